This design comes from an exercise in tuning for small area on the open sky130 flow, not from production work. At most, simulation tests tie the RTL to the original design; equivalence was not proved. The runs stand in the order in which they began. Some may have run side by side, so a run need not build on the results above it, and the first need not be the original design. The series may have gaps, and a smaller design here may also do less where the tests do not look. The RTL of runs 5, 6 and 20 was laid out without a check of its function. The clock port is modelled as an ideal driver; clocking choices that lean on that would not hold on a real chip.

`flow/run.sh`:
```
#!/bin/bash
# synth_recipe.tcl (not shown) runs the flow's synth.tcl, then flattens the netlist and writes it again
# the make line also repeats each setting of config.mk as NAME=value (left out here)
make -C /OpenROAD-flow-scripts/flow DESIGN_CONFIG=/design/flow/config.mk WORK_HOME=/design/flow/orfs CLKGATE_MAP_FILE= SYNTH_SCRIPT=/design/flow/synth_recipe.tcl finish
```
`flow/config.mk`:
```
export PLATFORM = sky130hd
export DESIGN_NAME = matmul_sequencer
export DESIGN_NICKNAME = matmul_sequencer
export VERILOG_FILES = /design/flow/design.v
export SDC_FILE = /design/flow/constraint.sdc
export NUM_CORES = 4
export LEC_CHECK = 0
export CAP_MARGIN = 20
export CORE_MARGIN = 2
export CORE_UTILIZATION = 40
export PLACE_DENSITY = 0.6
export SLEW_MARGIN = 20
```
`flow/constraint.sdc`:
```
create_clock -name core_clock -period 11.0 [get_ports {clk}]
set_input_delay 2.2000 -clock core_clock [delete_from_list [all_inputs] [get_ports {clk}]]
set_output_delay 2.2000 -clock core_clock [all_outputs]
set_load 0.01 [all_outputs]
```
`flow/design.v`:
```
module matmul_sequencer #(
  parameter int MAX_M = 4,
  parameter int MAX_N = 4,
  parameter int MAX_P = 4
) (
  input  logic               clk,
  input  logic               rst,
  input  logic               rx_valid,
  input  logic [7:0]         rx_data,
  output logic [7:0]         tx_data,
  output logic               tx_valid,
  input  logic               tx_ready,
  output logic               busy,
  output logic               done,
  output logic               err
);
  localparam int MW = $clog2(MAX_M) + 1;
  localparam int NW = $clog2(MAX_N) + 1;
  localparam int PW = $clog2(MAX_P) + 1;
  localparam int MA = (MAX_M > 1) ? $clog2(MAX_M) : 1;
  localparam int NA = (MAX_N > 1) ? $clog2(MAX_N) : 1;
  localparam int PA = (MAX_P > 1) ? $clog2(MAX_P) : 1;
  typedef enum logic [2:0] {
    HDR, LOAD_A, LOAD_B, COMPUTE, SEND
  } state_t;
  state_t        state_q;
  logic [1:0]    bcnt_q, hcnt_q;
  logic [23:0]   word_q;
  logic [31:0]   acc_q;
  logic [MW-1:0] m_q, i_q;
  logic [NW-1:0] n_q, k_q;
  logic [PW-1:0] p_q, j_q;
  logic [7:0]    tx_data_q;
  logic          tx_valid_q, busy_q;
  logic          done_q, err_q;
  logic [31:0] a_q [0:(1<<MA)-1][0:(1<<NA)-1];
  logic [31:0] b_q [0:(1<<NA)-1][0:(1<<PA)-1];
  logic [31:0] c_q [0:(1<<MA)-1][0:(1<<PA)-1];
  logic [31:0]   word_d, acc_d, prod, lim;
  logic [31:0]   c_rd, c_first;
  logic [7:0]    byte_sel;
  logic          loading, wdone, dim_ok;
  logic          i_last, j_last, k_last;
  logic [MA-1:0] ai;
  logic [NA-1:0] ak;
  logic [PA-1:0] bj;
  assign ai      = i_q[MA-1:0];
  assign ak      = k_q[NA-1:0];
  assign bj      = j_q[PA-1:0];
  assign word_d  = {word_q, rx_data};
  assign loading = (state_q == HDR) ||
                   (state_q == LOAD_A) ||
                   (state_q == LOAD_B);
  assign wdone   = loading && rx_valid &&
                   (bcnt_q == 2'd3);
  assign i_last  = (i_q == m_q - MW'(1));
  assign j_last  = (j_q == p_q - PW'(1));
  assign k_last  = (k_q == n_q - NW'(1));
  assign prod  = a_q[ai][ak] * b_q[ak][bj];
  assign acc_d = ((k_q == '0) ? 32'd0 : acc_q) + prod;
  assign c_rd  = c_q[ai][bj];
  assign c_first = (m_q == MW'(1) && p_q == PW'(1)) ?
                   acc_d : c_q[0][0];
  always_comb begin
    lim = 32'(MAX_P);
    unique case (hcnt_q)
      2'd0:    lim = 32'(MAX_M);
      2'd1:    lim = 32'(MAX_N);
      default: lim = 32'(MAX_P);
    endcase
  end
  assign dim_ok = (word_d != 32'd0) && (word_d <= lim);
  always_comb begin
    byte_sel = c_rd[7:0];
    unique case (bcnt_q)
      2'd0:    byte_sel = c_rd[31:24];
      2'd1:    byte_sel = c_rd[23:16];
      2'd2:    byte_sel = c_rd[15:8];
      default: byte_sel = c_rd[7:0];
    endcase
  end
  always_ff @(posedge clk) begin
    if (state_q == LOAD_A && wdone)
      a_q[ai][ak] <= word_d;
    if (state_q == LOAD_B && wdone)
      b_q[ak][bj] <= word_d;
    if (state_q == COMPUTE && k_last)
      c_q[ai][bj] <= acc_d;
  end
  always_ff @(posedge clk or posedge rst) begin
    if (rst) begin
      state_q    <= HDR;
      bcnt_q     <= '0;
      hcnt_q     <= '0;
      word_q     <= '0;
      acc_q      <= '0;
      m_q        <= '0;
      n_q        <= '0;
      p_q        <= '0;
      i_q        <= '0;
      j_q        <= '0;
      k_q        <= '0;
      tx_data_q  <= '0;
      tx_valid_q <= 1'b0;
      busy_q     <= 1'b0;
      done_q     <= 1'b0;
      err_q      <= 1'b0;
    end else begin
      done_q <= 1'b0;
      err_q  <= 1'b0;
      if (loading && rx_valid) begin
        word_q <= word_d[23:0];
        bcnt_q <= bcnt_q + 2'd1;
      end
      unique case (state_q)
        HDR: if (wdone) begin
          if (!dim_ok) begin
            err_q  <= 1'b1;
            hcnt_q <= '0;
          end else begin
            unique case (hcnt_q)
              2'd0:    m_q <= word_d[MW-1:0];
              2'd1:    n_q <= word_d[NW-1:0];
              default: p_q <= word_d[PW-1:0];
            endcase
            hcnt_q <= hcnt_q + 2'd1;
            if (hcnt_q == 2'd2) begin
              state_q <= LOAD_A;
              hcnt_q  <= '0;
              i_q     <= '0;
              k_q     <= '0;
            end
          end
        end
        LOAD_A: if (wdone) begin
          if (k_last) begin
            k_q <= '0;
            if (i_last) begin
              state_q <= LOAD_B;
              i_q     <= '0;
              j_q     <= '0;
            end else begin
              i_q <= i_q + MW'(1);
            end
          end else begin
            k_q <= k_q + NW'(1);
          end
        end
        LOAD_B: if (wdone) begin
          if (j_last) begin
            j_q <= '0;
            if (k_last) begin
              state_q <= COMPUTE;
              busy_q  <= 1'b1;
              k_q     <= '0;
              i_q     <= '0;
            end else begin
              k_q <= k_q + NW'(1);
            end
          end else begin
            j_q <= j_q + PW'(1);
          end
        end
        COMPUTE: begin
          acc_q <= acc_d;
          if (k_last) begin
            k_q <= '0;
            if (j_last) begin
              j_q <= '0;
              if (i_last) begin
                state_q    <= SEND;
                i_q        <= '0;
                bcnt_q     <= '0;
                tx_valid_q <= 1'b1;
                tx_data_q  <= c_first[31:24];
              end else begin
                i_q <= i_q + MW'(1);
              end
            end else begin
              j_q <= j_q + PW'(1);
            end
          end else begin
            k_q <= k_q + NW'(1);
          end
        end
        SEND: begin
          if (tx_valid_q) begin
            if (tx_ready) begin
              tx_valid_q <= 1'b0;
              bcnt_q     <= bcnt_q + 2'd1;
              if (bcnt_q == 2'd3) begin
                if (j_last) begin
                  j_q <= '0;
                  if (i_last) begin
                    state_q <= HDR;
                    i_q     <= '0;
                    busy_q  <= 1'b0;
                    done_q  <= 1'b1;
                  end else begin
                    i_q <= i_q + MW'(1);
                  end
                end else begin
                  j_q <= j_q + PW'(1);
                end
              end
            end
          end else begin
            tx_valid_q <= 1'b1;
            tx_data_q  <= byte_sel;
          end
        end
        default: state_q <= HDR;
      endcase
    end
  end
  assign tx_data  = tx_data_q;
  assign tx_valid = tx_valid_q;
  assign busy     = busy_q;
  assign done     = done_q;
  assign err      = err_q;
endmodule
```
==> flow_metrics.tcl, run 1 <==
set metrics [dict create \
    outcome "no timing/DRC/antenna violations" \
    cts_made_buffers 168 \
    place.gp.congestion 0.8984 \
    synth-edff-count 1536 \
    placed_area_um2 83760 \
    fin_skew_ns 0.07182 \
    worst_pin_slew_ns 1.119 \
    endpoint_kind "flip-flop" \
    drt_first_pass_iters 6 \
    drt-total-wl_um 215900 \
    ctsResizeCount 0 \
    root_buffer "clkbuf_16" \
    critPathLaunchType "flip-flop" \
    clock_path_buffers 3 \
    die_w_um 449.7 \
    syn_avg_cell_area_um2 16.92 \
    fin_area_um2 89520 \
    worstSkewPairLatency_ns 0.85 \
    cts_hold_buf 0 \
    ios 24 \
    setup_violations 0 \
    hpwl_um 135800 \
    fin_util_pct 45.34 \
    fp-row-count 163 \
    core_region_area_um2 197400 \
    h-tree-depth 4 \
    cp_max_fo 31 \
    dieArea_um2 202200 \
    seq_area_frac_synth_pct 60.99 \
    syn_inst 4694 \
    rsz0062_at_grt "no" \
    ys_async_sr_fraction_pct 5.709 \
    fmax_mhz 98.58 \
    cp_slowest_cell "dfrtp_4" \
    io_buffers 23 \
    filler_cell_count 17190 \
    post_synth_num_cell_types 73 \
    max-slew-margin-rel_pct 25.16 \
    slowest_delay_ns 0.85 \
    regArea_um2 48470 \
    grt_pass1_wl_um 312300 \
    worstPathRequired_ns 11.47 \
    hold_path.class "flip-flop to flip-flop" \
    grt_pass1_vias 43740 \
    antenna_found_initial 6 \
    post-cts-setup-buffers 0 \
    final_hold_viol_count 0 \
    pre_cts_ws_ns 0.7488 \
    layout.nets 5488 \
    vias_per_cell 5.528 \
    overflow 0 \
    start_util_pct 40.24 \
    drv_cap 0 \
    syn-cell-area_um2 79440 \
    drt_iter0_drc 4395 \
    fin_tns_setup_ns 0 \
    syn_nets 5290 \
    syn_to_final_growth_pct 12.68 \
    drive_gt1_share_pct 21.36 \
    min_period_ns 10.14 \
    die_y_um 449.7 \
    cts.clk_slew.worst_paths_ns 0.06 \
    vias 42470 \
    multiInputGateArea_um2 28130 \
    ant_nets 0 \
    cp.arrival_ns 10.61 \
    route.detailed.drc 0 \
    ys.flop_type "edfxtp_1" \
    post_drt_wl_per_cell_um 28.10 \
    min_period_over_period_pct 92.22 \
    grt_max_degree 58 \
    grtUsageTotal_pct 21.42 \
    cts_tree "built" \
    drv_slew 0 \
    path_class "flip-flop to flip-flop" \
    clock_sinks 1629 \
    ys_seq_elements 1629 \
    yosys_warnings 1 \
    fin_ws_ns 0.8555 \
]
layout by cell type, fill, tap and decap left out, types with 9 or more instances in the layout:
cell type / instances
nand3_1: 30
dfrtp_1: 87
bufinv_16: 15
fa_1: 438
nor2b_1: 11
a21oi_1: 45
clkbuf_16: 168
or2_2: 43
mux4_1: 19
and3_2: 45
clkbuf_8: 18
nand2_1: 338
clkinv_1: 25
clkdlybuf4s50_1: 21
mux2_2: 47
clkbuf_1: 44
clkinv_2: 22
a221oi_2: 13
ha_1: 146
edfxtp_1: 1536
a21o_1: 17
xor2_1: 23
o21ai_0: 40
buf_4: 209
nor4_1: 9
nand2b_1: 40
a22oi_1: 19
inv_1: 523
nor2_1: 325
and2_1: 28
a211oi_1: 9
mux4_2: 421
xnor2_1: 57
a22o_1: 23
mux2i_1: 16
layer usage:
metal,track usage [%],vias up,part of all wire [%]
met5,0,-,0.0060
met4,6.664,2,3.0
met3,3.334,342,6.7
met2,34.61,1630,48
met1,29.96,22900,42
li1,-,17590,-
registers in the layout, summed over array words and instances, names as in the netlist, 8 cells and up:
register and flops:
c_q 512, b_q 512, word_q 24, tx_data_q 8, a_q 512, acc_q 32
logic make-up after synthesis:
group / after synthesis / share of synthesized area [%]
muxes: 506 / 13.48
DFF: 1629 / 60.99
xor gates and xnor gates: 94 / 1.150
buffers and inverters: 739 / 3.928
AOI/OAI and AO/OA: 233 / 2.095
and+or+nand+nor: 908 / 5.016
adders and majority gates: 585 / 13.35
stage by stage:
stage	std cells	hold slack, ns
floorplan	4694	0.4497
global placement	7362	0.4831
detailed placement	7362	0.4875
CTS	7678	0.4995
global route	7679	0.5171
finish	7682	0.4968
final timing paths:
kind	start	endpoint	slack (ns)	depth (start not counted)
hold / removal	acc_q[8]$_DFFE_PP0P_	acc_q[8]$_DFFE_PP0P_	0.50	1
setup / recovery	k_q[0]$_DFFE_PP0P_	c_q[2][29]$_DFFE_PP_	0.86	31
min in group asynchronous	rst	err_q$_DFF_PP0_	1.91	2
hold reg to reg	acc_q[8]$_DFFE_PP0P_	acc_q[8]$_DFFE_PP0P_	0.50	1
max in group asynchronous	rst	j_q[1]$_DFFE_PP0P_	7.74	3
setup reg to reg	k_q[0]$_DFFE_PP0P_	c_q[2][29]$_DFFE_PP_	0.86	31
Yosys cell counts, types with 4 or more instances:
master	n	area (µm²)
nand2b_1	40	250.2
mux4_2	421	9482
clkbuf_1	115	431.7
a221oi_2	5	75.07
nand4_1	4	25.02
dfrtp_1	93	2327
buf_12	5	100.1
inv_1	525	1971
buf_6	17	191.4
a221oi_1	15	131.4
a22o_1	23	201.4
a221o_1	6	60.06
buf_4	10	75.07
a21oi_1	45	225.2
ha_1	146	1827
xnor2_1	62	543.0
buf_1	15	56.30
a31oi_1	8	50.05
edfxtp_1	1536	46120
a211oi_1	9	67.56
o21ai_1	6	30.03
mux4_1	19	499.2
buf_8	4	60.06
mux2_2	47	529.3
xnor3_1	6	135.1
buf_2	44	220.2
o21ai_0	44	220.2
o211ai_1	6	45.04
nand2_1	339	1272
or2_2	43	269.0
a21o_1	17	127.6
xor2_1	25	219.0
mux2i_1	18	180.2
nor4_1	9	56.30
nor3_1	10	50.05
nand3_1	30	150.1
a22oi_1	19	142.6
and2_1	28	175.2
nor2_1	325	1220
and3_1	55	344.1
nor2b_1	13	81.33
fa_1	438	8768
critical path, delay by kind of cell (launching register included):
family	cells	cell delay (ns)
AND/OR/NAND/NOR	4	0.65
adder cells (fa/ha/maj)	9	3.59
flip-flops	1	0.85
multiplexers	1	0.53
AO/OA/AOI/OAI	7	2.09
buffers and inverters	10	2.03
final cells by class:
class	count	area share, %
clock inverters	86	1.219
inverters	529	2.224
flip-flops and latches	1629	54.15
multi-input cells	2326	31.42
clock buffers	230	5.158
well taps	2640	3.690
diodes	4	0.01118
repair buffers	238	2.133
Power of run 1 is not shown: the default activity estimate is doubtful for this run.
==> run 2: changes to the inputs <==
==> flow/design.v (replaced) <==
module matmul_sequencer (
  input  logic       clk,
  input  logic       rst,
  input  logic       rx_valid,
  input  logic [7:0] rx_data,
  output logic [7:0] tx_data,
  output logic       tx_valid,
  input  logic       tx_ready,
  output logic       busy,
  output logic       done,
  output logic       err
);
  localparam logic [2:0] HDR   = 3'd0;
  localparam logic [2:0] LDA   = 3'd1;
  localparam logic [2:0] LDB   = 3'd2;
  localparam logic [2:0] FLUSH = 3'd3;
  localparam logic [2:0] CAPA  = 3'd4;
  localparam logic [2:0] CAPB  = 3'd5;
  localparam logic [2:0] MUL   = 3'd6;
  localparam logic [2:0] SEND  = 3'd7;
  logic [2:0]    st_q;
  logic [1:0]    bcnt_q, hcnt_q;
  logic [1:0]    m_q, n_q, p_q;       
  logic [1:0]    i_q, j_q, k_q;
  logic [4:0]    ph_q;                
  logic [4:0]    pslot_q;             
  logic          pend_q;
  logic          done_q, err_q;
  logic [31:0]   x_q, y_q, acc_q;
  logic [1023:0] ring_q;
  logic        loading, wdone, dim_ok;
  logic [31:0] word_d, tap;
  logic [4:0]  ins_pos, tap_slot, a_slot, b_slot;
  logic        tap_a, tap_b;
  assign loading = (st_q == HDR) || (st_q == LDA) || (st_q == LDB);
  assign wdone   = loading && rx_valid && (bcnt_q == 2'd3);
  assign word_d  = {acc_q[23:0], rx_data};
  assign dim_ok  = (acc_q[23:0] == 24'd0) && (rx_data != 8'd0) &&
                   (rx_data <= 8'd4);
  assign a_slot   = {1'b0, i_q, k_q};
  assign b_slot   = {1'b1, k_q, j_q};
  assign tap      = ring_q[1023:992];
  assign tap_slot = ~ph_q;
  assign tap_a    = (tap_slot == a_slot);
  assign tap_b    = (tap_slot == b_slot);
  assign ins_pos  = pslot_q + ph_q + 5'd1;
  always_ff @(posedge clk) begin
    for (int q = 0; q < 32; q++) begin
      if ((q % 4) == 0 && pend_q && ins_pos == 5'(q))
        ring_q[32*q +: 32] <= x_q;
      else
        ring_q[32*q +: 32] <= ring_q[32*((q+31)%32) +: 32];
    end
  end
  always_ff @(posedge clk) begin
    if (st_q == MUL)
      acc_q <= acc_q + (y_q[0] ? x_q : 32'd0);
    else if ((loading && rx_valid) || st_q == FLUSH ||
             (st_q == SEND && tx_ready))
      acc_q <= {acc_q[23:0], loading ? rx_data : 8'd0};
  end
  always_ff @(posedge clk) begin
    if ((st_q == LDA || st_q == LDB) && wdone)
      x_q <= word_d;
    else if (st_q == CAPA && tap_a)
      x_q <= tap;
    else if (st_q == MUL)
      x_q <= {x_q[30:0], 1'b0};
  end
  always_ff @(posedge clk) begin
    if (st_q == CAPB && tap_b)
      y_q <= tap;
    else
      y_q <= {1'b0, y_q[31:1]};
  end
  always_ff @(posedge clk or posedge rst) begin
    if (rst) begin
      st_q    <= HDR;
      bcnt_q  <= '0;
      hcnt_q  <= '0;
      m_q     <= '0;
      n_q     <= '0;
      p_q     <= '0;
      i_q     <= '0;
      j_q     <= '0;
      k_q     <= '0;
      ph_q    <= '0;
      pslot_q <= '0;
      pend_q  <= 1'b0;
      done_q  <= 1'b0;
      err_q   <= 1'b0;
    end else begin
      done_q <= 1'b0;
      err_q  <= 1'b0;
      ph_q   <= ph_q + 5'd1;
      if (pend_q && ins_pos[1:0] == 2'd0)
        pend_q <= 1'b0;
      if (loading && rx_valid)
        bcnt_q <= bcnt_q + 2'd1;
      case (st_q)
        HDR: if (wdone) begin
          if (!dim_ok) begin
            err_q  <= 1'b1;
            hcnt_q <= '0;
          end else begin
            case (hcnt_q)
              2'd0:    m_q <= rx_data[1:0] - 2'd1;
              2'd1:    n_q <= rx_data[1:0] - 2'd1;
              default: p_q <= rx_data[1:0] - 2'd1;
            endcase
            hcnt_q <= hcnt_q + 2'd1;
            if (hcnt_q == 2'd2) begin
              st_q   <= LDA;
              hcnt_q <= '0;
            end
          end
        end
        LDA: if (wdone) begin
          pend_q  <= 1'b1;
          pslot_q <= a_slot;
          if (k_q == n_q) begin
            k_q <= '0;
            if (i_q == m_q) begin
              st_q <= LDB;
              i_q  <= '0;
            end else begin
              i_q <= i_q + 2'd1;
            end
          end else begin
            k_q <= k_q + 2'd1;
          end
        end
        LDB: if (wdone) begin
          pend_q  <= 1'b1;
          pslot_q <= b_slot;
          if (j_q == p_q) begin
            j_q <= '0;
            if (k_q == n_q) begin
              st_q <= FLUSH;
              k_q  <= '0;
            end else begin
              k_q <= k_q + 2'd1;
            end
          end else begin
            j_q <= j_q + 2'd1;
          end
        end
        FLUSH: begin
          bcnt_q <= bcnt_q + 2'd1;
          if (bcnt_q == 2'd3)
            st_q <= CAPA;
        end
        CAPA: if (tap_a) begin
          st_q <= CAPB;
        end
        CAPB: if (tap_b) begin
          st_q <= MUL;
        end
        MUL: begin
          if (tap_b) begin
            if (k_q == n_q)
              st_q <= SEND;
            else begin
              k_q  <= k_q + 2'd1;
              st_q <= CAPA;
            end
          end
        end
        SEND: if (tx_ready) begin
          bcnt_q <= bcnt_q + 2'd1;
          if (bcnt_q == 2'd3) begin
            k_q  <= '0;
            st_q <= CAPA;
            if (j_q == p_q) begin
              j_q <= '0;
              if (i_q == m_q) begin
                i_q    <= '0;
                st_q   <= HDR;
                done_q <= 1'b1;
              end else begin
                i_q <= i_q + 2'd1;
              end
            end else begin
              j_q <= j_q + 2'd1;
            end
          end
        end
        default: st_q <= HDR;
      endcase
    end
  end
  assign tx_data  = acc_q[31:24];
  assign tx_valid = (st_q == SEND);
  assign busy     = st_q[2] || (st_q == FLUSH);
  assign done     = done_q;
  assign err      = err_q;
endmodule
==> flow_metrics.tcl, run 2 <==
set metrics [dict create \
    cts_hold_buf 0 \
    syn-cell-area_um2 32010 \
    endpoint_kind "primary output" \
    drt-total-wl_um 56840 \
    path_class "flip-flop to primary output" \
    cp.arrival_ns 2.76 \
    synth_top_area_cell "dfxtp_1" \
    worstPathRequired_ns 8.80 \
    fmax_mhz 201.6 \
    root_buffer "clkbuf_16" \
    io_buffers 23 \
    synth_area_leaders "dfxtp_1 (66%), mux2_2 (8.8%), edfxtp_1 (6.0%), dfrtp_1 (2.5%), ha_1 (1.5%)" \
    ys_seq_elements 1152 \
    syn_to_final_growth_pct 14.82 \
    core_region_area_um2 79130 \
    layout_commonest_cell "dfxtp_1" \
    clock_path_buffers 3 \
    post_drt_wl_per_cell_um 16.91 \
    clock_sinks 1152 \
    layout.nets 2274 \
    cts.clk_slew.worst_paths_ns 0.07 \
    ant_nets 0 \
    max-slew-margin-rel_pct 37.41 \
    grt_max_degree 74 \
    post-cts-setup-buffers 0 \
    critPathLaunchType "flip-flop" \
    antenna_found_initial 0 \
    yosysMostFrequentCell "dfxtp_1" \
    ctsResizeCount 0 \
    ios 24 \
    cts_tree "built" \
    h-tree-depth 3 \
    post_synth_num_cell_types 79 \
    setup_violations 0 \
    min_period_over_period_pct 45.09 \
    start_util_pct 40.46 \
    syn_nets 2245 \
    final_hold_viol_count 0 \
    ys.flop_type "dfxtp_1" \
    largest_reg_flops 1024 \
    fin_util_pct 46.46 \
    cts_made_buffers 104 \
    vias 15440 \
    drive_gt1_share_pct 21.64 \
    ys_async_sr_fraction_pct 2.778 \
    final_cell_mix "dfxtp_1 (1,056), mux2_2 (251), clkbuf_16 (104)" \
    grt_pass1_vias 15880 \
    outcome "no timing/DRC/antenna violations" \
    rr_worst_depth 10 \
    worst_pin_slew_ns 0.9389 \
    place.gp.congestion 0.8498 \
    hpwl_um 33810 \
    drv_slew 0 \
    synth_top_area_share_pct 66.03 \
    die_y_um 286.9 \
    worstSkewPairLatency_ns 0.67 \
    min_period_ns 4.959 \
    cp_slowest_cell "a21oi_1" \
    regMostFlops "ring_q" \
    fp-row-count 103 \
    seq_area_frac_synth_pct 74.54 \
    drt_iter0_drc 766 \
    synth_commonest_cells "dfxtp_1 (1,056), mux2_2 (251), nand2_1 (106), o21ai_0 (87), edfxtp_1 (64)" \
    synth-edff-count 64 \
    route.detailed.drc 0 \
    rsz0062_at_grt "no" \
    fin_skew_ns 0.04278 \
    syn_avg_cell_area_um2 14.59 \
    drt_first_pass_iters 5 \
    crit_chain "a21oi_1 > inv_1 > clkdlybuf4s50_1" \
    die_w_um 286.9 \
    holdPathStages 0 \
    drv_cap 0 \
    grt_pass1_wl_um 90950 \
    fin_tns_setup_ns 0 \
    yosys_warnings 1 \
    vias_per_cell 4.594 \
    dieArea_um2 82310 \
    slowest_delay_ns 0.70 \
    overflow 0 \
    hold_path.class "flip-flop to flip-flop" \
    syn_inst 2194 \
    grtUsageTotal_pct 14.04 \
    cp_max_fo 23 \
    num_antenna_cells 0 \
]
run 2: changes by cell type in the layout (fill, tap and decap cells not counted), moves of 44 or more:
cell and change:
mux2_2 +204, dfxtp_1 +1056, nor2_1 -291, fa_1 -437, nand2_1 -236, dfrtp_1 -55, buf_4 -196, mux4_2 -421
o21ai_0 +47, edfxtp_1 -1472, ha_1 -108, and3_2 -44, inv_1 -503, clkbuf_16 -64
run 2: area by class of cell:
class,instances,area [µm²]
Clock buffer,149,3042
Clock inverter,45,641.9
Fill cell,6997,42370
Inverter,20,75.07
Multi-Input combinational cell,909,7497
Sequential cell,1152,23860
Tap cell,1050,1314
Timing Repair Buffer,36,327.8
run 2: final timing paths:
| kind | startpoint | end | slack (ns) |
|---|---|---|---|
| min reg2reg | ring_q[594]$_DFF_P_ | ring_q[626]$_DFF_P_ | 0.31 |
| min in group asynchronous | rst | bcnt_q[1]$_DFF_PP0_ | 1.92 |
| min | ring_q[594]$_DFF_P_ | ring_q[626]$_DFF_P_ | 0.31 |
| max | st_q[2]$_DFFE_PP0P_ | busy | 6.04 |
| max reg2reg | x_q[0]$_DFFE_PP_ | acc_q[30]$_DFFE_PP_ | 7.33 |
| max in group asynchronous | rst | pend_q$_DFF_PP0_ | 8.73 |
run 2: worst max-delay path, delay by kind of cell, from the launching register on:
kind            cells  cell delay, ns
compound gates      1            0.70
buf+inv             2            0.72
flops               1            0.66
run 2: cells by family (layout without fill, tap and decap cells):
group	after synthesis	after routing	share of synthesized area (%)
AO/OA/AOI/OAI	222	222	4.295
buffers and inverters	133	250	2.255
AND/OR/NAND/NOR	278	278	4.409
XOR/XNOR	42	42	1.219
multiplexers	328	328	11.74
adder cells (fa/ha/maj)	39	39	1.548
flip-flops	1152	1152	74.54
run 2: metrics by stage:
stage                     hold WS [ns]  std cells  cell area (µm²)  setup slack [ns]
after global placement          0.3102       3167            33070             5.859
after detailed placement        0.3121       3167            33080             5.791
final                           0.3094       3361            36760             6.041
after floorplan                 0.3096       2194            32010             5.646
after global routing            0.3266       3361            36760             5.904
after CTS                       0.3121       3361            36760             6.018
run 2: routing by layer:
| metal | up-vias | GRT usage, % | wire length [µm] |
|---|---|---|---|
| li1 | 7519 | - | - |
| met3 | 119 | 3.048 | 2256 |
| met1 | 7544 | 19.77 | 28130 |
| met5 | - | 0 | 0 |
| met4 | 0 | 5.286 | 1782 |
| met2 | 258 | 21.15 | 24680 |
Power of run 2 is not shown: the default activity estimate is doubtful for this run.
==> run 3: changes to the inputs <==
--- a/flow/config.mk
+++ b/flow/config.mk
@@ -5,8 +5,10 @@
 export SDC_FILE = /design/flow/constraint.sdc
 export NUM_CORES = 4
 export LEC_CHECK = 0
+export ABC_AREA = 1
 export CAP_MARGIN = 20
 export CORE_MARGIN = 2
-export CORE_UTILIZATION = 40
-export PLACE_DENSITY = 0.6
+export CORE_UTILIZATION = 65
+export CTS_BUF_LIST = sky130_fd_sc_hd__clkbuf_2 sky130_fd_sc_hd__clkbuf_4 sky130_fd_sc_hd__clkbuf_8
+export PLACE_DENSITY = 0.75
 export SLEW_MARGIN = 20
==> flow_metrics.tcl, run 3 <==
set metrics [dict create \
    vias_per_cell 5.070 \
    crit_start "st_q[0]$_DFFE_PP0P_" \
    endpoint_kind "primary output" \
    vias 19400 \
    ys_seq_elements 1152 \
    h-tree-depth 4 \
    fp-row-count 81 \
    regToRegStartpoint "ph_q[0]$_DFF_PP0_" \
    dieArea_um2 51060 \
    start_util_pct 65.70 \
    final_cell_mix "dfxtp_1 (1,056), nand2_1 (723), inv_1 (262)" \
    final_hold_viol_count 0 \
    io_buffers 23 \
    ys_async_sr_fraction_pct 2.778 \
    syn_to_final_growth_pct 12.88 \
    antenna_found_initial 1 \
    ios 24 \
    route.detailed.drc 0 \
    worstSkewPairLatency_ns 0.81 \
    regArea_um2 23860 \
    critPathLaunchType "flip-flop" \
    overflow 0 \
    rr_worst_depth 13 \
    clock_path_buffers 3 \
    cts_made_buffers 161 \
    path_class "flip-flop to primary output" \
    grt_pass1_vias 19870 \
    grt_pass1_wl_um 105600 \
    cp.arrival_ns 2.77 \
    setup.worst_path.end "busy" \
    fin_util_pct 74.16 \
    ant_nets 0 \
    worstPathRequired_ns 8.80 \
    syn_nets 2982 \
    rsz0062_at_grt "no" \
    num_antenna_cells 0 \
    grt_max_degree 65 \
    hpwl_um 38870 \
    fin_tns_setup_ns 0 \
    cp_max_fo 6 \
    filler_cell_count 3238 \
    synth-edff-count 64 \
    post-cts-setup-buffers 0 \
    layout_commonest_cell "dfxtp_1" \
    largest_reg_flops 1024 \
    drv_slew 0 \
    synth_commonest_cells "dfxtp_1 (1,056), nand2_1 (723), inv_1 (262), o21ai_0 (212), nor2_1 (136)" \
    regMostFlops "ring_q" \
    reg2reg_to "ring_q[29]$_DFF_P_" \
    syn-cell-area_um2 32030 \
    ys.flop_type "dfxtp_1" \
    root_buffer "clkbuf_8" \
    outcome "no timing/DRC/antenna violations" \
    synth_top_area_share_pct 66.01 \
    multiInputGateArea_um2 6680 \
    post_synth_num_cell_types 45 \
    yosys_warnings 1 \
    die_w_um 226.0 \
    hold_path.class "flip-flop to flip-flop" \
    seq_area_frac_synth_pct 74.51 \
    hp-start "ring_q[427]$_DFF_P_" \
    cts_tree "built" \
    worst_pin_slew_ns 1.002 \
    cts_hold_buf 0 \
    place.gp.congestion 0.8761 \
    clock_sinks 1152 \
    syn_avg_cell_area_um2 10.93 \
    setup_violations 0 \
    ctsResizeCount 0 \
    syn_inst 2931 \
    core_region_area_um2 48750 \
    cts.clk_slew.worst_paths_ns 0.07 \
    drt-total-wl_um 66070 \
    drt_first_pass_iters 5 \
    min_period_over_period_pct 45.14 \
    layout.nets 3093 \
    drt_iter0_drc 1364 \
    max-slew-margin-rel_pct 32.93 \
    drv_cap 0 \
    yosysMostFrequentCell "dfxtp_1" \
    min_period_ns 4.966 \
    fmax_mhz 201.4 \
    synth_area_leaders "dfxtp_1 (66%), nand2_1 (8.5%), edfxtp_1 (6.0%), o21ai_0 (3.3%), inv_1 (3.1%)" \
    grtUsageTotal_pct 26.97 \
    drive_gt1_share_pct 10.28 \
    post_drt_wl_per_cell_um 17.27 \
    r2r_setup_slack_ns 7.45 \
    synth_top_area_cell "dfxtp_1" \
    die_y_um 226.0 \
    fin_skew_ns 0.03733 \
]
==> run 3: cell types whose count changed in the layout (fill, tap and decap cells not counted), sizes merged, moves of 11 or more <==
cell	previous run	this run
nand2	106	736
mux2	289	0
inv	28	277
o21ai	92	314
clkbuf	149	253
nor2	38	142
nand3	21	67
mux2i	39	0
and2	34	2
o22ai	4	35
a21oi	47	27
a21o	16	2
xnor2	23	12
xor2	19	8
==> run 3: area by class of cell <==
type                            count  share of cell area (%)
Clock buffer                      253                   8.524
Tap cell                          664                   2.298
Multi-Input combinational cell   1426                   18.48
Inverter                          267                   2.772
Clock inverter                     30                   1.059
Sequential cell                  1152                   66.00
Timing Repair Buffer               34                  0.8652
==> run 3: worst min-delay path by stage <==
stage	endpoint	cells past startpoint	slack (ns)
after floorplan	ring_q[1000]$_DFF_P_	0	0.31
after global placement	ring_q[625]$_DFF_P_	0	0.31
after detailed placement	ring_q[191]$_DFF_P_	0	0.31
after CTS	ring_q[109]$_DFF_P_	0	0.30
after global routing	ring_q[109]$_DFF_P_	0	0.30
final	ring_q[459]$_DFF_P_	0	0.30
==> run 3: kinds of logic after synthesis <==
family	count (synthesis)	synth area share [%]
flip-flops	1152	74.51
adder cells (fa/ha/maj)	39	1.547
XOR/XNOR	20	0.6290
AND/OR/NAND/NOR	976	12.26
AO/OA/AOI/OAI	391	6.360
buffers and inverters	353	4.692
==> run 3: critical path, stage by stage (launching register included) <==
cell	delay, ns
dfrtp_1	0.46
nand2_1	0.21
inv_1	0.09
nor2_1	0.40
inv_1	0.26
clkdlybuf4s50_1	0.55
==> run 3: per-stage QoR <==
step                      hold slack, ns  setup slack (ns)  instances  cell area, µm²
after CTS                         0.2960             6.023       3826           36150
after global routing              0.3029             5.976       3826           36150
after global placement            0.3099             6.369       3543           32690
final                             0.3011             6.034       3826           36150
after detailed placement          0.3121             6.305       3543           32690
after floorplan                   0.3096             6.907       2931           32030
==> run 3: per-layer routing <==
layer | GRT usage, % | wire length [µm] | vias to the layer above
li1 | - | - | 9489
met1 | 35.67 | 30060 | 9325
met3 | 5.386 | 3229 | 120
met5 | 0 | 0 | -
met4 | 11.09 | 1656 | 0
met2 | 43.69 | 31120 | 465
Power of run 3 is not shown: the default activity estimate is doubtful for this run.
==> run 4: changes to the inputs <==
--- a/flow/config.mk
+++ b/flow/config.mk
@@ -8,7 +8,7 @@
 export ABC_AREA = 1
 export CAP_MARGIN = 20
 export CORE_MARGIN = 2
-export CORE_UTILIZATION = 65
-export CTS_BUF_LIST = sky130_fd_sc_hd__clkbuf_2 sky130_fd_sc_hd__clkbuf_4 sky130_fd_sc_hd__clkbuf_8
-export PLACE_DENSITY = 0.75
+export CORE_UTILIZATION = 40
+export CTS_BUF_LIST = sky130_fd_sc_hd__clkbuf_4
+export PLACE_DENSITY = 0.6
 export SLEW_MARGIN = 20
==> flow_metrics.tcl, run 4 <==
set metrics [dict create \
    outcome "no timing/DRC/antenna violations" \
    regMostFlops "ring_q" \
    fin_area_um2 36480 \
    yosysMostFrequentCell "dfxtp_1" \
    cts_hold_buf 0 \
    drv_cap 0 \
    top_layer_used "met4" \
    syn_to_final_growth_pct 13.91 \
    synth-edff-count 64 \
    wl_met1_um 32000 \
    min_period_over_period_pct 46.86 \
    crit_family "buffers and inverters" \
    place.gp.congestion 0.8900 \
    seq_area_frac_synth_pct 74.51 \
    hold_path.class "flip-flop to flip-flop" \
    vias_per_cell 4.425 \
    cp_max_fo 6 \
    ys.flop_type "dfxtp_1" \
    regToRegStartpoint "ph_q[1]$_DFF_PP0_" \
    fp-row-count 103 \
    core_region_area_um2 79130 \
    route.met3.wl_um 3325 \
    slowest_delay_ns 0.55 \
    final_hold_viol_count 0 \
    fin_util_pct 46.11 \
    hold_slack_ns 0.2500 \
    drt-total-wl_um 64450 \
    layout_commonest_cell "dfxtp_1" \
    worstSkewPairLatency_ns 1.07 \
    cp_slowest_cell "clkdlybuf4s50_1" \
    clock_sinks 1152 \
    rsz0062_at_grt "no" \
    largest_reg_flops 1024 \
    path_class "flip-flop to primary output" \
    synth_area_leaders "dfxtp_1 (66%), nand2_1 (8.5%), edfxtp_1 (6.0%), o21ai_0 (3.3%), inv_1 (3.1%)" \
    crit_cells 5 \
    fmax_mhz 194.0 \
    syn_inst 2931 \
    worst_pin_slew_ns 1.039 \
    synth_top_area_share_pct 66.01 \
    min_period_ns 5.155 \
    holdPathStages 0 \
    grt_pass1_vias 19130 \
    post_synth_num_cell_types 45 \
    endpoint_kind "primary output" \
    drt_first_pass_iters 5 \
    ys_async_sr_fraction_pct 2.778 \
    reg2reg_to "ring_q[396]$_DFF_P_" \
    max-slew-margin-rel_pct 30.74 \
    post-cts-setup-buffers 0 \
    cp_common_cell "inv_1" \
    critPathLaunchType "flip-flop" \
    hold_end "ring_q[963]$_DFF_P_" \
    placed_area_um2 33180 \
    yosys_warnings 1 \
    drt_iter0_drc 1228 \
    cp.arrival_ns 2.95 \
    start_util_pct 40.47 \
    ant_nets 0 \
    grt_pass1_wl_um 101700 \
    cts_made_buffers 293 \
    vias 19460 \
    drive_gt1_share_pct 14.05 \
    route.detailed.drc 0 \
    post_drt_wl_per_cell_um 14.65 \
    worst-path-buf-inv 3 \
    syn_avg_cell_area_um2 10.93 \
    overflow 0 \
    layout.nets 3228 \
    worstPathRequired_ns 8.80 \
    root_buffer "clkbuf_4" \
    ys_seq_elements 1152 \
    cts_tree "built" \
    fin_tns_setup_ns 0 \
    hp-start "ring_q[931]$_DFF_P_" \
    die_y_um 287.0 \
    synth_top_area_cell "dfxtp_1" \
    setup_violations 0 \
    r2r_setup_slack_ns 7.37 \
    rr_worst_depth 11 \
    ios 24 \
    grt_max_degree 65 \
    hpwl_um 38220 \
    syn-cell-area_um2 32030 \
    h-tree-depth 5 \
    syn_nets 2982 \
    clock_path_buffers 4 \
    dieArea_um2 82350 \
    drv_slew 0 \
    io_buffers 23 \
    synth_commonest_cells "dfxtp_1 (1,056), nand2_1 (723), inv_1 (262), o21ai_0 (212), nor2_1 (136)" \
    final_cell_mix "dfxtp_1 (1,056), nand2_1 (723), clkbuf_4 (409)" \
    ctsResizeCount 0 \
    met2WireLength_um 27710 \
    die_w_um 287.0 \
    fin_skew_ns 0.09361 \
    grtUsageTotal_pct 15.87 \
    crit_chain "nand2_1 > inv_1 > nor2_1 > inv_1 > clkdlybuf4s50_1" \
    antenna_found_initial 4 \
    cts.clk_slew.worst_paths_ns 0.07 \
]
## run 4: cell count changes in the layout (fill, tap and decap cells not counted), moves of 5 or more
cell | before | now
inv_2 | 5 | 11
clkinv_1 | 0 | 40
bufinv_16 | 5 | 0
clkbuf_8 | 189 | 0
clkbuf_4 | 64 | 409
## run 4: final cells by class
type,count,area (µm²)
Antenna cell,3,7.507
Clock buffer,409,3070
Clock inverter,55,224.0
Fill cell,7484,42650
Inverter,267,1002
Multi-Input combinational cell,1426,6666
Sequential cell,1152,23860
Tap cell,1050,1314
Timing Repair Buffer,37,335.3
## run 4: cells by family (layout without fill, tap and decap cells)
group | count (synthesis) | in the layout | share of synthesized area (%)
flip-flops | 1152 | 1152 | 74.51
AND/OR/NAND/NOR | 976 | 976 | 12.26
AO/OA/AOI/OAI | 391 | 391 | 6.360
buffers and inverters | 353 | 768 | 4.692
adder cells (fa/ha/maj) | 39 | 39 | 1.547
XOR/XNOR | 20 | 20 | 0.6290
other | 0 | 3 | 0
## run 4: worst max-delay path by stage
stage                                   end  slack [ns]           startpoint
after floorplan            x_q[0]$_DFFE_PP_        6.91             rx_valid
after global placement    x_q[18]$_DFFE_PP_        5.92             rx_valid
after detailed placement  x_q[23]$_DFFE_PP_        5.88             rx_valid
after CTS                              busy        5.78  st_q[1]$_DFFE_PP0P_
after global routing                   busy        5.69  st_q[1]$_DFFE_PP0P_
final                                  busy        5.85  st_q[1]$_DFFE_PP0P_
## run 4: worst reg2reg max path: stages, from the launching register on
cell	delay, ns
dfrtp_1	0.46
ha_1	0.34
nand2_1	0.09
nand2_1	0.06
nand2_2	0.08
nand2_1	0.06
nand2_2	0.10
nand2_4	0.08
xor2_4	0.62
buf_4	0.49
nand2_4	0.64
o21ai_1	0.47
## run 4: routing by layer
| layer | up-vias | global-route usage [%] |
|---|---|---|
| met5 | - | 0 |
| met4 | 0 | 7.305 |
| met3 | 106 | 3.976 |
| met2 | 465 | 23.30 |
| met1 | 9018 | 22.00 |
| li1 | 9875 | - |
## run 4: through the flow
stage | setup slack, ns | std cells
2_1_floorplan | 6.907 | 2931
3_3_place_gp | 5.924 | 3932
3_5_place_dp | 5.885 | 3932
4_1_cts | 5.784 | 4396
5_1_grt | 5.691 | 4399
6_report | 5.845 | 4399
Power of run 4 is not shown: the default activity estimate is doubtful for this run.
==> run 5: changes to the inputs <==
--- a/flow/design.v
+++ b/flow/design.v
@@ -26,12 +26,13 @@
   logic [4:0]    pslot_q;             
   logic          pend_q;
   logic          done_q, err_q;
-  logic [31:0]   x_q, y_q, acc_q;
+  logic [31:0]   x_q, acc_q;
   logic [1023:0] ring_q;
   logic        loading, wdone, dim_ok;
   logic [31:0] word_d, tap;
   logic [4:0]  ins_pos, tap_slot, a_slot, b_slot;
-  logic        tap_a, tap_b;
+  logic        tap_a, tap_b, ybit;
+  logic [4:0]  b_pos;
   assign loading = (st_q == HDR) || (st_q == LDA) || (st_q == LDB);
   assign wdone   = loading && rx_valid && (bcnt_q == 2'd3);
   assign word_d  = {acc_q[23:0], rx_data};
@@ -44,6 +45,12 @@
   assign tap_a    = (tap_slot == a_slot);
   assign tap_b    = (tap_slot == b_slot);
   assign ins_pos  = pslot_q + ph_q + 5'd1;
+  assign b_pos    = b_slot + ph_q;
+  always_comb begin
+    ybit = 1'b0;
+    for (int q = 0; q < 32; q++)
+      if (b_pos == 5'(q)) ybit = ring_q[33*q];
+  end
   always_ff @(posedge clk) begin
     for (int q = 0; q < 32; q++) begin
       if ((q % 4) == 0 && pend_q && ins_pos == 5'(q))
@@ -54,7 +61,7 @@
   end
   always_ff @(posedge clk) begin
     if (st_q == MUL)
-      acc_q <= acc_q + (y_q[0] ? x_q : 32'd0);
+      acc_q <= acc_q + (ybit ? x_q : 32'd0);
     else if ((loading && rx_valid) || st_q == FLUSH ||
              (st_q == SEND && tx_ready))
       acc_q <= {acc_q[23:0], loading ? rx_data : 8'd0};
@@ -68,31 +75,33 @@
       x_q <= {x_q[30:0], 1'b0};
   end
   always_ff @(posedge clk) begin
-    if (st_q == CAPB && tap_b)
-      y_q <= tap;
-    else
-      y_q <= {1'b0, y_q[31:1]};
+    ph_q <= ph_q + 5'd1;
+    if (st_q == HDR && wdone && dim_ok) begin
+      case (hcnt_q)
+        2'd0:    m_q <= rx_data[1:0] - 2'd1;
+        2'd1:    n_q <= rx_data[1:0] - 2'd1;
+        default: p_q <= rx_data[1:0] - 2'd1;
+      endcase
+    end
+    if (st_q == LDA && wdone)
+      pslot_q <= a_slot;
+    if (st_q == LDB && wdone)
+      pslot_q <= b_slot;
   end
   always_ff @(posedge clk or posedge rst) begin
     if (rst) begin
       st_q    <= HDR;
       bcnt_q  <= '0;
       hcnt_q  <= '0;
-      m_q     <= '0;
-      n_q     <= '0;
-      p_q     <= '0;
       i_q     <= '0;
       j_q     <= '0;
       k_q     <= '0;
-      ph_q    <= '0;
-      pslot_q <= '0;
       pend_q  <= 1'b0;
       done_q  <= 1'b0;
       err_q   <= 1'b0;
     end else begin
       done_q <= 1'b0;
       err_q  <= 1'b0;
-      ph_q   <= ph_q + 5'd1;
       if (pend_q && ins_pos[1:0] == 2'd0)
         pend_q <= 1'b0;
       if (loading && rx_valid)
@@ -103,11 +112,6 @@
             err_q  <= 1'b1;
             hcnt_q <= '0;
           end else begin
-            case (hcnt_q)
-              2'd0:    m_q <= rx_data[1:0] - 2'd1;
-              2'd1:    n_q <= rx_data[1:0] - 2'd1;
-              default: p_q <= rx_data[1:0] - 2'd1;
-            endcase
             hcnt_q <= hcnt_q + 2'd1;
             if (hcnt_q == 2'd2) begin
               st_q   <= LDA;
@@ -117,7 +121,6 @@
         end
         LDA: if (wdone) begin
           pend_q  <= 1'b1;
-          pslot_q <= a_slot;
           if (k_q == n_q) begin
             k_q <= '0;
             if (i_q == m_q) begin
@@ -132,7 +135,6 @@
         end
         LDB: if (wdone) begin
           pend_q  <= 1'b1;
-          pslot_q <= b_slot;
           if (j_q == p_q) begin
             j_q <= '0;
             if (k_q == n_q) begin
==> flow/config.mk (replaced) <==
export PLATFORM = sky130hd
export DESIGN_NAME = matmul_sequencer
export DESIGN_NICKNAME = matmul_sequencer
export VERILOG_FILES = /design/flow/design.v
export SDC_FILE = /design/flow/constraint.sdc
export NUM_CORES = 4
export LEC_CHECK = 0
export CAP_MARGIN = 20
export CORE_MARGIN = 2
export CORE_UTILIZATION = 60
export CTS_BUF_LIST = sky130_fd_sc_hd__clkbuf_16
export CTS_CLUSTER_DIAMETER = 60
export CTS_CLUSTER_SIZE = 36
export PLACE_DENSITY = 0.8
export SLEW_MARGIN = 20
==> flow_metrics.tcl, run 5 <==
set metrics [dict create \
    outcome "no timing/DRC/antenna violations" \
    antenna_found_initial 1 \
    min_period_over_period_pct 56.07 \
    wl_met1_um 25760 \
    root_buffer "clkbuf_16" \
    vias_per_cell 5.248 \
    ios 24 \
    grt_max_degree 52 \
    syn_to_final_growth_pct 7.935 \
    cts_tree "built" \
    filler_cell_count 3477 \
    yosys_warnings 1 \
    hp-start "ring_q[715]$_DFF_P_" \
    multiInputGateArea_um2 7032 \
    rsz0062_at_grt "no" \
    drt-total-wl_um 53710 \
    grt_pass1_vias 14810 \
    syn_nets 2169 \
    placed_cells 2717 \
    clock_sinks 1120 \
    grt_pass1_wl_um 83930 \
    clock_path_buffers 3 \
    overflow 0 \
    drv_cap 0 \
    regArea_um2 23240 \
    critPathLaunchType "flip-flop" \
    crit_chain "ha_1 > fa_1 > nand3_1 > a21oi_1 > o32ai_2 > or3_1 > o311a_4 > a32oi_4 > and3_1 > ha_1 > a21o_1 > a2111oi_1 > o211ai_1 > a21oi_1 > o21bai_1 > a211oi_1 > o31ai_1 > xnor2_1 > o21ai_0" \
    layout.nets 2149 \
    synthSimpleGateAreaFrac_pct 4.495 \
    met2WireLength_um 24180 \
    syn_avg_cell_area_um2 14.54 \
    worstPathRequired_ns 11.35 \
    synth-edff-count 74 \
    synth_adder_area_share_pct 1.840 \
    ys_seq_elements 1120 \
    top_layer_used "met4" \
    synth_area_leaders "dfxtp_1 (67%), mux2_2 (9.5%), edfxtp_1 (7.2%), ha_1 (1.7%), nand2_1 (1.5%)" \
    setup_violations 0 \
    fmax_mhz 162.1 \
    reg2reg_to "acc_q[21]$_DFFE_PP_" \
    synth_top_area_cell "dfxtp_1" \
    holdPathStages 0 \
    largest_reg_flops 1024 \
    drt_first_pass_iters 5 \
    syn_inst 2113 \
    cp_max_fo 32 \
    yosysMostFrequentCell "dfxtp_1" \
    final_cell_mix "dfxtp_1 (1,030), mux2_2 (258), nand2_1 (121)" \
    vias 14690 \
    slowest_delay_ns 0.92 \
    ant_nets 0 \
    place.gp.congestion 0.8919 \
    post_drt_wl_per_cell_um 19.19 \
    reg_top3 "ring_q (1024), acc_q (32), x_q (32)" \
    path_class "flip-flop to flip-flop" \
    die_w_um 230.3 \
    io_buffers 23 \
    synth_top_area_share_pct 67.10 \
    num_antenna_cells 0 \
    seq_area_frac_synth_pct 75.63 \
    min_period_ns 6.167 \
    synthXorXnorAreaFrac_pct 1.523 \
    fin_skew_ns 0.04664 \
    max-slew-margin-rel_pct 28.75 \
    cts_hold_buf 0 \
    synth_compound_area_share_pct 4.666 \
    core_region_area_um2 50380 \
    hpwl_um 33730 \
    finalNonFillerCells 2799 \
    cts_made_buffers 46 \
    r2r_setup_slack_ns 4.83 \
    synth_commonest_cells "dfxtp_1 (1,030), mux2_2 (258), nand2_1 (123), edfxtp_1 (74), o21ai_0 (56)" \
    drv_slew 0 \
    fin_tns_setup_ns 0 \
    die_y_um 230.3 \
    cts.clk_slew.worst_paths_ns 0.12 \
    syn-cell-area_um2 30730 \
    cp.arrival_ns 6.52 \
    start_util_pct 61.00 \
    drt_iter0_drc 930 \
    dieArea_um2 53050 \
    cp_slowest_cell "fa_1" \
    endpoint_kind "flip-flop" \
    regMostFlops "ring_q" \
    h-tree-depth 2 \
    route.met3.wl_um 2032 \
    ctsResizeCount 0 \
    post_synth_num_cell_types 74 \
    route.detailed.drc 0 \
    synth_comb_area_leader "multiplexers" \
    rr_worst_depth 19 \
    grtUsageTotal_pct 20.40 \
    hold_path.class "flip-flop to flip-flop" \
    fp-row-count 82 \
    ys.flop_type "dfxtp_1" \
    drive_gt1_share_pct 17.63 \
    regToRegStartpoint "j_q[0]$_DFFE_PP0P_" \
    post-cts-setup-buffers 0 \
    ys_async_sr_fraction_pct 1.429 \
    layout_commonest_cell "dfxtp_1" \
    hold_end "ring_q[747]$_DFF_P_" \
    final_hold_viol_count 0 \
    worstSkewPairLatency_ns 0.64 \
    muxShareOfSynthArea_pct 10.16 \
    worst_pin_slew_ns 1.059 \
]
## run 5: cell types whose count changed after synthesis, moves of 37 or more
cell     change
and3_1      +37
inv_1      -244
mux2_2     +258
nand2_1    -600
nand3_1     -48
nor2_1      -98
o21ai_0    -156
o21ai_1     -98
## run 5: area by class of cell
| class | instances | share of cell area, % |
|---|---|---|
| Inverter | 18 | 0.2037 |
| Multi-Input combinational cell | 871 | 21.20 |
| Timing Repair Buffer | 36 | 0.9883 |
| Sequential cell | 1120 | 70.07 |
| Tap cell | 672 | 2.535 |
| Clock inverter | 36 | 1.531 |
| Clock buffer | 46 | 3.470 |
## run 5: worst max-delay path by stage
stage	start	end	slack [ns]	cells after the start
4_1_cts	j_q[0]$_DFFE_PP0P_	acc_q[21]$_DFFE_PP_	4.86	19
5_1_grt	j_q[0]$_DFFE_PP0P_	acc_q[28]$_DFFE_PP_	4.43	20
2_1_floorplan	j_q[0]$_DFFE_PP0P_	acc_q[28]$_DFFE_PP_	5.91	21
6_report	j_q[0]$_DFFE_PP0P_	acc_q[21]$_DFFE_PP_	4.83	19
3_3_place_gp	j_q[0]$_DFFE_PP0P_	acc_q[21]$_DFFE_PP_	5.06	17
3_5_place_dp	j_q[0]$_DFFE_PP0P_	acc_q[21]$_DFFE_PP_	4.90	19
## run 5: worst max-delay path: cells and delay by family, from the launching register on
kind / cells / cell delay [ns]
xor+xnor: 1 / 0.14
flops: 1 / 0.47
fa+ha+maj: 3 / 1.44
simple gates: 3 / 0.76
compound gates: 12 / 3.07
## run 5: stage by stage
stage	utilization [%]	hold WS, ns	worst slack [ns]	instance area, µm²
2_1_floorplan	-	0.3096	5.909	30730
3_3_place_gp	62.55	0.3096	5.064	31510
3_5_place_dp	62.55	0.3121	4.904	31510
4_1_cts	65.84	0.3226	4.864	33170
5_1_grt	65.84	0.3251	4.426	33170
6_report	65.84	0.3163	4.833	33170
## run 5: layer usage
metal  track usage, %  vias up
met2            31.97      279
met4            7.460        0
li1                 -     7119
met1            29.10     7184
met3            2.840      106
met5                0        -
## run 5: kinds of logic (layout without fill, tap and decap cells)
| family | after synthesis | after routing |
|---|---|---|
| AOI/OAI and AO/OA | 215 | 215 |
| xor gates and xnor gates | 51 | 51 |
| buffers and inverters | 122 | 136 |
| and+or+nand+nor | 286 | 286 |
| adders and majority gates | 44 | 44 |
| muxes | 275 | 275 |
| DFF | 1120 | 1120 |
Power of run 5 is not shown: the default activity estimate is doubtful for this run.
==> run 6: changes to the inputs <==
--- a/flow/config.mk
+++ b/flow/config.mk
@@ -8,8 +8,8 @@
 export CAP_MARGIN = 20
 export CORE_MARGIN = 2
 export CORE_UTILIZATION = 60
-export CTS_BUF_LIST = sky130_fd_sc_hd__clkbuf_16
-export CTS_CLUSTER_DIAMETER = 60
-export CTS_CLUSTER_SIZE = 36
+export CTS_BUF_LIST = sky130_fd_sc_hd__clkbuf_8
+export CTS_CLUSTER_DIAMETER = 40
+export CTS_CLUSTER_SIZE = 18
 export PLACE_DENSITY = 0.8
 export SLEW_MARGIN = 20
==> flow_metrics.tcl, run 6 <==
set metrics [dict create \
    worstSkewPairLatency_ns 0.73 \
    fin_util_pct 67.01 \
    setup_violations 0 \
    die_w_um 230.3 \
    drive_gt1_share_pct 21.10 \
    syn_inst 2113 \
    yosys_warnings 1 \
    min_period_ns 6.186 \
    ios 24 \
    h-tree-depth 3 \
    rr_worst_depth 19 \
    place.gp.congestion 0.8919 \
    clock_path_buffers 3 \
    placed_cells 2717 \
    max-slew-margin-rel_pct 30.08 \
    ant_nets 0 \
    cts_tree "built" \
    cp.arrival_ns 6.64 \
    synth_top_area_share_pct 67.10 \
    drv_cap 0 \
    rsz0062_at_grt "no" \
    syn_avg_cell_area_um2 14.54 \
    syn_nets 2169 \
    drt-total-wl_um 54300 \
    min_period_over_period_pct 56.24 \
    fmax_mhz 161.7 \
    placed_area_um2 31510 \
    fin_area_um2 33760 \
    cts_made_buffers 98 \
    route.detailed.drc 0 \
    holdPathStages 0 \
    grtUsageTotal_pct 20.86 \
    cts.clk_slew.worst_paths_ns 0.09 \
    post_drt_wl_per_cell_um 18.76 \
    io_buffers 23 \
    core_region_area_um2 50380 \
    critPathLaunchType "flip-flop" \
    worstPathRequired_ns 11.46 \
    largest_reg_flops 1024 \
    synth_top_area_cell "dfxtp_1" \
    reg2reg_to "acc_q[21]$_DFFE_PP_" \
    drv_slew 0 \
    cts_hold_buf 0 \
    post-cts-setup-buffers 0 \
    layout.nets 2201 \
    ys_async_sr_fraction_pct 1.429 \
    vias_per_cell 5.220 \
    drt_iter0_drc 796 \
    die_y_um 230.3 \
    dieArea_um2 53050 \
    overflow 0 \
    hp-start "ring_q[49]$_DFF_P_" \
    filler_cell_count 3396 \
    synth-edff-count 74 \
    fin_skew_ns 0.03269 \
    ys_seq_elements 1120 \
    outcome "no timing/DRC/antenna violations" \
    yosysMostFrequentCell "dfxtp_1" \
    hpwl_um 33730 \
    syn_to_final_growth_pct 9.849 \
    grt_pass1_wl_um 85590 \
    ys.flop_type "dfxtp_1" \
    regToRegStartpoint "j_q[0]$_DFFE_PP0P_" \
    hold_end "ring_q[81]$_DFF_P_" \
    grt_pass1_vias 15430 \
    grt_max_degree 52 \
    final_cell_mix "dfxtp_1 (1,030), mux2_2 (258), nand2_1 (121)" \
    start_util_pct 61.00 \
    cp_max_fo 32 \
    antenna_found_initial 1 \
    num_antenna_cells 0 \
    synth_area_leaders "dfxtp_1 (67%), mux2_2 (9.5%), edfxtp_1 (7.2%), ha_1 (1.7%), nand2_1 (1.5%)" \
    r2r_setup_slack_ns 4.81 \
    path_class "flip-flop to flip-flop" \
    crit_start "j_q[0]$_DFFE_PP0P_" \
    finalNonFillerCells 2895 \
    drt_first_pass_iters 5 \
    seq_area_frac_synth_pct 75.63 \
    final_hold_viol_count 0 \
    fin_tns_setup_ns 0 \
    hold_path.class "flip-flop to flip-flop" \
    clock_sinks 1120 \
    worst_pin_slew_ns 1.045 \
    endpoint_kind "flip-flop" \
    synth_commonest_cells "dfxtp_1 (1,030), mux2_2 (258), nand2_1 (123), edfxtp_1 (74), o21ai_0 (56)" \
    regMostFlops "ring_q" \
    ctsResizeCount 0 \
    fp-row-count 82 \
    layout_commonest_cell "dfxtp_1" \
    vias 15110 \
    syn-cell-area_um2 30730 \
    root_buffer "clkbuf_8" \
    reg_top3 "ring_q (1024), acc_q (32), x_q (32)" \
    post_synth_num_cell_types 74 \
]
[run 6: cell counts after synthesis]
No cell type changed its count.
[run 6: worst max path at each step]
stage                          endpoint  slack (ns)  depth (start not counted)
floorplan           acc_q[28]$_DFFE_PP_        5.91                         21
global placement    acc_q[21]$_DFFE_PP_        5.06                         17
CTS                 acc_q[21]$_DFFE_PP_        4.90                         19
detailed placement  acc_q[21]$_DFFE_PP_        4.90                         19
global route        acc_q[28]$_DFFE_PP_        4.43                         20
finish              acc_q[21]$_DFFE_PP_        4.81                         19
[run 6: layout make-up]
class                   count  area [µm²]  share of cell area (%)
well taps                 672       840.8                   2.491
inverters                  18       67.56                  0.2001
clock buffers             102        1404                   4.159
multi-input cells         871        7038                   20.85
clock inverters            76       837.1                   2.480
flip-flops and latches   1120       23240                   68.85
repair buffers             36       327.8                  0.9711
[run 6: worst max-delay path, stage by stage, from the launching register on]
cell and delay, ns:
dfrtp_1 0.46, ha_1 0.25, fa_1 0.92, nand3_1 0.15, a21oi_1 0.20, o32ai_2 0.12, or3_1 0.35, o311a_4 0.14
a32oi_4 0.72, and3_1 0.26, ha_1 0.27, a21o_1 0.19, a2111oi_1 0.63, o211ai_1 0.28, a21oi_1 0.28, o21bai_1 0.11
a211oi_1 0.25, o31ai_1 0.10, xnor2_1 0.14, o21ai_0 0.08
[run 6: stage by stage]
| stage | hold WS, ns | setup slack [ns] |
|---|---|---|
| 2_1_floorplan | 0.3096 | 5.909 |
| 3_3_place_gp | 0.3096 | 5.064 |
| 3_5_place_dp | 0.3121 | 4.904 |
| 4_1_cts | 0.3115 | 4.899 |
| 5_1_grt | 0.3098 | 4.432 |
| 6_report | 0.3116 | 4.814 |
[run 6: cells by family (layout without fill, tap and decap cells)]
| kind of cell | after synthesis | in the layout | synth area share (%) |
|---|---|---|---|
| flops | 1120 | 1120 | 75.63 |
| buf+inv | 122 | 232 | 1.681 |
| mux | 275 | 275 | 10.16 |
| simple gates | 286 | 286 | 4.495 |
| compound gates | 215 | 215 | 4.666 |
| xor+xnor | 51 | 51 | 1.523 |
| fa+ha+maj | 44 | 44 | 1.840 |
[run 6: per-layer routing]
metal	track usage [%]	vias up	routed length, µm
met3	4.253	123	2402
met5	0	-	0
met4	8.206	0	1699
met2	32.32	329	24500
li1	-	7258	-
met1	28.93	7401	25700
Power of run 6 is not shown: the default activity estimate is doubtful for this run.
==> run 7: changes to the inputs <==
--- a/flow/design.v
+++ b/flow/design.v
@@ -33,6 +33,9 @@
   logic [4:0]  ins_pos, tap_slot, a_slot, b_slot;
   logic        tap_a, tap_b, ybit;
   logic [4:0]  b_pos;
+  logic [7:0]  ins_q, insn_q;
+  logic        pend_d;
+  logic [4:0]  pslot_d, ins_pos_d;
   assign loading = (st_q == HDR) || (st_q == LDA) || (st_q == LDB);
   assign wdone   = loading && rx_valid && (bcnt_q == 2'd3);
   assign word_d  = {acc_q[23:0], rx_data};
@@ -40,7 +43,7 @@
                    (rx_data <= 8'd4);
   assign a_slot   = {1'b0, i_q, k_q};
   assign b_slot   = {1'b1, k_q, j_q};
-  assign tap      = ring_q[1023:992];
+  assign tap      = ~ring_q[1023:992];
   assign tap_slot = ~ph_q;
   assign tap_a    = (tap_slot == a_slot);
   assign tap_b    = (tap_slot == b_slot);
@@ -49,22 +52,39 @@
   always_comb begin
     ybit = 1'b0;
     for (int q = 0; q < 32; q++)
-      if (b_pos == 5'(q)) ybit = ring_q[33*q];
+      if (b_pos == 5'(q)) ybit = ring_q[33*q] ^ b_pos[2];
   end
   always_ff @(posedge clk) begin
     for (int q = 0; q < 32; q++) begin
-      if ((q % 4) == 0 && pend_q && ins_pos == 5'(q))
-        ring_q[32*q +: 32] <= x_q;
+      if ((q % 4) == 0)
+        ring_q[32*q +: 32] <= ~(((((q / 4) % 2) == 1 ? x_q : ~x_q) |
+                                 {32{insn_q[q/4]}}) &
+                                (ring_q[32*((q+31)%32) +: 32] |
+                                 {32{ins_q[q/4]}}));
       else
         ring_q[32*q +: 32] <= ring_q[32*((q+31)%32) +: 32];
     end
   end
-  always_ff @(posedge clk) begin
-    if (st_q == MUL)
-      acc_q <= acc_q + (ybit ? x_q : 32'd0);
-    else if ((loading && rx_valid) || st_q == FLUSH ||
-             (st_q == SEND && tx_ready))
+  always_comb begin
+    pend_d = pend_q && (ins_pos[1:0] != 2'd0);
+    pslot_d = pslot_q;
+    if ((st_q == LDA || st_q == LDB) && wdone) begin
+      pend_d  = 1'b1;
+      pslot_d = (st_q == LDA) ? a_slot : b_slot;
+    end
+    ins_pos_d = pslot_d + ph_q + 5'd2;
+  end
+  always_ff @(posedge clk) begin
+    for (int g = 0; g < 8; g++) begin
+      ins_q[g]  <= pend_d && (ins_pos_d == 5'(4*g));
+      insn_q[g] <= !(pend_d && (ins_pos_d == 5'(4*g)));
+    end
+  end
+  always_ff @(posedge clk) begin
+    if ((loading && rx_valid) || st_q == FLUSH || (st_q == SEND && tx_ready))
       acc_q <= {acc_q[23:0], loading ? rx_data : 8'd0};
+    else
+      acc_q <= acc_q + ((st_q == MUL && ybit) ? x_q : 32'd0);
   end
   always_ff @(posedge clk) begin
     if ((st_q == LDA || st_q == LDB) && wdone)
@@ -75,7 +95,6 @@
       x_q <= {x_q[30:0], 1'b0};
   end
   always_ff @(posedge clk) begin
-    ph_q <= ph_q + 5'd1;
     if (st_q == HDR && wdone && dim_ok) begin
       case (hcnt_q)
         2'd0:    m_q <= rx_data[1:0] - 2'd1;
@@ -83,10 +102,7 @@
         default: p_q <= rx_data[1:0] - 2'd1;
       endcase
     end
-    if (st_q == LDA && wdone)
-      pslot_q <= a_slot;
-    if (st_q == LDB && wdone)
-      pslot_q <= b_slot;
+    pslot_q <= pslot_d;
   end
   always_ff @(posedge clk or posedge rst) begin
     if (rst) begin
@@ -99,7 +115,9 @@
       pend_q  <= 1'b0;
       done_q  <= 1'b0;
       err_q   <= 1'b0;
+      ph_q    <= '0;
     end else begin
+      ph_q   <= ph_q + 5'd1;
       done_q <= 1'b0;
       err_q  <= 1'b0;
       if (pend_q && ins_pos[1:0] == 2'd0)
--- a/flow/config.mk
+++ b/flow/config.mk
@@ -8,8 +8,8 @@
 export CAP_MARGIN = 20
 export CORE_MARGIN = 2
 export CORE_UTILIZATION = 60
-export CTS_BUF_LIST = sky130_fd_sc_hd__clkbuf_8
-export CTS_CLUSTER_DIAMETER = 40
-export CTS_CLUSTER_SIZE = 18
+export CTS_BUF_LIST = sky130_fd_sc_hd__clkbuf_8 sky130_fd_sc_hd__clkbuf_16
+export CTS_CLUSTER_DIAMETER = 45
+export CTS_CLUSTER_SIZE = 24
 export PLACE_DENSITY = 0.8
 export SLEW_MARGIN = 20
==> flow_metrics.tcl, run 7 <==
set metrics [dict create \
    place.gp.congestion 0.9174 \
    fmax_mhz 142.4 \
    vias_per_cell 5.579 \
    core_region_area_um2 48950 \
    clock_path_buffers 3 \
    synth_adder_area_share_pct 2.094 \
    h-tree-depth 3 \
    reg2reg_to "acc_q[30]$_DFF_P_" \
    placed_area_um2 30520 \
    drt_first_pass_iters 7 \
    largest_reg_flops 1024 \
    io_buffers 23 \
    min_period_ns 7.024 \
    ant_nets 0 \
    cts_hold_buf 0 \
    grt_pass1_wl_um 96810 \
    post_drt_wl_per_cell_um 21.65 \
    outcome "no timing/DRC/antenna violations" \
    drv_cap 0 \
    setup_violations 0 \
    fin_tns_setup_ns 0 \
    dieArea_um2 51390 \
    synth_commonest_cells "dfxtp_1 (1,077), o22ai_1 (259), nand2_1 (97), o21ai_0 (90), clkbuf_1 (80)" \
    synth-edff-count 38 \
    final_hold_viol_count 0 \
    root_buffer "clkbuf_16" \
    regToRegStartpoint "ph_q[0]$_DFF_PP0_" \
    min_period_over_period_pct 63.86 \
    synthXorXnorAreaFrac_pct 1.699 \
    synth_top_area_share_pct 72.46 \
    post-cts-setup-buffers 0 \
    muxShareOfSynthArea_pct 0.7737 \
    syn_to_final_growth_pct 10.85 \
    hold_end "ring_q[337]$_DFF_P_" \
    worstSkewPairLatency_ns 0.63 \
    drt_iter0_drc 1337 \
    fin_area_um2 32980 \
    drt-total-wl_um 63720 \
    antenna_found_initial 2 \
    yosys_warnings 1 \
    yosysMostFrequentCell "dfxtp_1" \
    ctsResizeCount 0 \
    post_synth_num_cell_types 69 \
    hold_path.class "flip-flop to flip-flop" \
    grtUsageTotal_pct 25.24 \
    hpwl_um 36170 \
    grt_max_degree 69 \
    endpoint_kind "flip-flop" \
    clock_sinks 1136 \
    drive_gt1_share_pct 7.199 \
    layout_commonest_cell "dfxtp_1" \
    seq_area_frac_synth_pct 78.06 \
    synth_area_leaders "dfxtp_1 (72%), o22ai_1 (5.4%), edfxtp_1 (3.8%), ha_1 (1.9%), dfrtp_1 (1.8%)" \
    die_y_um 226.7 \
    cts.clk_slew.worst_paths_ns 0.09 \
    drv_slew 0 \
    syn_inst 2214 \
    cp.arrival_ns 7.50 \
    holdPathStages 0 \
    syn_nets 2274 \
    fp-row-count 81 \
    max-slew-margin-rel_pct 18.25 \
    worst_pin_slew_ns 1.226 \
    final_cell_mix "dfxtp_1 (1,066), o22ai_1 (258), nand2_1 (97)" \
    ys_async_sr_fraction_pct 1.849 \
    ys.flop_type "dfxtp_1" \
    synth_top_area_cell "dfxtp_1" \
    die_w_um 226.7 \
    ys_seq_elements 1136 \
    fin_skew_ns 0.03671 \
    synthSimpleGateAreaFrac_pct 4.571 \
    layout.nets 2287 \
    cts_made_buffers 72 \
    rr_worst_depth 21 \
    syn_avg_cell_area_um2 13.44 \
    ios 24 \
    r2r_setup_slack_ns 3.98 \
    hp-start "ring_q[305]$_DFF_P_" \
    pre_cts_ws_ns 4.082 \
    syn-cell-area_um2 29750 \
    rsz0062_at_grt "no" \
    path_class "flip-flop to flip-flop" \
    critPathLaunchType "flip-flop" \
    route.detailed.drc 0 \
    reg_top3 "ring_q (1024), acc_q (32), x_q (32)" \
    worstPathRequired_ns 11.47 \
    hold_slack_ns 0.3109 \
    synth_compound_area_share_pct 10.37 \
    fin_ws_ns 3.976 \
    start_util_pct 60.79 \
    overflow 0 \
    cp_max_fo 31 \
    regMostFlops "ring_q" \
    synth_comb_area_leader "compound AO/OA/AOI/OAI gates" \
    vias 16420 \
    cts_tree "built" \
    grt_pass1_vias 16450 \
]
-- run 7: cell count changes after synthesis, moves of 29 or more --
cell | previous run | this run
a21oi_1 | 42 | 78
mux2_2 | 258 | 4
buf_1 | 38 | 0
clkbuf_1 | 42 | 80
o21ai_0 | 56 | 90
a22oi_1 | 30 | 1
dfxtp_1 | 1030 | 1077
inv_1 | 18 | 75
o22ai_1 | 4 | 259
edfxtp_1 | 74 | 38
and3_1 | 37 | 5
-- run 7: critical path, cell delays in order, from the launching register on --
cell and delay (ns):
dfrtp_1 0.51, ha_1 0.23, inv_1 0.06, fa_1 0.47, xnor2_1 0.87, nor2_1 0.12
a311o_1 0.36, a311oi_1 0.33, o221ai_2 0.15, o211a_1 0.50, and2_1 0.34, ha_1 0.23
fa_1 0.46, a211oi_1 0.24, nor2_1 0.13, o41ai_2 0.46, o211ai_1 0.21, a221oi_2 0.43
o221ai_1 0.27, a221oi_2 0.29, xor2_1 0.17, o21ai_1 0.07
-- run 7: worst max path at each step --
stage | from | endpoint | depth (start not counted)
finish | ph_q[0]$_DFF_PP0_ | acc_q[30]$_DFF_P_ | 21
global route | ph_q[0]$_DFF_PP0_ | acc_q[30]$_DFF_P_ | 21
CTS | ph_q[0]$_DFF_PP0_ | acc_q[30]$_DFF_P_ | 21
detailed placement | ph_q[0]$_DFF_PP0_ | acc_q[30]$_DFF_P_ | 21
global placement | ph_q[0]$_DFF_PP0_ | acc_q[30]$_DFF_P_ | 21
floorplan | ph_q[0]$_DFF_PP0_ | acc_q[30]$_DFF_P_ | 21
-- run 7: metrics by stage --
step | utilization [%] | std cells
floorplan | - | 2214
global placement | 62.35 | 2817
detailed placement | 62.36 | 2817
CTS | 67.38 | 2942
global route | 67.38 | 2942
finish | 67.38 | 2943
-- run 7: final cells by class --
cell class	instances	area [µm²]
Tap cell	664	830.8
Clock buffer	81	1993
Sequential cell	1136	23250
Inverter	75	281.5
Multi-Input combinational cell	907	5846
Clock inverter	44	464.2
Antenna cell	1	2.502
Fill cell	3262	15970
Timing Repair Buffer	35	320.3
-- run 7: metal layers --
| metal | wire length (µm) | part of all wire [%] | track usage, % | vias up |
|---|---|---|---|---|
| met1 | 28130 | 44 | 33.96 | 8093 |
| li1 | - | - | - | 7679 |
| met2 | 29640 | 47 | 40.91 | 521 |
| met5 | 0 | 0 | 0 | - |
| met4 | 2269 | 3.6 | 9.996 | 0 |
| met3 | 3676 | 5.8 | 4.250 | 125 |
-- run 7: cell families after synthesis --
| family | Yosys count |
|---|---|
| DFF | 1136 |
| adders and majority gates | 48 |
| xor gates and xnor gates | 56 |
| AOI/OAI and AO/OA | 501 |
| muxes | 20 |
| and+or+nand+nor | 282 |
| buffers and inverters | 171 |
Power of run 7 is not shown: the default activity estimate is doubtful for this run.
==> run 8: changes to the inputs <==
--- a/flow/config.mk
+++ b/flow/config.mk
@@ -8,8 +8,8 @@
 export CAP_MARGIN = 20
 export CORE_MARGIN = 2
 export CORE_UTILIZATION = 60
-export CTS_BUF_LIST = sky130_fd_sc_hd__clkbuf_8 sky130_fd_sc_hd__clkbuf_16
-export CTS_CLUSTER_DIAMETER = 45
-export CTS_CLUSTER_SIZE = 24
+export CTS_BUF_LIST = sky130_fd_sc_hd__clkbuf_16
+export CTS_CLUSTER_DIAMETER = 50
+export CTS_CLUSTER_SIZE = 30
 export PLACE_DENSITY = 0.8
 export SLEW_MARGIN = 20
==> flow_metrics.tcl, run 8 <==
set metrics [dict create \
    layout_commonest_cell "dfxtp_1" \
    core_region_area_um2 48950 \
    synth_area_leaders "dfxtp_1 (72%), o22ai_1 (5.4%), edfxtp_1 (3.8%), ha_1 (1.9%), dfrtp_1 (1.8%)" \
    ys.flop_type "dfxtp_1" \
    min_period_over_period_pct 64.23 \
    regToRegStartpoint "ph_q[0]$_DFF_PP0_" \
    syn_inst 2214 \
    grt_max_degree 69 \
    overflow 0 \
    dieArea_um2 51390 \
    final_hold_viol_count 0 \
    drv_slew 0 \
    cp.arrival_ns 7.57 \
    rsz0062_at_grt "no" \
    hp-start "ring_q[79]$_DFF_P_" \
    fin_util_pct 66.30 \
    wl_met1_um 27920 \
    largest_reg_flops 1024 \
    drt_iter0_drc 1274 \
    met2WireLength_um 27920 \
    post-cts-setup-buffers 0 \
    synth-edff-count 38 \
    route.detailed.drc 0 \
    syn-cell-area_um2 29750 \
    synth_top_area_cell "dfxtp_1" \
    critPathLaunchType "flip-flop" \
    hold_path.class "flip-flop to flip-flop" \
    synth_top_area_share_pct 72.46 \
    outcome "no timing/DRC/antenna violations" \
    syn_nets 2274 \
    syn_to_final_growth_pct 9.079 \
    vias 16160 \
    seq_area_frac_synth_pct 78.06 \
    drive_gt1_share_pct 6.217 \
    reg_top3 "ring_q (1024), acc_q (32), x_q (32)" \
    cp_max_fo 31 \
    place.gp.congestion 0.9174 \
    max-slew-margin-rel_pct 19.77 \
    drt_first_pass_iters 7 \
    final_cell_mix "dfxtp_1 (1,066), o22ai_1 (258), nand2_1 (97)" \
    layout.nets 2270 \
    grtUsageTotal_pct 24.27 \
    ctsResizeCount 0 \
    fin_skew_ns 0.03732 \
    post_synth_num_cell_types 69 \
    drt-total-wl_um 61680 \
    start_util_pct 60.79 \
    clock_sinks 1136 \
    cts_tree "built" \
    clock_path_buffers 3 \
    yosys_warnings 1 \
    fmax_mhz 141.5 \
    ant_nets 0 \
    worstPathRequired_ns 11.50 \
    worstSkewPairLatency_ns 0.65 \
    setup_violations 0 \
    filler_cell_count 3347 \
    ys_async_sr_fraction_pct 1.849 \
    rr_worst_depth 21 \
    post_drt_wl_per_cell_um 21.14 \
    grt_pass1_wl_um 93800 \
    min_period_ns 7.065 \
    h-tree-depth 2 \
    io_buffers 23 \
    antenna_found_initial 3 \
    die_y_um 226.7 \
    grt_pass1_vias 16030 \
    fp-row-count 81 \
    hpwl_um 36170 \
    drv_cap 0 \
    hold_slack_ns 0.3167 \
    holdPathStages 0 \
    fin_tns_setup_ns 0 \
    yosysMostFrequentCell "dfxtp_1" \
    path_class "flip-flop to flip-flop" \
    crit_start "ph_q[0]$_DFF_PP0_" \
    worst_pin_slew_ns 1.203 \
    regMostFlops "ring_q" \
    route.met3.wl_um 3639 \
    top_layer_used "met4" \
    synth_commonest_cells "dfxtp_1 (1,077), o22ai_1 (259), nand2_1 (97), o21ai_0 (90), clkbuf_1 (80)" \
    vias_per_cell 5.537 \
    syn_avg_cell_area_um2 13.44 \
    endpoint_kind "flip-flop" \
    cts.clk_slew.worst_paths_ns 0.10 \
    cts_made_buffers 55 \
    ys_seq_elements 1136 \
    cts_hold_buf 0 \
    ios 24 \
    root_buffer "clkbuf_16" \
    die_w_um 226.7 \
]
==> run 8: cell counts after synthesis <==
Identical to the previous run, type by type.
==> run 8: final timing paths <==
| check | end | slack (ns) |
|---|---|---|
| setup / recovery | acc_q[30]$_DFF_P_ | 3.93 |
| hold / removal | ring_q[111]$_DFF_P_ | 0.32 |
| setup reg to reg | acc_q[30]$_DFF_P_ | 3.93 |
| hold reg to reg | ring_q[111]$_DFF_P_ | 0.32 |
| max in group asynchronous | pend_q$_DFF_PP0_ | 8.42 |
| min in group asynchronous | bcnt_q[0]$_DFF_PP0_ | 2.03 |
==> run 8: metal layers <==
layer  up-vias  GRT usage [%]
li1       7645              -
met1      7893          33.19
met2       487          38.81
met3       133          4.030
met4         0          9.550
met5         -              0
==> run 8: stage by stage <==
step	instances	worst slack (ns)	area [µm²]
floorplan	2214	5.748	29750
global placement	2817	4.283	30520
detailed placement	2817	4.082	30520
CTS	2916	4.063	32450
global route	2917	3.414	32450
finish	2918	3.935	32460
==> run 8: logic make-up (layout without fill, tap and decap cells) <==
logic type,count (synthesis),count (layout),synth area share (%)
AOI/OAI and AO/OA,501,501,10.37
DFF,1136,1136,78.06
and+or+nand+nor,282,282,4.571
adders and majority gates,48,48,2.094
other,0,2,0
buffers and inverters,171,209,2.430
muxes,20,20,0.7737
xor gates and xnor gates,56,56,1.699
==> run 8: worst max-delay path, stage by stage (launching register included) <==
cell and delay, ns:
dfrtp_1 0.51, ha_1 0.24, inv_1 0.06, fa_1 0.47, xnor2_1 0.87, nor2_1 0.12
a311o_1 0.36, a311oi_1 0.33, o221ai_2 0.16, o211a_1 0.49, and2_1 0.34, ha_1 0.23
fa_1 0.46, a211oi_1 0.23, nor2_1 0.13, o41ai_2 0.50, o211ai_1 0.21, a221oi_2 0.43
o221ai_1 0.27, a221oi_2 0.29, xor2_1 0.17, o21ai_1 0.07
==> run 8: final cells by class <==
class / instances / area, µm² / area share, %
Antenna cell: 2 / 5.005 / 0.01542
Clock buffer: 57 / 1426 / 4.395
Clock inverter: 42 / 500.5 / 1.542
Inverter: 75 / 281.5 / 0.8674
Multi-Input combinational cell: 907 / 5846 / 18.01
Sequential cell: 1136 / 23250 / 71.62
Tap cell: 664 / 830.8 / 2.560
Timing Repair Buffer: 35 / 320.3 / 0.9869
Power of run 8 is not shown: the default activity estimate is doubtful for this run.
==> run 9: changes to the inputs <==
--- a/flow/config.mk
+++ b/flow/config.mk
@@ -9,7 +9,7 @@
 export CORE_MARGIN = 2
 export CORE_UTILIZATION = 60
 export CTS_BUF_LIST = sky130_fd_sc_hd__clkbuf_16
-export CTS_CLUSTER_DIAMETER = 50
-export CTS_CLUSTER_SIZE = 30
+export CTS_CLUSTER_DIAMETER = 55
+export CTS_CLUSTER_SIZE = 34
 export PLACE_DENSITY = 0.8
 export SLEW_MARGIN = 20
==> flow_metrics.tcl, run 9 <==
set metrics [dict create \
    outcome "no timing/DRC/antenna violations" \
    yosys_warnings 1 \
    synthXorXnorAreaFrac_pct 1.699 \
    syn_nets 2274 \
    regMostFlops "ring_q" \
    syn_to_final_growth_pct 8.246 \
    yosysMostFrequentCell "dfxtp_1" \
    syn_inst 2214 \
    drive_gt1_share_pct 5.327 \
    fin_skew_ns 0.02925 \
    post_synth_num_cell_types 69 \
    holdPathStages 0 \
    synthSimpleGateAreaFrac_pct 4.571 \
    synth_comb_area_leader "compound AO/OA/AOI/OAI gates" \
    drt-total-wl_um 61780 \
    cts.clk_slew.worst_paths_ns 0.11 \
    reg_top3 "ring_q (1024), acc_q (32), x_q (32)" \
    overflow 0 \
    ios 24 \
    grt_max_degree 69 \
    rsz0062_at_grt "no" \
    synth_compound_area_share_pct 10.37 \
    synth_top_area_share_pct 72.46 \
    die_w_um 226.7 \
    grt_pass1_wl_um 93900 \
    ys_seq_elements 1136 \
    dieArea_um2 51390 \
    regToRegStartpoint "ph_q[0]$_DFF_PP0_" \
    grt_pass1_vias 15870 \
    core_region_area_um2 48950 \
    drt_iter0_drc 1300 \
    vias_per_cell 5.570 \
    ant_nets 0 \
    grtUsageTotal_pct 24.25 \
    worst-path-buf-inv 1 \
    drt_first_pass_iters 8 \
    hold_end "ring_q[337]$_DFF_P_" \
    cts_hold_buf 0 \
    syn_avg_cell_area_um2 13.44 \
    fp-row-count 81 \
    synth-edff-count 38 \
    rr_worst_depth 21 \
    cts_tree "built" \
    post-cts-setup-buffers 0 \
    ctsResizeCount 0 \
    muxShareOfSynthArea_pct 0.7737 \
    syn-cell-area_um2 29750 \
    worst_pin_slew_ns 1.183 \
    drv_cap 0 \
    layout_commonest_cell "dfxtp_1" \
    worstSkewPairLatency_ns 0.63 \
    min_period_ns 7.040 \
    clock_sinks 1136 \
    endpoint_kind "flip-flop" \
    seq_area_frac_synth_pct 78.06 \
    synth_adder_area_share_pct 2.094 \
    crit_chain "ha_1 > inv_1 > fa_1 > xnor2_1 > nor2_1 > a311o_1 > a311oi_1 > o221ai_2 > o211a_1 > and2_1 > ha_1 > fa_1 > a211oi_1 > nor2_1 > o41ai_2 > o211ai_1 > a221oi_2 > o221ai_1 > a221oi_2 > xor2_1 > o21ai_1" \
    cp.arrival_ns 7.53 \
    hp-start "ring_q[305]$_DFF_P_" \
    h-tree-depth 2 \
    setup_violations 0 \
    synth_top_area_cell "dfxtp_1" \
    min_period_over_period_pct 64.00 \
    critPathLaunchType "flip-flop" \
    synth_area_leaders "dfxtp_1 (72%), o22ai_1 (5.4%), edfxtp_1 (3.8%), ha_1 (1.9%), dfrtp_1 (1.8%)" \
    vias 16140 \
    fin_tns_setup_ns 0 \
    fmax_mhz 142.0 \
    cp_max_fo 31 \
    ys_async_sr_fraction_pct 1.849 \
    die_y_um 226.7 \
    hpwl_um 36170 \
    antenna_found_initial 1 \
    r2r_setup_slack_ns 3.96 \
    synth_commonest_cells "dfxtp_1 (1,077), o22ai_1 (259), nand2_1 (97), o21ai_0 (90), clkbuf_1 (80)" \
    clock_path_buffers 3 \
    start_util_pct 60.79 \
    max-slew-margin-rel_pct 21.14 \
    place.gp.congestion 0.9174 \
    cts_made_buffers 46 \
    root_buffer "clkbuf_16" \
    ys.flop_type "dfxtp_1" \
    io_buffers 23 \
    reg2reg_to "acc_q[30]$_DFF_P_" \
    path_class "flip-flop to flip-flop" \
    crit_family "compound AO/OA/AOI/OAI gates" \
    num_antenna_cells 0 \
    post_drt_wl_per_cell_um 21.32 \
    cp_slowest_cell "xnor2_1" \
    final_cell_mix "dfxtp_1 (1,066), o22ai_1 (258), nand2_1 (97)" \
    hold_path.class "flip-flop to flip-flop" \
    layout.nets 2261 \
    route.detailed.drc 0 \
    largest_reg_flops 1024 \
    drv_slew 0 \
    final_hold_viol_count 0 \
    worstPathRequired_ns 11.49 \
    slowest_delay_ns 0.89 \
]
## run 9: cell counts after synthesis
Identical to the previous run, type by type.
## run 9: cell type report
cell class                      count  area [µm²]
Multi-Input combinational cell    907        5846
Clock buffer                       50        1251
Clock inverter                     31       432.9
Tap cell                          664       830.8
Timing Repair Buffer               35       320.3
Fill cell                        3360       16740
Sequential cell                  1136       23250
Inverter                           75       281.5
## run 9: worst max path at each step
stage / from / to / slack [ns] / cells after the start
floorplan: ph_q[0]$_DFF_PP0_ / acc_q[30]$_DFF_P_ / 5.75 / 21
global placement: ph_q[0]$_DFF_PP0_ / acc_q[30]$_DFF_P_ / 4.28 / 21
detailed placement: ph_q[0]$_DFF_PP0_ / acc_q[30]$_DFF_P_ / 4.08 / 21
CTS: ph_q[0]$_DFF_PP0_ / acc_q[30]$_DFF_P_ / 4.05 / 21
global route: ph_q[0]$_DFF_PP0_ / acc_q[30]$_DFF_P_ / 3.44 / 21
finish: ph_q[0]$_DFF_PP0_ / acc_q[30]$_DFF_P_ / 3.96 / 21
## run 9: kinds of logic after synthesis
| group | after synthesis |
|---|---|
| AO/OA/AOI/OAI | 501 |
| adder cells (fa/ha/maj) | 48 |
| XOR/XNOR | 56 |
| flip-flops | 1136 |
| AND/OR/NAND/NOR | 282 |
| buffers and inverters | 171 |
| multiplexers | 20 |
## run 9: routing by layer
layer  up-vias  global-route usage [%]  share of wire, %
met5         -                       0                 0
met4         0                   6.643               2.4
met3        96                   3.291               5.1
met2       457                   40.10                47
met1      7993                   33.66                46
li1       7595                       -                 -
## run 9: worst register-to-register path, delay by kind of cell, from the launching register on
kind	cells	cell delay, ns
compound gates	11	3.31
fa+ha+maj	4	1.39
xor+xnor	2	1.06
simple gates	3	0.60
flops	1	0.51
buf+inv	1	0.06
## run 9: through the flow
stage	instance area [µm²]	hold slack [ns]	cells	worst slack [ns]	utilization [%]
floorplan	29750	0.3096	2214	5.748	-
global placement	30520	0.3096	2817	4.283	62.35
detailed placement	30520	0.3121	2817	4.082	62.36
CTS	32210	0.3256	2898	4.055	65.80
global route	32210	0.3253	2898	3.441	65.80
finish	32210	0.3213	2898	3.960	65.80
Power of run 9 is not shown: the default activity estimate is doubtful for this run.
==> run 10: changes to the inputs <==
--- a/flow/config.mk
+++ b/flow/config.mk
@@ -7,9 +7,9 @@
 export LEC_CHECK = 0
 export CAP_MARGIN = 20
 export CORE_MARGIN = 2
-export CORE_UTILIZATION = 60
+export CORE_UTILIZATION = 70
 export CTS_BUF_LIST = sky130_fd_sc_hd__clkbuf_16
-export CTS_CLUSTER_DIAMETER = 55
-export CTS_CLUSTER_SIZE = 34
-export PLACE_DENSITY = 0.8
+export CTS_CLUSTER_DIAMETER = 50
+export CTS_CLUSTER_SIZE = 30
+export PLACE_DENSITY = 0.9
 export SLEW_MARGIN = 20
==> flow_metrics.tcl, run 10 <==
set metrics [dict create \
    outcome "no timing/DRC/antenna violations" \
    layout_commonest_cell "dfxtp_1" \
    synth_area_leaders "dfxtp_1 (72%), o22ai_1 (5.4%), edfxtp_1 (3.8%), ha_1 (1.9%), dfrtp_1 (1.8%)" \
    largest_reg_flops 1024 \
    filler_cell_count 2308 \
    cts_hold_buf 0 \
    fin_skew_ns 0.03281 \
    h-tree-depth 2 \
    synth-edff-count 38 \
    place.gp.congestion 0.9086 \
    min_period_over_period_pct 60.39 \
    overflow 0 \
    drt_iter0_drc 1651 \
    syn_to_final_growth_pct 7.948 \
    worstPathRequired_ns 11.50 \
    cp_max_fo 31 \
    cts.clk_slew.worst_paths_ns 0.10 \
    rsz0062_at_grt "no" \
    yosys_warnings 1 \
    core_region_area_um2 41950 \
    start_util_pct 70.94 \
    post-cts-setup-buffers 0 \
    clock_path_buffers 3 \
    root_buffer "clkbuf_16" \
    syn-cell-area_um2 29750 \
    setup.worst_path.end "acc_q[30]$_DFF_P_" \
    regMostFlops "ring_q" \
    die_w_um 210.2 \
    reg_top3 "ring_q (1024), acc_q (32), x_q (32)" \
    worst_pin_slew_ns 1.235 \
    io_buffers 23 \
    drv_slew 0 \
    synth_commonest_cells "dfxtp_1 (1,077), o22ai_1 (259), nand2_1 (97), o21ai_0 (90), clkbuf_1 (80)" \
    worstSkewPairLatency_ns 0.65 \
    synth_top_area_cell "dfxtp_1" \
    crit_start "ph_q[0]$_DFF_PP0_" \
    num_antenna_cells 0 \
    dieArea_um2 44170 \
    fin_tns_setup_ns 0 \
    final_hold_viol_count 0 \
    drt_first_pass_iters 6 \
    cp.arrival_ns 7.14 \
    post_synth_num_cell_types 69 \
    min_period_ns 6.642 \
    yosysMostFrequentCell "dfxtp_1" \
    syn_inst 2214 \
    grtUsageTotal_pct 31.98 \
    syn_nets 2274 \
    setup_violations 0 \
    post_drt_wl_per_cell_um 25.15 \
    synth_top_area_share_pct 72.46 \
    rr_worst_depth 22 \
    reg2reg_to "acc_q[30]$_DFF_P_" \
    regToRegStartpoint "ph_q[0]$_DFF_PP0_" \
    die_y_um 210.2 \
    multiInputGateArea_um2 5853 \
    ctsResizeCount 0 \
    fmax_mhz 150.5 \
    fp-row-count 75 \
    vias 17020 \
    antenna_found_initial 1 \
    ios 24 \
    route.detailed.drc 0 \
    grt_pass1_vias 17400 \
    endpoint_kind "flip-flop" \
    hpwl_um 40080 \
    ys_async_sr_fraction_pct 1.849 \
    hold_slack_ns 0.3169 \
    seq_area_frac_synth_pct 78.06 \
    vias_per_cell 6.116 \
    ys_seq_elements 1136 \
    cts_tree "built" \
    clock_sinks 1136 \
    drt-total-wl_um 70010 \
    hold_path.class "flip-flop to flip-flop" \
    final_cell_mix "dfxtp_1 (1,071), o22ai_1 (258), nand2_1 (97)" \
    drv_cap 0 \
    grt_pass1_wl_um 105300 \
    regArea_um2 23230 \
    cts_made_buffers 50 \
    max-slew-margin-rel_pct 17.65 \
    grt_max_degree 69 \
    path_class "flip-flop to flip-flop" \
    layout.nets 2269 \
    critPathLaunchType "flip-flop" \
    drive_gt1_share_pct 5.437 \
    syn_avg_cell_area_um2 13.44 \
    ant_nets 0 \
    r2r_setup_slack_ns 4.36 \
    ys.flop_type "dfxtp_1" \
]
[run 10: stage by stage]
step,setup WS (ns),instances,area [µm²],util [%]
3_3_place_gp,4.464,2695,30380,72.42
5_1_grt,3.966,2783,32120,76.57
4_1_cts,4.216,2782,32080,76.49
6_report,4.358,2783,32120,76.57
2_1_floorplan,5.748,2214,29750,-
3_5_place_dp,4.290,2695,30380,72.42
[run 10: cell families (layout without fill, tap and decap cells)]
group / Yosys count / count (layout) / synth area share [%]
muxes: 20 / 20 / 0.7737
AOI/OAI and AO/OA: 501 / 501 / 10.37
adders and majority gates: 48 / 48 / 2.094
buffers and inverters: 171 / 201 / 2.430
xor gates and xnor gates: 56 / 56 / 1.699
and+or+nand+nor: 282 / 282 / 4.571
DFF: 1136 / 1136 / 78.06
[run 10: worst min-delay path by stage]
stage / startpoint / to / slack (ns) / cells after the start
after detailed placement: ring_q[214]$_DFF_P_ / ring_q[246]$_DFF_P_ / 0.31 / 0
after global placement: ring_q[840]$_DFF_P_ / ring_q[872]$_DFF_P_ / 0.31 / 0
after CTS: ring_q[951]$_DFF_P_ / ring_q[983]$_DFF_P_ / 0.31 / 0
final: ring_q[852]$_DFF_P_ / ring_q[884]$_DFF_P_ / 0.32 / 0
after global routing: ring_q[951]$_DFF_P_ / ring_q[983]$_DFF_P_ / 0.32 / 0
after floorplan: ring_q[968]$_DFF_P_ / ring_q[1000]$_DFF_P_ / 0.31 / 0
[run 10: layout make-up]
type / count / share of cell area (%)
inverters: 75 / 0.8765
clock buffers: 51 / 3.973
flip-flops and latches: 1136 / 72.34
clock inverters: 36 / 1.336
well taps: 539 / 2.100
repair buffers: 39 / 1.153
multi-input cells: 907 / 18.22
[run 10: routing by layer]
layer | up-vias | part of all wire [%] | global-route usage, %
li1 | 7601 | - | -
met2 | 846 | 48 | 52.56
met4 | 0 | 5.1 | 15.51
met1 | 8345 | 40 | 41.64
met3 | 228 | 7.5 | 5.349
met5 | - | 0 | 0
[run 10: worst max-delay path, stage by stage (launching register included)]
cell	delay, ns
dfrtp_1	0.52
ha_1	0.22
inv_1	0.05
fa_1	1.02
mux4_2	0.60
nand2_1	0.08
nand2_1	0.05
mux2i_1	0.17
o221ai_2	0.13
o211a_1	0.17
buf_4	0.24
and2_1	0.21
ha_1	0.22
fa_1	0.45
a211oi_1	0.23
nor2_1	0.11
o41ai_2	0.45
o211ai_1	0.20
a221oi_2	0.49
o221ai_1	0.32
a221oi_2	0.30
xor2_1	0.17
o21ai_1	0.07
Power of run 10 is not shown: the default activity estimate is doubtful for this run.
==> run 11: changes to the inputs <==
--- a/flow/design.v
+++ b/flow/design.v
@@ -80,11 +80,31 @@
       insn_q[g] <= !(pend_d && (ins_pos_d == 5'(4*g)));
     end
   end
-  always_ff @(posedge clk) begin
-    if ((loading && rx_valid) || st_q == FLUSH || (st_q == SEND && tx_ready))
+  logic [31:0] addend;
+  logic [16:0] sum_lo;
+  logic [15:0] sum_hi;
+  logic        shift8, cy_q;
+  assign shift8 = (loading && rx_valid) || st_q == FLUSH ||
+                  (st_q == SEND && tx_ready);
+  assign addend = (st_q == MUL && ybit) ? x_q : 32'd0;
+  logic [32:0] cc;
+  logic [31:0] ss;
+  always_comb begin
+    cc[0] = 1'b0;
+    for (int b = 0; b < 32; b++) begin
+      logic ci;
+      ci = (b == 16) ? cy_q : cc[b];
+      ss[b]   = acc_q[b] ^ addend[b] ^ ci;
+      cc[b+1] = (acc_q[b] & addend[b]) | (acc_q[b] & ci) | (addend[b] & ci);
+    end
+  end
+  assign sum_lo = {cc[16], ss[15:0]};
+  assign sum_hi = ss[31:16];
+  always_ff @(posedge clk) begin
+    if (shift8)
       acc_q <= {acc_q[23:0], loading ? rx_data : 8'd0};
     else
-      acc_q <= acc_q + ((st_q == MUL && ybit) ? x_q : 32'd0);
+      acc_q <= {sum_hi, sum_lo[15:0]};
   end
   always_ff @(posedge clk) begin
     if ((st_q == LDA || st_q == LDB) && wdone)
@@ -116,7 +136,9 @@
       done_q  <= 1'b0;
       err_q   <= 1'b0;
       ph_q    <= '0;
+      cy_q    <= 1'b0;
     end else begin
+      cy_q   <= !shift8 && sum_lo[16];
       ph_q   <= ph_q + 5'd1;
       done_q <= 1'b0;
       err_q  <= 1'b0;
@@ -177,7 +199,7 @@
           st_q <= MUL;
         end
         MUL: begin
-          if (tap_b) begin
+          if (x_q == 32'd0) begin
             if (k_q == n_q)
               st_q <= SEND;
             else begin
--- a/flow/config.mk
+++ b/flow/config.mk
@@ -7,9 +7,9 @@
 export LEC_CHECK = 0
 export CAP_MARGIN = 20
 export CORE_MARGIN = 2
-export CORE_UTILIZATION = 70
+export CORE_UTILIZATION = 60
 export CTS_BUF_LIST = sky130_fd_sc_hd__clkbuf_16
-export CTS_CLUSTER_DIAMETER = 50
-export CTS_CLUSTER_SIZE = 30
-export PLACE_DENSITY = 0.9
+export CTS_CLUSTER_DIAMETER = 55
+export CTS_CLUSTER_SIZE = 34
+export PLACE_DENSITY = 0.8
 export SLEW_MARGIN = 20
==> flow_metrics.tcl, run 11 <==
set metrics [dict create \
    ant_nets 0 \
    ys_seq_elements 1137 \
    regMostFlops "ring_q" \
    ctsResizeCount 0 \
    synth_top_area_cell "dfxtp_1" \
    drv_cap 0 \
    die_w_um 224.2 \
    ys_async_sr_fraction_pct 1.935 \
    cts_tree "built" \
    rsz0062_at_grt "no" \
    largest_reg_flops 1024 \
    post_drt_wl_per_cell_um 22.17 \
    final_hold_viol_count 0 \
    post_synth_num_cell_types 57 \
    outcome "no timing/DRC/antenna violations" \
    critPathLaunchType "flip-flop" \
    fin_util_pct 65.72 \
    grt_max_degree 62 \
    holdPathStages 0 \
    cp_slowest_cell "fa_1" \
    cts_made_buffers 46 \
    worstSkewPairLatency_ns 0.64 \
    rr_worst_depth 31 \
    reg2reg_to "acc_q[31]$_DFF_P_" \
    min_period_ns 10.42 \
    cp.arrival_ns 10.93 \
    hpwl_um 38070 \
    place.gp.congestion 0.8961 \
    fp-row-count 80 \
    syn-cell-area_um2 29100 \
    cts_hold_buf 0 \
    h-tree-depth 2 \
    drive_gt1_share_pct 5.229 \
    cts.clk_slew.worst_paths_ns 0.11 \
    final_cell_mix "dfxtp_1 (1,069), o22ai_1 (257), nand2_1 (184)" \
    fin_tns_setup_ns 0 \
    overflow 0 \
    drt-total-wl_um 61140 \
    layout.nets 2166 \
    syn_inst 2114 \
    yosysMostFrequentCell "dfxtp_1" \
    setup_violations 0 \
    route.detailed.drc 0 \
    worstPathRequired_ns 11.51 \
    drt_iter0_drc 1325 \
    fmax_mhz 95.94 \
    syn_nets 2173 \
    root_buffer "clkbuf_16" \
    min_period_over_period_pct 94.76 \
    grtUsageTotal_pct 24.57 \
    cp_common_cell "fa_1" \
    hold_end "ring_q[823]$_DFF_P_" \
    reg_top3 "ring_q (1024), acc_q (32), x_q (32)" \
    ios 24 \
    start_util_pct 60.81 \
    max-slew-margin-rel_pct 28.30 \
    cp_max_fo 17 \
    synth_top_area_share_pct 74.10 \
    grt_pass1_wl_um 93450 \
    regToRegStartpoint "ph_q[0]$_DFF_PP0_" \
    post-cts-setup-buffers 0 \
    die_y_um 224.2 \
    slowest_delay_ns 0.54 \
    core_region_area_um2 47850 \
    drt_first_pass_iters 8 \
    layout_commonest_cell "dfxtp_1" \
    dieArea_um2 50270 \
    antenna_found_initial 0 \
    hp-start "ring_q[791]$_DFF_P_" \
    syn_to_final_growth_pct 8.080 \
    worst_pin_slew_ns 1.075 \
    ys.flop_type "dfxtp_1" \
    fin_skew_ns 0.04887 \
    synth_area_leaders "dfxtp_1 (74%), o22ai_1 (5.5%), edfxtp_1 (3.9%), nand2_1 (2.4%), fa_1 (2.2%)" \
    hold_path.class "flip-flop to flip-flop" \
    drv_slew 0 \
    r2r_setup_slack_ns 0.58 \
    clock_path_buffers 3 \
    vias 15430 \
    synth_commonest_cells "dfxtp_1 (1,077), o22ai_1 (257), nand2_1 (184), o21ai_0 (92), clkbuf_1 (80)" \
    grt_pass1_vias 15740 \
    path_class "flip-flop to flip-flop" \
    endpoint_kind "flip-flop" \
    synth-edff-count 38 \
    yosys_warnings 1 \
    clock_sinks 1137 \
    seq_area_frac_synth_pct 79.92 \
    syn_avg_cell_area_um2 13.76 \
    io_buffers 23 \
    placed_area_um2 29830 \
    vias_per_cell 5.593 \
    fin_area_um2 31450 \
]
-- run 11: cell count changes after synthesis, sizes merged, moves of 8 or more --
cell	delta
a21oi	-62
nor2	-37
ha	-30
nand2	+87
xnor2	-13
a21o	-8
xor2	-13
fa	+29
inv	-15
-- run 11: logic make-up (layout without fill, tap and decap cells) --
family          after synthesis  in the layout  share of synthesized area (%)
compound gates              403            403                          8.442
xor+xnor                     29             29                         0.8988
fa+ha+maj                    47             47                          2.847
buf+inv                     157            185                          2.223
flops                      1137           1137                          79.92
mux                          15             15                         0.5375
other cells                   0              1                              0
simple gates                326            326                          5.135
-- run 11: layout make-up --
class | count | area, µm²
inverters | 60 | 225.2
diodes | 1 | 2.502
clock inverters | 36 | 406.6
clock buffers | 47 | 1176
well taps | 615 | 769.5
multi-input cells | 820 | 5210
flip-flops and latches | 1137 | 23260
fillers | 3309 | 16400
repair buffers | 42 | 392.9
-- run 11: routing by layer --
metal | global-route usage (%) | part of all wire, % | wire [µm]
met5 | 0 | 0 | 0
met2 | 40.63 | 47 | 28910
met3 | 3.462 | 5.6 | 3419
met4 | 7.819 | 2.7 | 1679
met1 | 33.89 | 44 | 27130
-- run 11: worst max path at each step --
stage,startpoint,slack [ns],end,cells after the start
3_5_place_dp,ph_q[0]$_DFF_PP0_,0.55,acc_q[31]$_DFF_P_,31
4_1_cts,ph_q[0]$_DFF_PP0_,0.49,acc_q[31]$_DFF_P_,31
2_1_floorplan,ph_q[0]$_DFF_PP0_,1.06,acc_q[31]$_DFF_P_,32
5_1_grt,ph_q[0]$_DFF_PP0_,0.08,acc_q[31]$_DFF_P_,31
3_3_place_gp,ph_q[0]$_DFF_PP0_,0.77,acc_q[31]$_DFF_P_,31
6_report,ph_q[0]$_DFF_PP0_,0.58,acc_q[31]$_DFF_P_,31
-- run 11: metrics by stage --
step	std cells	hold WS (ns)	worst slack [ns]
floorplan	2114	0.3096	1.058
global placement	2673	0.3096	0.7660
detailed placement	2673	0.3121	0.5546
CTS	2756	0.3045	0.4947
global route	2757	0.3108	0.07794
finish	2758	0.3103	0.5763
-- run 11: worst max-delay path, delay by kind of cell, from the launching register on --
kind	cells	cell delay, ns
adder cells (fa/ha/maj)	17	7.20
buffers and inverters	2	0.33
XOR/XNOR	1	0.24
flip-flops	1	0.47
AO/OA/AOI/OAI	5	0.81
AND/OR/NAND/NOR	6	1.26
Power of run 11 is not shown: the default activity estimate is doubtful for this run.
==> run 12: changes to the inputs <==
--- a/flow/config.mk
+++ b/flow/config.mk
@@ -9,7 +9,7 @@
 export CORE_MARGIN = 2
 export CORE_UTILIZATION = 60
 export CTS_BUF_LIST = sky130_fd_sc_hd__clkbuf_16
-export CTS_CLUSTER_DIAMETER = 55
+export CTS_CLUSTER_DIAMETER = 45
 export CTS_CLUSTER_SIZE = 34
 export PLACE_DENSITY = 0.8
 export SLEW_MARGIN = 20
==> flow_metrics.tcl, run 12 <==
set metrics [dict create \
    grt_pass1_vias 16470 \
    endpoint_kind "flip-flop" \
    post-cts-setup-buffers 0 \
    yosys_warnings 1 \
    overflow 0 \
    post_drt_wl_per_cell_um 22.79 \
    fmax_mhz 95.16 \
    slowest_delay_ns 0.54 \
    synth_top_area_cell "dfxtp_1" \
    route.detailed.drc 0 \
    layout_commonest_cell "dfxtp_1" \
    place.gp.congestion 0.8961 \
    rsz0062_at_grt "no" \
    filler_cell_count 3161 \
    grt_max_degree 62 \
    cts_tree "built" \
    root_buffer "clkbuf_16" \
    vias 15820 \
    min_period_ns 10.51 \
    yosysMostFrequentCell "dfxtp_1" \
    clock_sinks 1137 \
    synth_area_leaders "dfxtp_1 (74%), o22ai_1 (5.5%), edfxtp_1 (3.9%), nand2_1 (2.4%), fa_1 (2.2%)" \
    synth_commonest_cells "dfxtp_1 (1,077), o22ai_1 (257), nand2_1 (184), o21ai_0 (92), clkbuf_1 (80)" \
    ys_seq_elements 1137 \
    die_y_um 224.2 \
    placed_area_um2 29830 \
    hold_path.class "flip-flop to flip-flop" \
    worstSkewPairLatency_ns 0.64 \
    ctsResizeCount 0 \
    cp_common_cell "fa_1" \
    path_class "flip-flop to flip-flop" \
    min_period_over_period_pct 95.54 \
    worst_pin_slew_ns 1.088 \
    cp_slowest_cell "dfrtp_1" \
    hold_slack_ns 0.3159 \
    clock_path_buffers 3 \
    ant_nets 0 \
    seq_area_frac_synth_pct 79.92 \
    vias_per_cell 5.631 \
    crit_family "adder cells" \
    drt_iter0_drc 1290 \
    layout.nets 2193 \
    regMostFlops "ring_q" \
    drv_cap 0 \
    largest_reg_flops 1024 \
    critPathLaunchType "flip-flop" \
    die_w_um 224.2 \
    core_region_area_um2 47850 \
    cts_hold_buf 0 \
    h-tree-depth 3 \
    max-slew-margin-rel_pct 27.49 \
    fin_area_um2 32550 \
    ys_async_sr_fraction_pct 1.935 \
    fin_tns_setup_ns 0 \
    post_synth_num_cell_types 57 \
    grtUsageTotal_pct 25.85 \
    drv_slew 0 \
    synth-edff-count 38 \
    dieArea_um2 50270 \
    synth_top_area_share_pct 74.10 \
    hpwl_um 38070 \
    io_buffers 23 \
    cp.arrival_ns 11.03 \
    worstPathRequired_ns 11.52 \
    worst-path-buf-inv 2 \
    antenna_found_initial 1 \
    syn_to_final_growth_pct 11.88 \
    drt-total-wl_um 64050 \
    cts_made_buffers 73 \
    syn-cell-area_um2 29100 \
    syn_nets 2173 \
    syn_inst 2114 \
    start_util_pct 60.81 \
    outcome "no timing/DRC/antenna violations" \
    cp_max_fo 17 \
    drt_first_pass_iters 6 \
    ios 24 \
    drive_gt1_share_pct 7.566 \
    grt_pass1_wl_um 97220 \
    reg_top3 "ring_q (1024), acc_q (32), x_q (32)" \
    setup_violations 0 \
    cts.clk_slew.worst_paths_ns 0.11 \
    fin_skew_ns 0.02914 \
    final_cell_mix "dfxtp_1 (1,069), o22ai_1 (257), nand2_1 (184)" \
    ys.flop_type "dfxtp_1" \
    syn_avg_cell_area_um2 13.76 \
    r2r_setup_slack_ns 0.49 \
    final_hold_viol_count 0 \
    fp-row-count 80 \
]
[run 12: cell counts after synthesis]
No cell type changed its count.
[run 12: area by class of cell]
| cell class | instances | area, µm² | share of cell area [%] |
|---|---|---|---|
| tap | 615 | 769.5 | 2.364 |
| inverter | 60 | 225.2 | 0.6919 |
| antenna | 1 | 2.502 | 0.007688 |
| sequential | 1137 | 23260 | 71.46 |
| multi-input combinational | 820 | 5210 | 16.01 |
| timing repair buffer | 42 | 392.9 | 1.207 |
| clock inverter | 58 | 762.0 | 2.341 |
| clock buffer | 77 | 1927 | 5.919 |
[run 12: cell families after synthesis]
family,Yosys count,share of synthesized area (%)
flops,1137,79.92
mux,15,0.5375
simple gates,326,5.135
buf+inv,157,2.223
compound gates,403,8.442
xor+xnor,29,0.8988
fa+ha+maj,47,2.847
[run 12: worst reg2reg max path, delay by kind of cell, from the launching register on]
family,cells,cell delay [ns]
compound gates,5,0.80
xor+xnor,1,0.24
fa+ha+maj,17,7.24
buf+inv,2,0.33
flops,1,0.54
simple gates,6,1.27
[run 12: per-stage QoR]
stage | instances | worst slack (ns) | utilization [%]
2_1_floorplan | 2114 | 1.058 | -
3_3_place_gp | 2673 | 0.7660 | 62.35
3_5_place_dp | 2673 | 0.5546 | 62.35
4_1_cts | 2808 | 0.4868 | 67.97
5_1_grt | 2809 | 0.001824 | 68.03
6_report | 2810 | 0.4909 | 68.03
[run 12: metal layers]
layer | track usage [%] | routed length [µm] | part of all wire [%]
met1 | 34.37 | 27550 | 43
met3 | 4.598 | 3666 | 5.7
met2 | 42.47 | 30470 | 48
met4 | 10.34 | 2369 | 3.7
met5 | 0 | 0 | 0
[run 12: final timing paths]
check                              startpoint                   to  cells after the start
setup reg to reg            ph_q[0]$_DFF_PP0_    acc_q[31]$_DFF_P_                     31
max in group asynchronous                 rst    ph_q[1]$_DFF_PP0_                      3
hold / removal             ring_q[30]$_DFF_P_   ring_q[62]$_DFF_P_                      0
setup / recovery            ph_q[0]$_DFF_PP0_    acc_q[31]$_DFF_P_                     31
min in group asynchronous                 rst  bcnt_q[0]$_DFF_PP0_                      2
hold reg to reg            ring_q[30]$_DFF_P_   ring_q[62]$_DFF_P_                      0
Power of run 12 is not shown: the default activity estimate is doubtful for this run.
==> run 13: changes to the inputs <==
==> flow/flow/run.sh (new file) <==
#!/bin/bash
# The standard layout, with the port buffers made from the smallest buffer
# cell (sky130_fd_sc_hd__buf_1) instead of the one buffer_ports picks.
set -euo pipefail
cd "$(dirname "$0")/.."
export BUFFER_PORTS_ARGS="-buffer_cell sky130_fd_sc_hd__buf_1"
bash standard.sh finish > standard_finish.log 2>&1
==> flow/standard.sh (new file) <==
#!/bin/bash
# synth_recipe.tcl (not shown) runs the flow's synth.tcl, then flattens the netlist and writes it again
# the make line also repeats each setting of config.mk as NAME=value (left out here)
make -C /OpenROAD-flow-scripts/flow DESIGN_CONFIG=/design/flow/config.mk WORK_HOME=/design/flow/orfs CLKGATE_MAP_FILE= SYNTH_SCRIPT=/design/flow/synth_recipe.tcl "${@:-finish}"
--- a/flow/config.mk
+++ b/flow/config.mk
@@ -9,7 +9,7 @@
 export CORE_MARGIN = 2
 export CORE_UTILIZATION = 60
 export CTS_BUF_LIST = sky130_fd_sc_hd__clkbuf_16
-export CTS_CLUSTER_DIAMETER = 45
+export CTS_CLUSTER_DIAMETER = 55
 export CTS_CLUSTER_SIZE = 34
 export PLACE_DENSITY = 0.8
 export SLEW_MARGIN = 20
removed: flow/run.sh
==> flow_metrics.tcl, run 13 <==
set metrics [dict create \
    syn_nets 2173 \
    min_period_ns 10.42 \
    slowest_delay_ns 0.54 \
    post_drt_wl_per_cell_um 21.98 \
    synth_area_leaders "dfxtp_1 (74%), o22ai_1 (5.5%), edfxtp_1 (3.9%), nand2_1 (2.4%), fa_1 (2.2%)" \
    synth_top_area_share_pct 74.10 \
    endpoint_kind "flip-flop" \
    drive_gt1_share_pct 5.374 \
    syn_to_final_growth_pct 8.063 \
    overflow 0 \
    min_period_over_period_pct 94.76 \
    hpwl_um 37180 \
    rsz0062_at_grt "no" \
    grtUsageTotal_pct 24.29 \
    dieArea_um2 50270 \
    cp.arrival_ns 10.95 \
    cp_slowest_cell "fa_1" \
    syn_inst 2114 \
    grt_pass1_wl_um 92580 \
    syn_avg_cell_area_um2 13.76 \
    synth_commonest_cells "dfxtp_1 (1,077), o22ai_1 (257), nand2_1 (184), o21ai_0 (92), clkbuf_1 (80)" \
    drt-total-wl_um 60550 \
    die_w_um 224.2 \
    cts_hold_buf 0 \
    die_y_um 224.2 \
    yosys_warnings 1 \
    crit_family "adder cells" \
    clock_sinks 1137 \
    clock_path_buffers 3 \
    ys_seq_elements 1137 \
    regToRegStartpoint "j_q[0]$_DFFE_PP0P_" \
    antenna_found_initial 0 \
    num_antenna_cells 0 \
    start_util_pct 60.81 \
    layout.nets 2164 \
    critPathLaunchType "flip-flop" \
    ys.flop_type "dfxtp_1" \
    reg2reg_to "acc_q[31]$_DFF_P_" \
    cts_tree "built" \
    path_class "flip-flop to flip-flop" \
    setup_violations 0 \
    ant_nets 0 \
    layout_commonest_cell "dfxtp_1" \
    largest_reg_flops 1024 \
    max-slew-margin-rel_pct 26.04 \
    h-tree-depth 2 \
    final_cell_mix "dfxtp_1 (1,068), o22ai_1 (257), nand2_1 (184)" \
    drv_cap 0 \
    hp-start "ring_q[343]$_DFF_P_" \
    drt_iter0_drc 1340 \
    ys_async_sr_fraction_pct 1.935 \
    fin_skew_ns 0.04397 \
    worstSkewPairLatency_ns 0.64 \
    outcome "no timing/DRC/antenna violations" \
    rr_worst_depth 31 \
    seq_area_frac_synth_pct 79.92 \
    drt_first_pass_iters 5 \
    yosysMostFrequentCell "dfxtp_1" \
    vias_per_cell 5.593 \
    synth_top_area_cell "dfxtp_1" \
    grt_pass1_vias 15670 \
    placed_area_um2 29670 \
    post_synth_num_cell_types 57 \
    cp_common_cell "fa_1" \
    root_buffer "clkbuf_16" \
    holdPathStages 0 \
    drv_slew 0 \
    worstPathRequired_ns 11.52 \
    r2r_setup_slack_ns 0.58 \
    io_buffers 23 \
    grt_max_degree 62 \
    syn-cell-area_um2 29100 \
    fp-row-count 80 \
    ios 24 \
    filler_cell_count 3297 \
    fin_tns_setup_ns 0 \
    cts_made_buffers 48 \
    cts.clk_slew.worst_paths_ns 0.11 \
    hold_end "ring_q[375]$_DFF_P_" \
    crit_start "j_q[0]$_DFFE_PP0P_" \
    route.detailed.drc 0 \
    place.gp.congestion 0.9179 \
    synth-edff-count 38 \
    worst_pin_slew_ns 1.109 \
    final_hold_viol_count 0 \
    fmax_mhz 95.93 \
    hold_path.class "flip-flop to flip-flop" \
    fin_area_um2 31440 \
    worst-path-buf-inv 2 \
    reg_top3 "ring_q (1024), acc_q (32), x_q (32)" \
    core_region_area_um2 47850 \
    regMostFlops "ring_q" \
    cp_max_fo 32 \
    vias 15410 \
]
run 13: cell counts after synthesis:
Identical to the previous run, type by type.
run 13: logic make-up (layout without fill, tap and decap cells):
group                    Yosys count  after routing  share of synthesized area [%]
adder cells (fa/ha/maj)           47             47                          2.847
multiplexers                      15             15                         0.5375
AO/OA/AOI/OAI                    403            403                          8.442
AND/OR/NAND/NOR                  326            326                          5.135
buffers and inverters            157            183                          2.223
flip-flops                      1137           1137                          79.92
XOR/XNOR                          29             29                         0.8988
run 13: final cells by class:
type | count | area [µm²] | area share, %
flip-flops and latches | 1137 | 23260 | 73.99
multi-input cells | 820 | 5216 | 16.59
well taps | 615 | 769.5 | 2.447
clock inverters | 35 | 515.5 | 1.640
inverters | 60 | 225.2 | 0.7163
clock buffers | 50 | 1251 | 3.979
repair buffers | 38 | 198.9 | 0.6327
run 13: repair_timing:
action	CTS	global route
setup buffers	0	0
setup endpoints to repair	0	1
resized for setup	0	2
run 13: metal layers:
| layer | up-vias | global-route usage [%] | share of wire [%] |
|---|---|---|---|
| li1 | 7145 | - | - |
| met4 | 0 | 8.481 | 3.0 |
| met2 | 498 | 39.05 | 46 |
| met3 | 122 | 3.815 | 5.6 |
| met5 | - | 0 | 0 |
| met1 | 7644 | 33.91 | 45 |
run 13: worst max path at each step:
stage                        end  slack, ns  cells after the start
3_5_place_dp   acc_q[31]$_DFF_P_       0.47                     31
3_3_place_gp   acc_q[31]$_DFF_P_       0.67                     31
5_1_grt        acc_q[31]$_DFF_P_       0.01                     31
6_report       acc_q[31]$_DFF_P_       0.58                     31
4_1_cts        acc_q[31]$_DFF_P_       0.43                     31
2_1_floorplan  acc_q[31]$_DFF_P_       1.06                     32
run 13: stage by stage:
step | utilization (%) | setup slack [ns] | hold slack [ns] | cells
after global placement | 62.01 | 0.6706 | 0.3095 | 2670
after global routing | 65.71 | 0.01285 | 0.2911 | 2755
after CTS | 65.70 | 0.4303 | 0.2935 | 2755
final | 65.71 | 0.5759 | 0.2904 | 2755
after detailed placement | 62.01 | 0.4725 | 0.3121 | 2670
after floorplan | - | 1.058 | 0.3096 | 2114
Power of run 13 is not shown: the default activity estimate is doubtful for this run.
==> run 14: changes to the inputs <==
==> flow/flow/run.sh (replaced) <==
#!/bin/bash
# The standard layout with two changes: the port buffers use the smallest
# buffer cell (sky130_fd_sc_hd__buf_1), and clock tree synthesis adds no
# dummy loads to balance its leaf nets.
set -euo pipefail
cd "$(dirname "$0")/.."
export BUFFER_PORTS_ARGS="-buffer_cell sky130_fd_sc_hd__buf_1"
export CTS_ARGS="-sink_clustering_enable -repair_clock_nets -sink_clustering_size 30 -sink_clustering_max_diameter 50 -buf_list sky130_fd_sc_hd__clkbuf_16 -dont_use_dummy_load"
bash standard.sh finish > standard_finish.log 2>&1
==> flow_metrics.tcl, run 14 <==
set metrics [dict create \
    outcome "no timing/DRC/antenna violations" \
    ys_async_sr_fraction_pct 1.935 \
    clock_path_buffers 3 \
    layout.nets 2173 \
    vias 15420 \
    yosysMostFrequentCell "dfxtp_1" \
    endpoint_kind "flip-flop" \
    grt_pass1_vias 15650 \
    rsz0062_at_grt "no" \
    cp_common_cell "fa_1" \
    ant_nets 0 \
    setup_violations 0 \
    drv_slew 0 \
    final_cell_mix "dfxtp_1 (1,068), o22ai_1 (257), nand2_1 (184)" \
    ios 24 \
    post_synth_num_cell_types 57 \
    drt_first_pass_iters 5 \
    worst-path-buf-inv 2 \
    cp_max_fo 32 \
    drt-total-wl_um 60780 \
    ys_seq_elements 1137 \
    crit_family "adder cells" \
    worstPathRequired_ns 11.51 \
    grt_max_degree 62 \
    ctsResizeCount 0 \
    path_class "flip-flop to flip-flop" \
    layout_commonest_cell "dfxtp_1" \
    worst_pin_slew_ns 1.111 \
    filler_cell_count 3351 \
    io_buffers 23 \
    vias_per_cell 5.656 \
    synth_top_area_share_pct 74.10 \
    min_period_over_period_pct 94.38 \
    syn_nets 2173 \
    post-cts-setup-buffers 0 \
    syn_inst 2114 \
    route.detailed.drc 0 \
    yosys_warnings 1 \
    synth_top_area_cell "dfxtp_1" \
    dieArea_um2 50270 \
    ys.flop_type "dfxtp_1" \
    cts.clk_slew.worst_paths_ns 0.11 \
    cts_made_buffers 57 \
    reg_top3 "ring_q (1024), acc_q (32), x_q (32)" \
    h-tree-depth 2 \
    syn_to_final_growth_pct 6.894 \
    seq_area_frac_synth_pct 79.92 \
    drv_cap 0 \
    synth_area_leaders "dfxtp_1 (74%), o22ai_1 (5.5%), edfxtp_1 (3.9%), nand2_1 (2.4%), fa_1 (2.2%)" \
    largest_reg_flops 1024 \
    num_antenna_cells 0 \
    cts_tree "built" \
    fmax_mhz 96.32 \
    start_util_pct 60.81 \
    drive_gt1_share_pct 4.498 \
    clock_sinks 1137 \
    fin_util_pct 65.00 \
    fin_skew_ns 0.07248 \
    place.gp.congestion 0.9179 \
    drt_iter0_drc 1427 \
    grtUsageTotal_pct 24.36 \
    critPathLaunchType "flip-flop" \
    min_period_ns 10.38 \
    die_y_um 224.2 \
    final_hold_viol_count 0 \
    worstSkewPairLatency_ns 0.65 \
    root_buffer "clkbuf_16" \
    core_region_area_um2 47850 \
    antenna_found_initial 0 \
    fin_tns_setup_ns 0 \
    regMostFlops "ring_q" \
    max-slew-margin-rel_pct 25.91 \
    cts_hold_buf 0 \
    overflow 0 \
    grt_pass1_wl_um 92800 \
    fp-row-count 80 \
    cp.arrival_ns 10.89 \
    cp_slowest_cell "fa_1" \
    hpwl_um 37180 \
    syn-cell-area_um2 29100 \
    slowest_delay_ns 0.54 \
    syn_avg_cell_area_um2 13.76 \
    die_w_um 224.2 \
    post_drt_wl_per_cell_um 22.29 \
    synth_commonest_cells "dfxtp_1 (1,077), o22ai_1 (257), nand2_1 (184), o21ai_0 (92), clkbuf_1 (80)" \
    synth-edff-count 38 \
    hold_path.class "flip-flop to flip-flop" \
]
==> run 14: routing by layer <==
metal  wire (µm)  global-route usage, %
met5           0                      0
met4        1650                  7.712
met3        3246                  3.501
met2       28020                  39.45
met1       27870                  34.29
==> run 14: per-stage QoR <==
| stage | area (µm²) | setup WS [ns] | hold slack (ns) | std cells |
|---|---|---|---|---|
| floorplan | 29100 | 1.058 | 0.3096 | 2114 |
| global placement | 29670 | 0.6706 | 0.3095 | 2670 |
| detailed placement | 29670 | 0.4725 | 0.3121 | 2670 |
| CTS | 31090 | 0.4698 | 0.2703 | 2727 |
| global route | 31100 | 0.03146 | 0.2683 | 2727 |
| finish | 31100 | 0.6180 | 0.2685 | 2727 |
==> run 14: cell families after synthesis <==
group | share of synthesized area, %
AO/OA/AOI/OAI | 8.442
adder cells (fa/ha/maj) | 2.847
multiplexers | 0.5375
flip-flops | 79.92
AND/OR/NAND/NOR | 5.135
buffers and inverters | 2.223
XOR/XNOR | 0.8988
==> run 14: worst paths after layout <==
kind / start / end / slack, ns / cells past startpoint
min in group asynchronous: rst / bcnt_q[0]$_DFF_PP0_ / 1.61 / 2
hold / removal: ring_q[640]$_DFF_P_ / ring_q[672]$_DFF_P_ / 0.27 / 0
hold reg to reg: ring_q[640]$_DFF_P_ / ring_q[672]$_DFF_P_ / 0.27 / 0
setup / recovery: j_q[0]$_DFFE_PP0P_ / acc_q[31]$_DFF_P_ / 0.62 / 31
setup reg to reg: j_q[0]$_DFFE_PP0P_ / acc_q[31]$_DFF_P_ / 0.62 / 31
max in group asynchronous: rst / ph_q[0]$_DFF_PP0_ / 8.84 / 2
==> run 14: area by class of cell <==
| cell class | count | area [µm²] | share of cell area (%) |
|---|---|---|---|
| Tap cell | 615 | 769.5 | 2.474 |
| Inverter | 60 | 225.2 | 0.7241 |
| Sequential cell | 1137 | 23260 | 74.80 |
| Timing Repair Buffer | 38 | 198.9 | 0.6397 |
| Multi-Input combinational cell | 820 | 5216 | 16.77 |
| Clock buffer | 57 | 1426 | 4.586 |
==> run 14: worst register-to-register path: cells and delay by family (launching register included) <==
kind | cells | cell delay (ns)
adders and majority gates | 17 | 7.19
and+or+nand+nor | 6 | 1.34
AOI/OAI and AO/OA | 5 | 0.78
DFF | 1 | 0.44
buffers and inverters | 2 | 0.33
xor gates and xnor gates | 1 | 0.24
Power of run 14 is not shown: the default activity estimate is doubtful for this run.
==> run 15: changes to the inputs <==
==> flow/flow/run.sh (replaced) <==
#!/bin/bash
# The standard layout with two changes: the port buffers use the smallest
# buffer cell (sky130_fd_sc_hd__buf_1), and clock tree synthesis adds no
# dummy loads to balance its leaf nets.
set -euo pipefail
cd "$(dirname "$0")/.."
export BUFFER_PORTS_ARGS="-buffer_cell sky130_fd_sc_hd__buf_1"
export CTS_ARGS="-sink_clustering_enable -repair_clock_nets -sink_clustering_size 34 -sink_clustering_max_diameter 55 -buf_list sky130_fd_sc_hd__clkbuf_16 -dont_use_dummy_load"
bash standard.sh finish > standard_finish.log 2>&1
==> flow_metrics.tcl, run 15 <==
set metrics [dict create \
    layout_commonest_cell "dfxtp_1" \
    regArea_um2 23260 \
    synth_comb_area_leader "compound AO/OA/AOI/OAI gates" \
    antenna_found_initial 0 \
    grt_max_degree 62 \
    io_buffers 23 \
    finalNonFillerCells 2718 \
    die_y_um 224.2 \
    fp-row-count 80 \
    ios 24 \
    holdPathStages 0 \
    layout.nets 2164 \
    clock_path_buffers 3 \
    min_period_over_period_pct 94.26 \
    cts_tree "built" \
    cp_slowest_cell "fa_1" \
    filler_cell_count 3378 \
    post_synth_num_cell_types 57 \
    num_antenna_cells 0 \
    synth_commonest_cells "dfxtp_1 (1,077), o22ai_1 (257), nand2_1 (184), o21ai_0 (92), clkbuf_1 (80)" \
    placed_cells 2670 \
    vias 15290 \
    fin_tns_setup_ns 0 \
    critPathLaunchType "flip-flop" \
    cts.clk_slew.worst_paths_ns 0.11 \
    largest_reg_flops 1024 \
    start_util_pct 60.81 \
    regToRegStartpoint "j_q[0]$_DFFE_PP0P_" \
    cp_max_fo 32 \
    synth_adder_area_share_pct 2.847 \
    drv_cap 0 \
    r2r_setup_slack_ns 0.63 \
    seq_area_frac_synth_pct 79.92 \
    reg2reg_to "acc_q[31]$_DFF_P_" \
    yosys_warnings 1 \
    path_class "flip-flop to flip-flop" \
    rr_worst_depth 31 \
    cts_hold_buf 0 \
    muxShareOfSynthArea_pct 0.5375 \
    syn-cell-area_um2 29100 \
    ys_async_sr_fraction_pct 1.935 \
    drt-total-wl_um 60230 \
    drive_gt1_share_pct 4.089 \
    fmax_mhz 96.45 \
    drt_first_pass_iters 5 \
    final_hold_viol_count 0 \
    h-tree-depth 2 \
    vias_per_cell 5.624 \
    cts_made_buffers 48 \
    syn_inst 2114 \
    synth_top_area_share_pct 74.10 \
    syn_nets 2173 \
    yosysMostFrequentCell "dfxtp_1" \
    reg_top3 "ring_q (1024), acc_q (32), x_q (32)" \
    worstPathRequired_ns 11.49 \
    hold_path.class "flip-flop to flip-flop" \
    max-slew-margin-rel_pct 26.52 \
    route.detailed.drc 0 \
    syn_to_final_growth_pct 6.120 \
    synth_top_area_cell "dfxtp_1" \
    core_region_area_um2 47850 \
    synth_area_leaders "dfxtp_1 (74%), o22ai_1 (5.5%), edfxtp_1 (3.9%), nand2_1 (2.4%), fa_1 (2.2%)" \
    min_period_ns 10.37 \
    drt_iter0_drc 1483 \
    fin_skew_ns 0.08840 \
    grtUsageTotal_pct 24.12 \
    cp_common_cell "fa_1" \
    synth-edff-count 38 \
    worstSkewPairLatency_ns 0.64 \
    grt_pass1_vias 15590 \
    hold_end "ring_q[375]$_DFF_P_" \
    multiInputGateArea_um2 5216 \
    ys.flop_type "dfxtp_1" \
    hp-start "ring_q[343]$_DFF_P_" \
    setup_violations 0 \
    crit_start "j_q[0]$_DFFE_PP0P_" \
    hpwl_um 37180 \
    worst_pin_slew_ns 1.102 \
    overflow 0 \
    drv_slew 0 \
    rsz0062_at_grt "no" \
    grt_pass1_wl_um 91800 \
    regMostFlops "ring_q" \
    synthXorXnorAreaFrac_pct 0.8988 \
    clock_sinks 1137 \
    endpoint_kind "flip-flop" \
    synth_compound_area_share_pct 8.442 \
    cp.arrival_ns 10.86 \
    dieArea_um2 50270 \
    outcome "no timing/DRC/antenna violations" \
    place.gp.congestion 0.9179 \
    ant_nets 0 \
    synthSimpleGateAreaFrac_pct 5.135 \
    die_w_um 224.2 \
    syn_avg_cell_area_um2 13.76 \
    root_buffer "clkbuf_16" \
    post_drt_wl_per_cell_um 22.16 \
    final_cell_mix "dfxtp_1 (1,068), o22ai_1 (257), nand2_1 (184)" \
    ys_seq_elements 1137 \
    slowest_delay_ns 0.54 \
]
## run 15: cell counts after synthesis
Identical to the previous run, type by type.
## run 15: worst max-delay path: cells and delay by family, from the launching register on
kind / cells / cell delay [ns]
xor+xnor: 1 / 0.24
buf+inv: 2 / 0.33
flops: 1 / 0.45
simple gates: 6 / 1.33
fa+ha+maj: 17 / 7.17
compound gates: 5 / 0.76
## run 15: stage by stage
step           util [%]  instance area (µm²)  worst slack (ns)  hold slack, ns
4_1_cts           64.52                30870            0.4599          0.2358
2_1_floorplan         -                29100             1.058          0.3096
3_3_place_gp      62.01                29670            0.6706          0.3095
3_5_place_dp      62.01                29670            0.4725          0.3121
6_report          64.53                30880            0.6317          0.2311
5_1_grt           64.53                30880           0.02998          0.2401
## run 15: worst max-delay path by stage
stage                                   end  cells after the start  slack, ns
final                     acc_q[31]$_DFF_P_                     31       0.63
after floorplan           acc_q[31]$_DFF_P_                     32       1.06
after CTS                 acc_q[31]$_DFF_P_                     31       0.46
after detailed placement  acc_q[31]$_DFF_P_                     31       0.47
after global routing      acc_q[31]$_DFF_P_                     31       0.03
after global placement    acc_q[31]$_DFF_P_                     31       0.67
## run 15: cell type report
cell class | count | share of cell area [%]
sequential | 1137 | 75.35
multi-input combinational | 820 | 16.89
clock buffer | 48 | 3.890
tap | 615 | 2.492
inverter | 60 | 0.7294
timing repair buffer | 38 | 0.6443
## run 15: logic make-up after synthesis
logic type | Yosys count
multiplexers | 15
flip-flops | 1137
buffers and inverters | 157
adder cells (fa/ha/maj) | 47
AND/OR/NAND/NOR | 326
XOR/XNOR | 29
AO/OA/AOI/OAI | 403
## run 15: per-layer routing
layer | share of wire (%) | vias up | GRT usage, %
li1 | - | 7097 | -
met1 | 45 | 7612 | 33.77
met2 | 47 | 462 | 39.25
met3 | 5.5 | 114 | 3.540
met4 | 2.5 | 0 | 7.562
met5 | 0 | - | 0
## run 15: repair_timing
action	CTS	global route
setup buffers	0	0
endpoints found under the hold margin	0	0
setup endpoints to repair	0	1
resized for setup	0	2
Power of run 15 is not shown: the default activity estimate is doubtful for this run.
==> run 16: changes to the inputs <==
==> flow/flow/run.sh (replaced) <==
#!/bin/bash
# The standard layout with two changes: the port buffers use the smallest
# buffer cell (sky130_fd_sc_hd__buf_1), and clock tree synthesis adds no
# dummy loads to balance its leaf nets.
set -euo pipefail
cd "$(dirname "$0")/.."
export BUFFER_PORTS_ARGS="-buffer_cell sky130_fd_sc_hd__buf_1"
export CTS_ARGS="-sink_clustering_enable -repair_clock_nets -sink_clustering_size 38 -sink_clustering_max_diameter 45 -buf_list sky130_fd_sc_hd__clkbuf_16 -dont_use_dummy_load"
bash standard.sh finish > standard_finish.log 2>&1
==> flow_metrics.tcl, run 16 <==
set metrics [dict create \
    drt_iter0_drc 1496 \
    reg_top3 "ring_q (1024), acc_q (32), x_q (32)" \
    worstSkewPairLatency_ns 0.64 \
    ys_async_sr_fraction_pct 1.935 \
    synth_commonest_cells "dfxtp_1 (1,077), o22ai_1 (257), nand2_1 (184), o21ai_0 (92), clkbuf_1 (80)" \
    cp_slowest_cell "fa_1" \
    worstPathRequired_ns 11.44 \
    grt_pass1_vias 16020 \
    drt_first_pass_iters 7 \
    critPathLaunchType "flip-flop" \
    clock_path_buffers 3 \
    setup_violations 0 \
    place.gp.congestion 0.9179 \
    clock_sinks 1137 \
    drt-total-wl_um 61630 \
    vias 15570 \
    endpoint_kind "flip-flop" \
    core_region_area_um2 47850 \
    crit_family "adder cells" \
    io_buffers 23 \
    route.detailed.drc 0 \
    ios 24 \
    dieArea_um2 50270 \
    slowest_delay_ns 0.54 \
    final_cell_mix "dfxtp_1 (1,068), o22ai_1 (257), nand2_1 (184)" \
    ys.flop_type "dfxtp_1" \
    post_synth_num_cell_types 57 \
    cp_common_cell "fa_1" \
    min_period_over_period_pct 94.50 \
    seq_area_frac_synth_pct 79.92 \
    fin_skew_ns 0.08836 \
    ant_nets 0 \
    post_drt_wl_per_cell_um 22.46 \
    syn-cell-area_um2 29100 \
    fin_tns_setup_ns 0 \
    max-slew-margin-rel_pct 27.40 \
    cts_tree "built" \
    final_hold_viol_count 0 \
    yosysMostFrequentCell "dfxtp_1" \
    start_util_pct 60.81 \
    syn_inst 2114 \
    yosys_warnings 1 \
    ys_seq_elements 1137 \
    syn_to_final_growth_pct 8.356 \
    grtUsageTotal_pct 24.85 \
    drv_slew 0 \
    hpwl_um 37180 \
    min_period_ns 10.39 \
    antenna_found_initial 0 \
    worst_pin_slew_ns 1.089 \
    synth_area_leaders "dfxtp_1 (74%), o22ai_1 (5.5%), edfxtp_1 (3.9%), nand2_1 (2.4%), fa_1 (2.2%)" \
    layout.nets 2190 \
    rsz0062_at_grt "no" \
    num_antenna_cells 0 \
    h-tree-depth 3 \
    hold_path.class "flip-flop to flip-flop" \
    cts_hold_buf 0 \
    layout_commonest_cell "dfxtp_1" \
    drv_cap 0 \
    synth_top_area_cell "dfxtp_1" \
    overflow 0 \
    fmax_mhz 96.20 \
    path_class "flip-flop to flip-flop" \
    grt_max_degree 62 \
    cts_made_buffers 74 \
    worst-path-buf-inv 2 \
    cp_max_fo 32 \
    fp-row-count 80 \
    cts.clk_slew.worst_paths_ns 0.09 \
    largest_reg_flops 1024 \
    synth_top_area_share_pct 74.10 \
    outcome "no timing/DRC/antenna violations" \
    die_y_um 224.2 \
    drive_gt1_share_pct 5.261 \
    syn_nets 2173 \
    grt_pass1_wl_um 93960 \
    synth-edff-count 38 \
    regMostFlops "ring_q" \
    vias_per_cell 5.676 \
    syn_avg_cell_area_um2 13.76 \
    die_w_um 224.2 \
    root_buffer "clkbuf_16" \
    cp.arrival_ns 10.83 \
]
run 16: cell counts after synthesis:
No cell type changed its count.
run 16: metal layers:
layer	GRT usage, %	routed length, µm	vias up
li1	-	-	7159
met1	33.76	27300	7769
met2	40.22	28960	524
met3	5.095	3652	122
met4	8.374	1715	0
met5	0	0	-
run 16: worst reg2reg max path, delay by kind of cell, from the launching register on:
family | cells | cell delay [ns]
compound gates | 6 | 0.92
xor+xnor | 1 | 0.24
fa+ha+maj | 17 | 7.18
buf+inv | 2 | 0.32
flops | 1 | 0.45
simple gates | 5 | 1.14
run 16: metrics by stage:
stage | worst slack, ns | cell area, µm² | util (%) | std cells | hold WS [ns]
CTS | 0.4501 | 31520 | 65.88 | 2744 | 0.2509
finish | 0.6053 | 31530 | 65.89 | 2744 | 0.2537
detailed placement | 0.4725 | 29670 | 62.01 | 2670 | 0.3121
global placement | 0.6706 | 29670 | 62.01 | 2670 | 0.3095
global route | 0.01673 | 31530 | 65.89 | 2744 | 0.2541
floorplan | 1.058 | 29100 | - | 2114 | 0.3096
run 16: kinds of logic (layout without fill, tap and decap cells):
logic type	after synthesis	after routing	synth area share (%)
fa+ha+maj	47	47	2.847
flops	1137	1137	79.92
xor+xnor	29	29	0.8988
buf+inv	157	172	2.223
compound gates	403	403	8.442
mux	15	15	0.5375
simple gates	326	326	5.135
run 16: what timing repair did:
| action | 4_1_cts | 5_1_grt |
|---|---|---|
| resized for setup | 0 | 2 |
| setup buffers | 0 | 0 |
| setup endpoints to repair | 0 | 1 |
run 16: path summary, 6_finish.rpt:
| kind | from | endpoint | slack, ns | cells after the start |
|---|---|---|---|---|
| setup / recovery | j_q[0]$_DFFE_PP0P_ | acc_q[31]$_DFF_P_ | 0.61 | 31 |
| hold / removal | ring_q[343]$_DFF_P_ | ring_q[375]$_DFF_P_ | 0.25 | 0 |
| setup reg to reg | j_q[0]$_DFFE_PP0P_ | acc_q[31]$_DFF_P_ | 0.61 | 31 |
| hold reg to reg | ring_q[343]$_DFF_P_ | ring_q[375]$_DFF_P_ | 0.25 | 0 |
| max in group asynchronous | rst | ph_q[0]$_DFF_PP0_ | 8.82 | 2 |
| min in group asynchronous | rst | bcnt_q[0]$_DFF_PP0_ | 1.66 | 2 |
run 16: layout make-up:
class | instances | area, µm²
repair buffers | 38 | 198.9
inverters | 60 | 225.2
multi-input cells | 820 | 5216
fillers | 3303 | 16320
flip-flops and latches | 1137 | 23260
clock buffers | 74 | 1852
well taps | 615 | 769.5
Power of run 16 is not shown: the default activity estimate is doubtful for this run.
==> run 17: changes to the inputs <==
--- a/flow/design.v
+++ b/flow/design.v
@@ -46,7 +46,7 @@
   assign tap      = ~ring_q[1023:992];
   assign tap_slot = ~ph_q;
   assign tap_a    = (tap_slot == a_slot);
-  assign tap_b    = (tap_slot == b_slot);
+  assign tap_b    = (b_pos == 5'd31);
   assign ins_pos  = pslot_q + ph_q + 5'd1;
   assign b_pos    = b_slot + ph_q;
   always_comb begin
==> flow/flow/run.sh (replaced) <==
#!/bin/bash
# The standard layout with two changes: the port buffers use the smallest
# buffer cell (sky130_fd_sc_hd__buf_1), and clock tree synthesis adds no
# dummy loads to balance its leaf nets.
set -euo pipefail
cd "$(dirname "$0")/.."
export BUFFER_PORTS_ARGS="-buffer_cell sky130_fd_sc_hd__buf_1"
export CTS_ARGS="-sink_clustering_enable -repair_clock_nets -sink_clustering_size 36 -sink_clustering_max_diameter 60 -buf_list sky130_fd_sc_hd__clkbuf_16 -dont_use_dummy_load"
bash standard.sh finish > standard_finish.log 2>&1
==> flow_metrics.tcl, run 17 <==
set metrics [dict create \
    placed_area_um2 29520 \
    r2r_setup_slack_ns 0.64 \
    crit_family "adder cells" \
    vias_per_cell 5.682 \
    wl_met1_um 26700 \
    drt-total-wl_um 59050 \
    grtUsageTotal_pct 23.77 \
    reg_top3 "ring_q (1024), acc_q (32), x_q (32)" \
    min_period_over_period_pct 94.17 \
    drive_gt1_share_pct 5.299 \
    h-tree-depth 2 \
    fmax_mhz 96.54 \
    syn_inst 2055 \
    synth-edff-count 38 \
    fin_util_pct 64.37 \
    syn-cell-area_um2 28960 \
    ys_seq_elements 1137 \
    root_buffer "clkbuf_16" \
    layout.nets 2099 \
    grt_max_degree 69 \
    syn_to_final_growth_pct 5.916 \
    cp_slowest_cell "fa_1" \
    place.gp.congestion 0.8877 \
    num_antenna_cells 0 \
    setup.worst_path.end "acc_q[31]$_DFF_P_" \
    crit_cells 30 \
    regMostFlops "ring_q" \
    drv_slew 0 \
    dieArea_um2 50030 \
    hold_path.class "flip-flop to flip-flop" \
    grt_pass1_wl_um 89370 \
    die_y_um 223.7 \
    drt_first_pass_iters 5 \
    seq_area_frac_synth_pct 80.30 \
    worstPathRequired_ns 11.49 \
    worst-path-buf-inv 1 \
    largest_reg_flops 1024 \
    synth_commonest_cells "dfxtp_1 (1,077), o22ai_1 (260), nor2_1 (90), clkbuf_1 (76), inv_1 (68)" \
    cts_hold_buf 0 \
    route.met3.wl_um 4000 \
    post-cts-setup-buffers 0 \
    route.detailed.drc 0 \
    worst_pin_slew_ns 1.235 \
    fin_tns_setup_ns 0 \
    reg2reg_to "acc_q[31]$_DFF_P_" \
    post_synth_num_cell_types 55 \
    fin_area_um2 30670 \
    fin_skew_ns 0.06780 \
    synth_top_area_share_pct 74.46 \
    drv_cap 0 \
    fp-row-count 80 \
    ys_async_sr_fraction_pct 1.935 \
    endpoint_kind "flip-flop" \
    path_class "flip-flop to flip-flop" \
    syn_nets 2114 \
    final_hold_viol_count 0 \
    cts_tree "built" \
    top_layer_used "met4" \
    vias 15070 \
    start_util_pct 60.77 \
    drt_iter0_drc 1359 \
    ctsResizeCount 0 \
    clock_path_buffers 3 \
    worstSkewPairLatency_ns 0.61 \
    final_cell_mix "dfxtp_1 (1,065), o22ai_1 (260), nor2_1 (90)" \
    layout_commonest_cell "dfxtp_1" \
    rsz0062_at_grt "no" \
    overflow 0 \
    synth_area_leaders "dfxtp_1 (74%), o22ai_1 (5.6%), edfxtp_1 (3.9%), fa_1 (2.2%), dfrtp_1 (1.9%)" \
    min_period_ns 10.36 \
    ant_nets 0 \
    ys.flop_type "dfxtp_1" \
    synth_top_area_cell "dfxtp_1" \
    yosysMostFrequentCell "dfxtp_1" \
    cp_max_fo 12 \
    cts_made_buffers 44 \
    grt_pass1_vias 15210 \
    die_w_um 223.7 \
    regToRegStartpoint "ph_q[0]$_DFF_PP0_" \
    core_region_area_um2 47650 \
    outcome "no timing/DRC/antenna violations" \
    clock_sinks 1137 \
    yosys_warnings 1 \
    syn_avg_cell_area_um2 14.09 \
    crit_start "ph_q[0]$_DFF_PP0_" \
    ios 24 \
    critPathLaunchType "flip-flop" \
    rr_worst_depth 30 \
    cts.clk_slew.worst_paths_ns 0.12 \
    post_drt_wl_per_cell_um 22.26 \
    cp_common_cell "fa_1" \
    antenna_found_initial 0 \
    max-slew-margin-rel_pct 16.92 \
    setup_violations 0 \
    cp.arrival_ns 10.85 \
    io_buffers 23 \
    hpwl_um 35500 \
    slowest_delay_ns 0.83 \
    met2WireLength_um 26560 \
    hold_slack_ns 0.2543 \
]
## run 17: how the worst min path moves through the flow
| stage | from | slack [ns] | to | cells after the start |
|---|---|---|---|---|
| 2_1_floorplan | ring_q[968]$_DFF_P_ | 0.31 | ring_q[1000]$_DFF_P_ | 0 |
| 3_3_place_gp | ring_q[672]$_DFF_P_ | 0.31 | ring_q[704]$_DFF_P_ | 0 |
| 3_5_place_dp | ring_q[469]$_DFF_P_ | 0.31 | ring_q[501]$_DFF_P_ | 0 |
| 4_1_cts | ring_q[343]$_DFF_P_ | 0.26 | ring_q[375]$_DFF_P_ | 0 |
| 5_1_grt | ring_q[343]$_DFF_P_ | 0.25 | ring_q[375]$_DFF_P_ | 0 |
| 6_report | ring_q[968]$_DFF_P_ | 0.25 | ring_q[1000]$_DFF_P_ | 0 |
## run 17: through the flow
step	instances	setup WS, ns
6_report	2653	0.6413
5_1_grt	2653	0.06665
4_1_cts	2652	0.4869
3_5_place_dp	2608	0.5372
3_3_place_gp	2608	0.7531
2_1_floorplan	2055	1.333
## run 17: kinds of logic after synthesis
kind of cell | after synthesis | synth area share, %
flip-flops | 1137 | 80.30
AO/OA/AOI/OAI | 400 | 8.344
AND/OR/NAND/NOR | 240 | 3.816
buffers and inverters | 163 | 2.282
adder cells (fa/ha/maj) | 47 | 2.861
multiplexers | 39 | 1.517
XOR/XNOR | 29 | 0.8772
## run 17: routing by layer
| metal | GRT usage, % | up-vias |
|---|---|---|
| li1 | - | 6925 |
| met1 | 34.44 | 7514 |
| met2 | 36.85 | 524 |
| met5 | 0 | - |
| met3 | 4.014 | 111 |
| met4 | 7.656 | 0 |
## run 17: layout make-up
type | count | area, µm²
timing repair buffer | 34 | 188.9
multi-input combinational | 755 | 5084
inverter | 68 | 255.2
fill | 3343 | 16980
clock buffer | 44 | 1101
sequential | 1137 | 23270
tap | 615 | 769.5
Power of run 17 is not shown: the default activity estimate is doubtful for this run.
==> run 18: changes to the inputs <==
==> flow/flow/run.sh (replaced) <==
#!/bin/bash
# The standard layout with two changes: the port buffers use the smallest
# buffer cell (sky130_fd_sc_hd__buf_1), and clock tree synthesis adds no
# dummy loads to balance its leaf nets.
set -euo pipefail
cd "$(dirname "$0")/.."
export BUFFER_PORTS_ARGS="-buffer_cell sky130_fd_sc_hd__buf_1"
export CTS_ARGS="-sink_clustering_enable -repair_clock_nets -sink_clustering_size 34 -sink_clustering_max_diameter 55 -buf_list sky130_fd_sc_hd__clkbuf_16 -dont_use_dummy_load"
bash standard.sh finish > standard_finish.log 2>&1
==> flow_metrics.tcl, run 18 <==
set metrics [dict create \
    outcome "no timing/DRC/antenna violations" \
    grt_busiest_layer "met2" \
    fin_util_pct 64.68 \
    worst-path-buf-inv 2 \
    route.detailed.drc 0 \
    rsz0062_at_grt "no" \
    core_region_area_um2 47650 \
    grtUsageMet3_pct 4.105 \
    max-slew-margin-rel_pct 18.02 \
    fin_skew_ns 0.07447 \
    ys_seq_elements 1137 \
    place.gp.congestion 0.8877 \
    drt_first_pass_iters 6 \
    min_period_ns 10.45 \
    worstPathRequired_ns 11.53 \
    hold_slack_ns 0.2537 \
    h-tree-depth 2 \
    dieArea_um2 50030 \
    fp-row-count 80 \
    cp_max_fo 30 \
    largest_reg_flops 1024 \
    vias_per_cell 5.674 \
    post-cts-setup-buffers 0 \
    synth_commonest_cells "dfxtp_1 (1,077), o22ai_1 (260), nor2_1 (90), clkbuf_1 (76), inv_1 (68)" \
    syn_avg_cell_area_um2 14.09 \
    syn_inst 2055 \
    overflow 0 \
    io_buffers 23 \
    grt_pass1_wl_um 90870 \
    synth_top_area_share_pct 74.46 \
    fin_area_um2 30820 \
    layout.nets 2105 \
    cts_hold_buf 0 \
    vias 15090 \
    final_hold_viol_count 0 \
    die_w_um 223.7 \
    critPathLaunchType "flip-flop" \
    slowest_delay_ns 0.71 \
    antenna_found_initial 0 \
    drt_iter0_drc 1365 \
    seq_area_frac_synth_pct 80.30 \
    post_synth_num_cell_types 55 \
    syn_to_final_growth_pct 6.426 \
    synth_area_leaders "dfxtp_1 (74%), o22ai_1 (5.6%), edfxtp_1 (3.9%), fa_1 (2.2%), dfrtp_1 (1.9%)" \
    syn_nets 2114 \
    cp.arrival_ns 10.99 \
    placed_area_um2 29520 \
    hpwl_um 35500 \
    reg_top3 "ring_q (1024), acc_q (32), x_q (32)" \
    synth-edff-count 38 \
    grt_max_degree 69 \
    layout_commonest_cell "dfxtp_1" \
    final_cell_mix "dfxtp_1 (1,065), o22ai_1 (260), nor2_1 (90)" \
    grtUsageMet1_pct 34.67 \
    cp_common_cell "fa_1" \
    clock_path_buffers 3 \
    yosysMostFrequentCell "dfxtp_1" \
    drv_cap 0 \
    grt_pass1_vias 15390 \
    cts.clk_slew.worst_paths_ns 0.11 \
    min_period_over_period_pct 95.02 \
    root_buffer "clkbuf_16" \
    ys_async_sr_fraction_pct 1.935 \
    cts_made_buffers 50 \
    worst_pin_slew_ns 1.219 \
    crit_cells 28 \
    cts_tree "built" \
    ys.flop_type "dfxtp_1" \
    setup_violations 0 \
    regMostFlops "ring_q" \
    drive_gt1_share_pct 5.528 \
    crit_family "adder cells" \
    worstSkewPairLatency_ns 0.64 \
    path_class "flip-flop to flip-flop" \
    clock_sinks 1137 \
    ios 24 \
    endpoint_kind "flip-flop" \
    ctsResizeCount 0 \
    fin_tns_setup_ns 0 \
    hold_path.class "flip-flop to flip-flop" \
    drv_slew 0 \
    drt-total-wl_um 59800 \
    rr_worst_depth 28 \
    fmax_mhz 95.67 \
    use_met2_pct 37.62 \
    holdPathStages 0 \
    ant_nets 0 \
    grtUsageTotal_pct 24.20 \
    post_drt_wl_per_cell_um 22.48 \
    yosys_warnings 1 \
    start_util_pct 60.77 \
    cp_slowest_cell "xor2_1" \
    die_y_um 223.7 \
    synth_top_area_cell "dfxtp_1" \
    syn-cell-area_um2 28960 \
]
## run 18: cell count changes in the layout (fill, tap and decap cells not counted)
cell       previous run  this run
xor2_1                6         7
diode_2               0         1
clkbuf_16            44        50
dfxtp_4               1         2
xor2_2                1         0
dfxtp_2              11        10
## run 18: cells by family (layout without fill, tap and decap cells)
family / count (synthesis) / count (layout) / synth area share [%]
simple gates: 240 / 240 / 3.816
fa+ha+maj: 47 / 47 / 2.861
buf+inv: 163 / 152 / 2.282
xor+xnor: 29 / 29 / 0.8772
compound gates: 400 / 400 / 8.344
other cells: 0 / 1 / 0
mux: 39 / 39 / 1.517
flops: 1137 / 1137 / 80.30
## run 18: path summary, 6_finish.rpt
check	from	end	slack, ns
worst max-delay path	ph_q[0]$_DFF_PP0_	acc_q[15]$_DFF_P_	0.55
worst min-delay path	ring_q[968]$_DFF_P_	ring_q[1000]$_DFF_P_	0.25
worst max register to register	ph_q[0]$_DFF_PP0_	acc_q[15]$_DFF_P_	0.55
worst min register to register	ring_q[968]$_DFF_P_	ring_q[1000]$_DFF_P_	0.25
max in group asynchronous	rst	k_q[1]$_DFFE_PP0P_	9.09
min in group asynchronous	rst	bcnt_q[1]$_DFF_PP0_	1.49
## run 18: worst reg2reg max path: cells and delay by family (launching register included)
kind            cells  cell delay, ns
fa+ha+maj          18            7.44
xor+xnor            1            0.71
compound gates      3            0.62
flops               1            0.53
buf+inv             2            0.42
simple gates        3            0.39
mux                 1            0.26
## run 18: metrics by stage
step,std cells,setup slack [ns]
6_report,2660,0.5474
5_1_grt,2659,0.06261
4_1_cts,2658,0.5342
3_5_place_dp,2608,0.5372
3_3_place_gp,2608,0.7531
2_1_floorplan,2055,1.333
## run 18: routing by layer
metal | routed length (µm) | part of all wire (%)
met1 | 27150 | 45
met2 | 27090 | 45
met3 | 3766 | 6.3
met4 | 1795 | 3.0
met5 | 0 | 0
## run 18: layout make-up
cell class	count	area [µm²]
Tap cell	615	769.5
Antenna cell	1	2.502
Fill cell	3321	16830
Inverter	68	255.2
Timing Repair Buffer	34	188.9
Sequential cell	1137	23270
Clock buffer	50	1251
Multi-Input combinational cell	755	5076
Power of run 18 is not shown: the default activity estimate is doubtful for this run.
==> run 19: changes to the inputs <==
==> flow/flow/run.sh (replaced) <==
#!/bin/bash
# The standard layout (standard.sh) with three changes:
#  - synthesis maps with an area-oriented ABC script (flow/synth_abc.tcl);
#  - the port buffers use the smallest buffer cell, sky130_fd_sc_hd__buf_1;
#  - clock tree synthesis adds no dummy loads to balance its leaf nets.
set -euo pipefail
cd "$(dirname "$0")/.."
W=$PWD
export CUSTOM_ABC_SCRIPT=$W/flow/abc_area.script
export FLOW_SYNTH_TCL=$W/synth_recipe.tcl
export BUFFER_PORTS_ARGS="-buffer_cell sky130_fd_sc_hd__buf_1"
export CTS_ARGS="-sink_clustering_enable -repair_clock_nets -sink_clustering_size 34 -sink_clustering_max_diameter 55 -buf_list sky130_fd_sc_hd__clkbuf_16 -dont_use_dummy_load"
sed "s#SYNTH_SCRIPT=[^ ]*#SYNTH_SCRIPT=$W/flow/synth_abc.tcl#" standard.sh > standard_abc.sh
bash standard_abc.sh finish > standard_finish.log 2>&1
==> flow/flow/abc_area.script (new file) <==
&get -n
&st
&syn2
&dch -f
&nf -a -R 1000
&st
&synch2
&dch -f
&nf -a -R 1000
&st
&syn2
&dch -f
&nf -a -R 1000
&st
&synch2
&dch -f
&nf -a -R 1000
&st
&dch -f
&nf -a -R 1000
&st
&dch -f
&nf -a -R 1000
&put
topo
stime -c
==> flow/flow/synth_abc.tcl (new file) <==
# The standard synthesis (synth_recipe.tcl) unchanged, except that ABC's
# technology mapping runs the area-oriented script flow/abc_area.script
# instead of ORFS's speed script. ABC maps only combinational logic, so the
# registers are the same as the standard synthesis's.
proc abc {args} {
  set i [lsearch -exact $args -script]
  if { $i >= 0 } { lset args [expr {$i + 1}] $::env(CUSTOM_ABC_SCRIPT) }
  yosys abc {*}$args
}
source $::env(FLOW_SYNTH_TCL)
==> flow_metrics.tcl, run 19 <==
set metrics [dict create \
    die_w_um 221.1 \
    outcome "no timing/DRC/antenna violations" \
    worst_pin_slew_ns 1.142 \
    layout.nets 2010 \
    grt_max_degree 44 \
    vias_per_cell 5.721 \
    clock_path_buffers 3 \
    cts_tree "built" \
    synth_commonest_cells "dfxtp_1 (1,077), o22ai_1 (263), clkinv_1 (63), nand2_1 (62), edfxtp_1 (38)" \
    post_synth_num_cell_types 46 \
    fin_tns_setup_ns 0 \
    holdPathStages 0 \
    synth_area_leaders "dfxtp_1 (76%), o22ai_1 (5.8%), edfxtp_1 (4.0%), fa_1 (2.3%), dfrtp_1 (1.9%)" \
    largest_reg_flops 1024 \
    cts_hold_buf 0 \
    vias 14620 \
    grtUsageMet3_pct 4.063 \
    syn_inst 1874 \
    synth_top_area_cell "dfxtp_1" \
    endpoint_kind "flip-flop" \
    rr_worst_depth 30 \
    regMostFlops "ring_q" \
    ys.flop_type "dfxtp_1" \
    grtUsageTotal_pct 23.94 \
    regToRegStartpoint "ph_q[0]$_DFF_PP0_" \
    fin_skew_ns 0.07474 \
    post_drt_wl_per_cell_um 22.96 \
    grt_pass1_vias 14700 \
    grtUsageMet1_pct 33.70 \
    start_util_pct 60.72 \
    cp_max_fo 31 \
    syn_to_final_growth_pct 7.551 \
    cp_common_cell "fa_1" \
    rsz0062_at_grt "no" \
    synth-edff-count 38 \
    route.detailed.drc 0 \
    ys_async_sr_fraction_pct 1.935 \
    grt_busiest_layer "met2" \
    critPathLaunchType "flip-flop" \
    worstPathRequired_ns 11.51 \
    max-slew-margin-rel_pct 23.69 \
    ant_nets 0 \
    reg_top3 "ring_q (1024), acc_q (32), x_q (32)" \
    slowest_delay_ns 0.79 \
    hpwl_um 36920 \
    setup_violations 0 \
    drt_first_pass_iters 5 \
    ios 24 \
    final_hold_viol_count 0 \
    worstSkewPairLatency_ns 0.64 \
    core_region_area_um2 46560 \
    die_y_um 221.1 \
    layout_commonest_cell "dfxtp_1" \
    yosys_warnings 1 \
    hold_end "ring_q[344]$_DFF_P_" \
    drive_gt1_share_pct 3.899 \
    cp_slowest_cell "fa_1" \
    reg2reg_to "acc_q[31]$_DFF_P_" \
    yosysMostFrequentCell "dfxtp_1" \
    h-tree-depth 2 \
    post-cts-setup-buffers 0 \
    drv_slew 0 \
    overflow 0 \
    final_cell_mix "dfxtp_1 (1,067), o22ai_1 (263), clkinv_1 (63)" \
    path_class "flip-flop to flip-flop" \
    cts_made_buffers 48 \
    grt_pass1_wl_um 88690 \
    hold_path.class "flip-flop to flip-flop" \
    syn-cell-area_um2 28270 \
    hp-start "ring_q[312]$_DFF_P_" \
    min_period_ns 10.39 \
    syn_avg_cell_area_um2 15.08 \
    ctsResizeCount 0 \
    cp.arrival_ns 10.90 \
    antenna_found_initial 4 \
    synth_top_area_share_pct 76.27 \
    io_buffers 23 \
    place.gp.congestion 0.9201 \
    dieArea_um2 48870 \
    ys_seq_elements 1137 \
    use_met2_pct 37.06 \
    drv_cap 0 \
    seq_area_frac_synth_pct 82.26 \
    root_buffer "clkbuf_16" \
    drt-total-wl_um 58670 \
    cts.clk_slew.worst_paths_ns 0.11 \
    clock_sinks 1137 \
    r2r_setup_slack_ns 0.61 \
    fmax_mhz 96.24 \
    fp-row-count 79 \
    drt_iter0_drc 1402 \
    min_period_over_period_pct 94.46 \
    num_antenna_cells 0 \
    syn_nets 1933 \
]
run 19: logic make-up after synthesis:
group / synth area share (%)
muxes: 1.394
DFF: 82.26
adders and majority gates: 2.930
xor gates and xnor gates: 0.7436
and+or+nand+nor: 3.213
buffers and inverters: 1.049
AOI/OAI and AO/OA: 8.414
run 19: layer usage:
layer  share of wire [%]  routed length (µm)
met1                  45               26110
met2                  45               26450
met5               0.075                  44
met4                 3.9                2287
met3                 6.4                3775
run 19: final cells by class:
| class | count | area (µm²) |
|---|---|---|
| inverter | 63 | 236.5 |
| fill | 3175 | 16150 |
| tap | 607 | 759.5 |
| multi-input combinational | 666 | 4745 |
| sequential | 1137 | 23260 |
| timing repair buffer | 35 | 196.4 |
| clock buffer | 48 | 1201 |
run 19: critical path, delay by kind of cell (launching register included):
family	cells	cell delay [ns]
simple gates	2	0.28
mux	1	0.29
fa+ha+maj	17	7.47
buf+inv	3	0.63
flops	1	0.47
compound gates	5	0.89
xor+xnor	2	0.28
run 19: metrics by stage:
step,hold slack [ns],cells,util (%),setup slack (ns),cell area [µm²]
after global routing,0.2395,2556,65.30,0.05343,30400
after floorplan,0.3096,1874,-,1.413,28270
after global placement,0.3097,2507,62.66,0.7506,29170
after detailed placement,0.3121,2507,62.66,0.6341,29170
final,0.2402,2556,65.30,0.6097,30400
after CTS,0.2423,2555,65.24,0.6114,30370
run 19: how the worst max path moves through the flow:
stage                                  from  slack, ns  depth (start not counted)                 to
after CTS                 ph_q[0]$_DFF_PP0_       0.61                         30  acc_q[31]$_DFF_P_
after detailed placement  ph_q[0]$_DFF_PP0_       0.63                         30  acc_q[31]$_DFF_P_
after floorplan           ph_q[0]$_DFF_PP0_       1.41                         29  acc_q[31]$_DFF_P_
final                     ph_q[0]$_DFF_PP0_       0.61                         30  acc_q[31]$_DFF_P_
after global placement    ph_q[0]$_DFF_PP0_       0.75                         30  acc_q[31]$_DFF_P_
after global routing      ph_q[0]$_DFF_PP0_       0.05                         30  acc_q[31]$_DFF_P_
Power of run 19 is not shown: the default activity estimate is doubtful for this run.
==> run 20: changes to the inputs <==
--- a/flow/design.v
+++ b/flow/design.v
@@ -31,7 +31,7 @@
   logic        loading, wdone, dim_ok;
   logic [31:0] word_d, tap;
   logic [4:0]  ins_pos, tap_slot, a_slot, b_slot;
-  logic        tap_a, tap_b, ybit;
+  logic        tap_a, tap_b, ybit, ybit_d;
   logic [4:0]  b_pos;
   logic [7:0]  ins_q, insn_q;
   logic        pend_d;
@@ -50,10 +50,12 @@
   assign ins_pos  = pslot_q + ph_q + 5'd1;
   assign b_pos    = b_slot + ph_q;
   always_comb begin
-    ybit = 1'b0;
+    ybit_d = 1'b0;
     for (int q = 0; q < 32; q++)
-      if (b_pos == 5'(q)) ybit = ring_q[33*q] ^ b_pos[2];
-  end
+      if (b_pos == 5'(q)) ybit_d = ring_q[32*q + (q+1)%32] ^ b_pos[2];
+  end
+  always_ff @(posedge clk)
+    ybit <= ybit_d;
   always_ff @(posedge clk) begin
     for (int q = 0; q < 32; q++) begin
       if ((q % 4) == 0)
==> flow_metrics.tcl, run 20 <==
set metrics [dict create \
    fin_ws_ns 2.660 \
    cts_tree "built" \
    r2r_setup_slack_ns 2.66 \
    path_class "flip-flop to flip-flop" \
    pre_cts_ws_ns 2.669 \
    synth_top_area_share_pct 76.03 \
    antenna_found_initial 1 \
    syn-cell-area_um2 28380 \
    cts_made_buffers 48 \
    ys_async_sr_fraction_pct 1.933 \
    drv_slew 0 \
    ys.flop_type "dfxtp_1" \
    post_drt_wl_per_cell_um 22.93 \
    drt_first_pass_iters 24 \
    syn_inst 1903 \
    syn_nets 1962 \
    layout.nets 2044 \
    drive_gt1_share_pct 4.034 \
    grt_pass1_vias 15110 \
    final_hold_viol_count 0 \
    regMostFlops "ring_q" \
    outcome "no timing/DRC/antenna violations" \
    grt_pass1_wl_um 90530 \
    holdPathStages 0 \
    filler_cell_count 3133 \
    fp-row-count 79 \
    die_y_um 221.5 \
    io_buffers 23 \
    muxShareOfSynthArea_pct 1.644 \
    reg2reg_to "acc_q[31]$_DFF_P_" \
    endpoint_kind "flip-flop" \
    cts_hold_buf 0 \
    syn_avg_cell_area_um2 14.92 \
    die_w_um 221.5 \
    hold_end "ring_q[745]$_DFF_P_" \
    num_antenna_cells 0 \
    clock_path_buffers 3 \
    start_util_pct 60.84 \
    synth_commonest_cells "dfxtp_1 (1,078), o22ai_1 (257), nand2_1 (71), clkinv_1 (60), o21ai_0 (50)" \
    yosys_warnings 1 \
    worst_pin_slew_ns 1.167 \
    route.detailed.drc 0 \
    critPathLaunchType "flip-flop" \
    synth_top_area_cell "dfxtp_1" \
    cp_max_fo 20 \
    multiInputGateArea_um2 4846 \
    placed_area_um2 29330 \
    ctsResizeCount 0 \
    worstSkewPairLatency_ns 0.64 \
    post-cts-setup-buffers 0 \
    synth_area_leaders "dfxtp_1 (76%), o22ai_1 (5.7%), edfxtp_1 (4.0%), fa_1 (2.3%), dfrtp_1 (1.9%)" \
    h-tree-depth 2 \
    cp.arrival_ns 8.84 \
    ys_seq_elements 1138 \
    vias_per_cell 5.756 \
    post_synth_num_cell_types 43 \
    cts.clk_slew.worst_paths_ns 0.11 \
    hp-start "ring_q[713]$_DFF_P_" \
    drv_cap 0 \
    synthXorXnorAreaFrac_pct 0.7097 \
    clock_sinks 1138 \
    final_cell_mix "dfxtp_1 (1,068), o22ai_1 (257), nand2_1 (71)" \
    seq_area_frac_synth_pct 81.99 \
    synth_comb_area_leader "compound AO/OA/AOI/OAI gates" \
    grt_max_degree 61 \
    regToRegStartpoint "st_q[2]$_DFFE_PP0P_" \
    grtUsageTotal_pct 24.39 \
    dieArea_um2 49060 \
    synth_adder_area_share_pct 2.918 \
    ios 24 \
    largest_reg_flops 1024 \
    layout_commonest_cell "dfxtp_1" \
    yosysMostFrequentCell "dfxtp_1" \
    worstPathRequired_ns 11.50 \
    syn_to_final_growth_pct 7.666 \
    place.gp.congestion 0.9168 \
    synthSimpleGateAreaFrac_pct 3.302 \
    max-slew-margin-rel_pct 22.18 \
    fin_tns_setup_ns 0 \
    root_buffer "clkbuf_16" \
    fin_skew_ns 0.07836 \
    synth-edff-count 38 \
    rsz0062_at_grt "no" \
    min_period_over_period_pct 75.82 \
    min_period_ns 8.340 \
    rr_worst_depth 21 \
    fin_util_pct 65.50 \
    reg_top3 "ring_q (1024), acc_q (32), x_q (32)" \
    synth_compound_area_share_pct 8.433 \
    drt-total-wl_um 59400 \
    overflow 0 \
    regArea_um2 23290 \
    ant_nets 0 \
    core_region_area_um2 46650 \
    setup_violations 0 \
    fin_area_um2 30560 \
    vias 14910 \
    hold_path.class "flip-flop to flip-flop" \
    drt_iter0_drc 1347 \
    fmax_mhz 119.9 \
    hpwl_um 34340 \
]
==> run 20: worst max-delay path by stage <==
| stage | slack, ns | endpoint | cells after the start | startpoint |
|---|---|---|---|---|
| floorplan | 2.97 | acc_q[31]$_DFF_P_ | 21 | st_q[2]$_DFFE_PP0P_ |
| detailed placement | 2.67 | acc_q[31]$_DFF_P_ | 21 | st_q[2]$_DFFE_PP0P_ |
| global route | 2.33 | acc_q[31]$_DFF_P_ | 21 | st_q[2]$_DFFE_PP0P_ |
| CTS | 2.66 | acc_q[31]$_DFF_P_ | 21 | st_q[2]$_DFFE_PP0P_ |
| finish | 2.66 | acc_q[31]$_DFF_P_ | 21 | st_q[2]$_DFFE_PP0P_ |
| global placement | 2.83 | acc_q[31]$_DFF_P_ | 21 | st_q[2]$_DFFE_PP0P_ |
==> run 20: critical path, stage by stage (launching register included) <==
cell,delay (ns)
dfrtp_1,0.58
nand2_1,0.24
nor3b_2,0.15
and2_0,0.24
fa_1,0.41
fa_1,0.45
fa_1,0.44
fa_1,0.43
fa_1,0.43
fa_1,0.43
fa_1,0.43
fa_1,0.43
fa_1,0.45
fa_1,0.44
fa_1,0.43
fa_1,0.43
fa_1,0.43
fa_1,0.43
fa_1,0.41
xor2_1,0.18
xnor2_1,0.13
mux2_1,0.27
==> run 20: cell type report <==
type,count,share of cell area [%]
Sequential cell,1138,76.22
Tap cell,607,2.485
Clock buffer,48,3.930
Timing Repair Buffer,40,0.7656
Multi-Input combinational cell,697,15.86
Inverter,60,0.7369
==> run 20: cell families (layout without fill, tap and decap cells) <==
family | count (synthesis) | in the layout
buf+inv | 68 | 148
flops | 1138 | 1138
mux | 42 | 42
simple gates | 193 | 193
compound gates | 392 | 392
fa+ha+maj | 47 | 47
xor+xnor | 23 | 23
==> run 20: layer usage <==
metal / track usage (%) / wire (µm) / part of all wire (%)
met4: 8.936 / 1987 / 3.3
met1: 34.03 / 26270 / 44
met5: 0 / 0 / 0
met2: 38.41 / 26940 / 45
met3: 4.665 / 4197 / 7.1
==> run 20: through the flow <==
stage / std cells / hold slack, ns
floorplan: 1903 / 0.3096
global placement: 2540 / 0.3097
detailed placement: 2541 / 0.3121
CTS: 2589 / 0.2473
global route: 2590 / 0.2406
finish: 2590 / 0.2398
Power of run 20 is not shown: the default activity estimate is doubtful for this run.
==> run 21: changes to the inputs <==
--- a/flow/design.v
+++ b/flow/design.v
@@ -31,7 +31,7 @@
   logic        loading, wdone, dim_ok;
   logic [31:0] word_d, tap;
   logic [4:0]  ins_pos, tap_slot, a_slot, b_slot;
-  logic        tap_a, tap_b, ybit, ybit_d;
+  logic        tap_a, tap_b, ybit;
   logic [4:0]  b_pos;
   logic [7:0]  ins_q, insn_q;
   logic        pend_d;
@@ -50,12 +50,10 @@
   assign ins_pos  = pslot_q + ph_q + 5'd1;
   assign b_pos    = b_slot + ph_q;
   always_comb begin
-    ybit_d = 1'b0;
+    ybit = 1'b0;
     for (int q = 0; q < 32; q++)
-      if (b_pos == 5'(q)) ybit_d = ring_q[32*q + (q+1)%32] ^ b_pos[2];
-  end
-  always_ff @(posedge clk)
-    ybit <= ybit_d;
+      if (b_pos == 5'(q)) ybit = ring_q[33*q] ^ b_pos[2];
+  end
   always_ff @(posedge clk) begin
     for (int q = 0; q < 32; q++) begin
       if ((q % 4) == 0)
--- a/flow/flow/run.sh
+++ b/flow/flow/run.sh
@@ -9,6 +9,6 @@
 export CUSTOM_ABC_SCRIPT=$W/flow/abc_area.script
 export FLOW_SYNTH_TCL=$W/synth_recipe.tcl
 export BUFFER_PORTS_ARGS="-buffer_cell sky130_fd_sc_hd__buf_1"
-export CTS_ARGS="-sink_clustering_enable -repair_clock_nets -sink_clustering_size 34 -sink_clustering_max_diameter 55 -buf_list sky130_fd_sc_hd__clkbuf_16 -dont_use_dummy_load"
+export CTS_ARGS="-sink_clustering_enable -repair_clock_nets -sink_clustering_size 31 -sink_clustering_max_diameter 70 -buf_list sky130_fd_sc_hd__clkbuf_16 -dont_use_dummy_load"
 sed "s#SYNTH_SCRIPT=[^ ]*#SYNTH_SCRIPT=$W/flow/synth_abc.tcl#" standard.sh > standard_abc.sh
 bash standard_abc.sh finish > standard_finish.log 2>&1
==> flow_metrics.tcl, run 21 <==
set metrics [dict create \
    fin_util_pct 65.14 \
    yosysMostFrequentCell "dfxtp_1" \
    hp-start "ring_q[309]$_DFF_P_" \
    ys.flop_type "dfxtp_1" \
    r2r_setup_slack_ns 0.58 \
    ant_nets 0 \
    cp_common_cell "fa_1" \
    h-tree-depth 2 \
    worstSkewPairLatency_ns 0.63 \
    drt-total-wl_um 59220 \
    final_cell_mix "dfxtp_1 (1,067), o22ai_1 (263), clkinv_1 (63)" \
    regToRegStartpoint "j_q[0]$_DFFE_PP0P_" \
    path_class "flip-flop to flip-flop" \
    vias 14620 \
    largest_reg_flops 1024 \
    clock_path_buffers 3 \
    cp_slowest_cell "fa_1" \
    root_buffer "clkbuf_16" \
    final_hold_viol_count 0 \
    num_antenna_cells 0 \
    max-slew-margin-rel_pct 23.88 \
    cts_tree "built" \
    crit_start "j_q[0]$_DFFE_PP0P_" \
    post_synth_num_cell_types 46 \
    wl_met1_um 26170 \
    cp.arrival_ns 10.92 \
    layout_commonest_cell "dfxtp_1" \
    overflow 0 \
    yosys_warnings 1 \
    min_period_ns 10.42 \
    hold_slack_ns 0.2933 \
    worstPathRequired_ns 11.50 \
    fmax_mhz 95.96 \
    die_y_um 221.1 \
    grt_pass1_vias 14870 \
    grtUsageTotal_pct 24.24 \
    syn_avg_cell_area_um2 15.08 \
    drt_first_pass_iters 5 \
    regMostFlops "ring_q" \
    cp_max_fo 31 \
    route.met3.wl_um 3906 \
    clock_sinks 1137 \
    post_drt_wl_per_cell_um 23.20 \
    rr_worst_depth 30 \
    cts_hold_buf 0 \
    fin_tns_setup_ns 0 \
    endpoint_kind "flip-flop" \
    io_buffers 23 \
    place.gp.congestion 0.9201 \
    dieArea_um2 48870 \
    ys_seq_elements 1137 \
    ctsResizeCount 0 \
    core_region_area_um2 46560 \
    post-cts-setup-buffers 0 \
    syn-cell-area_um2 28270 \
    hpwl_um 36920 \
    syn_nets 1933 \
    hold_end "ring_q[341]$_DFF_P_" \
    grt_pass1_wl_um 89640 \
    route.detailed.drc 0 \
    synth_commonest_cells "dfxtp_1 (1,077), o22ai_1 (263), clkinv_1 (63), nand2_1 (62), edfxtp_1 (38)" \
    reg2reg_to "acc_q[31]$_DFF_P_" \
    met2WireLength_um 26760 \
    ios 24 \
    top_layer_used "met5" \
    setup_violations 0 \
    synth_area_leaders "dfxtp_1 (76%), o22ai_1 (5.8%), edfxtp_1 (4.0%), fa_1 (2.3%), dfrtp_1 (1.9%)" \
    min_period_over_period_pct 94.74 \
    drt_iter0_drc 1452 \
    syn_inst 1874 \
    grt_max_degree 44 \
    die_w_um 221.1 \
    outcome "no timing/DRC/antenna violations" \
    drv_slew 0 \
    hold_path.class "flip-flop to flip-flop" \
    rsz0062_at_grt "no" \
    cts.clk_slew.worst_paths_ns 0.10 \
    ys_async_sr_fraction_pct 1.935 \
    fin_skew_ns 0.06748 \
    holdPathStages 0 \
    synth-edff-count 38 \
    drive_gt1_share_pct 3.751 \
    antenna_found_initial 1 \
    seq_area_frac_synth_pct 82.26 \
    layout.nets 2007 \
    vias_per_cell 5.727 \
    critPathLaunchType "flip-flop" \
    pre_cts_ws_ns 0.6341 \
    reg_top3 "ring_q (1024), acc_q (32), x_q (32)" \
    synth_top_area_share_pct 76.27 \
    cts_made_buffers 45 \
    fin_ws_ns 0.5791 \
    worst_pin_slew_ns 1.139 \
    start_util_pct 60.72 \
    drv_cap 0 \
    fp-row-count 79 \
    syn_to_final_growth_pct 7.285 \
    slowest_delay_ns 0.79 \
    synth_top_area_cell "dfxtp_1" \
]
run 21: cell types whose count changed after synthesis, moves of 5 or more:
cell,change
a31oi_1,-27
o21ai_0,-20
o221ai_1,+20
nor3_1,-8
mux2i_1,-5
a22oi_1,+10
o22ai_1,+6
nand2_1,-9
run 21: kinds of logic after synthesis:
family          synth area share, %
compound gates                8.414
xor+xnor                     0.7436
fa+ha+maj                     2.930
buf+inv                       1.049
flops                         82.26
mux                           1.394
simple gates                  3.213
run 21: critical path, delay by kind of cell, from the launching register on:
kind / cells / cell delay [ns]
xor+xnor: 2 / 0.28
buf+inv: 3 / 0.63
simple gates: 2 / 0.28
compound gates: 5 / 0.86
mux: 1 / 0.29
flops: 1 / 0.45
fa+ha+maj: 17 / 7.50
run 21: final cells by class:
cell class | count | area, µm²
repair buffers | 35 | 196.4
multi-input cells | 666 | 4745
well taps | 607 | 759.5
inverters | 63 | 236.5
fillers | 3188 | 16230
flip-flops and latches | 1137 | 23260
clock buffers | 45 | 1126
run 21: worst max path at each step:
stage | end | slack (ns) | cells past startpoint
detailed placement | acc_q[31]$_DFF_P_ | 0.63 | 30
CTS | acc_q[31]$_DFF_P_ | 0.57 | 30
global route | acc_q[31]$_DFF_P_ | 0.02 | 30
floorplan | acc_q[31]$_DFF_P_ | 1.41 | 29
global placement | acc_q[31]$_DFF_P_ | 0.75 | 30
finish | acc_q[31]$_DFF_P_ | 0.58 | 30
run 21: per-stage QoR:
stage	cells	area, µm²
after floorplan	1874	28270
after global placement	2507	29170
after detailed placement	2507	29170
after CTS	2552	30300
after global routing	2553	30330
final	2553	30330
run 21: metal layers:
layer / GRT usage (%) / vias up
met5: 0 / -
met4: 9.504 / 2
met3: 4.727 / 134
met2: 37.48 / 528
met1: 34.06 / 7304
li1: - / 6653
Power of run 21 is not shown: the default activity estimate is doubtful for this run.
==> run 22: changes to the inputs <==
--- a/flow/flow/run.sh
+++ b/flow/flow/run.sh
@@ -9,6 +9,6 @@
 export CUSTOM_ABC_SCRIPT=$W/flow/abc_area.script
 export FLOW_SYNTH_TCL=$W/synth_recipe.tcl
 export BUFFER_PORTS_ARGS="-buffer_cell sky130_fd_sc_hd__buf_1"
-export CTS_ARGS="-sink_clustering_enable -repair_clock_nets -sink_clustering_size 31 -sink_clustering_max_diameter 70 -buf_list sky130_fd_sc_hd__clkbuf_16 -dont_use_dummy_load"
+export CTS_ARGS="-sink_clustering_enable -repair_clock_nets -sink_clustering_size 34 -sink_clustering_max_diameter 70 -buf_list sky130_fd_sc_hd__clkbuf_16 -dont_use_dummy_load"
 sed "s#SYNTH_SCRIPT=[^ ]*#SYNTH_SCRIPT=$W/flow/synth_abc.tcl#" standard.sh > standard_abc.sh
 bash standard_abc.sh finish > standard_finish.log 2>&1
==> flow_metrics.tcl, run 22 <==
set metrics [dict create \
    outcome "no timing/DRC/antenna violations" \
    fin_ws_ns 0.6234 \
    antenna_found_initial 2 \
    syn_nets 1933 \
    rr_worst_depth 30 \
    min_period_ns 10.38 \
    largest_reg_flops 1024 \
    regToRegStartpoint "j_q[0]$_DFFE_PP0P_" \
    synth_top_area_cell "dfxtp_1" \
    ys_async_sr_fraction_pct 1.935 \
    placed_area_um2 29170 \
    synth-edff-count 38 \
    setup.worst_path.end "acc_q[31]$_DFF_P_" \
    drt-total-wl_um 58020 \
    cp_common_cell "fa_1" \
    fin_area_um2 30230 \
    route.detailed.drc 0 \
    grt_pass1_wl_um 88070 \
    ys_seq_elements 1137 \
    pre_cts_ws_ns 0.6341 \
    start_util_pct 60.72 \
    drt_first_pass_iters 5 \
    cp_slowest_cell "fa_1" \
    fmax_mhz 96.37 \
    endpoint_kind "flip-flop" \
    post-cts-setup-buffers 0 \
    place.gp.congestion 0.9201 \
    synth_area_leaders "dfxtp_1 (76%), o22ai_1 (5.8%), edfxtp_1 (4.0%), fa_1 (2.3%), dfrtp_1 (1.9%)" \
    grt_max_degree 44 \
    syn_inst 1874 \
    die_w_um 221.1 \
    ant_nets 0 \
    die_y_um 221.1 \
    syn_to_final_growth_pct 6.931 \
    h-tree-depth 2 \
    core_region_area_um2 46560 \
    drive_gt1_share_pct 3.553 \
    worstPathRequired_ns 11.52 \
    grt_pass1_vias 14650 \
    synth_commonest_cells "dfxtp_1 (1,077), o22ai_1 (263), clkinv_1 (63), nand2_1 (62), edfxtp_1 (38)" \
    fin_util_pct 64.93 \
    cp.arrival_ns 10.90 \
    hold_path.class "flip-flop to flip-flop" \
    clock_path_buffers 3 \
    post_synth_num_cell_types 46 \
    hp-start "ring_q[196]$_DFF_P_" \
    path_class "flip-flop to flip-flop" \
    drv_cap 0 \
    clock_sinks 1137 \
    layout.nets 2003 \
    rsz0062_at_grt "no" \
    crit_start "j_q[0]$_DFFE_PP0P_" \
    syn-cell-area_um2 28270 \
    ctsResizeCount 0 \
    min_period_over_period_pct 94.33 \
    critPathLaunchType "flip-flop" \
    fin_tns_setup_ns 0 \
    drv_slew 0 \
    syn_avg_cell_area_um2 15.08 \
    ys.flop_type "dfxtp_1" \
    overflow 0 \
    seq_area_frac_synth_pct 82.26 \
    dieArea_um2 48870 \
    regMostFlops "ring_q" \
    worstSkewPairLatency_ns 0.62 \
    worst_pin_slew_ns 1.157 \
    filler_cell_count 3195 \
    final_hold_viol_count 0 \
    fp-row-count 79 \
    cts_tree "built" \
    slowest_delay_ns 0.79 \
    cts_hold_buf 0 \
    setup_violations 0 \
    io_buffers 23 \
    max-slew-margin-rel_pct 22.70 \
    yosysMostFrequentCell "dfxtp_1" \
    cp_max_fo 31 \
    hpwl_um 36920 \
    layout_commonest_cell "dfxtp_1" \
    ios 24 \
    vias_per_cell 5.725 \
    reg_top3 "ring_q (1024), acc_q (32), x_q (32)" \
    reg2reg_to "acc_q[31]$_DFF_P_" \
    cts.clk_slew.worst_paths_ns 0.12 \
    drt_iter0_drc 1338 \
    vias 14590 \
    yosys_warnings 1 \
    root_buffer "clkbuf_16" \
    synth_top_area_share_pct 76.27 \
    post_drt_wl_per_cell_um 22.76 \
    r2r_setup_slack_ns 0.62 \
    grtUsageTotal_pct 23.76 \
    final_cell_mix "dfxtp_1 (1,067), o22ai_1 (263), clkinv_1 (63)" \
    fin_skew_ns 0.05823 \
    cts_made_buffers 41 \
    num_antenna_cells 0 \
]
## run 22: worst min path at each step
stage / end / slack [ns] / cells after the start
after global placement: ring_q[673]$_DFF_P_ / 0.31 / 0
after floorplan: ring_q[1000]$_DFF_P_ / 0.31 / 0
after global routing: ring_q[228]$_DFF_P_ / 0.29 / 0
final: ring_q[228]$_DFF_P_ / 0.30 / 0
after detailed placement: ring_q[107]$_DFF_P_ / 0.31 / 0
after CTS: ring_q[228]$_DFF_P_ / 0.30 / 0
## run 22: final cells by class
cell class	instances	area, µm²	area share, %
multi-input cells	666	4745	15.70
well taps	607	759.5	2.513
flip-flops and latches	1137	23260	76.97
repair buffers	35	196.4	0.6499
clock buffers	41	1026	3.394
inverters	63	236.5	0.7823
## run 22: critical path: cells and delay by family, from the launching register on
family / cells / cell delay, ns
adders and majority gates: 17 / 7.47
AOI/OAI and AO/OA: 5 / 0.85
buffers and inverters: 3 / 0.63
DFF: 1 / 0.46
muxes: 1 / 0.29
and+or+nand+nor: 2 / 0.28
xor gates and xnor gates: 2 / 0.28
## run 22: kinds of logic after synthesis
group           synth area share, %
flops                         82.26
compound gates                8.414
simple gates                  3.213
buf+inv                       1.049
fa+ha+maj                     2.930
mux                           1.394
xor+xnor                     0.7436
## run 22: routing by layer
metal	wire length, µm	share of wire [%]	track usage (%)
met1	25550	44	33.67
met2	26130	45	36.84
met3	4182	7.2	3.984
met4	2138	3.7	9.483
met5	17	0.029	0
## run 22: stage by stage
step | instances | hold slack (ns)
finish | 2549 | 0.2992
global route | 2549 | 0.2940
CTS | 2548 | 0.2986
detailed placement | 2507 | 0.3121
global placement | 2507 | 0.3097
floorplan | 1874 | 0.3096
Power of run 22 is not shown: the default activity estimate is doubtful for this run.
==> run 23: changes to the inputs <==
--- a/flow/config.mk
+++ b/flow/config.mk
@@ -11,5 +11,7 @@
 export CTS_BUF_LIST = sky130_fd_sc_hd__clkbuf_16
 export CTS_CLUSTER_DIAMETER = 55
 export CTS_CLUSTER_SIZE = 34
+export GPL_ROUTABILITY_DRIVEN = 0
+export GPL_TIMING_DRIVEN = 0
 export PLACE_DENSITY = 0.8
 export SLEW_MARGIN = 20
==> flow_metrics.tcl, run 23 <==
set metrics [dict create \
    endpoint_kind "flip-flop" \
    drt_first_pass_iters 8 \
    synth_commonest_cells "dfxtp_1 (1,077), o22ai_1 (263), clkinv_1 (63), nand2_1 (62), edfxtp_1 (38)" \
    fmax_mhz 94.17 \
    cp.arrival_ns 11.11 \
    yosys_warnings 1 \
    min_period_ns 10.62 \
    hp-start "ring_q[153]$_DFF_P_" \
    clock_sinks 1137 \
    max-slew-margin-rel_pct 22.29 \
    h-tree-depth 2 \
    drv_slew 0 \
    post_drt_wl_per_cell_um 22.16 \
    ios 24 \
    yosysMostFrequentCell "dfxtp_1" \
    worst_pin_slew_ns 1.161 \
    min_period_over_period_pct 96.54 \
    cp_max_fo 10 \
    route.detailed.drc 0 \
    final_hold_viol_count 0 \
    worstSkewPairLatency_ns 0.60 \
    filler_cell_count 3046 \
    ys_async_sr_fraction_pct 1.935 \
    holdPathStages 0 \
    syn_inst 1874 \
    ys.flop_type "dfxtp_1" \
    synth_compound_area_share_pct 8.414 \
    synth-edff-count 38 \
    drt_iter0_drc 1472 \
    syn_avg_cell_area_um2 15.08 \
    grt_pass1_wl_um 86770 \
    vias 14730 \
    grt_pass1_vias 14710 \
    outcome "no timing/DRC/antenna violations" \
    hpwl_um 36970 \
    setup_violations 0 \
    path_class "flip-flop to flip-flop" \
    regToRegStartpoint "ph_q[0]$_DFF_PP0_" \
    synthXorXnorAreaFrac_pct 0.7436 \
    syn_to_final_growth_pct 8.817 \
    ant_nets 0 \
    worstPathRequired_ns 11.49 \
    slowest_delay_ns 0.72 \
    r2r_setup_slack_ns 0.38 \
    layout.nets 2025 \
    core_region_area_um2 46560 \
    fin_ws_ns 0.3807 \
    pre_cts_ws_ns -0.01028 \
    regMostFlops "ring_q" \
    cts_tree "built" \
    drt-total-wl_um 56970 \
    io_buffers 23 \
    synthSimpleGateAreaFrac_pct 3.213 \
    drv_cap 0 \
    dieArea_um2 48870 \
    hold_end "ring_q[185]$_DFF_P_" \
    largest_reg_flops 1024 \
    cp_slowest_cell "fa_2" \
    grt_max_degree 35 \
    fp-row-count 79 \
    ys_seq_elements 1137 \
    synth_area_leaders "dfxtp_1 (76%), o22ai_1 (5.8%), edfxtp_1 (4.0%), fa_1 (2.3%), dfrtp_1 (1.9%)" \
    layout_commonest_cell "dfxtp_1" \
    critPathLaunchType "flip-flop" \
    cp_common_cell "fa_1" \
    antenna_found_initial 1 \
    muxShareOfSynthArea_pct 1.394 \
    cts_made_buffers 41 \
    die_w_um 221.1 \
    syn_nets 1933 \
    rr_worst_depth 31 \
    die_y_um 221.1 \
    start_util_pct 60.72 \
    reg_top3 "ring_q (1024), acc_q (32), x_q (32)" \
    overflow 0 \
    final_cell_mix "dfxtp_1 (1,061), o22ai_1 (263), clkinv_1 (63)" \
    fin_skew_ns 0.04312 \
    hold_path.class "flip-flop to flip-flop" \
    synth_top_area_cell "dfxtp_1" \
    synth_adder_area_share_pct 2.930 \
    rsz0062_at_grt "no" \
    synth_comb_area_leader "compound AO/OA/AOI/OAI gates" \
    post_synth_num_cell_types 46 \
    syn-cell-area_um2 28270 \
    reg2reg_to "acc_q[31]$_DFF_P_" \
    clock_path_buffers 3 \
    drive_gt1_share_pct 5.193 \
    vias_per_cell 5.730 \
    num_antenna_cells 0 \
    grtUsageTotal_pct 23.09 \
    seq_area_frac_synth_pct 82.26 \
    synth_top_area_share_pct 76.27 \
    cts.clk_slew.worst_paths_ns 0.11 \
    root_buffer "clkbuf_16" \
]
## run 23: changes by cell type in the layout (fill, tap and decap cells not counted), moves of 2 or more
cell / delta
nor2_2: -2
dfxtp_2: +6
buf_2: +2
dfrtp_1: -2
dfxtp_1: -6
buf_16: +15
buf_12: +3
dfrtp_2: +2
## run 23: cell type report
class	count	area [µm²]	share of cell area (%)
sequential	1137	23270	75.66
timing repair buffer	49	641.9	2.087
clock buffer	41	1026	3.335
tap	607	759.5	2.469
multi-input combinational	666	4762	15.48
buffer	8	60.06	0.1952
inverter	63	236.5	0.7688
## run 23: layer usage
metal / track usage, % / vias up / routed length [µm]
li1: - / 6692 / -
met1: 33.45 / 7334 / 25730
met2: 35.10 / 566 / 25400
met3: 3.970 / 138 / 3890
met4: 8.833 / 2 / 1931
met5: 0 / - / 13
## run 23: kinds of logic (layout without fill, tap and decap cells)
| kind of cell | Yosys count | count (layout) |
|---|---|---|
| AOI/OAI and AO/OA | 375 | 375 |
| xor gates and xnor gates | 24 | 24 |
| adders and majority gates | 47 | 47 |
| buffers and inverters | 71 | 161 |
| DFF | 1137 | 1137 |
| muxes | 35 | 35 |
| and+or+nand+nor | 185 | 185 |
## run 23: through the flow
step | utilization, % | cell area (µm²) | instances | TNS [ns] | hold slack, ns
floorplan | - | 28270 | 1874 | 0 | 0.3096
global placement | 62.54 | 29110 | 2504 | -0.01945 | 0.3096
detailed placement | 63.75 | 29680 | 2526 | -0.01028 | 0.3121
CTS | 65.95 | 30710 | 2567 | 0 | 0.2857
global route | 66.07 | 30760 | 2571 | 0 | 0.2878
finish | 66.07 | 30760 | 2571 | 0 | 0.2822
## run 23: how the worst max path moves through the flow
stage | startpoint | end | cells after the start
detailed placement | ph_q[0]$_DFF_PP0_ | acc_q[31]$_DFF_P_ | 31
floorplan | ph_q[0]$_DFF_PP0_ | acc_q[31]$_DFF_P_ | 29
global route | ph_q[0]$_DFF_PP0_ | acc_q[31]$_DFF_P_ | 31
finish | ph_q[0]$_DFF_PP0_ | acc_q[31]$_DFF_P_ | 31
global placement | ph_q[0]$_DFF_PP0_ | acc_q[31]$_DFF_P_ | 29
CTS | ph_q[1]$_DFF_PP0_ | acc_q[31]$_DFF_P_ | 30
## run 23: repair_timing
action                                  CTS  global route
setup buffers                             0             4
pin swaps                                 0             2
resized for setup                         1             4
endpoints found under the setup margin    1             1
hold buffers                              0             0
## run 23: critical path: cells and delay by family (launching register included)
kind	cells	cell delay, ns
and+or+nand+nor	2	0.32
xor gates and xnor gates	2	0.31
AOI/OAI and AO/OA	4	0.86
buffers and inverters	4	0.62
adders and majority gates	17	7.51
DFF	1	0.45
muxes	2	0.46
Power of run 23 is not shown: the default activity estimate is doubtful for this run.

-- afterwards: timing with drivers on the ports --
No port has a modelled driver above. Below, the same layouts with a new extraction and two added sets of constraints. Step 1: set_driving_cell puts a clkbuf_16 on clk and a buf_2 on each other input, an assumption about the parent block. Step 2 moves the port delays by t, midway between the first and last clock arrival at a register: inputs arrive t later, outputs are due t later. That takes back most of the time a late clock gives input paths. Three values: no drivers, after step 1, after step 2; two values: the first two.
| run | shift t [ns] | setup slack, ns | hold slack, ns | worst setup path after step 2 | pins driven straight from the clock port |
|---|---|---|---|---|---|
| run 1 | 0.899 | 0.855 / 0.855 / 0.855 | 0.497 / 0.497 / 0.497 | register to register | 1 |
| run 2 | 0.712 | 6.041 / 5.978 / 5.737 | 0.309 / 0.309 / 0.309 | input to register | 1 |
| run 3 | 0.848 | 6.034 / 5.980 / 6.220 | 0.301 / 0.301 / 0.301 | input to register | 1 |
| run 4 | 1.079 | 5.845 / 5.788 / 5.857 | 0.250 / 0.250 / 0.250 | input to register | 1 |
| run 5 | 0.674 | 4.833 / 4.833 / 4.833 | 0.316 / 0.316 / 0.316 | register to register | 1 |
| run 6 | 0.763 | 4.814 / 4.814 / 4.814 | 0.312 / 0.312 / 0.312 | register to register | 1 |
| run 7 | 0.670 | 3.976 / 3.976 / 3.976 | 0.311 / 0.311 / 0.311 | register to register | 1 |
| run 8 | 0.682 | 3.935 / 3.935 / 3.935 | 0.317 / 0.317 / 0.317 | register to register | 1 |
| run 9 | 0.677 | 3.960 / 3.960 / 3.960 | 0.321 / 0.321 / 0.321 | register to register | 1 |
| run 10 | 0.684 | 4.358 / 4.358 / 4.358 | 0.317 / 0.317 / 0.317 | register to register | 1 |
| run 11 | 0.671 | 0.576 / 0.576 / 0.576 | 0.310 / 0.310 / 0.310 | register to register | 1 |
| run 12 | 0.679 | 0.491 / 0.491 / 0.491 | 0.316 / 0.316 / 0.316 | register to register | 1 |
| run 13 | 0.664 | 0.576 / 0.576 / 0.576 | 0.290 / 0.290 / 0.290 | register to register | 1 |
| run 14 | 0.666 | 0.618 / 0.618 / 0.618 | 0.269 / 0.269 / 0.269 | register to register | 1 |
| run 15 | 0.643 | 0.632 / 0.632 / 0.632 | 0.231 / 0.231 / 0.231 | register to register | 1 |
| run 16 | 0.656 | 0.605 / 0.605 / 0.605 | 0.254 / 0.254 / 0.254 | register to register | 1 |
| run 17 | 0.650 | 0.641 / 0.641 / 0.641 | 0.254 / 0.254 / 0.254 | register to register | 1 |
| run 18 | 0.662 | 0.547 / 0.547 / 0.547 | 0.254 / 0.254 / 0.254 | register to register | 1 |
| run 19 | 0.639 | 0.610 / 0.610 / 0.610 | 0.240 / 0.240 / 0.240 | register to register | 1 |
| run 20 | 0.647 | 2.660 / 2.660 / 2.660 | 0.240 / 0.240 / 0.240 | register to register | 1 |
| run 21 | 0.653 | 0.579 / 0.579 / 0.579 | 0.293 / 0.293 / 0.293 | register to register | 1 |
| run 22 | 0.649 | 0.623 / 0.623 / 0.623 | 0.299 / 0.299 / 0.299 | register to register | 1 |
| run 23 | 0.639 | 0.381 / 0.381 / 0.381 | 0.282 / 0.282 / 0.282 | register to register | 1 |
After both steps setup and hold are still met in every run listed. For run 2, which loses most, drivers alone change the setup slack by -0.063 ns; drivers and shift together by -0.304 ns.
